From an optimization exercise on the open Yosys and OpenROAD flow, aimed at small area, a short achievable clock period and few clock cycles per item; shortcuts taken in it are not production practice. At most, simulation tests tie the RTL to the original design; equivalence was not proved. Runs are listed by start time; runs that overlapped did not see each other's results, and the first one shown may already differ from the original design. Some runs may be left out. An edit can pass the tests and still lose a function that they never use. The RTL of runs 3 to 7, 16 to 18 and 20 to 23 was laid out without a check of its function. Power is estimated from default activity; no workload was simulated.

[run.sh]
#!/bin/bash
# synth_recipe.tcl (not shown) runs the flow's synth.tcl, then flattens the netlist and writes it again
# the make line also repeats each setting of config.mk as NAME=value (left out here)
make -C /OpenROAD-flow-scripts/flow DESIGN_CONFIG=/design/flow/config.mk WORK_HOME=/design/flow/orfs CLKGATE_MAP_FILE= SYNTH_SCRIPT=/design/flow/synth_recipe.tcl finish
[config.mk]
export PLATFORM = sky130hd
export DESIGN_NAME = fxp_alu_pipe
export DESIGN_NICKNAME = fxp_alu_pipe
export VERILOG_FILES = /design/flow/design.v
export SDC_FILE = /design/flow/constraint.sdc
export NUM_CORES = 4
export LEC_CHECK = 0
export CAP_MARGIN = 20
export CORE_MARGIN = 2
export CORE_UTILIZATION = 40
export SLEW_MARGIN = 20
[constraint.sdc]
create_clock -name core_clock -period 11.0 [get_ports {i_clk}]
set_input_delay 2.2000 -clock core_clock [delete_from_list [all_inputs] [get_ports {i_clk}]]
set_output_delay 2.2000 -clock core_clock [all_outputs]
set_load 0.01 [all_outputs]
[design.v]
package fxp_alu_pkg;
  localparam int OP_ADD = 0;
  localparam int OP_SUB = 1;
  localparam int OP_MUL = 2;
  localparam int OP_ACC = 3;
  localparam int OP_MAC = 4;
  localparam int OP_CLR = 5;
  localparam int OP_XOR = 6;
  localparam int OP_ARS = 7;
  localparam int OP_CLZ = 8;
  localparam int OP_MAX = 9;
  localparam int OP_MIN = 10;
  function automatic logic signed [63:0] pos_max(
    input int w
  );
    pos_max = (64'sd1 <<< (w - 1)) - 64'sd1;
  endfunction
  function automatic logic signed [63:0] neg_max(
    input int w
  );
    neg_max = -(64'sd1 <<< (w - 1));
  endfunction
  function automatic logic signed [63:0] sat_val(
    input logic signed [63:0] v,
    input int w
  );
    if (v > pos_max(w)) sat_val = pos_max(w);
    else if (v < neg_max(w)) sat_val = neg_max(w);
    else sat_val = v;
  endfunction
  function automatic logic is_sat(
    input logic signed [63:0] v,
    input int w
  );
    is_sat = (v > pos_max(w)) || (v < neg_max(w));
  endfunction
  function automatic logic signed [63:0] round_shift(
    input logic signed [63:0] v,
    input int f
  );
    round_shift = (v + (64'sd1 <<< (f - 1))) >>> f;
  endfunction
endpackage
module fxp_acc_bank #(
  parameter int DEPTH = 16,
  parameter int W     = 21,
  parameter int IW    = $clog2(DEPTH)
) (
  input  logic          i_clk,
  input  logic          i_rst_n,
  input  logic [IW-1:0] i_rd_idx,
  output logic [W-1:0]  o_rd_data,
  input  logic          i_we,
  input  logic          i_clr,
  input  logic [IW-1:0] i_wr_idx,
  input  logic [W-1:0]  i_wr_data
);
  logic [DEPTH-1:0][W-1:0] mem_q;
  logic [DEPTH-1:0]        vld_q;
  always_ff @(posedge i_clk) begin
    for (int i = 0; i < DEPTH; i++)
      if (i_we && i_wr_idx == IW'(i)) mem_q[i] <= i_wr_data;
  end
  always_ff @(posedge i_clk or negedge i_rst_n) begin
    if (!i_rst_n) begin
      vld_q <= '0;
    end else begin
      for (int i = 0; i < DEPTH; i++)
        if ((i_we || i_clr) && i_wr_idx == IW'(i)) vld_q[i] <= i_we;
    end
  end
  assign o_rd_data = vld_q[i_rd_idx] ? mem_q[i_rd_idx] : '0;
endmodule
module fxp_alu_pipe #(
  parameter int INST_W    = 4,
  parameter int INT_W     = 6,
  parameter int FRAC_W    = 10,
  parameter int DATA_W    = INT_W + FRAC_W,
  parameter int ACC_DEPTH = 16,
  parameter int ACC_GUARD = 5
) (
  input  logic              i_clk,
  input  logic              i_rst_n,
  input  logic              i_in_valid,
  output logic              o_in_ready,
  input  logic [INST_W-1:0] i_inst,
  input  logic [DATA_W-1:0] i_data_a,
  input  logic [DATA_W-1:0] i_data_b,
  output logic              o_out_valid,
  input  logic              i_out_ready,
  output logic [DATA_W-1:0] o_data,
  output logic              o_sat
);
  localparam int ACC_W = DATA_W + ACC_GUARD;    
  localparam int SW    = ACC_W + 1;             
  localparam int PW    = 2 * DATA_W;            
  localparam int IDX_W = $clog2(ACC_DEPTH);
  logic       rdy_q;
  logic [2:0] cnt_q, cnt_d;
  logic       acc_in, pop;
  assign o_in_ready = rdy_q;
  assign acc_in     = i_in_valid & rdy_q;
  localparam int NPP = DATA_W / 2;
  logic              in_mac, in_arith, in_p1, in_m1;
  logic [NPP-1:0]    bneg_d, bone_d, btwo_d;
  logic [DATA_W-1:0] mx_d;
  assign in_mac   = (i_inst == INST_W'(fxp_alu_pkg::OP_MAC));
  assign in_p1    = (i_inst == INST_W'(fxp_alu_pkg::OP_ADD))
                  | (i_inst == INST_W'(fxp_alu_pkg::OP_ACC));
  assign in_m1    = (i_inst == INST_W'(fxp_alu_pkg::OP_SUB));
  assign in_arith = (i_inst <= INST_W'(fxp_alu_pkg::OP_MAC));
  assign mx_d = in_p1 ? (DATA_W'(1) << FRAC_W)
              : in_m1 ? -(DATA_W'(1) << FRAC_W) : i_data_a;
  always_comb begin
    logic b_hi, b_md, b_lo;
    for (int j = 0; j < NPP; j++) begin
      b_hi = i_data_b[2*j+1];
      b_md = i_data_b[2*j];
      b_lo = (j == 0) ? 1'b0 : i_data_b[2*j-1];
      bneg_d[j] = in_arith & b_hi & ~(b_md & b_lo);
      bone_d[j] = in_arith & (b_md ^ b_lo);
      btwo_d[j] = in_arith & ((b_hi & ~b_md & ~b_lo) | (~b_hi & b_md & b_lo));
    end
  end
  logic              r0_v;
  logic [INST_W-1:0] r0_op;
  logic [DATA_W-1:0] r0_a, r0_b, mx;
  logic [IDX_W-1:0]  idx0;
  logic [NPP-1:0]    bneg, bone, btwo;
  logic              is_accop, is_addsub;
  always_ff @(posedge i_clk or negedge i_rst_n) begin
    if (!i_rst_n) r0_v <= 1'b0;
    else          r0_v <= acc_in;
  end
  always_ff @(posedge i_clk) begin
    r0_op     <= i_inst;
    r0_a      <= i_data_a;
    r0_b      <= i_data_b;
    idx0      <= in_mac ? i_data_b[IDX_W-1:0] : i_data_a[IDX_W-1:0];
    bneg      <= bneg_d;
    bone      <= bone_d;
    btwo      <= btwo_d;
    mx        <= mx_d;
    is_accop  <= (i_inst == INST_W'(fxp_alu_pkg::OP_ACC)) | in_mac
               | (i_inst == INST_W'(fxp_alu_pkg::OP_CLR));
    is_addsub <= (i_inst == INST_W'(fxp_alu_pkg::OP_ADD))
               | (i_inst == INST_W'(fxp_alu_pkg::OP_SUB));
  end
  logic is_mul, is_acc, is_mac, is_clr;
  assign is_mul = (r0_op == INST_W'(fxp_alu_pkg::OP_MUL));
  assign is_acc = (r0_op == INST_W'(fxp_alu_pkg::OP_ACC));
  assign is_mac = (r0_op == INST_W'(fxp_alu_pkg::OP_MAC));
  assign is_clr = (r0_op == INST_W'(fxp_alu_pkg::OP_CLR));
  logic [PW-1:0] row [NPP + 1];
  always_comb begin
    logic [DATA_W:0] mag, pp;
    logic [PW-1:0] k;
    k = PW'(1) << (FRAC_W - 1);
    for (int j = 0; j < NPP; j++) begin
      mag  = ({(DATA_W+1){bone[j]}} & {mx[DATA_W-1], mx})
           | ({(DATA_W+1){btwo[j]}} & {mx, 1'b0});
      pp   = mag ^ {(DATA_W+1){bneg[j]}};
      row[j] = PW'({~pp[DATA_W], pp[DATA_W-1:0]}) << (2 * j);
      k = k - (PW'(1) << (DATA_W + 2 * j));
      k = k | (PW'(bneg[j]) << (2 * j));
    end
    row[NPP] = k;
  end
  function automatic logic [2*PW-1:0] csa(input logic [PW-1:0] x,
                                           input logic [PW-1:0] y,
                                           input logic [PW-1:0] z);
    logic [PW-1:0] s, c;
    s = x ^ y ^ z;
    c = ((x & y) | (x & z) | (y & z)) << 1;
    csa = {c, s};
  endfunction
  logic [PW-1:0] s1a, c1a, s1b, c1b, s1c, c1c;
  logic [PW-1:0] s2a, c2a, s2b, c2b, s3, c3, ps, pc;
  assign {c1a, s1a} = csa(row[0], row[1], row[2]);
  assign {c1b, s1b} = csa(row[3], row[4], row[5]);
  assign {c1c, s1c} = csa(row[6], row[7], row[8]);
  assign {c2a, s2a} = csa(s1a, c1a, s1b);
  assign {c2b, s2b} = csa(c1b, s1c, c1c);
  assign {c3, s3}   = csa(s2a, c2a, s2b);
  assign {pc, ps}   = csa(s3, c3, c2b);
  logic [DATA_W-1:0] misc;
  logic [4:0]        clz;
  logic              a_gt_b;
  always_comb begin
    clz = 5'(DATA_W);
    for (int i = 0; i < DATA_W; i++)
      if (r0_a[i]) clz = 5'(DATA_W - 1 - i);
    a_gt_b = $signed(r0_a) > $signed(r0_b);
    case (r0_op)
      INST_W'(fxp_alu_pkg::OP_XOR): misc = r0_a ^ r0_b;
      INST_W'(fxp_alu_pkg::OP_ARS): misc = DATA_W'($signed(r0_a) >>> r0_b[3:0]);
      INST_W'(fxp_alu_pkg::OP_CLZ): misc = DATA_W'(clz);
      INST_W'(fxp_alu_pkg::OP_MAX): misc = a_gt_b ? r0_a : r0_b;
      INST_W'(fxp_alu_pkg::OP_MIN): misc = a_gt_b ? r0_b : r0_a;
      default:                      misc = '0;
    endcase
  end
  logic [ACC_W-1:0] bank_rd, fwd, accv;
  logic [SW-1:0]    opnd_d;
  logic             hit;
  logic              r1_v, r1_wr, r1_clr, r1_m21, r1_m22;
  logic [IDX_W-1:0]  r1_idx;
  logic [PW-1:0]     r1_s, r1_c;
  logic [SW-1:0]     r1_opnd;
  logic [SW-1:0]     sum;
  assign hit  = r1_v & (r1_wr | r1_clr) & (r1_idx == idx0);
  assign fwd  = r1_clr ? '0 : sum[ACC_W-1:0];
  assign accv = hit ? fwd : bank_rd;
  always_comb begin
    if (is_accop)           opnd_d = SW'($signed(accv));
    else if (is_addsub)     opnd_d = SW'($signed(r0_a));
    else                    opnd_d = SW'(misc);
  end
  always_ff @(posedge i_clk or negedge i_rst_n) begin
    if (!i_rst_n) r1_v <= 1'b0;
    else          r1_v <= r0_v;
  end
  always_ff @(posedge i_clk) begin
    r1_wr   <= is_acc | is_mac;
    r1_clr  <= is_clr;
    r1_m21  <= is_accop;
    r1_m22  <= is_addsub | is_mul;
    r1_idx  <= idx0;
    r1_s    <= ps;
    r1_c    <= pc;
    r1_opnd <= opnd_d;
  end
  logic [PW-1:0] ts, tc, sum_full;
  assign {tc, ts}  = csa({r1_opnd, FRAC_W'(0)}, r1_s, r1_c);
  assign sum_full  = ts + tc;
  assign sum       = sum_full[PW-1:FRAC_W];
  fxp_acc_bank #(
    .DEPTH (ACC_DEPTH),
    .W     (ACC_W)
  ) u_bank (
    .i_clk     (i_clk),
    .i_rst_n   (i_rst_n),
    .i_rd_idx  (idx0),
    .o_rd_data (bank_rd),
    .i_we      (r1_v & r1_wr),
    .i_clr     (r1_v & r1_clr),
    .i_wr_idx  (r1_idx),
    .i_wr_data (sum[ACC_W-1:0])
  );
  localparam int HB = FRAC_W + DATA_W - 1;    
  localparam int NH = PW - HB;                
  logic [HB:0]   c_lo;
  logic          c15;
  logic [NH-1:0] hp, hor, hand;
  logic [NH-1:0] t0;
  logic [NH:0]   t1;
  logic          sat0, sat1, sgn0, sgn1, sat, sgn;
  logic [DATA_W-1:0] rdata;
  assign c_lo = {1'b0, ts[HB-1:0]} + {1'b0, tc[HB-1:0]};
  assign c15  = c_lo[HB];
  assign hp   = ts[PW-1:HB] ^ tc[PW-1:HB];
  assign hor  = ts[PW-2:HB-1] | tc[PW-2:HB-1];
  assign hand = ts[PW-2:HB-1] & tc[PW-2:HB-1];
  assign t0   = ts[PW-1:HB] + tc[PW-1:HB];
  assign t1   = {ts[PW-1:HB], 1'b1} + {tc[PW-1:HB], 1'b1};
  function automatic logic sat_c(input logic c, input logic [NH-1:0] p,
                                 input logic [NH-1:0] o, input logic [NH-1:0] n,
                                 input logic m21, input logic m22);
    logic z6, o6, z7, o7;
    z6 = (p[0] == c);
    o6 = (p[0] == ~c);
    for (int i = 1; i < NH - 1; i++) begin
      z6 = z6 & (p[i] == o[i]);
      o6 = o6 & (p[i] == ~n[i]);
    end
    z7 = z6 & (p[NH-1] == o[NH-1]);
    o7 = o6 & (p[NH-1] == ~n[NH-1]);
    sat_c = (m21 & ~(z6 | o6)) | (m22 & ~(z7 | o7));
  endfunction
  assign sat0  = sat_c(1'b0, hp, hor, hand, r1_m21, r1_m22);
  assign sat1  = sat_c(1'b1, hp, hor, hand, r1_m21, r1_m22);
  assign sgn0  = r1_m21 ? t0[NH-2] : t0[NH-1];
  assign sgn1  = r1_m21 ? t1[NH-1] : t1[NH];
  assign sat   = c15 ? sat1 : sat0;
  assign sgn   = c15 ? sgn1 : sgn0;
  assign rdata = sat ? {sgn, {(DATA_W-1){~sgn}}} : sum[DATA_W-1:0];
  localparam int QW = DATA_W + 1;
  logic          hv_q;
  logic [QW-1:0] head_q;
  logic [2:0][QW-1:0] buf_q;
  logic [2:0]    wp_q, rp_q;      
  logic [1:0]    nb_q;
  logic [QW-1:0] res, buf_rd;
  logic          head_free;
  assign res       = {sat, rdata};
  assign pop       = hv_q & i_out_ready;
  assign head_free = ~hv_q | pop;
  assign buf_rd    = ({QW{rp_q[0]}} & buf_q[0]) | ({QW{rp_q[1]}} & buf_q[1])
                   | ({QW{rp_q[2]}} & buf_q[2]);
  logic buf_push, buf_pop;
  assign buf_pop  = head_free & (nb_q != 2'd0);
  assign buf_push = r1_v & ~(head_free & (nb_q == 2'd0));
  always_ff @(posedge i_clk or negedge i_rst_n) begin
    if (!i_rst_n) begin
      hv_q <= 1'b0;
      wp_q <= 3'b001;
      rp_q <= 3'b001;
      nb_q <= 2'd0;
    end else begin
      if (head_free) hv_q <= r1_v | (nb_q != 2'd0);
      if (buf_push) wp_q <= {wp_q[1:0], wp_q[2]};
      if (buf_pop)  rp_q <= {rp_q[1:0], rp_q[2]};
      nb_q <= nb_q + 2'(buf_push) - 2'(buf_pop);
    end
  end
  always_ff @(posedge i_clk) begin
    if (head_free) head_q <= (nb_q != 2'd0) ? buf_rd : res;
    for (int i = 0; i < 3; i++)
      if (r1_v && wp_q[i]) buf_q[i] <= res;
  end
  assign o_out_valid = hv_q;
  assign o_data      = head_q[DATA_W-1:0];
  assign o_sat       = head_q[DATA_W];
  assign cnt_d = cnt_q + 3'(acc_in) - 3'(pop);
  always_ff @(posedge i_clk or negedge i_rst_n) begin
    if (!i_rst_n) begin
      cnt_q <= 3'd0;
      rdy_q <= 1'b1;
    end else begin
      cnt_q <= cnt_d;
      rdy_q <= ~cnt_d[2];
    end
  end
endmodule
==> results.toml, run 1 <==
[status]
status = "no timing/DRC/antenna violations"

[place]
post-dp-hpwl_mm = 52.4
place.port_buffers = 58
place_congestion = 0.934

[route]
detail_route.drc_violations = 0
final_antenna_net_count = 0
route.final.wire_length_mm = 80.9
dr.first_iter.drc_count = 1994
detailedRoute.firstPassIterationCount = 5
route.detailed.vias_per_inst = 5.74
number_of_vias_after_detailed_routing = 18400
wire_per_inst_um = 25.3

[synth]
synth.largest_area_cell = "sky130_fd_sc_hd__edfxtp_1"
synth-seq-cells = 604
synth_top_area_frac = 0.403
ys_async_sr_fraction = 0.0513
cell_area_after_technology_mapping_mm2 = 0.0301
postSynthNetCount = 2419
synthesis.instances = 2150
syn-mean-instance-area_um2 = 14.0
most_used_dff_post_synth = "sky130_fd_sc_hd__edfxtp_1"
synth-warning-count = 3
cell_with_the_most_instances_after_synthesis = "sky130_fd_sc_hd__edfxtp_1"
synth_enable_flop_cells = 404
netlist-cell-type-count = 79
ys_seq_area_frac = 0.541
yosys-top-cells-count = "sky130_fd_sc_hd__edfxtp_1 (404), sky130_fd_sc_hd__dfxtp_1 (169), sky130_fd_sc_hd__inv_1 (141), sky130_fd_sc_hd__a22oi_1 (139), sky130_fd_sc_hd__mux4_2 (121)"
synth.top_cells.by_area = "sky130_fd_sc_hd__edfxtp_1 (40%), sky130_fd_sc_hd__dfxtp_1 (11%), sky130_fd_sc_hd__mux4_2 (9.0%)"

[timing]
timing.final.max_slew_violations = 0
worst_margin_pin_slew_ns = 1.06
final-hold-violation-count = 0
unrepaired_setup_endpoints_after_global_routing = "no"
fmax_ghz = 0.235
timing.clock.skew_ns = 0.0549
setup_tns_ns = 0
final-setup-viol-count = 0
finalWorstPathRequiredPeriod_ns = 4.26
layout_worst_path_cycle_share = 0.387
worst_slew_margin_rel = 0.293

[cells_and_area]
post-route-util = 0.458
synthToLayoutAreaGrowth_pct = 13.1
fillCellCount = 6497
nets = 2451
post_route_cells_drive_above_1_share = 0.150
ff_latch_area_mm2 = 0.0163
area_of_combinational_cells_with_multiple_inputs_mm2 = 0.0128
antenna_diode_count = 0

[pwr]
ir_drop_v = 0.000201
power-per-cell-area_mw_per_mm2 = 269
static_leakage_uw = 0.0123

[clock_network]
root_buffer = "sky130_fd_sc_hd__clkbuf_16"
ctsLongestPathBuffers = 3
htree_levels = 3
cts.repair_timing.setup_buffer_count = 0
cts_hold_repair.buffers = 0
clock_latency_ns = 0.63
clock-sinks = 604
post_cts.resized_instances = 0
clk_transition_reported_paths_ns = 0.06
cts_tree = "built"
cts_made_buffers = 69

[floorplanning]
ioPinCount = 59
core_area_mm2 = 0.0744
start_util = 0.405
die_area_mm2 = 0.0775
dieWidth_um = 278
floorplan.die.height_um = 278
placementRows = 100

[grt]
antenna_found_initial = 2
first_pass_grt_wire_length_mm = 123
number_of_global_route_vias_before_repair = 19300
track_usage = 0.211
global_route.overflow_total = 0
grt_max_degree = 65

[worst_setup_path]
critPathSlowestCell = "sky130_fd_sc_hd__o21ai_0"
worstSetupStartpointType = "register"
r2r_setup_slack_ns = 6.74
crit_fanout = 16
worstSetupPathType = "reg -> reg"
path_cells = "ha_1, ha_1, nand4_1, o21ai_0, a31oi_1, o31ai_1, o31ai_1, xor2_1, inv_1"
critPathRequiredTime_ns = 11.23
critical_path.endpoint_type = "register"
slowest_delay_ns = 0.70
cp_data_arrival_time_ns = 4.48

[job]
max-cap-violations = 0

[hold_path]
min-delay-path-class = "reg -> reg"
## final timing paths
path | start | endpoint | depth (start not counted)
min in group asynchronous | i_rst_n | u_bank.vld_q[7] | 2
max | r1_s[7] | u_bank.mem_q[134] | 9
max reg2reg | r1_s[7] | u_bank.mem_q[134] | 9
max in group asynchronous | i_rst_n | rp_q[0] | 2
min reg2reg | r0_v | r1_v | 0
min | r0_v | r1_v | 0
## critical path: cells and delay by family, from the launching register on
family	cells	cell delay, ns
xor gates and xnor gates	1	0.68
buffers and inverters	1	0.43
DFF	1	0.30
AOI/OAI and AO/OA	4	1.81
and+or+nand+nor	1	0.08
adders and majority gates	2	0.58
## through the flow
stage	total power (uW)	std cells	cell area, um2	worst slack (ns)	hold slack, ns
4_1_cts	9200	3203	34000	6.73	0.359
5_1_grt	9680	3203	34100	6.56	0.366
3_5_place_dp	6820	3080	31700	6.71	0.345
2_1_floorplan	5570	2150	30100	7.37	0.326
6_report	9160	3203	34100	6.74	0.356
3_3_place_gp	6680	3079	31700	6.81	0.341
## sequential cells by signal (all words and copies together), names as in the netlist, 16 cells and up
| register | flops |
|---|---|
| mx | 16 |
| r1_s | 30 |
| r0_a | 16 |
| u_bank.vld_q | 16 |
| r0_b | 16 |
| buf_q | 51 |
| r1_opnd | 21 |
| u_bank.mem_q | 336 |
| r1_c | 28 |
| head_q | 17 |
## placed cells by master, fill, tap and decap left out, types with 46 or more instances in the layout
master,instances
sky130_fd_sc_hd__mux4_2,121
sky130_fd_sc_hd__nand2_1,85
sky130_fd_sc_hd__edfxtp_1,404
sky130_fd_sc_hd__a21oi_1,59
sky130_fd_sc_hd__inv_1,141
sky130_fd_sc_hd__ha_1,116
sky130_fd_sc_hd__nor2_1,46
sky130_fd_sc_hd__buf_4,47
sky130_fd_sc_hd__clkbuf_16,69
sky130_fd_sc_hd__clkdlybuf4s50_1,58
sky130_fd_sc_hd__xor2_1,70
sky130_fd_sc_hd__xnor2_1,97
sky130_fd_sc_hd__dfxtp_1,164
sky130_fd_sc_hd__o21ai_0,76
sky130_fd_sc_hd__a22oi_1,139
sky130_fd_sc_hd__fa_1,113
## area by class of cell
type / count / area share
clock buffers: 89 / 0.0538
clock inverters: 34 / 0.0140
inverters: 144 / 0.0159
multi-input cells: 1258 / 0.375
flip-flops and latches: 604 / 0.479
well taps: 969 / 0.0356
repair buffers: 105 / 0.0274
## routing by layer
metal | routed length, um | GRT usage | vias to the layer above
li1 | - | - | 8063
met1 | 34000 | 0.286 | 9410
met2 | 38500 | 0.340 | 738
met3 | 5630 | 0.0393 | 181
met4 | 2840 | 0.0787 | 4
met5 | 28 | 0 | -
## power breakdown
part	leakage (uW)	switching, uW	internal [uW]
combinational	0.00576	2090	1030
clock	0.00112	946	1400
sequential	0.00546	189	3500
## cells by family (layout without fill, tap and decap cells)
group                    after synthesis  after routing  share of synthesized area
AND/OR/NAND/NOR                      298            298                     0.0505
multiplexers                         153            153                      0.102
buffers and inverters                288            372                     0.0375
adder cells (fa/ha/maj)              229            229                      0.123
AO/OA/AOI/OAI                        405            405                     0.0945
XOR/XNOR                             173            173                     0.0510
flip-flops                           604            604                      0.541
Testbench counts, summed over its fixed seeds: cycles 24,024, items 24,000.
==> inputs of run 2 (changes only) <==
==> flow/run.sh (new file) <==
#!/bin/bash
# Standard ORFS layout (standard.sh, unchanged synthesis), with the
# timing repair asked to leave setup slack for a shorter period than the
# 11 ns clock the constraints keep.
set -euo pipefail
MARGIN=$(cat flow/margin.txt)
bash standard.sh SETUP_SLACK_MARGIN=$MARGIN finish > flow_make.log 2>&1
==> flow/margin.txt (new file) <==
7.7
==> standard.sh (new file) <==
#!/bin/bash
# synth_recipe.tcl (not shown) runs the flow's synth.tcl, then flattens the netlist and writes it again
# the make line also repeats each setting of config.mk as NAME=value (left out here)
make -C /OpenROAD-flow-scripts/flow DESIGN_CONFIG=/design/flow/config.mk WORK_HOME=/design/flow/orfs CLKGATE_MAP_FILE= SYNTH_SCRIPT=/design/flow/synth_recipe.tcl "${@:-finish}"
removed: run.sh
==> results.toml, run 2 <==
[floorplanning]
dieWidth_um = 278
ioPinCount = 59
placementRows = 100
floorplan.die.height_um = 278
die_area_mm2 = 0.0775
core_area_mm2 = 0.0744
start_util = 0.405

[cells_and_area]
synthToLayoutAreaGrowth_pct = 18.1
mostFrequentLayoutCell = "sky130_fd_sc_hd__edfxtp_1"
layout.cells.most_common_list = "sky130_fd_sc_hd__edfxtp_1 (404), sky130_fd_sc_hd__a22oi_1 (137), sky130_fd_sc_hd__inv_1 (134)"
largest_registers = "u_bank.mem_q x336, buf_q x51, r1_s x30"
fillCellCount = 6320
flip_flop_count_of_the_largest_register_after_layout = 336
nets = 2525
registers.top_by_ff_count = "u_bank.mem_q"
post_route_cells_drive_above_1_share = 0.245

[timing]
fmax_ghz = 0.285
worst_margin_pin_slew_ns = 0.913
worst_slack_ns = 7.50
finalWorstPathRequiredPeriod_ns = 3.50
unrepaired_setup_endpoints_after_global_routing = "yes"
timing.clock.skew_ns = 0.0302
setup_tns_ns = 0
final-setup-viol-count = 0
layout_worst_path_cycle_share = 0.318
timing.final.max_slew_violations = 0
worst_slew_margin_rel = 0.391
final-hold-violation-count = 0

[synth]
synth_enable_flop_cells = 404
synth.top_cells.by_area = "sky130_fd_sc_hd__edfxtp_1 (40%), sky130_fd_sc_hd__dfxtp_1 (11%), sky130_fd_sc_hd__mux4_2 (9.0%)"
synth_top_area_frac = 0.403
yosys-top-cells-count = "sky130_fd_sc_hd__edfxtp_1 (404), sky130_fd_sc_hd__dfxtp_1 (169), sky130_fd_sc_hd__inv_1 (141), sky130_fd_sc_hd__a22oi_1 (139), sky130_fd_sc_hd__mux4_2 (121)"
cell_area_after_technology_mapping_mm2 = 0.0301
synthesis.instances = 2150
synth-seq-cells = 604
postSynthNetCount = 2419
synth-warning-count = 3
ys_async_sr_fraction = 0.0513
synth.largest_area_cell = "sky130_fd_sc_hd__edfxtp_1"
most_used_dff_post_synth = "sky130_fd_sc_hd__edfxtp_1"
syn-mean-instance-area_um2 = 14.0
netlist-cell-type-count = 79
cell_with_the_most_instances_after_synthesis = "sky130_fd_sc_hd__edfxtp_1"
ys_seq_area_frac = 0.541

[worst_setup_path]
cpLargestDelayFamily = "adder cells"
worstSetupPathType = "reg -> reg"
crit_buf_inv = 3
critical_path.endpoint_type = "register"
worstSetupStartpointType = "register"
crit_fanout = 3
critPathSlowestCell = "sky130_fd_sc_hd__fa_2"
slowest_delay_ns = 0.58
cp_data_arrival_time_ns = 3.87
crit_path_frequent_cell = "sky130_fd_sc_hd__inv_2"
critPathRequiredTime_ns = 11.37
path_cells = "fa_2, inv_2, ha_4, inv_2, fa_1, a2111oi_4, a22o_1, a211oi_4, mux2_4, buf_6, a21o_1, o21a_1"

[pwr]
switching_fraction = 0.364
power-per-cell-area_mw_per_mm2 = 286
share_clk_of_total_power = 0.219
static_leakage_uw = 0.0129
power.share.sequential = 0.361
share_comb_of_total_power = 0.420
ir_drop_v = 0.000202
internal_power_uw = 6470
net-switching-power_uw = 3700

[clock_network]
ctsLongestPathBuffers = 3
cts_tree = "built"
htree_levels = 3
cts_made_buffers = 67
clock_latency_ns = 0.63
clock-sinks = 604
root_buffer = "sky130_fd_sc_hd__clkbuf_16"
cts_hold_repair.buffers = 0
clk_transition_reported_paths_ns = 0.06

[place]
place.port_buffers = 58
post-dp-hpwl_mm = 53.1
place_congestion = 0.905
pre_cts_ws_ns = 6.54

[grt]
antenna_found_initial = 5
track_usage = 0.217
number_of_global_route_vias_before_repair = 19300
global_route.overflow_total = 0
grt_max_degree = 51
first_pass_grt_wire_length_mm = 125

[status]
status = "no timing/DRC/antenna violations"

[route]
route.detailed.vias_per_inst = 5.79
wire_per_inst_um = 25.8
dr.first_iter.drc_count = 1931
detail_route.drc_violations = 0
detailedRoute.firstPassIterationCount = 6
final_antenna_net_count = 0
route.final.wire_length_mm = 84.5
number_of_vias_after_detailed_routing = 19000

[job]
max-cap-violations = 0

[hold_path]
min-delay-path-class = "reg -> reg"
## run 2: cell types whose count changed in the layout (fill, tap and decap cells not counted), sizes merged, moves of 2 or more
cell / change
inv: -2
buf: +90
clkdlybuf4s50: -21
bufinv: -5
clkinvlp: +5
## run 2: routing by layer
metal,part of all wire,global-route usage,wire (um)
met1,0.41,0.293,34400
met2,0.49,0.355,41300
met3,0.073,0.0389,6200
met4,0.029,0.0717,2470
met5,0.00046,0,39
## run 2: worst paths after layout
| path | to | cells after the start | startpoint | slack [ns] |
|---|---|---|---|---|
| worst max-delay path | head_q[12] | 12 | r1_opnd[15] | 7.50 |
| worst min-delay path | r1_v | 0 | r0_v | 0.35 |
| worst max register to register | head_q[12] | 12 | r1_opnd[15] | 7.50 |
| worst min register to register | r1_v | 0 | r0_v | 0.35 |
| max in group asynchronous | rdy_q | 2 | i_rst_n | 8.66 |
| min in group asynchronous | rp_q[1] | 2 | i_rst_n | 2.00 |
## run 2: kinds of logic after synthesis
family,after synthesis,synth area share
compound gates,405,0.0945
xor+xnor,173,0.0510
fa+ha+maj,229,0.123
flops,604,0.541
mux,153,0.102
simple gates,298,0.0505
buf+inv,288,0.0375
## run 2: power groups by stage
stage	registers, uW	logic (uW)	clock network (uW)
floorplan	3640	1940	0
global placement	3730	3100	0
finish	3680	4270	2230
detailed placement	3730	3220	0
global route	3700	4610	2350
CTS	3680	3820	2260
## run 2: what timing repair did
action,in CTS,in global routing
pin swaps,31,19
setup endpoints to repair,352,227
setup buffers,39,31
cloned,3,4
gates resized for setup,232,93
## run 2: final cells by class
cell class,instances,area [um2],area share
antenna,1,2.50,0.0000703
inverter,144,564,0.0159
sequential,604,16500,0.462
clock buffer,88,1850,0.0519
clock inverter,32,352,0.00988
multi-input combinational,1260,13400,0.378
timing repair inverter,1,7.51,0.000211
tap,969,1210,0.0341
timing repair buffer,178,1700,0.0477
## run 2: per-stage QoR
stage	power [uW]	instance area, um2	hold slack [ns]	util	std cells
after floorplan	5580	30200	0.326	-	2150
after global placement	6840	31800	0.350	0.427	3079
after detailed placement	6950	31800	0.351	0.427	3079
after CTS	9760	34900	0.360	0.468	3241
after global routing	10700	35600	0.361	0.478	3276
final	10200	35600	0.355	0.478	3277
## run 2: worst reg2reg max path, cell delays in order (launching register included)
cell and delay, ns:
sky130_fd_sc_hd__dfxtp_4 0.36, sky130_fd_sc_hd__fa_2 0.58, sky130_fd_sc_hd__inv_2 0.06, sky130_fd_sc_hd__ha_4 0.16, sky130_fd_sc_hd__inv_2 0.05, sky130_fd_sc_hd__fa_1 0.44, sky130_fd_sc_hd__a2111oi_4 0.43, sky130_fd_sc_hd__a22o_1 0.26
sky130_fd_sc_hd__a211oi_4 0.06, sky130_fd_sc_hd__mux2_4 0.37, sky130_fd_sc_hd__buf_6 0.15, sky130_fd_sc_hd__a21o_1 0.16, sky130_fd_sc_hd__o21a_1 0.17
==> inputs of run 3 (changes only) <==
--- a/design.v
+++ b/design.v
@@ -103,3 +103,3 @@
   localparam int NPP = DATA_W / 2;
-  logic              in_mac, in_arith, in_p1, in_m1;
+  logic              in_mac, in_arith, in_p1, in_m1, is_addsub_d;
   logic [NPP-1:0]    bneg_d, bone_d, btwo_d;
@@ -110,2 +110,3 @@
   assign in_m1    = (i_inst == INST_W'(fxp_alu_pkg::OP_SUB));
+  assign is_addsub_d = (i_inst == INST_W'(fxp_alu_pkg::OP_ADD)) | in_m1;
   assign in_arith = (i_inst <= INST_W'(fxp_alu_pkg::OP_MAC));
@@ -126,3 +127,3 @@
   logic [INST_W-1:0] r0_op;
-  logic [DATA_W-1:0] r0_a, r0_b, mx;
+  logic [DATA_W-1:0] aux, mx;
   logic [IDX_W-1:0]  idx0;
@@ -136,4 +137,3 @@
     r0_op     <= i_inst;
-    r0_a      <= i_data_a;
-    r0_b      <= i_data_b;
+    aux       <= (is_addsub_d) ? i_data_a : i_data_b;
     idx0      <= in_mac ? i_data_b[IDX_W-1:0] : i_data_a[IDX_W-1:0];
@@ -145,4 +145,3 @@
                | (i_inst == INST_W'(fxp_alu_pkg::OP_CLR));
-    is_addsub <= (i_inst == INST_W'(fxp_alu_pkg::OP_ADD))
-               | (i_inst == INST_W'(fxp_alu_pkg::OP_SUB));
+    is_addsub <= is_addsub_d;
   end
@@ -191,10 +190,10 @@
     for (int i = 0; i < DATA_W; i++)
-      if (r0_a[i]) clz = 5'(DATA_W - 1 - i);
-    a_gt_b = $signed(r0_a) > $signed(r0_b);
+      if (mx[i]) clz = 5'(DATA_W - 1 - i);
+    a_gt_b = $signed(mx) > $signed(aux);
     case (r0_op)
-      INST_W'(fxp_alu_pkg::OP_XOR): misc = r0_a ^ r0_b;
-      INST_W'(fxp_alu_pkg::OP_ARS): misc = DATA_W'($signed(r0_a) >>> r0_b[3:0]);
+      INST_W'(fxp_alu_pkg::OP_XOR): misc = mx ^ aux;
+      INST_W'(fxp_alu_pkg::OP_ARS): misc = DATA_W'($signed(mx) >>> aux[3:0]);
       INST_W'(fxp_alu_pkg::OP_CLZ): misc = DATA_W'(clz);
-      INST_W'(fxp_alu_pkg::OP_MAX): misc = a_gt_b ? r0_a : r0_b;
-      INST_W'(fxp_alu_pkg::OP_MIN): misc = a_gt_b ? r0_b : r0_a;
+      INST_W'(fxp_alu_pkg::OP_MAX): misc = a_gt_b ? mx : aux;
+      INST_W'(fxp_alu_pkg::OP_MIN): misc = a_gt_b ? aux : mx;
       default:                      misc = '0;
@@ -215,3 +214,3 @@
     if (is_accop)           opnd_d = SW'($signed(accv));
-    else if (is_addsub)     opnd_d = SW'($signed(r0_a));
+    else if (is_addsub)     opnd_d = SW'($signed(aux));
     else                    opnd_d = SW'(misc);
==> results.toml, run 3 <==
[synth]
synth_enable_flop_cells = 404
ys_async_sr_fraction = 0.0527
synth.top_cells.by_area = "sky130_fd_sc_hd__edfxtp_1 (41%), sky130_fd_sc_hd__dfxtp_1 (10%), sky130_fd_sc_hd__mux4_2 (8.4%)"
yosys-top-cells-count = "sky130_fd_sc_hd__edfxtp_1 (404), sky130_fd_sc_hd__dfxtp_1 (153), sky130_fd_sc_hd__inv_1 (150), sky130_fd_sc_hd__a22oi_1 (124), sky130_fd_sc_hd__ha_1 (116)"
netlist-cell-type-count = 66
cell_with_the_most_instances_after_synthesis = "sky130_fd_sc_hd__edfxtp_1"
postSynthNetCount = 2450
syn-mean-instance-area_um2 = 13.7
synth-warning-count = 3
synth_top_area_frac = 0.406
synth_compound_gate_area_share = 0.0981
synth-simple-area-share = 0.0492
cell_area_after_technology_mapping_mm2 = 0.0299
synthesis.instances = 2181
synth.largest_area_cell = "sky130_fd_sc_hd__edfxtp_1"
most_used_dff_post_synth = "sky130_fd_sc_hd__edfxtp_1"
synth_xor_xnor_area_share = 0.0515
ys_seq_area_frac = 0.535
synth-seq-cells = 588
yosys-mux-area-fraction = 0.104
dominant_combinational_cell_family_by_area_after_synthesis = "adder cells"
synth_adder_area_share = 0.124

[worst_setup_path]
r2r_setup_slack_ns = 7.36
critical_path.endpoint_type = "register"
worstSetupStartpointType = "register"
cp_data_arrival_time_ns = 4.03
r2r_end = "head_q[13]"
worst-r2r-cell-count = 11
r2r-start = "r1_opnd[0]"
critPathRequiredTime_ns = 11.39
crit_fanout = 5
worstSetupPathType = "reg -> reg"

[floorplanning]
ioPinCount = 59
die_area_mm2 = 0.0769
floorplan.die.height_um = 277
dieWidth_um = 277
start_util = 0.402
placementRows = 100
core_area_mm2 = 0.0742

[pwr]
ir_drop_v = 0.000188
share_comb_of_total_power = 0.420
power-per-cell-area_mw_per_mm2 = 271
share_clk_of_total_power = 0.212
switching_fraction = 0.357
power.share.sequential = 0.368
static_leakage_uw = 0.0129
power_after_layout_uw = 9540
internal_power_uw = 6140
net-switching-power_uw = 3400

[grt]
global_route.overflow_total = 0
antenna_found_initial = 4
grt_max_degree = 43
track_usage = 0.208
first_pass_grt_wire_length_mm = 121
number_of_global_route_vias_before_repair = 19300

[cells_and_area]
synthToLayoutAreaGrowth_pct = 17.9
mostFrequentLayoutCell = "sky130_fd_sc_hd__edfxtp_1"
largest_registers = "u_bank.mem_q x336, buf_q x51, r1_s x30"
flip_flop_count_of_the_largest_register_after_layout = 336
post_route_cells_drive_above_1_share = 0.234
nets = 2556
registers.top_by_ff_count = "u_bank.mem_q"
layout.cells.most_common_list = "sky130_fd_sc_hd__edfxtp_1 (404), sky130_fd_sc_hd__inv_1 (147), sky130_fd_sc_hd__a22oi_1 (117)"
antenna_diode_count = 0

[timing]
final-hold-violation-count = 0
timing.final.max_slew_violations = 0
setup_tns_ns = 0
worst_slew_margin_rel = 0.328
timing.clock.skew_ns = 0.0384
unrepaired_setup_endpoints_after_global_routing = "yes"
finalWorstPathRequiredPeriod_ns = 3.64
fmax_ghz = 0.275
holdWs_ns = 0.357
final-setup-viol-count = 0
layout_worst_path_cycle_share = 0.331
worst_margin_pin_slew_ns = 1.00

[place]
place_congestion = 0.953
place.port_buffers = 58
post-dp-hpwl_mm = 51.0

[clock_network]
cts_hold_repair.buffers = 0
ctsLongestPathBuffers = 3
clock-sinks = 588
htree_levels = 2
cts_tree = "built"
root_buffer = "sky130_fd_sc_hd__clkbuf_16"
cts_made_buffers = 59
clk_transition_reported_paths_ns = 0.06
clock_latency_ns = 0.64

[route]
final_antenna_net_count = 0
wire_per_inst_um = 24.8
number_of_vias_after_detailed_routing = 18800
dr.first_iter.drc_count = 2010
route.final.wire_length_mm = 81.8
detail_route.drc_violations = 0
route.detailed.vias_per_inst = 5.70
detailedRoute.firstPassIterationCount = 6

[hold_path]
whs_endpoint = "r1_v"
min-delay-path-class = "reg -> reg"
timing.hold.worst_path_depth = 0
worst_hold_startpoint = "r0_v"

[job]
max-cap-violations = 0

[status]
status = "no timing/DRC/antenna violations"
run 3: cell count changes in the layout (fill, tap and decap cells not counted), sizes merged, moves of 8 or more:
| cell | change |
|---|---|
| and2 | -12 |
| nor2 | +28 |
| dfxtp | -16 |
| o21a | +17 |
| inv | +9 |
| o21ai | +8 |
| mux4 | -10 |
| and3 | +8 |
| a22oi | -15 |
| nand2b | -13 |
| mux2 | +20 |
| nand3b | -8 |
run 3: power groups by stage:
stage / Clock, uW / Sequential, uW / Combinational [uW]
after global routing: 2140 / 3530 / 4340
after global placement: 0 / 3550 / 3150
after detailed placement: 0 / 3560 / 3230
after floorplan: 0 / 3510 / 1920
after CTS: 2060 / 3510 / 3580
final: 2020 / 3510 / 4010
run 3: worst max-delay path, cell delays in order (launching register included):
cell and delay [ns]:
sky130_fd_sc_hd__dfxtp_4 0.38, sky130_fd_sc_hd__fa_1 0.51, sky130_fd_sc_hd__ha_4 0.30, sky130_fd_sc_hd__nand3_2 0.08
sky130_fd_sc_hd__or3_4 0.41, sky130_fd_sc_hd__and4_4 0.22, sky130_fd_sc_hd__or3_4 0.38, sky130_fd_sc_hd__a221o_1 0.39
sky130_fd_sc_hd__nand3_4 0.18, sky130_fd_sc_hd__inv_4 0.07, sky130_fd_sc_hd__mux2_4 0.32, sky130_fd_sc_hd__o21a_1 0.19
run 3: area by class of cell:
type / count / area [um2]
Fill cell: 6470 / 39000
Sequential cell: 588 / 16100
Multi-Input combinational cell: 1297 / 13400
Timing Repair Buffer: 187 / 1950
Clock buffer: 88 / 1670
Tap cell: 969 / 1210
Inverter: 154 / 598
Clock inverter: 21 / 274
run 3: cells by family (layout without fill, tap and decap cells):
| group | count (synthesis) | after routing |
|---|---|---|
| adders and majority gates | 229 | 229 |
| DFF | 588 | 588 |
| xor gates and xnor gates | 174 | 174 |
| and+or+nand+nor | 303 | 303 |
| muxes | 167 | 167 |
| AOI/OAI and AO/OA | 424 | 424 |
| buffers and inverters | 296 | 450 |
run 3: metrics by stage:
step           setup slack, ns  instances  cell area [um2]  utilization
6_report                  7.36       3304            35200        0.474
5_1_grt                   7.28       3304            35200        0.474
4_1_cts                   7.42       3259            34300        0.462
3_5_place_dp              6.55       3125            31700        0.428
3_3_place_gp              6.60       3125            31700        0.428
2_1_floorplan             7.48       2181            30100            -
run 3: what timing repair did:
action | in CTS | in global routing
endpoints found under the setup margin | 248 | 227
gates cloned | 2 | 6
pin swaps | 21 | 25
setup buffers | 23 | 39
resized for setup | 179 | 114
run 3: metal layers:
layer / track usage / vias up / routed length, um
met3: 0.0275 / 158 / 4860
met5: 0 / - / 0
li1: - / 8304 / -
met2: 0.356 / 655 / 40900
met1: 0.276 / 9726 / 33700
met4: 0.0617 / 0 / 2300
run 3: how the worst max path moves through the flow:
stage	start	to	slack (ns)	depth (start not counted)
floorplan	i_out_ready	rdy_q	7.48	9
global route	r1_opnd[12]	head_q[13]	7.28	13
global placement	idx0[0]	r1_opnd[5]	6.60	9
CTS	r1_opnd[0]	head_q[13]	7.42	11
detailed placement	idx0[0]	r1_opnd[10]	6.55	8
finish	r1_opnd[0]	head_q[13]	7.36	11
==> inputs of run 4 (changes only) <==
--- a/design.v
+++ b/design.v
@@ -45,13 +45,12 @@
   parameter int DEPTH = 16,
-  parameter int W     = 21,
-  parameter int IW    = $clog2(DEPTH)
+  parameter int W     = 21
 ) (
-  input  logic          i_clk,
-  input  logic          i_rst_n,
-  input  logic [IW-1:0] i_rd_idx,
-  output logic [W-1:0]  o_rd_data,
-  input  logic          i_we,
-  input  logic          i_clr,
-  input  logic [IW-1:0] i_wr_idx,
-  input  logic [W-1:0]  i_wr_data
+  input  logic             i_clk,
+  input  logic             i_rst_n,
+  input  logic [DEPTH-1:0] i_rd_sel,
+  output logic [W-1:0]     o_rd_data,
+  input  logic             i_we,
+  input  logic             i_clr,
+  input  logic [DEPTH-1:0] i_wr_sel,
+  input  logic [W-1:0]     i_wr_data
 );
@@ -61,3 +60,3 @@
     for (int i = 0; i < DEPTH; i++)
-      if (i_we && i_wr_idx == IW'(i)) mem_q[i] <= i_wr_data;
+      if (i_we && i_wr_sel[i]) mem_q[i] <= i_wr_data;
   end
@@ -68,6 +67,10 @@
       for (int i = 0; i < DEPTH; i++)
-        if ((i_we || i_clr) && i_wr_idx == IW'(i)) vld_q[i] <= i_we;
+        if ((i_we || i_clr) && i_wr_sel[i]) vld_q[i] <= i_we;
     end
   end
-  assign o_rd_data = vld_q[i_rd_idx] ? mem_q[i_rd_idx] : '0;
+  always_comb begin
+    o_rd_data = '0;
+    for (int i = 0; i < DEPTH; i++)
+      o_rd_data = o_rd_data | ({W{i_rd_sel[i] & vld_q[i]}} & mem_q[i]);
+  end
 endmodule
@@ -241,3 +244,3 @@
     .i_rst_n   (i_rst_n),
-    .i_rd_idx  (idx0),
+    .i_rd_sel  (ACC_DEPTH'(1) << idx0),
     .o_rd_data (bank_rd),
@@ -245,3 +248,3 @@
     .i_clr     (r1_v & r1_clr),
-    .i_wr_idx  (r1_idx),
+    .i_wr_sel  (ACC_DEPTH'(1) << r1_idx),
     .i_wr_data (sum[ACC_W-1:0])
==> results.toml, run 4 <==
[synth]
cell_with_the_most_instances_after_synthesis = "sky130_fd_sc_hd__edfxtp_1"
netlist-cell-type-count = 74
synth-warning-count = 3
synth_top_area_frac = 0.412
synth.largest_area_cell = "sky130_fd_sc_hd__edfxtp_1"
synthesis.instances = 2381
yosys-top-cells-count = "sky130_fd_sc_hd__edfxtp_1 (404), sky130_fd_sc_hd__a22oi_1 (271), sky130_fd_sc_hd__nand2_1 (154), sky130_fd_sc_hd__dfxtp_1 (153), sky130_fd_sc_hd__inv_1 (148)"
ys_async_sr_fraction = 0.0527
ys_seq_area_frac = 0.542
synth-seq-cells = 588
syn-mean-instance-area_um2 = 12.4
cell_area_after_technology_mapping_mm2 = 0.0295
most_used_dff_post_synth = "sky130_fd_sc_hd__edfxtp_1"
synth_enable_flop_cells = 404
postSynthNetCount = 2650
synth.top_cells.by_area = "sky130_fd_sc_hd__edfxtp_1 (41%), sky130_fd_sc_hd__dfxtp_1 (10%), sky130_fd_sc_hd__fa_1 (7.7%)"

[pwr]
power_after_layout_uw = 9790
static_leakage_uw = 0.0129
ir_drop_v = 0.000391
power-per-cell-area_mw_per_mm2 = 285

[worst_setup_path]
r2r_setup_slack_ns = 7.51
worstSetupStartpointType = "register"
crit_buf_inv = 1
worstSetupPathType = "reg -> out"
slowest_delay_ns = 0.55
critPathSlowestCell = "sky130_fd_sc_hd__dfstp_2"
cpLargestDelayFamily = "flip-flops"
path_cells = "buf_6"
critical_path.endpoint_type = "primary output"
r2r-start = "r1_c[26]"
crit_fanout = 2
r2r_end = "head_q[0]"
cp_data_arrival_time_ns = 1.31
worst-r2r-cell-count = 11
critPathRequiredTime_ns = 8.80

[clock_network]
cts_made_buffers = 58
ctsLongestPathBuffers = 3
clk_transition_reported_paths_ns = 0.06
root_buffer = "sky130_fd_sc_hd__clkbuf_16"
cts_tree = "built"
htree_levels = 2
cts_hold_repair.buffers = 0
clock_latency_ns = 0.65
clock-sinks = 588

[floorplanning]
ioPinCount = 59
placementRows = 99
floorplan.die.height_um = 275
core_area_mm2 = 0.0730
start_util = 0.404
die_area_mm2 = 0.0758
dieWidth_um = 275

[grt]
grt_max_degree = 32
number_of_global_route_vias_before_repair = 20300
first_pass_grt_wire_length_mm = 129
track_usage = 0.229
antenna_found_initial = 0
global_route.overflow_total = 0

[place]
place.port_buffers = 58
post-dp-hpwl_mm = 55.4
pre_cts_ws_ns = 6.67
place_congestion = 0.886

[timing]
unrepaired_setup_endpoints_after_global_routing = "yes"
worst_slack_ns = 7.49
fmax_ghz = 0.285
setup_tns_ns = 0
worst_slew_margin_rel = 0.231
final-hold-violation-count = 0
worst_margin_pin_slew_ns = 1.14
timing.final.max_slew_violations = 0
timing.clock.skew_ns = 0.0473
final-setup-viol-count = 0
layout_worst_path_cycle_share = 0.319
finalWorstPathRequiredPeriod_ns = 3.51

[route]
dr.first_iter.drc_count = 2208
detail_route.drc_violations = 0
route.final.wire_length_mm = 86.5
route.detailed.vias_per_inst = 5.86
detailedRoute.firstPassIterationCount = 7
number_of_vias_after_detailed_routing = 20300
wire_per_inst_um = 25.0
final_antenna_net_count = 0

[hold_path]
min-delay-path-class = "reg -> reg"
whs_endpoint = "r1_v"
timing.hold.worst_path_depth = 0
worst_hold_startpoint = "r0_v"

[cells_and_area]
post_route_cells_drive_above_1_share = 0.178
layout.cells.most_common_list = "sky130_fd_sc_hd__edfxtp_1 (404), sky130_fd_sc_hd__a22oi_1 (270), sky130_fd_sc_hd__inv_1 (146)"
mostFrequentLayoutCell = "sky130_fd_sc_hd__edfxtp_1"
antenna_diode_count = 0
synthToLayoutAreaGrowth_pct = 16.8
flip_flop_count_of_the_largest_register_after_layout = 336
nets = 2720
largest_registers = "u_bank.mem_q x336, buf_q x51, r1_s x30"
post-route-util = 0.472
registers.top_by_ff_count = "u_bank.mem_q"

[job]
max-cap-violations = 0

[status]
status = "no timing/DRC/antenna violations"
## run 4: final cells by class
cell class | instances | area (um2)
Inverter | 151 | 577
Fill cell | 6378 | 38500
Tap cell | 959 | 1200
Multi-Input combinational cell | 1491 | 13200
Clock buffer | 76 | 1680
Sequential cell | 588 | 16000
Timing Repair Buffer | 161 | 1480
Clock inverter | 33 | 292
## run 4: stage by stage
step	instance area [um2]	hold slack, ns	instances
after global placement	31400	0.335	3315
after floorplan	29700	0.331	2381
final	34400	0.348	3459
after global routing	34400	0.367	3459
after CTS	33900	0.350	3450
after detailed placement	31400	0.336	3315
## run 4: worst max path at each step
stage / depth (start not counted) / endpoint / startpoint
floorplan: 9 / rdy_q / i_out_ready
finish: 1 / o_in_ready / rdy_q
global route: 10 / head_q[2] / r1_opnd[18]
detailed placement: 11 / buf_q[3] / r1_s[12]
CTS: 1 / o_in_ready / rdy_q
global placement: 10 / rdy_q / i_out_ready
## run 4: kinds of logic after synthesis
logic type                 count (synthesis)  share of synthesized area
DFF                                      588                      0.542
muxes                                     65                     0.0265
xor gates and xnor gates                 174                     0.0523
AOI/OAI and AO/OA                        587                      0.143
adders and majority gates                229                      0.126
and+or+nand+nor                          433                     0.0701
buffers and inverters                    305                     0.0398
## run 4: routing by layer
layer  GRT usage  up-vias  part of all wire
met3      0.0405      152             0.090
met5           0        -                 0
li1            -     8929                 -
met2       0.355     1022              0.46
met4      0.0980        0             0.039
met1       0.316    10200              0.41
## run 4: power by group
| part | internal (uW) | total (uW) | switching [uW] |
|---|---|---|---|
| sequential | 3440 | 3570 | 134 |
| clock | 1150 | 2020 | 870 |
| combinational | 1640 | 4200 | 2560 |
## run 4: what timing repair did
item                                    in CTS  in global routing
setup buffers                               22                  8
endpoints found under the setup margin     241                212
resized for setup                          183                 82
cloned                                       4                  1
pin swaps                                   37                 31
==> inputs of run 5 (changes only) <==
--- a/config.mk
+++ b/config.mk
@@ -10,2 +10,3 @@
 export CORE_UTILIZATION = 40
+export CTS_BUF_LIST = sky130_fd_sc_hd__clkbuf_4 sky130_fd_sc_hd__clkbuf_8
 export SLEW_MARGIN = 20
==> results.toml, run 5 <==
[status]
status = "no timing/DRC/antenna violations"

[synth]
yosys-top-cells-count = "sky130_fd_sc_hd__edfxtp_1 (404), sky130_fd_sc_hd__a22oi_1 (271), sky130_fd_sc_hd__nand2_1 (154), sky130_fd_sc_hd__dfxtp_1 (153), sky130_fd_sc_hd__inv_1 (148)"
synth-seq-cells = 588
dominant_combinational_cell_family_by_area_after_synthesis = "compound AO/OA/AOI/OAI gates"
ys_seq_area_frac = 0.542
cell_area_after_technology_mapping_mm2 = 0.0295
synth_compound_gate_area_share = 0.143
synth.top_cells.by_area = "sky130_fd_sc_hd__edfxtp_1 (41%), sky130_fd_sc_hd__dfxtp_1 (10%), sky130_fd_sc_hd__fa_1 (7.7%)"
synthesis.instances = 2381
synth_enable_flop_cells = 404
most_used_dff_post_synth = "sky130_fd_sc_hd__edfxtp_1"
synth-warning-count = 3
postSynthNetCount = 2650
cell_with_the_most_instances_after_synthesis = "sky130_fd_sc_hd__edfxtp_1"
synth_xor_xnor_area_share = 0.0523
synth.largest_area_cell = "sky130_fd_sc_hd__edfxtp_1"
synth_adder_area_share = 0.126
ys_async_sr_fraction = 0.0527
syn-mean-instance-area_um2 = 12.4
synth_top_area_frac = 0.412
yosys-mux-area-fraction = 0.0265
synth-simple-area-share = 0.0701
netlist-cell-type-count = 74

[grt]
grt_max_degree = 32
grt_util_met1 = 0.320
number_of_global_route_vias_before_repair = 20500
use_met2 = 0.366
first_pass_grt_wire_length_mm = 130
antenna_found_initial = 2
track_usage = 0.230
global_route.overflow_total = 0
gr_util_met3 = 0.0341
globalRoute.busiestLayer = "met2"

[floorplanning]
ioPinCount = 59
die_area_mm2 = 0.0758
core_area_mm2 = 0.0730
placementRows = 99
dieWidth_um = 275
floorplan.die.height_um = 275
start_util = 0.404

[clock_network]
root_buffer = "sky130_fd_sc_hd__clkbuf_8"
htree_levels = 3
clk_transition_reported_paths_ns = 0.06
ctsLongestPathBuffers = 3
cts_made_buffers = 93
clock-sinks = 588
clock_latency_ns = 0.71
cts_tree = "built"
cts_hold_repair.buffers = 0

[cells_and_area]
finish.instance_area_mm2 = 0.0346
largest_registers = "u_bank.mem_q x336, buf_q x51, r1_s x30"
layout.cells.most_common_list = "sky130_fd_sc_hd__edfxtp_1 (404), sky130_fd_sc_hd__a22oi_1 (270), sky130_fd_sc_hd__inv_1 (145)"
registers.top_by_ff_count = "u_bank.mem_q"
mostFrequentLayoutCell = "sky130_fd_sc_hd__edfxtp_1"
synthToLayoutAreaGrowth_pct = 17.6
post_route_cells_drive_above_1_share = 0.204
nets = 2768
flip_flop_count_of_the_largest_register_after_layout = 336

[timing]
finalWorstPathRequiredPeriod_ns = 3.54
timing.final.max_slew_violations = 0
timing.clock.skew_ns = 0.0528
unrepaired_setup_endpoints_after_global_routing = "yes"
holdWs_ns = 0.345
layout_worst_path_cycle_share = 0.321
final-hold-violation-count = 0
fmax_ghz = 0.283
worst_slew_margin_rel = 0.324
setup_tns_ns = 0
final-setup-viol-count = 0
worst_margin_pin_slew_ns = 1.01

[pwr]
ir_drop_v = 0.000414
static_leakage_uw = 0.0130
power_after_layout_uw = 10000
power-per-cell-area_mw_per_mm2 = 290

[route]
detail_route.drc_violations = 0
detailedRoute.firstPassIterationCount = 7
dr.first_iter.drc_count = 2076
route.detailed.vias_per_inst = 5.81
number_of_vias_after_detailed_routing = 20600
wire_per_inst_um = 24.7
route.final.wire_length_mm = 87.3
final_antenna_net_count = 0

[worst_setup_path]
r2r-start = "r1_s[26]"
crit_buf_inv = 1
r2r_setup_slack_ns = 7.56
cp_data_arrival_time_ns = 1.34
crit_fanout = 2
r2r_end = "head_q[0]"
critPathRequiredTime_ns = 8.80
worstSetupStartpointType = "register"
worstSetupPathType = "reg -> out"
slowest_delay_ns = 0.54
critPathSlowestCell = "sky130_fd_sc_hd__dfstp_2"
worst-r2r-cell-count = 12
path_cells = "buf_6"
cpLargestDelayFamily = "flip-flops"
critical_path.endpoint_type = "primary output"
crit_start = "rdy_q"

[place]
post-dp-hpwl_mm = 55.4
place.port_buffers = 58
placedInstanceArea_mm2 = 0.0314
place_congestion = 0.886

[job]
max-cap-violations = 0

[hold_path]
timing.hold.worst_path_depth = 0
whs_endpoint = "r1_v"
min-delay-path-class = "reg -> reg"
worst_hold_startpoint = "r0_v"
run 5: cell counts after synthesis:
Identical to the previous run, type by type.
run 5: final cells by class:
class	instances	area (um2)
clock buffers	138	1680
diodes	2	5.00
clock inverters	34	332
well taps	959	1200
multi-input cells	1491	13200
repair buffers	174	1600
fillers	6402	38300
flip-flops and latches	588	16000
inverters	151	574
run 5: power breakdown:
group,internal (uW),switching (uW)
sequential,3440,133
clock,1110,874
combinational,1820,2660
run 5: per-layer routing:
metal / up-vias / part of all wire
met2: 1018 / 0.47
met5: - / 0
met4: 0 / 0.033
met3: 165 / 0.084
li1: 9048 / -
met1: 10300 / 0.42
run 5: worst max-delay path by stage:
stage	endpoint	depth (start not counted)
finish	o_in_ready	1
global route	o_in_ready	1
CTS	o_in_ready	1
detailed placement	buf_q[3]	11
global placement	rdy_q	10
floorplan	rdy_q	9
run 5: cells by family (layout without fill, tap and decap cells):
family                   count (synthesis)  in the layout
XOR/XNOR                               174            174
adder cells (fa/ha/maj)                229            229
AND/OR/NAND/NOR                        433            435
multiplexers                            65             66
flip-flops                             588            588
other                                    0              2
AO/OA/AOI/OAI                          587            587
buffers and inverters                  305            497
run 5: through the flow:
step           cells  utilization  setup WS [ns]
2_1_floorplan   2381            -           7.48
3_3_place_gp    3315        0.431           6.84
3_5_place_dp    3315        0.431           6.67
4_1_cts         3511        0.465           7.39
5_1_grt         3536        0.475           7.40
6_report        3537        0.475           7.46
run 5: timing repair:
action,CTS,global route
pin swaps,26,37
resized for setup,161,105
gates cloned,3,3
hold endpoints to repair,0,0
setup endpoints to repair,227,212
setup buffers,21,21
==> inputs of run 6 (changes only) <==
--- a/design.v
+++ b/design.v
@@ -327,10 +327,6 @@
   always_ff @(posedge i_clk or negedge i_rst_n) begin
-    if (!i_rst_n) begin
-      cnt_q <= 3'd0;
-      rdy_q <= 1'b1;
-    end else begin
-      cnt_q <= cnt_d;
-      rdy_q <= ~cnt_d[2];
-    end
+    if (!i_rst_n) cnt_q <= 3'd0;
+    else          cnt_q <= cnt_d;
   end
+  always_ff @(posedge i_clk) rdy_q <= ~cnt_d[2];
 endmodule
--- a/config.mk
+++ b/config.mk
@@ -10,3 +10,2 @@
 export CORE_UTILIZATION = 40
-export CTS_BUF_LIST = sky130_fd_sc_hd__clkbuf_4 sky130_fd_sc_hd__clkbuf_8
 export SLEW_MARGIN = 20
==> results.toml, run 6 <==
[cells_and_area]
layout.cells.most_common_list = "sky130_fd_sc_hd__edfxtp_1 (404), sky130_fd_sc_hd__a22oi_1 (266), sky130_fd_sc_hd__inv_1 (153)"
ff_latch_area_mm2 = 0.0160
antenna_diode_count = 0
mostFrequentLayoutCell = "sky130_fd_sc_hd__edfxtp_1"
registers.top_by_ff_count = "u_bank.mem_q"
flip_flop_count_of_the_largest_register_after_layout = 336
area_of_combinational_cells_with_multiple_inputs_mm2 = 0.0134
fillCellCount = 6399
nets = 2731
post_route_cells_drive_above_1_share = 0.193
synthToLayoutAreaGrowth_pct = 18.4
non_filler_instances = 3470
largest_registers = "u_bank.mem_q x336, buf_q x51, r1_s x30"

[route]
dr.first_iter.drc_count = 2481
wire_per_inst_um = 25.6
route.final.wire_length_mm = 88.8
detail_route.drc_violations = 0
final_antenna_net_count = 0
route.detailed.vias_per_inst = 5.84
number_of_vias_after_detailed_routing = 20300
detailedRoute.firstPassIterationCount = 6

[floorplanning]
placementRows = 99
die_area_mm2 = 0.0757
dieWidth_um = 275
floorplan.die.height_um = 275
ioPinCount = 59
core_area_mm2 = 0.0728
start_util = 0.404

[place]
post-dp-hpwl_mm = 54.0
pre_cts_ws_ns = 6.26
place.port_buffers = 58
dpl.cell_count = 3287
place_congestion = 0.868

[synth]
synth-warning-count = 3
synth-seq-cells = 588
synth_top_area_frac = 0.412
cell_with_the_most_instances_after_synthesis = "sky130_fd_sc_hd__edfxtp_1"
synthesis.instances = 2373
cell_area_after_technology_mapping_mm2 = 0.0294
netlist-cell-type-count = 70
synth.largest_area_cell = "sky130_fd_sc_hd__edfxtp_1"
synth.top_cells.by_area = "sky130_fd_sc_hd__edfxtp_1 (41%), sky130_fd_sc_hd__dfxtp_1 (10%), sky130_fd_sc_hd__fa_1 (7.7%)"
ys_async_sr_fraction = 0.0510
postSynthNetCount = 2642
synth_enable_flop_cells = 404
yosys-top-cells-count = "sky130_fd_sc_hd__edfxtp_1 (404), sky130_fd_sc_hd__a22oi_1 (266), sky130_fd_sc_hd__inv_1 (165), sky130_fd_sc_hd__dfxtp_1 (154), sky130_fd_sc_hd__nand2_1 (147)"
most_used_dff_post_synth = "sky130_fd_sc_hd__edfxtp_1"
ys_seq_area_frac = 0.543
syn-mean-instance-area_um2 = 12.4

[grt]
first_pass_grt_wire_length_mm = 130
global_route.overflow_total = 0
antenna_found_initial = 2
grt_max_degree = 38
track_usage = 0.232
number_of_global_route_vias_before_repair = 20000

[worst_setup_path]
crit_fanout = 6
r2r_setup_slack_ns = 7.36
critical_path.endpoint_type = "register"
critPathRequiredTime_ns = 11.50
worstSetupStartpointType = "register"
cp_data_arrival_time_ns = 4.14
critPathSlowestCell = "sky130_fd_sc_hd__or4b_4"
slowest_delay_ns = 0.65
cpLargestDelayFamily = "adder cells"
path_cells = "fa_1, inv_1, ha_2, inv_2, fa_2, or3_4, a2bb2oi_4, or4b_4, o31a_4, o21ai_4, o21a_1"
worstSetupPathType = "reg -> reg"
crit_buf_inv = 2

[clock_network]
htree_levels = 2
ctsLongestPathBuffers = 3
clock-sinks = 588
cts_tree = "built"
clk_transition_reported_paths_ns = 0.06
clock_latency_ns = 0.68
root_buffer = "sky130_fd_sc_hd__clkbuf_16"
cts_made_buffers = 60

[timing]
finalWorstPathRequiredPeriod_ns = 3.64
final-setup-viol-count = 0
unrepaired_setup_endpoints_after_global_routing = "yes"
final-hold-violation-count = 0
fmax_ghz = 0.274
worst_slew_margin_rel = 0.222
worst_margin_pin_slew_ns = 1.16
timing.final.max_slew_violations = 0
layout_worst_path_cycle_share = 0.331
timing.clock.skew_ns = 0.0581
setup_tns_ns = 0
worst_slack_ns = 7.36

[hold_path]
min-delay-path-class = "reg -> reg"

[pwr]
static_leakage_uw = 0.0129
power-per-cell-area_mw_per_mm2 = 285
power_after_layout_uw = 9940
ir_drop_v = 0.000157

[status]
status = "no timing/DRC/antenna violations"

[job]
max-cap-violations = 0
## run 6: changes by cell type after synthesis, moves of 8 or more
cell	before	now
sky130_fd_sc_hd__o211ai_2	10	0
sky130_fd_sc_hd__clkbuf_1	131	122
sky130_fd_sc_hd__o21ai_0	91	101
sky130_fd_sc_hd__o21ai_2	0	8
sky130_fd_sc_hd__o21a_1	5	23
sky130_fd_sc_hd__nand3_1	56	33
sky130_fd_sc_hd__inv_1	148	165
sky130_fd_sc_hd__mux2i_1	24	11
sky130_fd_sc_hd__o211ai_1	17	8
## run 6: path summary, 6_finish.rpt
check	startpoint	to	cells past startpoint
min reg2reg	r0_v	r1_v	0
max in group asynchronous	i_rst_n	rp_q[0]	2
max reg2reg	r1_s[25]	head_q[10]	11
min	r0_v	r1_v	0
max	r1_s[25]	head_q[10]	11
min in group asynchronous	i_rst_n	cnt_q[2]	2
## run 6: final cells by class
type                       instances  area share
sequential                       588       0.460
multi-input combinational       1474       0.384
timing repair buffer             172      0.0477
clock buffer                      77      0.0474
tap                              959      0.0345
inverter                         166      0.0189
clock inverter                    34     0.00719
## run 6: metal layers
| metal | share of wire | track usage | routed length [um] | vias up |
|---|---|---|---|---|
| met5 | 0.00015 | 0 | 13 | - |
| met4 | 0.035 | 0.0758 | 3100 | 2 |
| met3 | 0.077 | 0.0249 | 6840 | 173 |
| met2 | 0.48 | 0.383 | 42300 | 995 |
| met1 | 0.41 | 0.319 | 36500 | 10200 |
| li1 | - | - | - | 8924 |
## run 6: repair_timing
item,in CTS,in global routing
hold buffers,0,0
gates resized for setup,246,97
setup buffers,37,29
endpoints found under the setup margin,416,301
gates cloned,4,2
pin swaps,33,27
## run 6: power by group
part	internal [uW]	switching [uW]	leakage [uW]
clock network	1060	879	0.000937
registers	3440	131	0.00536
logic	1710	2720	0.00655
total	6210	3740	0.0129
## run 6: stage by stage
step                hold WS [ns]  area (um2)   util
floorplan                  0.329       29500      -
global placement           0.343       31100  0.427
detailed placement         0.341       31100  0.427
CTS                        0.364       34100  0.469
global route               0.380       34800  0.478
finish                     0.366       34800  0.478
## run 6: kinds of logic (layout without fill, tap and decap cells)
kind of cell / after synthesis / in the layout / synth area share
buffers and inverters: 314 / 449 / 0.0411
xor gates and xnor gates: 172 / 172 / 0.0520
AOI/OAI and AO/OA: 613 / 616 / 0.146
and+or+nand+nor: 401 / 401 / 0.0649
muxes: 56 / 56 / 0.0264
adders and majority gates: 229 / 229 / 0.126
DFF: 588 / 588 / 0.543
==> inputs of run 7 (changes only) <==
--- a/config.mk
+++ b/config.mk
@@ -10,2 +10,5 @@
 export CORE_UTILIZATION = 40
+export CTS_BUF_LIST = sky130_fd_sc_hd__clkbuf_8 sky130_fd_sc_hd__clkbuf_16
+export CTS_CLUSTER_DIAMETER = 100
+export CTS_CLUSTER_SIZE = 25
 export SLEW_MARGIN = 20
==> results.toml, run 7 <==
[status]
status = "no timing/DRC/antenna violations"

[route]
route.final.wire_length_mm = 88.1
number_of_vias_after_detailed_routing = 20000
route.detailed.vias_per_inst = 5.86
detailedRoute.firstPassIterationCount = 6
final_antenna_net_count = 0
dr.first_iter.drc_count = 2192
wire_per_inst_um = 25.8
detail_route.drc_violations = 0

[synth]
synth-warning-count = 3
syn-mean-instance-area_um2 = 12.4
synthesis.instances = 2373
cell_area_after_technology_mapping_mm2 = 0.0294
synth-seq-cells = 588
postSynthNetCount = 2642
synth.top_cells.by_area = "sky130_fd_sc_hd__edfxtp_1 (41%), sky130_fd_sc_hd__dfxtp_1 (10%), sky130_fd_sc_hd__fa_1 (7.7%)"
ys_seq_area_frac = 0.543
yosys-top-cells-count = "sky130_fd_sc_hd__edfxtp_1 (404), sky130_fd_sc_hd__a22oi_1 (266), sky130_fd_sc_hd__inv_1 (165), sky130_fd_sc_hd__dfxtp_1 (154), sky130_fd_sc_hd__nand2_1 (147)"
ys_async_sr_fraction = 0.0510
synth_enable_flop_cells = 404
most_used_dff_post_synth = "sky130_fd_sc_hd__edfxtp_1"
cell_with_the_most_instances_after_synthesis = "sky130_fd_sc_hd__edfxtp_1"
synth.largest_area_cell = "sky130_fd_sc_hd__edfxtp_1"
netlist-cell-type-count = 70
synth_top_area_frac = 0.412

[worst_setup_path]
cp_data_arrival_time_ns = 4.18
path_cells = "fa_2, ha_4, xor2_2, nand3_1, or3_4, a2bb2oi_4, or4b_4, o31a_4, o21ai_4, o21a_1"
worstSetupPathType = "reg -> reg"
critPathSlowestCell = "sky130_fd_sc_hd__or4b_4"
critPathRequiredTime_ns = 11.50
slowest_delay_ns = 0.64
crit_fanout = 9
worstSetupStartpointType = "register"
critical_path.endpoint_type = "register"

[place]
place.port_buffers = 58
post-dp-hpwl_mm = 54.0
dpl.cell_count = 3287
pre_cts_ws_ns = 6.26
place_congestion = 0.868

[cells_and_area]
layout.cells.most_common_list = "sky130_fd_sc_hd__edfxtp_1 (404), sky130_fd_sc_hd__a22oi_1 (266), sky130_fd_sc_hd__inv_1 (171)"
fillCellCount = 6494
registers.top_by_ff_count = "u_bank.mem_q"
post-route-util = 0.465
ff_latch_area_mm2 = 0.0160
area_of_combinational_cells_with_multiple_inputs_mm2 = 0.0134
nets = 2700
synthToLayoutAreaGrowth_pct = 15.1
antenna_diode_count = 0
largest_registers = "u_bank.mem_q x336, buf_q x51, r1_s x30"
non_filler_instances = 3412
mostFrequentLayoutCell = "sky130_fd_sc_hd__edfxtp_1"
flip_flop_count_of_the_largest_register_after_layout = 336
post_route_cells_drive_above_1_share = 0.177

[grt]
global_route.overflow_total = 0
grt_max_degree = 38
antenna_found_initial = 1
number_of_global_route_vias_before_repair = 19600
first_pass_grt_wire_length_mm = 129
track_usage = 0.229

[pwr]
static_leakage_uw = 0.0124
power-per-cell-area_mw_per_mm2 = 274
ir_drop_v = 0.000167
power_after_layout_uw = 9270

[clock_network]
clk_transition_reported_paths_ns = 0.10
clock-sinks = 588
cts_hold_repair.buffers = 0
root_buffer = "sky130_fd_sc_hd__clkbuf_16"
htree_levels = 1
ctsLongestPathBuffers = 3
cts_made_buffers = 29
clock_latency_ns = 0.65
cts_tree = "built"

[timing]
timing.clock.skew_ns = 0.0249
worst_slack_ns = 7.32
setup_tns_ns = 0
final-hold-violation-count = 0
worst_margin_pin_slew_ns = 1.14
unrepaired_setup_endpoints_after_global_routing = "yes"
layout_worst_path_cycle_share = 0.334
finalWorstPathRequiredPeriod_ns = 3.68
fmax_ghz = 0.272
timing.final.max_slew_violations = 0
final-setup-viol-count = 0
worst_slew_margin_rel = 0.236

[floorplanning]
die_area_mm2 = 0.0757
ioPinCount = 59
start_util = 0.404
floorplan.die.height_um = 275
placementRows = 99
dieWidth_um = 275
core_area_mm2 = 0.0728

[job]
max-cap-violations = 0

[hold_path]
min-delay-path-class = "reg -> reg"
==> run 7: area by class of cell <==
type / instances / area share
sequential: 588 / 0.474
multi-input combinational: 1473 / 0.397
timing repair buffer: 173 / 0.0478
tap: 959 / 0.0354
clock buffer: 29 / 0.0214
inverter: 166 / 0.0196
clock inverter: 24 / 0.00484
==> run 7: per-stage QoR <==
step | hold WS (ns) | cell area [um2]
5_1_grt | 0.392 | 33800
3_3_place_gp | 0.343 | 31100
2_1_floorplan | 0.329 | 29500
4_1_cts | 0.373 | 33200
6_report | 0.375 | 33800
3_5_place_dp | 0.341 | 31100
==> run 7: cell families (layout without fill, tap and decap cells) <==
logic type,Yosys count,in the layout,share of synthesized area
buffers and inverters,314,392,0.0411
XOR/XNOR,172,172,0.0520
flip-flops,588,588,0.543
AND/OR/NAND/NOR,401,401,0.0649
multiplexers,56,56,0.0264
adder cells (fa/ha/maj),229,229,0.126
AO/OA/AOI/OAI,613,615,0.146
==> run 7: where the power goes <==
part | switching, uW | internal, uW | leakage (uW)
registers | 130 | 3430 | 0.00536
clock network | 728 | 499 | 0.000492
logic | 2710 | 1760 | 0.00656
total | 3570 | 5690 | 0.0124
==> run 7: what timing repair did <==
action | 4_1_cts | 5_1_grt
setup buffers | 39 | 28
setup endpoints to repair | 414 | 346
gates cloned | 4 | 1
gates resized for setup | 261 | 84
pin swaps | 29 | 31
==> run 7: worst max-delay path: cells and delay by family, from the launching register on <==
kind,cells,cell delay (ns)
compound gates,4,0.84
xor+xnor,1,0.15
fa+ha+maj,2,0.94
flops,1,0.35
simple gates,3,1.22
==> run 7: final timing paths <==
path	from	end	slack, ns	depth (start not counted)
min reg2reg	r0_v	r1_v	0.38	0
max in group asynchronous	i_rst_n	rp_q[0]	8.70	2
min	r0_v	r1_v	0.38	0
max reg2reg	r1_opnd[17]	head_q[10]	7.32	10
max	r1_opnd[17]	head_q[10]	7.32	10
min in group asynchronous	i_rst_n	cnt_q[2]	1.95	2
==> run 7: layer usage <==
layer / wire [um] / vias up / global-route usage
met1: 36300 / 10100 / 0.315
li1: - / 8830 / -
met4: 2420 / 0 / 0.0615
met5: 0 / - / 0
met3: 6530 / 111 / 0.0237
met2: 42900 / 897 / 0.385
==> inputs of run 8 (changes only) <==
--- a/design.v
+++ b/design.v
@@ -251,47 +251,28 @@
   );
-  localparam int HB = FRAC_W + DATA_W - 1;    
-  localparam int NH = PW - HB;                
-  logic [HB:0]   c_lo;
-  logic          c15;
-  logic [NH-1:0] hp, hor, hand;
-  logic [NH-1:0] t0;
-  logic [NH:0]   t1;
-  logic          sat0, sat1, sgn0, sgn1, sat, sgn;
+  logic          r2_v, r2_m21, r2_m22;
+  logic [SW-1:0] r2_sum;
+  always_ff @(posedge i_clk or negedge i_rst_n) begin
+    if (!i_rst_n) r2_v <= 1'b0;
+    else          r2_v <= r1_v;
+  end
+  always_ff @(posedge i_clk) begin
+    r2_m21 <= r1_m21;
+    r2_m22 <= r1_m22;
+    r2_sum <= sum;
+  end
+  logic              eq6, sat, sgn;
   logic [DATA_W-1:0] rdata;
-  assign c_lo = {1'b0, ts[HB-1:0]} + {1'b0, tc[HB-1:0]};
-  assign c15  = c_lo[HB];
-  assign hp   = ts[PW-1:HB] ^ tc[PW-1:HB];
-  assign hor  = ts[PW-2:HB-1] | tc[PW-2:HB-1];
-  assign hand = ts[PW-2:HB-1] & tc[PW-2:HB-1];
-  assign t0   = ts[PW-1:HB] + tc[PW-1:HB];
-  assign t1   = {ts[PW-1:HB], 1'b1} + {tc[PW-1:HB], 1'b1};
-  function automatic logic sat_c(input logic c, input logic [NH-1:0] p,
-                                 input logic [NH-1:0] o, input logic [NH-1:0] n,
-                                 input logic m21, input logic m22);
-    logic z6, o6, z7, o7;
-    z6 = (p[0] == c);
-    o6 = (p[0] == ~c);
-    for (int i = 1; i < NH - 1; i++) begin
-      z6 = z6 & (p[i] == o[i]);
-      o6 = o6 & (p[i] == ~n[i]);
-    end
-    z7 = z6 & (p[NH-1] == o[NH-1]);
-    o7 = o6 & (p[NH-1] == ~n[NH-1]);
-    sat_c = (m21 & ~(z6 | o6)) | (m22 & ~(z7 | o7));
-  endfunction
-  assign sat0  = sat_c(1'b0, hp, hor, hand, r1_m21, r1_m22);
-  assign sat1  = sat_c(1'b1, hp, hor, hand, r1_m21, r1_m22);
-  assign sgn0  = r1_m21 ? t0[NH-2] : t0[NH-1];
-  assign sgn1  = r1_m21 ? t1[NH-1] : t1[NH];
-  assign sat   = c15 ? sat1 : sat0;
-  assign sgn   = c15 ? sgn1 : sgn0;
-  assign rdata = sat ? {sgn, {(DATA_W-1){~sgn}}} : sum[DATA_W-1:0];
+  assign eq6   = (r2_sum[ACC_W-1:DATA_W-1] == {(ACC_W-DATA_W+1){r2_sum[ACC_W-1]}});
+  assign sat   = (r2_m21 & ~eq6) | (r2_m22 & (~eq6 | (r2_sum[SW-1] ^ r2_sum[ACC_W-1])));
+  assign sgn   = r2_m21 ? r2_sum[ACC_W-1] : r2_sum[SW-1];
+  assign rdata = sat ? {sgn, {(DATA_W-1){~sgn}}} : r2_sum[DATA_W-1:0];
   localparam int QW = DATA_W + 1;
-  logic          hv_q;
-  logic [QW-1:0] head_q;
-  logic [2:0][QW-1:0] buf_q;
-  logic [2:0]    wp_q, rp_q;      
-  logic [1:0]    nb_q;
-  logic [QW-1:0] res, buf_rd;
-  logic          head_free;
+  localparam int NB = 4;
+  logic               hv_q;
+  logic [QW-1:0]      head_q;
+  logic [NB-1:0][QW-1:0] buf_q;
+  logic [NB-1:0]      wp_q, rp_q;      
+  logic [2:0]         nb_q;
+  logic [QW-1:0]      res, buf_rd;
+  logic               head_free, buf_any;
   assign res       = {sat, rdata};
@@ -299,7 +280,11 @@
   assign head_free = ~hv_q | pop;
-  assign buf_rd    = ({QW{rp_q[0]}} & buf_q[0]) | ({QW{rp_q[1]}} & buf_q[1])
-                   | ({QW{rp_q[2]}} & buf_q[2]);
+  assign buf_any   = (nb_q != 3'd0);
+  always_comb begin
+    buf_rd = '0;
+    for (int i = 0; i < NB; i++)
+      buf_rd = buf_rd | ({QW{rp_q[i]}} & buf_q[i]);
+  end
   logic buf_push, buf_pop;
-  assign buf_pop  = head_free & (nb_q != 2'd0);
-  assign buf_push = r1_v & ~(head_free & (nb_q == 2'd0));
+  assign buf_pop  = head_free & buf_any;
+  assign buf_push = r2_v & ~(head_free & ~buf_any);
   always_ff @(posedge i_clk or negedge i_rst_n) begin
@@ -307,10 +292,10 @@
       hv_q <= 1'b0;
-      wp_q <= 3'b001;
-      rp_q <= 3'b001;
-      nb_q <= 2'd0;
+      wp_q <= NB'(1);
+      rp_q <= NB'(1);
+      nb_q <= 3'd0;
     end else begin
-      if (head_free) hv_q <= r1_v | (nb_q != 2'd0);
-      if (buf_push) wp_q <= {wp_q[1:0], wp_q[2]};
-      if (buf_pop)  rp_q <= {rp_q[1:0], rp_q[2]};
-      nb_q <= nb_q + 2'(buf_push) - 2'(buf_pop);
+      if (head_free) hv_q <= r2_v | buf_any;
+      if (buf_push) wp_q <= {wp_q[NB-2:0], wp_q[NB-1]};
+      if (buf_pop)  rp_q <= {rp_q[NB-2:0], rp_q[NB-1]};
+      nb_q <= nb_q + 3'(buf_push) - 3'(buf_pop);
     end
@@ -318,5 +303,5 @@
   always_ff @(posedge i_clk) begin
-    if (head_free) head_q <= (nb_q != 2'd0) ? buf_rd : res;
-    for (int i = 0; i < 3; i++)
-      if (r1_v && wp_q[i]) buf_q[i] <= res;
+    if (head_free) head_q <= buf_any ? buf_rd : res;
+    for (int i = 0; i < NB; i++)
+      if (r2_v && wp_q[i]) buf_q[i] <= res;
   end
@@ -330,3 +315,3 @@
   end
-  always_ff @(posedge i_clk) rdy_q <= ~cnt_d[2];
+  always_ff @(posedge i_clk) rdy_q <= (cnt_d < 3'd5);
 endmodule
==> flow/margin.txt (replaced) <==
7.85
==> results.toml, run 8 <==
[timing]
layout_worst_path_cycle_share = 0.307
unrepaired_setup_endpoints_after_global_routing = "yes"
fmax_ghz = 0.296
timing.clock.skew_ns = 0.0308
worst_margin_pin_slew_ns = 1.01
finalWorstPathRequiredPeriod_ns = 3.38
final-hold-violation-count = 0
timing.final.max_slew_violations = 0
holdWs_ns = 0.340
final-setup-viol-count = 0
worst_slew_margin_rel = 0.318
setup_tns_ns = 0

[floorplanning]
core_area_mm2 = 0.0746
dieWidth_um = 279
floorplan.die.height_um = 279
placementRows = 100
ioPinCount = 59
start_util = 0.405
die_area_mm2 = 0.0777

[place]
post-dp-hpwl_mm = 56.7
place_congestion = 0.935
place.port_buffers = 58
dpl.cell_count = 3336

[synth]
most_used_dff_post_synth = "sky130_fd_sc_hd__edfxtp_1"
synth_top_area_frac = 0.418
ys_seq_area_frac = 0.565
synthesis.instances = 2389
synth_enable_flop_cells = 421
synth.top_cells.by_area = "sky130_fd_sc_hd__edfxtp_1 (42%), sky130_fd_sc_hd__dfxtp_1 (12%), sky130_fd_sc_hd__a22oi_1 (7.5%)"
postSynthNetCount = 2647
cell_area_after_technology_mapping_mm2 = 0.0302
syn-mean-instance-area_um2 = 12.6
netlist-cell-type-count = 81
ys_async_sr_fraction = 0.0537
synth.largest_area_cell = "sky130_fd_sc_hd__edfxtp_1"
yosys-top-cells-count = "sky130_fd_sc_hd__edfxtp_1 (421), sky130_fd_sc_hd__a22oi_1 (300), sky130_fd_sc_hd__dfxtp_1 (178), sky130_fd_sc_hd__inv_1 (133)"
cell_with_the_most_instances_after_synthesis = "sky130_fd_sc_hd__edfxtp_1"
synth-warning-count = 3
synth-seq-cells = 633

[cells_and_area]
antenna_diode_count = 0
layout.cells.most_common_list = "sky130_fd_sc_hd__edfxtp_1 (421), sky130_fd_sc_hd__a22oi_1 (281), sky130_fd_sc_hd__inv_1 (146)"
mostFrequentLayoutCell = "sky130_fd_sc_hd__edfxtp_1"
fillCellCount = 6633
flip_flop_count_of_the_largest_register_after_layout = 336
largest_registers = "u_bank.mem_q x336, buf_q x68, r1_s x30"
synthToLayoutAreaGrowth_pct = 16.2
registers.top_by_ff_count = "u_bank.mem_q"
nets = 2737
ff_latch_area_mm2 = 0.0172
post-route-util = 0.471
area_of_combinational_cells_with_multiple_inputs_mm2 = 0.0129
post_route_cells_drive_above_1_share = 0.172
non_filler_instances = 3475

[route]
detailedRoute.firstPassIterationCount = 6
wire_per_inst_um = 26.4
number_of_vias_after_detailed_routing = 20600
route.final.wire_length_mm = 91.6
final_antenna_net_count = 0
route.detailed.vias_per_inst = 5.94
dr.first_iter.drc_count = 2349
detail_route.drc_violations = 0

[clock_network]
root_buffer = "sky130_fd_sc_hd__clkbuf_16"
ctsLongestPathBuffers = 3
cts_hold_repair.buffers = 0
clk_transition_reported_paths_ns = 0.10
cts_made_buffers = 35
cts_tree = "built"
clock-sinks = 633
clock_latency_ns = 0.61
htree_levels = 2

[job]
max-cap-violations = 0

[pwr]
static_leakage_uw = 0.0131
power-per-cell-area_mw_per_mm2 = 252
ir_drop_v = 0.000222

[worst_setup_path]
slowest_delay_ns = 0.41
cp_data_arrival_time_ns = 1.18
critical_path.endpoint_type = "primary output"
worstSetupPathType = "reg -> out"
critPathRequiredTime_ns = 8.80
crit_fanout = 1
worstSetupStartpointType = "register"
critPathSlowestCell = "sky130_fd_sc_hd__edfxtp_1"
crit_buf_inv = 1
r2r-start = "r1_s[22]"
crit_start = "head_q[5]"
cpLargestDelayFamily = "flip-flops"
path_cells = "buf_2"

[grt]
first_pass_grt_wire_length_mm = 132
global_route.overflow_total = 0
antenna_found_initial = 1
number_of_global_route_vias_before_repair = 20300
track_usage = 0.227
grt_max_degree = 36

[status]
status = "no timing/DRC/antenna violations"

[hold_path]
worst_hold_startpoint = "r1_m22"
min-delay-path-class = "reg -> reg"
## run 8: cells by family after synthesis
logic type | share of synthesized area
adders and majority gates | 0.117
AOI/OAI and AO/OA | 0.144
xor gates and xnor gates | 0.0478
buffers and inverters | 0.0370
and+or+nand+nor | 0.0666
DFF | 0.565
muxes | 0.0226
## run 8: metrics by stage
| stage | cell area, um2 | setup slack [ns] | total power (uW) |
|---|---|---|---|
| finish | 35100 | 7.62 | 8850 |
| global route | 35100 | 7.57 | 9250 |
| CTS | 34000 | 7.59 | 8260 |
| detailed placement | 32100 | 6.79 | 6260 |
| global placement | 32100 | 6.80 | 6170 |
| floorplan | 30400 | 7.40 | 5190 |
## run 8: power breakdown
| group | switching, uW | total, uW | internal (uW) | leakage (uW) |
|---|---|---|---|---|
| sequential | 170 | 3660 | 3500 | 0.00577 |
| combinational | 2130 | 3720 | 1590 | 0.00674 |
| clock | 841 | 1460 | 621 | 0.000608 |
| total | 3140 | 8850 | 5700 | 0.0131 |
## run 8: area by class of cell
cell class                      instances  area share
Timing Repair Buffer                  201      0.0618
Inverter                              137      0.0152
Clock inverter                         29     0.00731
Clock buffer                           35      0.0249
Tap cell                              969      0.0345
Multi-Input combinational cell       1471       0.367
Sequential cell                       633       0.489
## run 8: what timing repair did
| item | 4_1_cts | 5_1_grt |
|---|---|---|
| resized for setup | 207 | 147 |
| cloned | 7 | 16 |
| endpoints found under the hold margin | 0 | 0 |
| setup endpoints to repair | 329 | 261 |
| setup buffers | 31 | 21 |
| pin swaps | 29 | 41 |
## run 8: metal layers
metal,part of all wire,up-vias,global-route usage
li1,-,8971,-
met1,0.42,10500,0.323
met2,0.47,984,0.361
met3,0.081,142,0.0317
met4,0.028,0,0.0662
met5,0,-,0
## run 8: path summary, 6_finish.rpt
check                               endpoint  slack, ns  depth (start not counted)
max in group asynchronous    u_bank.vld_q[5]       8.75                          1
hold / removal                        r2_m22       0.34                          0
hold reg to reg                       r2_m22       0.34                          0
setup reg to reg           u_bank.mem_q[309]       7.69                         10
min in group asynchronous            rp_q[3]       1.68                          1
setup / recovery                   o_data[5]       7.62                          1
Testbench counts for the RTL of run 8, summed over its fixed seeds: cycles 24,032, items 24,000.
==> inputs of run 9 (changes only) <==
==> flow/margin.txt (replaced) <==
7.55
==> results.toml, run 9 <==
[timing]
final-setup-viol-count = 0
layout_worst_path_cycle_share = 0.311
unrepaired_setup_endpoints_after_global_routing = "yes"
worst_margin_pin_slew_ns = 1.02
setup_tns_ns = 0
worst_slew_margin_rel = 0.316
finalWorstPathRequiredPeriod_ns = 3.42
timing.clock.skew_ns = 0.0402
final-hold-violation-count = 0
holdWs_ns = 0.338
fmax_ghz = 0.293
timing.final.max_slew_violations = 0

[pwr]
power_after_layout_uw = 7830
static_leakage_uw = 0.0124
power-per-cell-area_mw_per_mm2 = 235
ir_drop_v = 0.000235

[worst_setup_path]
path_cells = "clkdlybuf4s15_2"
worstSetupStartpointType = "register"
crit_start = "head_q[11]"
r2r_setup_slack_ns = 7.65
crit_fanout = 1
critPathSlowestCell = "sky130_fd_sc_hd__edfxtp_1"
worstSetupPathDepth = 1
worstSetupPathType = "reg -> out"
slowest_delay_ns = 0.39
cp_data_arrival_time_ns = 1.22
worstSetupEndpoint = "o_data[11]"
cpLargestDelayFamily = "flip-flops"
crit_buf_inv = 1
r2r-start = "r1_opnd[1]"
r2r_end = "r1_opnd[14]"
critical_path.endpoint_type = "primary output"
critPathRequiredTime_ns = 8.80
worst-r2r-cell-count = 10

[floorplanning]
placementRows = 100
start_util = 0.405
floorplan.die.height_um = 279
die_area_mm2 = 0.0777
ioPinCount = 59
dieWidth_um = 279
core_area_mm2 = 0.0746

[synth]
synth_top_area_frac = 0.418
cell_area_after_technology_mapping_mm2 = 0.0302
synth_enable_flop_cells = 421
synth-warning-count = 3
synth.largest_area_cell = "sky130_fd_sc_hd__edfxtp_1"
ys_async_sr_fraction = 0.0537
postSynthNetCount = 2647
synth-seq-cells = 633
syn-mean-instance-area_um2 = 12.6
synth.top_cells.by_area = "sky130_fd_sc_hd__edfxtp_1 (42%), sky130_fd_sc_hd__dfxtp_1 (12%), sky130_fd_sc_hd__a22oi_1 (7.5%)"
ys_seq_area_frac = 0.565
most_used_dff_post_synth = "sky130_fd_sc_hd__edfxtp_1"
yosys-top-cells-count = "sky130_fd_sc_hd__edfxtp_1 (421), sky130_fd_sc_hd__a22oi_1 (300), sky130_fd_sc_hd__dfxtp_1 (178), sky130_fd_sc_hd__inv_1 (133)"
cell_with_the_most_instances_after_synthesis = "sky130_fd_sc_hd__edfxtp_1"
netlist-cell-type-count = 81
synthesis.instances = 2389

[cells_and_area]
flip_flop_count_of_the_largest_register_after_layout = 336
post-route-util = 0.448
fillCellCount = 6770
registers.top_by_ff_count = "u_bank.mem_q"
ff_latch_area_mm2 = 0.0171
synthToLayoutAreaGrowth_pct = 10.5
largest_registers = "u_bank.mem_q x336, buf_q x68, r1_s x30"
nets = 2672
antenna_diode_count = 0
layout.cells.most_common_list = "sky130_fd_sc_hd__edfxtp_1 (421), sky130_fd_sc_hd__a22oi_1 (300), sky130_fd_sc_hd__dfxtp_1 (160)"
non_filler_instances = 3408
mostFrequentLayoutCell = "sky130_fd_sc_hd__edfxtp_1"
post_route_cells_drive_above_1_share = 0.116
area_of_combinational_cells_with_multiple_inputs_mm2 = 0.0123

[route]
final_antenna_net_count = 0
dr.first_iter.drc_count = 2416
number_of_vias_after_detailed_routing = 20200
route.detailed.vias_per_inst = 5.94
route.final.wire_length_mm = 88.4
wire_per_inst_um = 25.9
detail_route.drc_violations = 0
detailedRoute.firstPassIterationCount = 6

[clock_network]
cts_made_buffers = 34
ctsLongestPathBuffers = 3
cts_tree = "built"
clock-sinks = 633
root_buffer = "sky130_fd_sc_hd__clkbuf_16"
clock_latency_ns = 0.60
clk_transition_reported_paths_ns = 0.10
htree_levels = 2
cts_hold_repair.buffers = 0

[grt]
first_pass_grt_wire_length_mm = 131
global_route.overflow_total = 0
number_of_global_route_vias_before_repair = 20300
track_usage = 0.225
antenna_found_initial = 2
grt_max_degree = 36

[place]
dpl.cell_count = 3338
place_congestion = 0.884
place.port_buffers = 58
post-dp-hpwl_mm = 56.1

[hold_path]
min-delay-path-class = "reg -> reg"
timing.hold.worst_path_depth = 0

[job]
max-cap-violations = 0

[status]
status = "no timing/DRC/antenna violations"
==> run 9: logic make-up (layout without fill, tap and decap cells) <==
| logic type | after synthesis | in the layout | share of synthesized area |
|---|---|---|---|
| flip-flops | 633 | 633 | 0.565 |
| AO/OA/AOI/OAI | 618 | 618 | 0.144 |
| AND/OR/NAND/NOR | 410 | 410 | 0.0666 |
| buffers and inverters | 288 | 337 | 0.0370 |
| adder cells (fa/ha/maj) | 218 | 218 | 0.117 |
| XOR/XNOR | 165 | 165 | 0.0478 |
| multiplexers | 57 | 58 | 0.0226 |
==> run 9: layout make-up <==
type / instances / share of cell area
inverters: 137 / 0.0155
flip-flops and latches: 633 / 0.512
well taps: 969 / 0.0363
multi-input cells: 1469 / 0.369
clock buffers: 35 / 0.0262
repair buffers: 139 / 0.0348
clock inverters: 26 / 0.00607
==> run 9: worst min-delay path by stage <==
stage / slack (ns) / end / startpoint
2_1_floorplan: 0.31 / r2_m21 / r1_m21
3_3_place_gp: 0.31 / r2_m22 / r1_m22
3_5_place_dp: 0.32 / r2_m22 / r1_m22
4_1_cts: 0.34 / r2_m22 / r1_m22
5_1_grt: 0.35 / r2_m21 / r1_m21
6_report: 0.34 / r2_m22 / r1_m22
==> run 9: through the flow <==
step | instance area (um2) | worst slack, ns
finish | 33400 | 7.58
global route | 33400 | 7.49
CTS | 33200 | 7.44
detailed placement | 32100 | 6.75
global placement | 32100 | 6.67
floorplan | 30300 | 7.40
==> run 9: power breakdown <==
part / switching (uW) / leakage (uW) / internal, uW
clock network: 819 / 0.000583 / 610
registers: 171 / 0.00576 / 3500
logic: 1830 / 0.00606 / 903
==> run 9: per-layer routing <==
| layer | wire length (um) | part of all wire | vias to the layer above | GRT usage |
|---|---|---|---|---|
| li1 | - | - | 8831 | - |
| met1 | 37700 | 0.43 | 10300 | 0.321 |
| met2 | 41000 | 0.46 | 947 | 0.359 |
| met3 | 7230 | 0.082 | 147 | 0.0318 |
| met4 | 2500 | 0.028 | 2 | 0.0660 |
| met5 | 13 | 0.00015 | - | 0 |
==> run 9: what timing repair did <==
action                                  4_1_cts  5_1_grt
endpoints found under the setup margin      154      175
pin swaps                                     5        3
gates cloned                                  0        1
setup buffers                                 2        6
gates resized for setup                      74       36
==> inputs of run 10 (changes only) <==
==> flow/margin.txt (replaced) <==
7.7
==> results.toml, run 10 <==
[timing]
layout_worst_path_cycle_share = 0.305
worst_slack_ns = 7.65
setup_tns_ns = 0
worst_margin_pin_slew_ns = 1.04
finalWorstPathRequiredPeriod_ns = 3.35
final-hold-violation-count = 0
unrepaired_setup_endpoints_after_global_routing = "yes"
final-setup-viol-count = 0
holdWs_ns = 0.335
worst_slew_margin_rel = 0.309
timing.clock.skew_ns = 0.0229
fmax_ghz = 0.299
timing.final.max_slew_violations = 0

[synth]
most_used_dff_post_synth = "sky130_fd_sc_hd__edfxtp_1"
synth.largest_area_cell = "sky130_fd_sc_hd__edfxtp_1"
postSynthNetCount = 2647
synth-seq-cells = 633
synth-warning-count = 3
synth_top_area_frac = 0.418
cell_area_after_technology_mapping_mm2 = 0.0302
ys_async_sr_fraction = 0.0537
synth_enable_flop_cells = 421
synthesis.instances = 2389
synth.top_cells.by_area = "sky130_fd_sc_hd__edfxtp_1 (42%), sky130_fd_sc_hd__dfxtp_1 (12%), sky130_fd_sc_hd__a22oi_1 (7.5%)"
ys_seq_area_frac = 0.565
netlist-cell-type-count = 81
cell_with_the_most_instances_after_synthesis = "sky130_fd_sc_hd__edfxtp_1"
syn-mean-instance-area_um2 = 12.6
yosys-top-cells-count = "sky130_fd_sc_hd__edfxtp_1 (421), sky130_fd_sc_hd__a22oi_1 (300), sky130_fd_sc_hd__dfxtp_1 (178), sky130_fd_sc_hd__inv_1 (133)"

[worst_setup_path]
crit_fanout = 1
critical_path.endpoint_type = "primary output"
worstSetupPathType = "reg -> out"
worstSetupStartpointType = "register"
cpLargestDelayFamily = "flip-flops"
crit_buf_inv = 1
cp_data_arrival_time_ns = 1.15
slowest_delay_ns = 0.41
critPathRequiredTime_ns = 8.80
path_cells = "buf_2"
critPathSlowestCell = "sky130_fd_sc_hd__edfxtp_1"

[grt]
number_of_global_route_vias_before_repair = 20000
global_route.overflow_total = 0
track_usage = 0.223
first_pass_grt_wire_length_mm = 130
antenna_found_initial = 0
grt_max_degree = 36

[clock_network]
htree_levels = 2
clock_latency_ns = 0.58
cts_hold_repair.buffers = 0
cts_made_buffers = 34
root_buffer = "sky130_fd_sc_hd__clkbuf_16"
clk_transition_reported_paths_ns = 0.10
cts_tree = "built"
clock-sinks = 633
ctsLongestPathBuffers = 3

[floorplanning]
die_area_mm2 = 0.0777
start_util = 0.405
floorplan.die.height_um = 279
dieWidth_um = 279
placementRows = 100
core_area_mm2 = 0.0746
ioPinCount = 59

[route]
detail_route.drc_violations = 0
final_antenna_net_count = 0
wire_per_inst_um = 25.7
detailedRoute.firstPassIterationCount = 5
route.final.wire_length_mm = 88.1
dr.first_iter.drc_count = 2214
number_of_vias_after_detailed_routing = 20200
route.detailed.vias_per_inst = 5.89

[cells_and_area]
post_route_cells_drive_above_1_share = 0.133
flip_flop_count_of_the_largest_register_after_layout = 336
registers.top_by_ff_count = "u_bank.mem_q"
layout.cells.most_common_list = "sky130_fd_sc_hd__edfxtp_1 (421), sky130_fd_sc_hd__a22oi_1 (300), sky130_fd_sc_hd__dfxtp_1 (152)"
mostFrequentLayoutCell = "sky130_fd_sc_hd__edfxtp_1"
nets = 2694
synthToLayoutAreaGrowth_pct = 11.8
antenna_diode_count = 0
largest_registers = "u_bank.mem_q x336, buf_q x68, r1_s x30"

[hold_path]
min-delay-path-class = "reg -> reg"

[pwr]
ir_drop_v = 0.000200
power-per-cell-area_mw_per_mm2 = 237
static_leakage_uw = 0.0126

[place]
place_congestion = 0.938
place.port_buffers = 58
pre_cts_ws_ns = 6.77
post-dp-hpwl_mm = 56.8

[status]
status = "no timing/DRC/antenna violations"

[job]
max-cap-violations = 0
[run 10: cell types whose count changed in the layout (fill, tap and decap cells not counted), sizes merged]
cell	change
a211o	+2
buf	+31
clkbuf	-4
clkdlybuf4s15	-5
clkdlybuf4s50	+1
clkinv	+2
clkinvlp	+1
dlygate4sd2	-2
inv	-2
mux2i	-1
[run 10: cell families after synthesis]
family	Yosys count	share of synthesized area
and+or+nand+nor	410	0.0666
buffers and inverters	288	0.0370
DFF	633	0.565
xor gates and xnor gates	165	0.0478
adders and majority gates	218	0.117
AOI/OAI and AO/OA	618	0.144
muxes	57	0.0226
[run 10: layout make-up]
class / instances / area, um2
Fill cell: 6734 / 40800
Sequential cell: 633 / 17100
Multi-Input combinational cell: 1470 / 12500
Timing Repair Buffer: 160 / 1340
Tap cell: 969 / 1210
Clock buffer: 35 / 876
Inverter: 137 / 523
Clock inverter: 27 / 214
[run 10: worst paths after layout]
kind                       startpoint                to  slack (ns)  depth (start not counted)
max in group asynchronous     i_rst_n  u_bank.vld_q[15]        8.59                          2
min in group asynchronous     i_rst_n           rp_q[1]        2.04                          2
setup / recovery            head_q[0]         o_data[0]        7.65                          1
hold / removal                 r1_m22            r2_m22        0.34                          0
setup reg to reg           r1_opnd[6]       r1_opnd[12]        7.78                         10
hold reg to reg                r1_m22            r2_m22        0.34                          0
[run 10: what timing repair did]
item,in CTS,in global routing
gates cloned,0,3
endpoints found under the setup margin,285,183
gates resized for setup,130,49
pin swaps,9,16
endpoints found under the hold margin,0,0
setup buffers,12,13
[run 10: worst register-to-register path, stage by stage (launching register included)]
cell and delay, ns:
sky130_fd_sc_hd__dfxtp_1 0.43, sky130_fd_sc_hd__fa_1 0.47, sky130_fd_sc_hd__ha_2 0.41, sky130_fd_sc_hd__o21ai_0 0.13, sky130_fd_sc_hd__a32oi_2 0.30, sky130_fd_sc_hd__o2111ai_4 0.19
sky130_fd_sc_hd__a21oi_4 0.29, sky130_fd_sc_hd__a21oi_1 0.14, sky130_fd_sc_hd__xnor2_1 0.15, sky130_fd_sc_hd__buf_6 0.16, sky130_fd_sc_hd__a2111o_1 0.43
[run 10: where the power goes]
part,total [uW],leakage (uW),internal [uW],switching [uW]
clock,1410,0.000589,611,804
sequential,3670,0.00576,3500,170
combinational,2920,0.00620,1050,1870
total,8000,0.0126,5160,2850
[run 10: layer usage]
metal,vias up,track usage,part of all wire
li1,8879,-,-
met1,10300,0.321,0.43
met2,907,0.359,0.46
met3,124,0.0258,0.074
met4,0,0.0615,0.028
met5,-,0,0
[run 10: metrics by stage]
| stage | instance area (um2) | power, uW | utilization | cells |
|---|---|---|---|---|
| after global placement | 32100 | 6170 | 0.430 | 3341 |
| after global routing | 33800 | 8420 | 0.453 | 3431 |
| after CTS | 33400 | 7840 | 0.448 | 3415 |
| final | 33800 | 8000 | 0.453 | 3431 |
| after detailed placement | 32100 | 6270 | 0.431 | 3341 |
| after floorplan | 30300 | 5190 | - | 2389 |
==> inputs of run 11 (changes only) <==
--- a/design.v
+++ b/design.v
@@ -187,2 +187,5 @@
   assign {pc, ps}   = csa(s3, c3, c2b);
+  localparam int LB = 6;
+  logic [LB:0] lo_sum;
+  assign lo_sum = {1'b0, ps[LB-1:0]} + {1'b0, pc[LB-1:0]};
   logic [DATA_W-1:0] misc;
@@ -209,3 +212,4 @@
   logic [IDX_W-1:0]  r1_idx;
-  logic [PW-1:0]     r1_s, r1_c;
+  logic [PW-1:LB]    r1_s, r1_c;
+  logic              r1_clb;
   logic [SW-1:0]     r1_opnd;
@@ -230,10 +234,15 @@
     r1_idx  <= idx0;
-    r1_s    <= ps;
-    r1_c    <= pc;
+    r1_s    <= ps[PW-1:LB];
+    r1_c    <= pc[PW-1:LB];
+    r1_clb  <= lo_sum[LB];
     r1_opnd <= opnd_d;
   end
-  logic [PW-1:0] ts, tc, sum_full;
-  assign {tc, ts}  = csa({r1_opnd, FRAC_W'(0)}, r1_s, r1_c);
+  localparam int HW = PW - LB;    
+  logic [HW-1:0] x, ts, tc, sum_full;
+  assign x         = {r1_opnd, (FRAC_W-LB)'(0)};
+  assign ts        = x ^ r1_s ^ r1_c;
+  assign tc        = {((x[HW-2:0] & r1_s[PW-2:LB]) | (x[HW-2:0] & r1_c[PW-2:LB])
+                     | (r1_s[PW-2:LB] & r1_c[PW-2:LB])), r1_clb};
   assign sum_full  = ts + tc;
-  assign sum       = sum_full[PW-1:FRAC_W];
+  assign sum       = sum_full[HW-1:FRAC_W-LB];
   fxp_acc_bank #(
==> flow/run.sh (replaced) <==
#!/bin/bash
# Standard ORFS layout (standard.sh, unchanged synthesis), with the
# timing repair asked to leave setup slack for a shorter period than the
# 11 ns clock the constraints keep, and plain buffers on the ports.
set -euo pipefail
MARGIN=$(cat flow/margin.txt)
bash standard.sh SETUP_SLACK_MARGIN=$MARGIN \
  "BUFFER_PORTS_ARGS=-buffer_cell sky130_fd_sc_hd__buf_2" finish > flow_make.log 2>&1
==> results.toml, run 11 <==
[status]
status = "no timing/DRC/antenna violations"

[floorplanning]
ioPinCount = 59
die_area_mm2 = 0.0774
start_util = 0.404
floorplan.die.height_um = 278
dieWidth_um = 278
placementRows = 100
core_area_mm2 = 0.0744

[synth]
ys_async_sr_fraction = 0.0541
synth-warning-count = 3
postSynthNetCount = 2625
synth.largest_area_cell = "sky130_fd_sc_hd__edfxtp_1"
synth_top_area_frac = 0.420
synth_enable_flop_cells = 421
synth.top_cells.by_area = "sky130_fd_sc_hd__edfxtp_1 (42%), sky130_fd_sc_hd__dfxtp_1 (12%), sky130_fd_sc_hd__a22oi_1 (7.9%)"
synthesis.instances = 2368
synth_xor_xnor_area_share = 0.0466
netlist-cell-type-count = 83
yosys-top-cells-count = "sky130_fd_sc_hd__edfxtp_1 (421), sky130_fd_sc_hd__a22oi_1 (316), sky130_fd_sc_hd__dfxtp_1 (173), sky130_fd_sc_hd__inv_1 (138), sky130_fd_sc_hd__nand2_1 (135)"
cell_area_after_technology_mapping_mm2 = 0.0301
most_used_dff_post_synth = "sky130_fd_sc_hd__edfxtp_1"
synth-seq-cells = 628
synth_adder_area_share = 0.117
synth_compound_gate_area_share = 0.139
syn-mean-instance-area_um2 = 12.7
cell_with_the_most_instances_after_synthesis = "sky130_fd_sc_hd__edfxtp_1"
synth-simple-area-share = 0.0690
yosys-mux-area-fraction = 0.0264
dominant_combinational_cell_family_by_area_after_synthesis = "compound AO/OA/AOI/OAI gates"
ys_seq_area_frac = 0.564

[timing]
layout_worst_path_cycle_share = 0.309
final-setup-viol-count = 0
worst_margin_pin_slew_ns = 1.03
finalWorstPathRequiredPeriod_ns = 3.40
worst_slew_margin_rel = 0.305
timing.final.max_slew_violations = 0
final-hold-violation-count = 0
unrepaired_setup_endpoints_after_global_routing = "yes"
fmax_ghz = 0.294
timing.clock.skew_ns = 0.0307
setup_tns_ns = 0

[grt]
track_usage = 0.222
number_of_global_route_vias_before_repair = 20200
first_pass_grt_wire_length_mm = 130
antenna_found_initial = 2
global_route.overflow_total = 0
grt_max_degree = 36

[worst_setup_path]
worst-r2r-cell-count = 10
slowest_delay_ns = 0.41
crit_buf_inv = 1
worstSetupStartpointType = "register"
r2r-start = "r1_s[11]"
r2r_end = "u_bank.mem_q[269]"
critical_path.endpoint_type = "primary output"
worstSetupPathType = "reg -> out"
r2r_setup_slack_ns = 7.76
path_cells = "buf_2"
critPathSlowestCell = "sky130_fd_sc_hd__dfrtp_1"
crit_fanout = 2
critPathRequiredTime_ns = 8.80
cp_data_arrival_time_ns = 1.20
cpLargestDelayFamily = "flip-flops"

[cells_and_area]
mostFrequentLayoutCell = "sky130_fd_sc_hd__edfxtp_1"
registers.top_by_ff_count = "u_bank.mem_q"
synthToLayoutAreaGrowth_pct = 10.7
flip_flop_count_of_the_largest_register_after_layout = 336
largest_registers = "u_bank.mem_q x336, buf_q x68"
antenna_diode_count = 0
post_route_cells_drive_above_1_share = 0.153
layout.cells.most_common_list = "sky130_fd_sc_hd__edfxtp_1 (421), sky130_fd_sc_hd__a22oi_1 (316), sky130_fd_sc_hd__inv_1 (153)"
finish.instance_area_mm2 = 0.0333
nets = 2655

[job]
max-cap-violations = 0

[pwr]
power-per-cell-area_mw_per_mm2 = 233
ir_drop_v = 0.000207
static_leakage_uw = 0.0124

[clock_network]
cts_hold_repair.buffers = 0
clock_latency_ns = 0.65
root_buffer = "sky130_fd_sc_hd__clkbuf_16"
ctsLongestPathBuffers = 3
clk_transition_reported_paths_ns = 0.10
clock-sinks = 628
cts_made_buffers = 31
htree_levels = 1
cts_tree = "built"

[hold_path]
min-delay-path-class = "reg -> reg"
worst_hold_startpoint = "r1_m22"
whs_endpoint = "r2_m22"
timing.hold.worst_path_depth = 0

[place]
post-dp-hpwl_mm = 55.6
place.port_buffers = 58
placedInstanceArea_mm2 = 0.0316
place_congestion = 0.960

[route]
dr.first_iter.drc_count = 1815
detailedRoute.firstPassIterationCount = 5
number_of_vias_after_detailed_routing = 19800
route.final.wire_length_mm = 86.3
final_antenna_net_count = 0
wire_per_inst_um = 25.4
route.detailed.vias_per_inst = 5.84
detail_route.drc_violations = 0
==> run 11: changes by cell type after synthesis, moves of 6 or more <==
| cell | before | now |
|---|---|---|
| sky130_fd_sc_hd__a22oi_1 | 300 | 316 |
| sky130_fd_sc_hd__o21ai_0 | 91 | 78 |
| sky130_fd_sc_hd__a21oi_1 | 63 | 52 |
| sky130_fd_sc_hd__nor4_1 | 15 | 24 |
| sky130_fd_sc_hd__a221oi_1 | 21 | 13 |
| sky130_fd_sc_hd__nand2_1 | 127 | 135 |
| sky130_fd_sc_hd__a22o_1 | 11 | 5 |
| sky130_fd_sc_hd__mux4_2 | 5 | 11 |
| sky130_fd_sc_hd__nand3_1 | 45 | 39 |
==> run 11: how the worst max path moves through the flow <==
stage	slack (ns)	endpoint	depth (start not counted)	start
floorplan	7.35	nb_q[2]	9	i_out_ready
global placement	6.90	r1_opnd[1]	10	aux[3]
detailed placement	6.83	r1_opnd[5]	10	aux[3]
CTS	7.57	o_out_valid	1	hv_q
global route	7.56	o_out_valid	1	hv_q
finish	7.60	o_out_valid	1	hv_q
==> run 11: kinds of logic after synthesis <==
family / Yosys count
AND/OR/NAND/NOR: 422
flip-flops: 628
buffers and inverters: 289
adder cells (fa/ha/maj): 217
XOR/XNOR: 160
AO/OA/AOI/OAI: 591
multiplexers: 61
==> run 11: final cells by class <==
| type | instances | area (um2) |
|---|---|---|
| fillers | 6740 | 41100 |
| flip-flops and latches | 628 | 17000 |
| multi-input cells | 1453 | 12500 |
| well taps | 969 | 1210 |
| repair buffers | 142 | 1050 |
| clock buffers | 32 | 790 |
| inverters | 142 | 546 |
| clock inverters | 26 | 176 |
==> run 11: timing repair <==
| item | 4_1_cts | 5_1_grt |
|---|---|---|
| setup buffers | 13 | 13 |
| hold endpoints to repair | 0 | 0 |
| cloned | 0 | 2 |
| pin swaps | 6 | 10 |
| setup endpoints to repair | 252 | 227 |
| resized for setup | 74 | 53 |
==> run 11: layer usage <==
metal	wire length [um]	up-vias	track usage
met1	35000	9986	0.285
li1	-	8777	-
met4	3940	2	0.0854
met3	5180	197	0.0236
met5	11	-	0
met2	42200	838	0.386
==> run 11: per-stage QoR <==
step | util | setup WS (ns) | total power (uW) | hold slack [ns] | std cells
after floorplan | - | 7.35 | 5130 | 0.310 | 2368
after global placement | 0.424 | 6.90 | 5980 | 0.333 | 3306
after detailed placement | 0.424 | 6.83 | 6080 | 0.318 | 3306
after CTS | 0.443 | 7.57 | 7630 | 0.341 | 3377
after global routing | 0.447 | 7.56 | 8160 | 0.345 | 3392
final | 0.447 | 7.60 | 7770 | 0.339 | 3392
==> run 11: power by group <==
part           internal, uW  total [uW]  switching, uW
clock network           541        1310            771
logic                  1020        2820           1800
registers              3480        3640            162
total                  5040        7770           2730
Testbench counts for the RTL of run 11, summed over its fixed seeds: cycles 24,032, items 24,000.
==> inputs of run 12 (changes only) <==
--- a/config.mk
+++ b/config.mk
@@ -11,4 +11,4 @@
 export CTS_BUF_LIST = sky130_fd_sc_hd__clkbuf_8 sky130_fd_sc_hd__clkbuf_16
-export CTS_CLUSTER_DIAMETER = 100
-export CTS_CLUSTER_SIZE = 25
+export CTS_CLUSTER_DIAMETER = 80
+export CTS_CLUSTER_SIZE = 30
 export SLEW_MARGIN = 20
==> results.toml, run 12 <==
[synth]
synth-warning-count = 3
synth.largest_area_cell = "sky130_fd_sc_hd__edfxtp_1"
ys_seq_area_frac = 0.564
postSynthNetCount = 2625
synth-seq-cells = 628
yosys-top-cells-count = "sky130_fd_sc_hd__edfxtp_1 (421), sky130_fd_sc_hd__a22oi_1 (316), sky130_fd_sc_hd__dfxtp_1 (173), sky130_fd_sc_hd__inv_1 (138), sky130_fd_sc_hd__nand2_1 (135)"
synthesis.instances = 2368
cell_area_after_technology_mapping_mm2 = 0.0301
most_used_dff_post_synth = "sky130_fd_sc_hd__edfxtp_1"
ys_async_sr_fraction = 0.0541
synth_top_area_frac = 0.420
cell_with_the_most_instances_after_synthesis = "sky130_fd_sc_hd__edfxtp_1"
syn-mean-instance-area_um2 = 12.7
netlist-cell-type-count = 83
synth.top_cells.by_area = "sky130_fd_sc_hd__edfxtp_1 (42%), sky130_fd_sc_hd__dfxtp_1 (12%), sky130_fd_sc_hd__a22oi_1 (7.9%)"
synth_enable_flop_cells = 421

[clock_network]
cts_made_buffers = 34
cts_hold_repair.buffers = 0
htree_levels = 2
root_buffer = "sky130_fd_sc_hd__clkbuf_16"
clock-sinks = 628
clock_latency_ns = 0.63
clk_transition_reported_paths_ns = 0.10
cts_tree = "built"
ctsLongestPathBuffers = 3

[worst_setup_path]
cpLargestDelayFamily = "flip-flops"
path_cells = "buf_2"
crit_buf_inv = 1
critPathRequiredTime_ns = 8.80
critical_path.endpoint_type = "primary output"
critPathSlowestCell = "sky130_fd_sc_hd__dfrtp_1"
crit_fanout = 2
cp_data_arrival_time_ns = 1.19
worstSetupPathType = "reg -> out"
worstSetupStartpointType = "register"
slowest_delay_ns = 0.41

[floorplanning]
dieWidth_um = 278
die_area_mm2 = 0.0774
floorplan.die.height_um = 278
core_area_mm2 = 0.0744
placementRows = 100
start_util = 0.404
ioPinCount = 59

[place]
place_congestion = 0.960
place.port_buffers = 58
placedInstanceArea_mm2 = 0.0316
post-dp-hpwl_mm = 55.6
pre_cts_ws_ns = 6.83
dpl.cell_count = 3306

[timing]
setup_tns_ns = 0
holdWs_ns = 0.334
timing.final.max_slew_violations = 0
final-setup-viol-count = 0
unrepaired_setup_endpoints_after_global_routing = "yes"
finalWorstPathRequiredPeriod_ns = 3.39
worst_margin_pin_slew_ns = 1.14
fmax_ghz = 0.295
worst_slack_ns = 7.61
worst_slew_margin_rel = 0.232
final-hold-violation-count = 0
timing.clock.skew_ns = 0.0548
layout_worst_path_cycle_share = 0.308

[route]
route.detailed.vias_per_inst = 5.85
detail_route.drc_violations = 0
wire_per_inst_um = 25.5
final_antenna_net_count = 0
detailedRoute.firstPassIterationCount = 8
route.final.wire_length_mm = 86.7
number_of_vias_after_detailed_routing = 19900
dr.first_iter.drc_count = 1970

[cells_and_area]
antenna_diode_count = 0
non_filler_instances = 3392
post_route_cells_drive_above_1_share = 0.155
finish.instance_area_mm2 = 0.0335
layout.cells.most_common_list = "sky130_fd_sc_hd__edfxtp_1 (421), sky130_fd_sc_hd__a22oi_1 (316), sky130_fd_sc_hd__inv_1 (142)"
largest_registers = "u_bank.mem_q x336, buf_q x68"
mostFrequentLayoutCell = "sky130_fd_sc_hd__edfxtp_1"
flip_flop_count_of_the_largest_register_after_layout = 336
registers.top_by_ff_count = "u_bank.mem_q"
synthToLayoutAreaGrowth_pct = 11.2
nets = 2654

[pwr]
power-per-cell-area_mw_per_mm2 = 235
static_leakage_uw = 0.0125
ir_drop_v = 0.000176

[hold_path]
min-delay-path-class = "reg -> reg"

[job]
max-cap-violations = 0

[grt]
antenna_found_initial = 1
track_usage = 0.224
first_pass_grt_wire_length_mm = 130
global_route.overflow_total = 0
number_of_global_route_vias_before_repair = 20300
grt_max_degree = 36

[status]
status = "no timing/DRC/antenna violations"
run 12: power by group:
part | switching [uW] | total, uW | internal [uW]
clock | 864 | 1490 | 625
sequential | 164 | 3640 | 3480
combinational | 1780 | 2740 | 962
total | 2800 | 7870 | 5060
run 12: area by class of cell:
cell class | instances | area (um2)
inverter | 142 | 546
multi-input combinational | 1452 | 12500
clock buffer | 34 | 851
sequential | 628 | 17000
fill | 6711 | 41000
timing repair buffer | 139 | 1000
clock inverter | 28 | 313
tap | 969 | 1210
run 12: what timing repair did:
item,in CTS,in global routing
cloned,0,1
pin swaps,5,12
setup endpoints to repair,252,236
setup buffers,11,12
gates resized for setup,75,47
run 12: final timing paths:
check,from,end,slack (ns),cells after the start
setup / recovery,hv_q,o_out_valid,7.61,1
hold / removal,r1_m22,r2_m22,0.33,0
setup reg to reg,idx0[1],r1_opnd[11],7.77,8
hold reg to reg,r1_m22,r2_m22,0.33,0
max in group asynchronous,i_rst_n,u_bank.vld_q[8],8.82,1
min in group asynchronous,i_rst_n,nb_q[2],1.64,1
run 12: through the flow:
stage | utilization | power (uW)
finish | 0.449 | 7870
global route | 0.449 | 8270
CTS | 0.445 | 7750
detailed placement | 0.424 | 6080
global placement | 0.424 | 5980
floorplan | - | 5130
run 12: cells by family after synthesis:
kind of cell    Yosys count  share of synthesized area
compound gates          591                      0.139
xor+xnor                160                     0.0466
fa+ha+maj               217                      0.117
buf+inv                 289                     0.0378
flops                   628                      0.564
mux                      61                     0.0264
simple gates            422                     0.0690
run 12: routing by layer:
| metal | GRT usage | vias to the layer above | share of wire |
|---|---|---|---|
| li1 | - | 8780 | - |
| met1 | 0.285 | 10100 | 0.41 |
| met2 | 0.389 | 785 | 0.49 |
| met3 | 0.0275 | 177 | 0.059 |
| met4 | 0.0879 | 0 | 0.042 |
| met5 | 0 | - | 0 |
==> inputs of run 13 (changes only) <==
--- a/config.mk
+++ b/config.mk
@@ -9,6 +9,6 @@
 export CORE_MARGIN = 2
-export CORE_UTILIZATION = 40
+export CORE_UTILIZATION = 65
 export CTS_BUF_LIST = sky130_fd_sc_hd__clkbuf_8 sky130_fd_sc_hd__clkbuf_16
-export CTS_CLUSTER_DIAMETER = 80
-export CTS_CLUSTER_SIZE = 30
+export CTS_CLUSTER_DIAMETER = 100
+export CTS_CLUSTER_SIZE = 25
 export SLEW_MARGIN = 20
==> results.toml, run 13 <==
[status]
status = "no timing/DRC/antenna violations"

[worst_setup_path]
path_cells = "buf_2"
slowest_delay_ns = 0.40
crit_fanout = 1
worstSetupPathType = "reg -> out"
crit_buf_inv = 1
critical_path.endpoint_type = "primary output"
cp_data_arrival_time_ns = 1.15
cpLargestDelayFamily = "flip-flops"
critPathRequiredTime_ns = 8.80
r2r_end = "u_bank.mem_q[122]"
r2r_setup_slack_ns = 7.73
r2r-start = "r1_opnd[3]"
worstSetupStartpointType = "register"
critPathSlowestCell = "sky130_fd_sc_hd__edfxtp_1"
worst-r2r-cell-count = 10

[cells_and_area]
post_route_cells_drive_above_1_share = 0.150
finish.instance_area_mm2 = 0.0328
registers.top_by_ff_count = "u_bank.mem_q"
antenna_diode_count = 0
largest_registers = "u_bank.mem_q x336, buf_q x68"
synthToLayoutAreaGrowth_pct = 8.85
flip_flop_count_of_the_largest_register_after_layout = 336
nets = 2661
mostFrequentLayoutCell = "sky130_fd_sc_hd__edfxtp_1"
layout.cells.most_common_list = "sky130_fd_sc_hd__edfxtp_1 (421), sky130_fd_sc_hd__a22oi_1 (315), sky130_fd_sc_hd__inv_1 (156)"

[job]
max-cap-violations = 0

[route]
detailedRoute.firstPassIterationCount = 6
detail_route.drc_violations = 0
dr.first_iter.drc_count = 2400
final_antenna_net_count = 0
wire_per_inst_um = 27.3
route.detailed.vias_per_inst = 6.62
number_of_vias_after_detailed_routing = 20000
route.final.wire_length_mm = 82.8

[synth]
synth_enable_flop_cells = 421
synth_top_area_frac = 0.420
ys_async_sr_fraction = 0.0541
synth-seq-cells = 628
ys_seq_area_frac = 0.564
postSynthNetCount = 2625
synth.top_cells.by_area = "sky130_fd_sc_hd__edfxtp_1 (42%), sky130_fd_sc_hd__dfxtp_1 (12%), sky130_fd_sc_hd__a22oi_1 (7.9%)"
synth-warning-count = 3
netlist-cell-type-count = 83
synthesis.instances = 2368
most_used_dff_post_synth = "sky130_fd_sc_hd__edfxtp_1"
synth.largest_area_cell = "sky130_fd_sc_hd__edfxtp_1"
cell_area_after_technology_mapping_mm2 = 0.0301
yosys-top-cells-count = "sky130_fd_sc_hd__edfxtp_1 (421), sky130_fd_sc_hd__a22oi_1 (316), sky130_fd_sc_hd__dfxtp_1 (173), sky130_fd_sc_hd__inv_1 (138), sky130_fd_sc_hd__nand2_1 (135)"
cell_with_the_most_instances_after_synthesis = "sky130_fd_sc_hd__edfxtp_1"
syn-mean-instance-area_um2 = 12.7

[floorplanning]
floorplan.die.height_um = 219
start_util = 0.660
core_area_mm2 = 0.0456
placementRows = 78
dieWidth_um = 219
die_area_mm2 = 0.0480
ioPinCount = 59

[grt]
number_of_global_route_vias_before_repair = 19800
first_pass_grt_wire_length_mm = 121
antenna_found_initial = 1
track_usage = 0.344
global_route.overflow_total = 0
grt_max_degree = 36

[timing]
layout_worst_path_cycle_share = 0.305
finalWorstPathRequiredPeriod_ns = 3.35
final-setup-viol-count = 0
timing.final.max_slew_violations = 0
final-hold-violation-count = 0
worst_slack_ns = 7.65
fmax_ghz = 0.298
worst_margin_pin_slew_ns = 1.09
unrepaired_setup_endpoints_after_global_routing = "yes"
worst_slew_margin_rel = 0.273
setup_tns_ns = 0
timing.clock.skew_ns = 0.0689

[place]
placedInstanceArea_mm2 = 0.0311
pre_cts_ws_ns = 6.72
place.port_buffers = 58
post-dp-hpwl_mm = 53.8
place_congestion = 0.956

[pwr]
static_leakage_uw = 0.0124
share_comb_of_total_power = 0.371
ir_drop_v = 0.000250
net-switching-power_uw = 2730
power-per-cell-area_mw_per_mm2 = 236
power.share.sequential = 0.472
switching_fraction = 0.353
share_clk_of_total_power = 0.157
internal_power_uw = 5010

[clock_network]
cts_tree = "built"
clock_latency_ns = 0.66
htree_levels = 1
cts_made_buffers = 29
clock-sinks = 628
cts_hold_repair.buffers = 0
root_buffer = "sky130_fd_sc_hd__clkbuf_16"
clk_transition_reported_paths_ns = 0.12
ctsLongestPathBuffers = 3

[hold_path]
worst_hold_startpoint = "r1_m21"
whs_endpoint = "r2_m21"
timing.hold.worst_path_depth = 0
min-delay-path-class = "reg -> reg"
-- run 13: cell counts after synthesis --
Identical to the previous run, type by type.
-- run 13: area by class of cell --
class	count	area, um2
flip-flops and latches	628	17000
fillers	3033	12800
multi-input cells	1453	12500
well taps	600	751
clock buffers	29	726
repair buffers	150	1050
clock inverters	24	131
inverters	142	542
-- run 13: cell families after synthesis --
kind of cell | after synthesis | share of synthesized area
DFF | 628 | 0.564
adders and majority gates | 217 | 0.117
xor gates and xnor gates | 160 | 0.0466
AOI/OAI and AO/OA | 591 | 0.139
muxes | 61 | 0.0264
and+or+nand+nor | 422 | 0.0690
buffers and inverters | 289 | 0.0378
-- run 13: routing by layer --
| layer | vias to the layer above | global-route usage | share of wire |
|---|---|---|---|
| li1 | 8792 | - | - |
| met1 | 9913 | 0.461 | 0.38 |
| met2 | 1160 | 0.564 | 0.48 |
| met3 | 164 | 0.0764 | 0.11 |
| met4 | 0 | 0.111 | 0.033 |
| met5 | - | 0 | 0 |
-- run 13: how the worst max path moves through the flow --
stage / start / endpoint / slack (ns) / cells after the start
detailed placement: r1_s[13] / u_bank.mem_q[251] / 6.72 / 10
CTS: head_q[4] / o_data[4] / 7.63 / 1
global placement: r1_s[13] / u_bank.mem_q[251] / 6.86 / 10
global route: head_q[12] / o_data[12] / 7.61 / 1
finish: head_q[4] / o_data[4] / 7.65 / 1
floorplan: i_out_ready / nb_q[2] / 7.35 / 9
-- run 13: repair_timing --
| item | in CTS | in global routing |
|---|---|---|
| gates cloned | 0 | 2 |
| pin swaps | 6 | 22 |
| setup endpoints to repair | 267 | 232 |
| setup buffers | 13 | 16 |
| hold endpoints to repair | 0 | 0 |
| gates resized for setup | 72 | 58 |
-- run 13: through the flow --
| step | utilization | hold slack [ns] | power, uW | std cells |
|---|---|---|---|---|
| detailed placement | 0.683 | 0.315 | 6090 | 2942 |
| CTS | 0.710 | 0.317 | 7440 | 3008 |
| global placement | 0.683 | 0.318 | 5990 | 2942 |
| floorplan | - | 0.310 | 5130 | 2368 |
| global route | 0.719 | 0.327 | 8120 | 3026 |
| finish | 0.719 | 0.311 | 7740 | 3026 |
-- run 13: power groups by stage --
| stage | clock network (uW) | logic, uW | registers, uW |
|---|---|---|---|
| 4_1_cts | 1220 | 2560 | 3660 |
| 6_report | 1210 | 2870 | 3660 |
| 3_5_place_dp | 0 | 2370 | 3720 |
| 5_1_grt | 1310 | 3140 | 3670 |
| 3_3_place_gp | 0 | 2280 | 3710 |
| 2_1_floorplan | 0 | 1500 | 3630 |
==> inputs of run 14 (changes only) <==
--- a/config.mk
+++ b/config.mk
@@ -9,3 +9,3 @@
 export CORE_MARGIN = 2
-export CORE_UTILIZATION = 65
+export CORE_UTILIZATION = 55
 export CTS_BUF_LIST = sky130_fd_sc_hd__clkbuf_8 sky130_fd_sc_hd__clkbuf_16
==> results.toml, run 14 <==
[floorplanning]
placementRows = 85
dieWidth_um = 238
die_area_mm2 = 0.0566
core_area_mm2 = 0.0539
floorplan.die.height_um = 238
ioPinCount = 59
start_util = 0.558

[worst_setup_path]
crit_start = "head_q[13]"
r2r_setup_slack_ns = 7.77
worstSetupPathDepth = 1
worstSetupStartpointType = "register"
path_cells = "buf_2"
worstSetupPathType = "reg -> out"
cp_data_arrival_time_ns = 1.18
worst-r2r-cell-count = 9
critical_path.endpoint_type = "primary output"
cpLargestDelayFamily = "flip-flops"
critPathRequiredTime_ns = 8.80
crit_fanout = 1
critPathSlowestCell = "sky130_fd_sc_hd__edfxtp_1"
worstSetupEndpoint = "o_data[13]"
crit_buf_inv = 1
slowest_delay_ns = 0.41
r2r-start = "idx0[3]"
r2r_end = "r1_opnd[8]"

[grt]
grt_max_degree = 36
track_usage = 0.295
first_pass_grt_wire_length_mm = 124
global_route.overflow_total = 0
number_of_global_route_vias_before_repair = 19400
antenna_found_initial = 2

[synth]
ys_async_sr_fraction = 0.0541
most_used_dff_post_synth = "sky130_fd_sc_hd__edfxtp_1"
postSynthNetCount = 2625
syn-mean-instance-area_um2 = 12.7
ys_seq_area_frac = 0.564
netlist-cell-type-count = 83
cell_area_after_technology_mapping_mm2 = 0.0301
synth_top_area_frac = 0.420
cell_with_the_most_instances_after_synthesis = "sky130_fd_sc_hd__edfxtp_1"
synth.top_cells.by_area = "sky130_fd_sc_hd__edfxtp_1 (42%), sky130_fd_sc_hd__dfxtp_1 (12%), sky130_fd_sc_hd__a22oi_1 (7.9%)"
synthesis.instances = 2368
yosys-top-cells-count = "sky130_fd_sc_hd__edfxtp_1 (421), sky130_fd_sc_hd__a22oi_1 (316), sky130_fd_sc_hd__dfxtp_1 (173), sky130_fd_sc_hd__inv_1 (138), sky130_fd_sc_hd__nand2_1 (135)"
synth.largest_area_cell = "sky130_fd_sc_hd__edfxtp_1"
synth-warning-count = 3
synth-seq-cells = 628
synth_enable_flop_cells = 421

[place]
place_congestion = 0.916
pre_cts_ws_ns = 6.89
post-dp-hpwl_mm = 55.1
place.port_buffers = 58

[route]
number_of_vias_after_detailed_routing = 19900
wire_per_inst_um = 27.1
detail_route.drc_violations = 0
detailedRoute.firstPassIterationCount = 6
detail_route.wirelength.met1_mm = 35.3
met2_wirelength_mm = 38.9
route.detailed.vias_per_inst = 6.38
dr.first_iter.drc_count = 2003
route.met3.wl_mm = 7.44
highest_layer = "met5"
route.final.wire_length_mm = 84.4
final_antenna_net_count = 0

[timing]
timing.clock.skew_ns = 0.0169
setup_tns_ns = 0
worst_slack_ns = 7.62
timing.final.max_slew_violations = 0
finalWorstPathRequiredPeriod_ns = 3.38
layout_worst_path_cycle_share = 0.307
unrepaired_setup_endpoints_after_global_routing = "yes"
final-setup-viol-count = 0
fmax_ghz = 0.296
worst_margin_pin_slew_ns = 1.08
final-hold-violation-count = 0
worst_slew_margin_rel = 0.278
holdWs_ns = 0.338

[clock_network]
clk_transition_reported_paths_ns = 0.10
htree_levels = 1
cts_hold_repair.buffers = 0
clock-sinks = 628
ctsLongestPathBuffers = 3
cts_made_buffers = 30
cts_tree = "built"
clock_latency_ns = 0.62
root_buffer = "sky130_fd_sc_hd__clkbuf_16"

[cells_and_area]
layout.cells.most_common_list = "sky130_fd_sc_hd__edfxtp_1 (421), sky130_fd_sc_hd__a22oi_1 (316), sky130_fd_sc_hd__inv_1 (153)"
registers.top_by_ff_count = "u_bank.mem_q"
post_route_cells_drive_above_1_share = 0.148
post-route-util = 0.608
nets = 2654
synthToLayoutAreaGrowth_pct = 8.99
flip_flop_count_of_the_largest_register_after_layout = 336
antenna_diode_count = 0
largest_registers = "u_bank.mem_q x336, buf_q x68"
mostFrequentLayoutCell = "sky130_fd_sc_hd__edfxtp_1"

[pwr]
ir_drop_v = 0.000164
static_leakage_uw = 0.0124
power-per-cell-area_mw_per_mm2 = 234

[status]
status = "no timing/DRC/antenna violations"

[hold_path]
min-delay-path-class = "reg -> reg"

[job]
max-cap-violations = 0
[run 14: cell counts after synthesis]
Identical to the previous run, type by type.
[run 14: per-stage QoR]
step           cells  instance area [um2]  total power [uW]
6_report        3117                32800              7660
5_1_grt         3117                32800              8050
4_1_cts         3106                32500              7500
3_5_place_dp    3039                31300              6130
3_3_place_gp    3039                31300              6050
2_1_floorplan   2368                30200              5130
[run 14: kinds of logic (layout without fill, tap and decap cells)]
logic type | after synthesis | in the layout | share of synthesized area
flip-flops | 628 | 628 | 0.564
AND/OR/NAND/NOR | 422 | 425 | 0.0690
XOR/XNOR | 160 | 160 | 0.0466
buffers and inverters | 289 | 339 | 0.0378
AO/OA/AOI/OAI | 591 | 591 | 0.139
multiplexers | 61 | 61 | 0.0264
adder cells (fa/ha/maj) | 217 | 217 | 0.117
[run 14: area by class of cell]
cell class                 count  area [um2]
multi-input combinational   1454       12500
fill                        4319       21100
clock inverter                25         155
inverter                     142         542
timing repair buffer         141         951
sequential                   628       17000
clock buffer                  31         776
tap                          696         871
[run 14: how the worst min path moves through the flow]
| stage | start | to | slack (ns) | depth (start not counted) |
|---|---|---|---|---|
| global route | r1_m21 | r2_m21 | 0.35 | 0 |
| floorplan | r1_m21 | r2_m21 | 0.31 | 0 |
| global placement | r1_m21 | r2_m21 | 0.32 | 0 |
| finish | r1_m21 | r2_m21 | 0.34 | 0 |
| detailed placement | r1_m22 | r2_m22 | 0.31 | 0 |
| CTS | r1_m21 | r2_m21 | 0.34 | 0 |
[run 14: what timing repair did]
item / in CTS / in global routing
gates resized for setup: 59 / 50
pin swaps: 6 / 18
setup endpoints to repair: 277 / 226
setup buffers: 11 / 8
cloned: 0 / 3
[run 14: routing by layer]
metal / global-route usage / vias up
met4: 0.0869 / 2
met3: 0.0540 / 135
met2: 0.473 / 940
met1: 0.414 / 10000
li1: - / 8779
met5: 0 / -
[run 14: where the power goes]
part	internal, uW	switching [uW]	total (uW)
logic	940	1790	2730
clock network	545	738	1280
registers	3480	168	3640
==> inputs of run 15 (changes only) <==
==> flow/run.sh (replaced) <==
#!/bin/bash
# Standard ORFS layout (standard.sh, unchanged synthesis), with the
# timing repair asked to leave setup slack for a shorter period than the
# 11 ns clock the constraints keep, plain buffers on the ports, and larger
# clock-tree sink clusters.
set -euo pipefail
MARGIN=$(cat flow/margin.txt)
CTS="$(cat flow/cts_args.txt)"
bash standard.sh SETUP_SLACK_MARGIN=$MARGIN \
  "BUFFER_PORTS_ARGS=-buffer_cell sky130_fd_sc_hd__buf_2" \
  "CTS_ARGS=$CTS" finish > flow_make.log 2>&1
==> flow/cts_args.txt (new file) <==
-sink_clustering_enable -repair_clock_nets -sink_clustering_size 40 -sink_clustering_max_diameter 60 -buf_list sky130_fd_sc_hd__clkbuf_16 -root_buf sky130_fd_sc_hd__clkbuf_16
--- a/config.mk
+++ b/config.mk
@@ -10,5 +10,2 @@
 export CORE_UTILIZATION = 55
-export CTS_BUF_LIST = sky130_fd_sc_hd__clkbuf_8 sky130_fd_sc_hd__clkbuf_16
-export CTS_CLUSTER_DIAMETER = 100
-export CTS_CLUSTER_SIZE = 25
 export SLEW_MARGIN = 20
==> results.toml, run 15 <==
[clock_network]
clock-sinks = 628
clock_latency_ns = 0.63
clk_transition_reported_paths_ns = 0.09
cts_tree = "built"
cts_hold_repair.buffers = 0
root_buffer = "sky130_fd_sc_hd__clkbuf_16"
ctsLongestPathBuffers = 3
cts_made_buffers = 42
htree_levels = 2

[cells_and_area]
mostFrequentLayoutCell = "sky130_fd_sc_hd__edfxtp_1"
antenna_diode_count = 0
nets = 2663
layout.cells.most_common_list = "sky130_fd_sc_hd__edfxtp_1 (421), sky130_fd_sc_hd__a22oi_1 (316), sky130_fd_sc_hd__dfxtp_1 (145)"
ff_latch_area_mm2 = 0.0170
flip_flop_count_of_the_largest_register_after_layout = 336
post_route_cells_drive_above_1_share = 0.157
registers.top_by_ff_count = "u_bank.mem_q"
synthToLayoutAreaGrowth_pct = 10.6
area_of_combinational_cells_with_multiple_inputs_mm2 = 0.0124
fillCellCount = 4265
largest_registers = "u_bank.mem_q x336, buf_q x68"

[worst_setup_path]
slowest_delay_ns = 0.40
crit_start = "head_q[13]"
worstSetupPathType = "reg -> out"
r2r_setup_slack_ns = 7.73
path_cells = "buf_2"
crit_buf_inv = 1
cpLargestDelayFamily = "flip-flops"
worst-r2r-cell-count = 11
cp_data_arrival_time_ns = 1.17
crit_fanout = 1
critical_path.endpoint_type = "primary output"
worstSetupStartpointType = "register"
r2r-start = "r1_c[10]"
critPathSlowestCell = "sky130_fd_sc_hd__edfxtp_1"
worstSetupPathDepth = 1
worstSetupEndpoint = "o_data[13]"
critPathRequiredTime_ns = 8.80
r2r_end = "r1_opnd[15]"

[synth]
synth.top_cells.by_area = "sky130_fd_sc_hd__edfxtp_1 (42%), sky130_fd_sc_hd__dfxtp_1 (12%), sky130_fd_sc_hd__a22oi_1 (7.9%)"
yosys-top-cells-count = "sky130_fd_sc_hd__edfxtp_1 (421), sky130_fd_sc_hd__a22oi_1 (316), sky130_fd_sc_hd__dfxtp_1 (173), sky130_fd_sc_hd__inv_1 (138), sky130_fd_sc_hd__nand2_1 (135)"
synth_enable_flop_cells = 421
most_used_dff_post_synth = "sky130_fd_sc_hd__edfxtp_1"
synthesis.instances = 2368
syn-mean-instance-area_um2 = 12.7
synth_top_area_frac = 0.420
synth-seq-cells = 628
netlist-cell-type-count = 83
cell_with_the_most_instances_after_synthesis = "sky130_fd_sc_hd__edfxtp_1"
synth.largest_area_cell = "sky130_fd_sc_hd__edfxtp_1"
cell_area_after_technology_mapping_mm2 = 0.0301
ys_async_sr_fraction = 0.0541
postSynthNetCount = 2625
synth-warning-count = 3
ys_seq_area_frac = 0.564

[grt]
number_of_global_route_vias_before_repair = 19500
grt_util_met1 = 0.428
gr_util_met3 = 0.0464
first_pass_grt_wire_length_mm = 125
track_usage = 0.299
grt_max_degree = 36
use_met2 = 0.483
antenna_found_initial = 1
global_route.overflow_total = 0
globalRoute.busiestLayer = "met2"

[pwr]
ir_drop_v = 0.000183
static_leakage_uw = 0.0126
power-per-cell-area_mw_per_mm2 = 242
power_after_layout_uw = 8070

[timing]
layout_worst_path_cycle_share = 0.306
worst_slack_ns = 7.63
fmax_ghz = 0.297
timing.clock.skew_ns = 0.0482
setup_tns_ns = 0
final-hold-violation-count = 0
finalWorstPathRequiredPeriod_ns = 3.37
final-setup-viol-count = 0
worst_margin_pin_slew_ns = 1.07
worst_slew_margin_rel = 0.280
unrepaired_setup_endpoints_after_global_routing = "yes"
timing.final.max_slew_violations = 0

[floorplanning]
placementRows = 85
die_area_mm2 = 0.0566
floorplan.die.height_um = 238
dieWidth_um = 238
ioPinCount = 59
start_util = 0.558
core_area_mm2 = 0.0539

[place]
place_congestion = 0.916
pre_cts_ws_ns = 6.89
place.port_buffers = 58
post-dp-hpwl_mm = 55.1

[hold_path]
min-delay-path-class = "reg -> reg"

[route]
final_antenna_net_count = 0
number_of_vias_after_detailed_routing = 20000
wire_per_inst_um = 27.0
dr.first_iter.drc_count = 2151
detail_route.drc_violations = 0
detailedRoute.firstPassIterationCount = 5
route.detailed.vias_per_inst = 6.37
route.final.wire_length_mm = 84.6

[status]
status = "no timing/DRC/antenna violations"

[job]
max-cap-violations = 0
run 15: cell counts after synthesis:
No cell type changed its count.
run 15: worst min path at each step:
stage | to | from | cells after the start | slack, ns
floorplan | r2_m21 | r1_m21 | 0 | 0.31
finish | r2_m22 | r1_m22 | 0 | 0.34
global route | r2_m21 | r1_m21 | 0 | 0.35
global placement | r2_m21 | r1_m21 | 0 | 0.32
detailed placement | r2_m22 | r1_m22 | 0 | 0.31
CTS | r2_m21 | r1_m21 | 0 | 0.34
run 15: through the flow:
stage	hold WS, ns	instances	area, um2	util
final	0.343	3135	33300	0.617
after global routing	0.353	3135	33300	0.617
after CTS	0.342	3125	33000	0.613
after detailed placement	0.315	3039	31300	0.580
after global placement	0.316	3039	31300	0.580
after floorplan	0.310	2368	30200	-
run 15: logic make-up after synthesis:
| logic type | share of synthesized area |
|---|---|
| simple gates | 0.0690 |
| compound gates | 0.139 |
| xor+xnor | 0.0466 |
| buf+inv | 0.0378 |
| mux | 0.0264 |
| flops | 0.564 |
| fa+ha+maj | 0.117 |
run 15: area by class of cell:
type	count	share of cell area
Clock buffer	43	0.0323
Clock inverter	34	0.0129
Inverter	142	0.0163
Multi-Input combinational cell	1453	0.374
Sequential cell	628	0.511
Tap cell	696	0.0262
Timing Repair Buffer	139	0.0276
run 15: repair_timing:
action | in CTS | in global routing
cloned | 0 | 2
setup buffers | 9 | 8
pin swaps | 5 | 11
gates resized for setup | 52 | 41
hold endpoints to repair | 0 | 0
setup endpoints to repair | 274 | 253
run 15: power breakdown:
part	total [uW]	switching (uW)	leakage [uW]	internal, uW
clock	1730	908	0.000734	824
combinational	2690	1780	0.00610	911
sequential	3640	168	0.00572	3480
run 15: routing by layer:
layer,wire (um),part of all wire
met2,39700,0.47
met5,0,0
met3,6900,0.081
met1,36100,0.43
met4,1950,0.023
==> inputs of run 16 (changes only) <==
--- a/design.v
+++ b/design.v
@@ -155,7 +155,6 @@
   assign is_clr = (r0_op == INST_W'(fxp_alu_pkg::OP_CLR));
-  logic [PW-1:0] row [NPP + 1];
+  logic [NPP-1:0][DATA_W:0] pp;
+  logic [PW-1:0]            ps, pc;
   always_comb begin
-    logic [DATA_W:0] mag, pp;
-    logic [PW-1:0] k;
-    k = PW'(1) << (FRAC_W - 1);
+    logic [DATA_W:0] mag, p;
     for (int j = 0; j < NPP; j++) begin
@@ -163,26 +162,12 @@
            | ({(DATA_W+1){btwo[j]}} & {mx, 1'b0});
-      pp   = mag ^ {(DATA_W+1){bneg[j]}};
-      row[j] = PW'({~pp[DATA_W], pp[DATA_W-1:0]}) << (2 * j);
-      k = k - (PW'(1) << (DATA_W + 2 * j));
-      k = k | (PW'(bneg[j]) << (2 * j));
+      p     = mag ^ {(DATA_W+1){bneg[j]}};
+      pp[j] = {~p[DATA_W], p[DATA_W-1:0]};
     end
-    row[NPP] = k;
   end
-  function automatic logic [2*PW-1:0] csa(input logic [PW-1:0] x,
-                                           input logic [PW-1:0] y,
-                                           input logic [PW-1:0] z);
-    logic [PW-1:0] s, c;
-    s = x ^ y ^ z;
-    c = ((x & y) | (x & z) | (y & z)) << 1;
-    csa = {c, s};
-  endfunction
-  logic [PW-1:0] s1a, c1a, s1b, c1b, s1c, c1c;
-  logic [PW-1:0] s2a, c2a, s2b, c2b, s3, c3, ps, pc;
-  assign {c1a, s1a} = csa(row[0], row[1], row[2]);
-  assign {c1b, s1b} = csa(row[3], row[4], row[5]);
-  assign {c1c, s1c} = csa(row[6], row[7], row[8]);
-  assign {c2a, s2a} = csa(s1a, c1a, s1b);
-  assign {c2b, s2b} = csa(c1b, s1c, c1c);
-  assign {c3, s3}   = csa(s2a, c2a, s2b);
-  assign {pc, ps}   = csa(s3, c3, c2b);
+  fxp_booth_tree u_tree (
+    .pp  (pp),
+    .neg (bneg),
+    .o_s (ps),
+    .o_c (pc)
+  );
   localparam int LB = 6;
@@ -326 +311,315 @@
 endmodule
+module fxp_booth_tree (
+  input  logic [7:0][16:0] pp,
+  input  logic [7:0]  neg,
+  output logic [31:0] o_s,
+  output logic [31:0] o_c
+);
+  logic c2, c4, c6, c8, c10, c12, c14, c16, c18, c20, c22, c24;
+  logic c26, c28, c30, c32, c34, c36, c38, c40, c42, c44, c46, c48;
+  logic c50, c52, c54, c56, c58, c60, c62, c64, c66, c68, c70, c72;
+  logic c74, c76, c78, c80, c82, c84, c86, c88, c90, c92, c94, c96;
+  logic c98, c100, c102, c104, c106, c108, c110, c112, c114, c116, c118, c120;
+  logic c122, c124, c126, c128, c130, c132, c134, c136, c138, c140, c142, c144;
+  logic c146, c148, c150, c152, c154, c156, c158, c160, c162, c164, c166, c168;
+  logic c170, c172, c174, c176, c178, c180, c182, c184, c186, c188, c190, c192;
+  logic c194, c196, c198, c200, c202, c204, c206, c208, c210, c212, c214, c216;
+  logic c218, c220, c222, c224, s1, s3, s5, s7, s9, s11, s13, s15;
+  logic s17, s19, s21, s23, s25, s27, s29, s31, s33, s35, s37, s39;
+  logic s41, s43, s45, s47, s49, s51, s53, s55, s57, s59, s61, s63;
+  logic s65, s67, s69, s71, s73, s75, s77, s79, s81, s83, s85, s87;
+  logic s89, s91, s93, s95, s97, s99, s101, s103, s105, s107, s109, s111;
+  logic s113, s115, s117, s119, s121, s123, s125, s127, s129, s131, s133, s135;
+  logic s137, s139, s141, s143, s145, s147, s149, s151, s153, s155, s157, s159;
+  logic s161, s163, s165, s167, s169, s171, s173, s175, s177, s179, s181, s183;
+  logic s185, s187, s189, s191, s193, s195, s197, s199, s201, s203, s205, s207;
+  logic s209, s211, s213, s215, s217, s219, s221, s223;
+  assign s1 = pp[0][10] ^ pp[1][8];
+  assign c2 = pp[0][10] & pp[1][8];
+  assign s3 = pp[0][11] ^ pp[1][9];
+  assign c4 = pp[0][11] & pp[1][9];
+  assign s5 = pp[0][12] ^ pp[1][10] ^ pp[2][8];
+  assign c6 = (pp[0][12] & pp[1][10]) | (pp[0][12] & pp[2][8]) | (pp[1][10] & pp[2][8]);
+  assign s7 = pp[3][6] ^ pp[4][4];
+  assign c8 = pp[3][6] & pp[4][4];
+  assign s9 = pp[0][13] ^ pp[1][11] ^ pp[2][9];
+  assign c10 = (pp[0][13] & pp[1][11]) | (pp[0][13] & pp[2][9]) | (pp[1][11] & pp[2][9]);
+  assign s11 = pp[3][7] ^ pp[4][5];
+  assign c12 = pp[3][7] & pp[4][5];
+  assign s13 = pp[0][14] ^ pp[1][12] ^ pp[2][10];
+  assign c14 = (pp[0][14] & pp[1][12]) | (pp[0][14] & pp[2][10]) | (pp[1][12] & pp[2][10]);
+  assign s15 = pp[3][8] ^ pp[4][6] ^ pp[5][4];
+  assign c16 = (pp[3][8] & pp[4][6]) | (pp[3][8] & pp[5][4]) | (pp[4][6] & pp[5][4]);
+  assign s17 = pp[6][2] ^ pp[7][0];
+  assign c18 = pp[6][2] & pp[7][0];
+  assign s19 = pp[0][15] ^ pp[1][13] ^ pp[2][11];
+  assign c20 = (pp[0][15] & pp[1][13]) | (pp[0][15] & pp[2][11]) | (pp[1][13] & pp[2][11]);
+  assign s21 = pp[3][9] ^ pp[4][7] ^ pp[5][5];
+  assign c22 = (pp[3][9] & pp[4][7]) | (pp[3][9] & pp[5][5]) | (pp[4][7] & pp[5][5]);
+  assign s23 = pp[6][3] ^ pp[7][1];
+  assign c24 = pp[6][3] & pp[7][1];
+  assign s25 = pp[0][16] ^ pp[1][14] ^ pp[2][12];
+  assign c26 = (pp[0][16] & pp[1][14]) | (pp[0][16] & pp[2][12]) | (pp[1][14] & pp[2][12]);
+  assign s27 = pp[3][10] ^ pp[4][8] ^ pp[5][6];
+  assign c28 = (pp[3][10] & pp[4][8]) | (pp[3][10] & pp[5][6]) | (pp[4][8] & pp[5][6]);
+  assign s29 = pp[6][4] ^ pp[7][2] ^ 1'b1;
+  assign c30 = (pp[6][4] & pp[7][2]) | (pp[6][4] & 1'b1) | (pp[7][2] & 1'b1);
+  assign s31 = pp[1][15] ^ pp[2][13] ^ pp[3][11];
+  assign c32 = (pp[1][15] & pp[2][13]) | (pp[1][15] & pp[3][11]) | (pp[2][13] & pp[3][11]);
+  assign s33 = pp[4][9] ^ pp[5][7] ^ pp[6][5];
+  assign c34 = (pp[4][9] & pp[5][7]) | (pp[4][9] & pp[6][5]) | (pp[5][7] & pp[6][5]);
+  assign s35 = pp[7][3] ^ 1'b1;
+  assign c36 = pp[7][3] & 1'b1;
+  assign s37 = pp[1][16] ^ pp[2][14] ^ pp[3][12];
+  assign c38 = (pp[1][16] & pp[2][14]) | (pp[1][16] & pp[3][12]) | (pp[2][14] & pp[3][12]);
+  assign s39 = pp[4][10] ^ pp[5][8] ^ pp[6][6];
+  assign c40 = (pp[4][10] & pp[5][8]) | (pp[4][10] & pp[6][6]) | (pp[5][8] & pp[6][6]);
+  assign s41 = pp[2][15] ^ pp[3][13] ^ pp[4][11];
+  assign c42 = (pp[2][15] & pp[3][13]) | (pp[2][15] & pp[4][11]) | (pp[3][13] & pp[4][11]);
+  assign s43 = pp[5][9] ^ pp[6][7];
+  assign c44 = pp[5][9] & pp[6][7];
+  assign s45 = pp[2][16] ^ pp[3][14] ^ pp[4][12];
+  assign c46 = (pp[2][16] & pp[3][14]) | (pp[2][16] & pp[4][12]) | (pp[3][14] & pp[4][12]);
+  assign s47 = pp[3][15] ^ pp[4][13];
+  assign c48 = pp[3][15] & pp[4][13];
+  assign s49 = pp[0][6] ^ pp[1][4];
+  assign c50 = pp[0][6] & pp[1][4];
+  assign s51 = pp[0][7] ^ pp[1][5];
+  assign c52 = pp[0][7] & pp[1][5];
+  assign s53 = pp[0][8] ^ pp[1][6] ^ pp[2][4];
+  assign c54 = (pp[0][8] & pp[1][6]) | (pp[0][8] & pp[2][4]) | (pp[1][6] & pp[2][4]);
+  assign s55 = pp[3][2] ^ pp[4][0];
+  assign c56 = pp[3][2] & pp[4][0];
+  assign s57 = pp[0][9] ^ pp[1][7] ^ pp[2][5];
+  assign c58 = (pp[0][9] & pp[1][7]) | (pp[0][9] & pp[2][5]) | (pp[1][7] & pp[2][5]);
+  assign s59 = pp[3][3] ^ pp[4][1] ^ 1'b1;
+  assign c60 = (pp[3][3] & pp[4][1]) | (pp[3][3] & 1'b1) | (pp[4][1] & 1'b1);
+  assign s61 = pp[2][6] ^ pp[3][4] ^ pp[4][2];
+  assign c62 = (pp[2][6] & pp[3][4]) | (pp[2][6] & pp[4][2]) | (pp[3][4] & pp[4][2]);
+  assign s63 = pp[5][0] ^ neg[5] ^ s1;
+  assign c64 = (pp[5][0] & neg[5]) | (pp[5][0] & s1) | (neg[5] & s1);
+  assign s65 = pp[2][7] ^ pp[3][5] ^ pp[4][3];
+  assign c66 = (pp[2][7] & pp[3][5]) | (pp[2][7] & pp[4][3]) | (pp[3][5] & pp[4][3]);
+  assign s67 = pp[5][1] ^ c2 ^ s3;
+  assign c68 = (pp[5][1] & c2) | (pp[5][1] & s3) | (c2 & s3);
+  assign s69 = pp[5][2] ^ pp[6][0] ^ neg[6];
+  assign c70 = (pp[5][2] & pp[6][0]) | (pp[5][2] & neg[6]) | (pp[6][0] & neg[6]);
+  assign s71 = c4 ^ s5 ^ s7;
+  assign c72 = (c4 & s5) | (c4 & s7) | (s5 & s7);
+  assign s73 = pp[5][3] ^ pp[6][1] ^ c6;
+  assign c74 = (pp[5][3] & pp[6][1]) | (pp[5][3] & c6) | (pp[6][1] & c6);
+  assign s75 = c8 ^ s9 ^ s11;
+  assign c76 = (c8 & s9) | (c8 & s11) | (s9 & s11);
+  assign s77 = neg[7] ^ c10 ^ c12;
+  assign c78 = (neg[7] & c10) | (neg[7] & c12) | (c10 & c12);
+  assign s79 = s13 ^ s15 ^ s17;
+  assign c80 = (s13 & s15) | (s13 & s17) | (s15 & s17);
+  assign s81 = c14 ^ c16 ^ c18;
+  assign c82 = (c14 & c16) | (c14 & c18) | (c16 & c18);
+  assign s83 = s19 ^ s21 ^ s23;
+  assign c84 = (s19 & s21) | (s19 & s23) | (s21 & s23);
+  assign s85 = c20 ^ c22 ^ c24;
+  assign c86 = (c20 & c22) | (c20 & c24) | (c22 & c24);
+  assign s87 = s25 ^ s27 ^ s29;
+  assign c88 = (s25 & s27) | (s25 & s29) | (s27 & s29);
+  assign s89 = c26 ^ c28 ^ c30;
+  assign c90 = (c26 & c28) | (c26 & c30) | (c28 & c30);
+  assign s91 = s31 ^ s33 ^ s35;
+  assign c92 = (s31 & s33) | (s31 & s35) | (s33 & s35);
+  assign s93 = pp[7][4] ^ c32 ^ c34;
+  assign c94 = (pp[7][4] & c32) | (pp[7][4] & c34) | (c32 & c34);
+  assign s95 = c36 ^ s37 ^ s39;
+  assign c96 = (c36 & s37) | (c36 & s39) | (s37 & s39);
+  assign s97 = pp[7][5] ^ 1'b1 ^ c38;
+  assign c98 = (pp[7][5] & 1'b1) | (pp[7][5] & c38) | (1'b1 & c38);
+  assign s99 = c40 ^ s41 ^ s43;
+  assign c100 = (c40 & s41) | (c40 & s43) | (s41 & s43);
+  assign s101 = pp[5][10] ^ pp[6][8] ^ pp[7][6];
+  assign c102 = (pp[5][10] & pp[6][8]) | (pp[5][10] & pp[7][6]) | (pp[6][8] & pp[7][6]);
+  assign s103 = c42 ^ c44 ^ s45;
+  assign c104 = (c42 & c44) | (c42 & s45) | (c44 & s45);
+  assign s105 = pp[5][11] ^ pp[6][9] ^ pp[7][7];
+  assign c106 = (pp[5][11] & pp[6][9]) | (pp[5][11] & pp[7][7]) | (pp[6][9] & pp[7][7]);
+  assign s107 = 1'b1 ^ c46 ^ s47;
+  assign c108 = (1'b1 & c46) | (1'b1 & s47) | (c46 & s47);
+  assign s109 = pp[3][16] ^ pp[4][14] ^ pp[5][12];
+  assign c110 = (pp[3][16] & pp[4][14]) | (pp[3][16] & pp[5][12]) | (pp[4][14] & pp[5][12]);
+  assign s111 = pp[6][10] ^ pp[7][8] ^ c48;
+  assign c112 = (pp[6][10] & pp[7][8]) | (pp[6][10] & c48) | (pp[7][8] & c48);
+  assign s113 = pp[4][15] ^ pp[5][13] ^ pp[6][11];
+  assign c114 = (pp[4][15] & pp[5][13]) | (pp[4][15] & pp[6][11]) | (pp[5][13] & pp[6][11]);
+  assign s115 = pp[7][9] ^ 1'b1;
+  assign c116 = pp[7][9] & 1'b1;
+  assign s117 = pp[4][16] ^ pp[5][14] ^ pp[6][12];
+  assign c118 = (pp[4][16] & pp[5][14]) | (pp[4][16] & pp[6][12]) | (pp[5][14] & pp[6][12]);
+  assign s119 = pp[5][15] ^ pp[6][13];
+  assign c120 = pp[5][15] & pp[6][13];
+  assign s121 = pp[0][4] ^ pp[1][2];
+  assign c122 = pp[0][4] & pp[1][2];
+  assign s123 = pp[0][5] ^ pp[1][3];
+  assign c124 = pp[0][5] & pp[1][3];
+  assign s125 = pp[2][2] ^ pp[3][0] ^ neg[3];
+  assign c126 = (pp[2][2] & pp[3][0]) | (pp[2][2] & neg[3]) | (pp[3][0] & neg[3]);
+  assign s127 = pp[2][3] ^ pp[3][1] ^ c50;
+  assign c128 = (pp[2][3] & pp[3][1]) | (pp[2][3] & c50) | (pp[3][1] & c50);
+  assign s129 = neg[4] ^ c52 ^ s53;
+  assign c130 = (neg[4] & c52) | (neg[4] & s53) | (c52 & s53);
+  assign s131 = c54 ^ c56 ^ s57;
+  assign c132 = (c54 & c56) | (c54 & s57) | (c56 & s57);
+  assign s133 = c58 ^ c60 ^ s61;
+  assign c134 = (c58 & c60) | (c58 & s61) | (c60 & s61);
+  assign s135 = c62 ^ c64 ^ s65;
+  assign c136 = (c62 & c64) | (c62 & s65) | (c64 & s65);
+  assign s137 = c66 ^ c68 ^ s69;
+  assign c138 = (c66 & c68) | (c66 & s69) | (c68 & s69);
+  assign s139 = c70 ^ c72 ^ s73;
+  assign c140 = (c70 & c72) | (c70 & s73) | (c72 & s73);
+  assign s141 = c74 ^ c76 ^ s77;
+  assign c142 = (c74 & c76) | (c74 & s77) | (c76 & s77);
+  assign s143 = c78 ^ c80 ^ s81;
+  assign c144 = (c78 & c80) | (c78 & s81) | (c80 & s81);
+  assign s145 = c82 ^ c84 ^ s85;
+  assign c146 = (c82 & c84) | (c82 & s85) | (c84 & s85);
+  assign s147 = c86 ^ c88 ^ s89;
+  assign c148 = (c86 & c88) | (c86 & s89) | (c88 & s89);
+  assign s149 = c90 ^ c92 ^ s93;
+  assign c150 = (c90 & c92) | (c90 & s93) | (c92 & s93);
+  assign s151 = c94 ^ c96 ^ s97;
+  assign c152 = (c94 & c96) | (c94 & s97) | (c96 & s97);
+  assign s153 = c98 ^ c100 ^ s101;
+  assign c154 = (c98 & c100) | (c98 & s101) | (c100 & s101);
+  assign s155 = c102 ^ c104 ^ s105;
+  assign c156 = (c102 & c104) | (c102 & s105) | (c104 & s105);
+  assign s157 = c106 ^ c108 ^ s109;
+  assign c158 = (c106 & c108) | (c106 & s109) | (c108 & s109);
+  assign s159 = c110 ^ c112 ^ s113;
+  assign c160 = (c110 & c112) | (c110 & s113) | (c112 & s113);
+  assign s161 = pp[7][10] ^ c114 ^ c116;
+  assign c162 = (pp[7][10] & c114) | (pp[7][10] & c116) | (c114 & c116);
+  assign s163 = pp[7][11] ^ 1'b1 ^ c118;
+  assign c164 = (pp[7][11] & 1'b1) | (pp[7][11] & c118) | (1'b1 & c118);
+  assign s165 = pp[5][16] ^ pp[6][14] ^ pp[7][12];
+  assign c166 = (pp[5][16] & pp[6][14]) | (pp[5][16] & pp[7][12]) | (pp[6][14] & pp[7][12]);
+  assign s167 = pp[6][15] ^ pp[7][13];
+  assign c168 = pp[6][15] & pp[7][13];
+  assign s169 = pp[0][2] ^ pp[1][0];
+  assign c170 = pp[0][2] & pp[1][0];
+  assign s171 = pp[0][3] ^ pp[1][1];
+  assign c172 = pp[0][3] & pp[1][1];
+  assign s173 = pp[2][0] ^ neg[2] ^ s121;
+  assign c174 = (pp[2][0] & neg[2]) | (pp[2][0] & s121) | (neg[2] & s121);
+  assign s175 = pp[2][1] ^ c122 ^ s123;
+  assign c176 = (pp[2][1] & c122) | (pp[2][1] & s123) | (c122 & s123);
+  assign s177 = s49 ^ c124 ^ s125;
+  assign c178 = (s49 & c124) | (s49 & s125) | (c124 & s125);
+  assign s179 = s51 ^ c126 ^ s127;
+  assign c180 = (s51 & c126) | (s51 & s127) | (c126 & s127);
+  assign s181 = s55 ^ c128 ^ s129;
+  assign c182 = (s55 & c128) | (s55 & s129) | (c128 & s129);
+  assign s183 = s59 ^ c130 ^ s131;
+  assign c184 = (s59 & c130) | (s59 & s131) | (c130 & s131);
+  assign s185 = s63 ^ c132 ^ s133;
+  assign c186 = (s63 & c132) | (s63 & s133) | (c132 & s133);
+  assign s187 = s67 ^ c134 ^ s135;
+  assign c188 = (s67 & c134) | (s67 & s135) | (c134 & s135);
+  assign s189 = s71 ^ c136 ^ s137;
+  assign c190 = (s71 & c136) | (s71 & s137) | (c136 & s137);
+  assign s191 = s75 ^ c138 ^ s139;
+  assign c192 = (s75 & c138) | (s75 & s139) | (c138 & s139);
+  assign s193 = s79 ^ c140 ^ s141;
+  assign c194 = (s79 & c140) | (s79 & s141) | (c140 & s141);
+  assign s195 = s83 ^ c142 ^ s143;
+  assign c196 = (s83 & c142) | (s83 & s143) | (c142 & s143);
+  assign s197 = s87 ^ c144 ^ s145;
+  assign c198 = (s87 & c144) | (s87 & s145) | (c144 & s145);
+  assign s199 = s91 ^ c146 ^ s147;
+  assign c200 = (s91 & c146) | (s91 & s147) | (c146 & s147);
+  assign s201 = s95 ^ c148 ^ s149;
+  assign c202 = (s95 & c148) | (s95 & s149) | (c148 & s149);
+  assign s203 = s99 ^ c150 ^ s151;
+  assign c204 = (s99 & c150) | (s99 & s151) | (c150 & s151);
+  assign s205 = s103 ^ c152 ^ s153;
+  assign c206 = (s103 & c152) | (s103 & s153) | (c152 & s153);
+  assign s207 = s107 ^ c154 ^ s155;
+  assign c208 = (s107 & c154) | (s107 & s155) | (c154 & s155);
+  assign s209 = s111 ^ c156 ^ s157;
+  assign c210 = (s111 & c156) | (s111 & s157) | (c156 & s157);
+  assign s211 = s115 ^ c158 ^ s159;
+  assign c212 = (s115 & c158) | (s115 & s159) | (c158 & s159);
+  assign s213 = s117 ^ c160 ^ s161;
+  assign c214 = (s117 & c160) | (s117 & s161) | (c160 & s161);
+  assign s215 = s119 ^ c162 ^ s163;
+  assign c216 = (s119 & c162) | (s119 & s163) | (c162 & s163);
+  assign s217 = c120 ^ c164 ^ s165;
+  assign c218 = (c120 & c164) | (c120 & s165) | (c164 & s165);
+  assign s219 = 1'b1 ^ c166 ^ s167;
+  assign c220 = (1'b1 & c166) | (1'b1 & s167) | (c166 & s167);
+  assign s221 = pp[6][16] ^ pp[7][14] ^ c168;
+  assign c222 = (pp[6][16] & pp[7][14]) | (pp[6][16] & c168) | (pp[7][14] & c168);
+  assign s223 = pp[7][15] ^ 1'b1;
+  assign c224 = pp[7][15] & 1'b1;
+  assign o_s[0] = pp[0][0];
+  assign o_c[0] = neg[0];
+  assign o_s[1] = pp[0][1];
+  assign o_c[1] = 1'b0;
+  assign o_s[2] = neg[1];
+  assign o_c[2] = s169;
+  assign o_s[3] = c170;
+  assign o_c[3] = s171;
+  assign o_s[4] = c172;
+  assign o_c[4] = s173;
+  assign o_s[5] = c174;
+  assign o_c[5] = s175;
+  assign o_s[6] = c176;
+  assign o_c[6] = s177;
+  assign o_s[7] = c178;
+  assign o_c[7] = s179;
+  assign o_s[8] = c180;
+  assign o_c[8] = s181;
+  assign o_s[9] = c182;
+  assign o_c[9] = s183;
+  assign o_s[10] = c184;
+  assign o_c[10] = s185;
+  assign o_s[11] = c186;
+  assign o_c[11] = s187;
+  assign o_s[12] = c188;
+  assign o_c[12] = s189;
+  assign o_s[13] = c190;
+  assign o_c[13] = s191;
+  assign o_s[14] = c192;
+  assign o_c[14] = s193;
+  assign o_s[15] = c194;
+  assign o_c[15] = s195;
+  assign o_s[16] = c196;
+  assign o_c[16] = s197;
+  assign o_s[17] = c198;
+  assign o_c[17] = s199;
+  assign o_s[18] = c200;
+  assign o_c[18] = s201;
+  assign o_s[19] = c202;
+  assign o_c[19] = s203;
+  assign o_s[20] = c204;
+  assign o_c[20] = s205;
+  assign o_s[21] = c206;
+  assign o_c[21] = s207;
+  assign o_s[22] = c208;
+  assign o_c[22] = s209;
+  assign o_s[23] = c210;
+  assign o_c[23] = s211;
+  assign o_s[24] = c212;
+  assign o_c[24] = s213;
+  assign o_s[25] = c214;
+  assign o_c[25] = s215;
+  assign o_s[26] = c216;
+  assign o_c[26] = s217;
+  assign o_s[27] = c218;
+  assign o_c[27] = s219;
+  assign o_s[28] = c220;
+  assign o_c[28] = s221;
+  assign o_s[29] = c222;
+  assign o_c[29] = s223;
+  assign o_s[30] = pp[7][16];
+  assign o_c[30] = c224;
+  assign o_s[31] = 1'b1;
+  assign o_c[31] = 1'b0;
+endmodule
==> flow/run.sh (replaced) <==
#!/bin/bash
# Standard ORFS layout (standard.sh, unchanged synthesis), with the
# timing repair asked to leave setup slack for a shorter period than the
# 11 ns clock the constraints keep, and plain buffers on the ports.
set -euo pipefail
MARGIN=$(cat flow/margin.txt)
bash standard.sh SETUP_SLACK_MARGIN=$MARGIN \
  "BUFFER_PORTS_ARGS=-buffer_cell sky130_fd_sc_hd__buf_2" finish > flow_make.log 2>&1
--- a/config.mk
+++ b/config.mk
@@ -10,2 +10,5 @@
 export CORE_UTILIZATION = 55
+export CTS_BUF_LIST = sky130_fd_sc_hd__clkbuf_8 sky130_fd_sc_hd__clkbuf_16
+export CTS_CLUSTER_DIAMETER = 100
+export CTS_CLUSTER_SIZE = 25
 export SLEW_MARGIN = 20
removed: flow/cts_args.txt
==> results.toml, run 16 <==
[clock_network]
clock-sinks = 626
ctsLongestPathBuffers = 3
clk_transition_reported_paths_ns = 0.10
cts_tree = "built"
clock_latency_ns = 0.64
root_buffer = "sky130_fd_sc_hd__clkbuf_16"
cts_made_buffers = 30
cts_hold_repair.buffers = 0
htree_levels = 1

[route]
number_of_vias_after_detailed_routing = 19500
detail_route.drc_violations = 0
route.detailed.vias_per_inst = 6.31
final_antenna_net_count = 0
wire_per_inst_um = 27.1
dr.first_iter.drc_count = 1924
detailedRoute.firstPassIterationCount = 5
route.final.wire_length_mm = 83.8

[worst_setup_path]
slowest_delay_ns = 0.39
crit_fanout = 2
r2r_end = "r1_opnd[8]"
r2r-start = "idx0[2]"
critPathRequiredTime_ns = 8.80
critPathSlowestCell = "sky130_fd_sc_hd__dfrtp_1"
worst-r2r-cell-count = 9
crit_buf_inv = 1
cpLargestDelayFamily = "flip-flops"
r2r_setup_slack_ns = 7.64
worstSetupStartpointType = "register"
worstSetupPathType = "reg -> out"
path_cells = "buf_2"
cp_data_arrival_time_ns = 1.18
critical_path.endpoint_type = "primary output"

[grt]
grt_max_degree = 36
global_route.overflow_total = 0
track_usage = 0.300
antenna_found_initial = 5
first_pass_grt_wire_length_mm = 125
number_of_global_route_vias_before_repair = 19600

[cells_and_area]
largest_registers = "u_bank.mem_q x336, buf_q x68"
fillCellCount = 4198
layout.cells.most_common_list = "sky130_fd_sc_hd__edfxtp_1 (421), sky130_fd_sc_hd__a22oi_1 (311), sky130_fd_sc_hd__inv_1 (157)"
nets = 2600
synthToLayoutAreaGrowth_pct = 10.8
flip_flop_count_of_the_largest_register_after_layout = 336
post_route_cells_drive_above_1_share = 0.161
antenna_diode_count = 0
mostFrequentLayoutCell = "sky130_fd_sc_hd__edfxtp_1"
registers.top_by_ff_count = "u_bank.mem_q"

[timing]
final-setup-viol-count = 0
layout_worst_path_cycle_share = 0.307
fmax_ghz = 0.296
worst_margin_pin_slew_ns = 1.12
setup_tns_ns = 0
final-hold-violation-count = 0
timing.clock.skew_ns = 0.0328
unrepaired_setup_endpoints_after_global_routing = "yes"
timing.final.max_slew_violations = 0
worst_slew_margin_rel = 0.249
finalWorstPathRequiredPeriod_ns = 3.38

[pwr]
ir_drop_v = 0.000151
power-per-cell-area_mw_per_mm2 = 259
static_leakage_uw = 0.0121
power_after_layout_uw = 8510

[floorplanning]
core_area_mm2 = 0.0535
start_util = 0.553
die_area_mm2 = 0.0557
placementRows = 85
ioPinCount = 59
floorplan.die.height_um = 236
dieWidth_um = 236

[synth]
synth-warning-count = 2
cell_with_the_most_instances_after_synthesis = "sky130_fd_sc_hd__edfxtp_1"
synth.largest_area_cell = "sky130_fd_sc_hd__edfxtp_1"
ys_seq_area_frac = 0.572
synth.top_cells.by_area = "sky130_fd_sc_hd__edfxtp_1 (43%), sky130_fd_sc_hd__dfxtp_1 (12%), sky130_fd_sc_hd__a22oi_1 (7.9%)"
synth_enable_flop_cells = 421
cell_area_after_technology_mapping_mm2 = 0.0296
yosys-top-cells-count = "sky130_fd_sc_hd__edfxtp_1 (421), sky130_fd_sc_hd__a22oi_1 (312), sky130_fd_sc_hd__dfxtp_1 (171), sky130_fd_sc_hd__inv_1 (140), sky130_fd_sc_hd__nand2_1 (139)"
synth_top_area_frac = 0.427
postSynthNetCount = 2552
netlist-cell-type-count = 79
ys_async_sr_fraction = 0.0543
syn-mean-instance-area_um2 = 12.7
synth-seq-cells = 626
most_used_dff_post_synth = "sky130_fd_sc_hd__edfxtp_1"
synthesis.instances = 2325

[hold_path]
timing.hold.worst_path_depth = 0
whs_endpoint = "r2_m21"
worst_hold_startpoint = "r1_m21"
min-delay-path-class = "reg -> reg"

[place]
place.port_buffers = 58
place_congestion = 0.911
post-dp-hpwl_mm = 52.1

[job]
max-cap-violations = 0

[status]
status = "no timing/DRC/antenna violations"
run 16: cell types whose count changed after synthesis, sizes merged, moves of 8 or more:
cell and change:
o21ai +11, xnor2 +9, ha -27, buf +10, nand3 -8
run 16: logic make-up after synthesis:
kind of cell,after synthesis,share of synthesized area
AOI/OAI and AO/OA,599,0.145
xor gates and xnor gates,162,0.0479
adders and majority gates,187,0.106
buffers and inverters,290,0.0369
DFF,626,0.572
muxes,60,0.0268
and+or+nand+nor,401,0.0663
run 16: area by class of cell:
type,instances,area [um2],share of cell area
Timing Repair inverter,2,20.0,0.000610
Inverter,142,551,0.0168
Clock buffer,30,751,0.0229
Timing Repair Buffer,160,1210,0.0369
Sequential cell,626,17000,0.517
Multi-Input combinational cell,1411,12300,0.374
Clock inverter,26,161,0.00492
Tap cell,696,871,0.0266
run 16: metrics by stage:
| step | hold slack (ns) | std cells | util | area, um2 | setup slack, ns |
|---|---|---|---|---|---|
| 3_5_place_dp | 0.313 | 2993 | 0.577 | 30900 | 7.03 |
| 3_3_place_gp | 0.315 | 2992 | 0.576 | 30800 | 6.78 |
| 5_1_grt | 0.342 | 3093 | 0.613 | 32800 | 7.56 |
| 2_1_floorplan | 0.310 | 2325 | - | 29700 | 7.35 |
| 4_1_cts | 0.337 | 3080 | 0.607 | 32400 | 7.58 |
| 6_report | 0.339 | 3093 | 0.613 | 32800 | 7.62 |
run 16: worst max-delay path by stage:
stage,to,depth (start not counted),startpoint,slack [ns]
finish,o_out_valid,1,hv_q,7.62
global route,u_bank.mem_q[335],12,r1_opnd[3],7.56
CTS,r1_opnd[8],11,r1_opnd[3],7.58
detailed placement,r1_opnd[13],10,r1_s[8],7.03
global placement,r1_opnd[7],9,r1_s[8],6.78
floorplan,nb_q[2],9,i_out_ready,7.35
run 16: timing repair:
action | in CTS | in global routing
gates resized for setup | 73 | 50
setup buffers | 29 | 11
pin swaps | 25 | 11
cloned | 2 | 2
setup endpoints to repair | 280 | 200
run 16: per-layer routing:
metal / share of wire / vias up / global-route usage
li1: - / 8657 / -
met1: 0.41 / 9912 / 0.408
met2: 0.49 / 825 / 0.509
met3: 0.071 / 132 / 0.0389
met4: 0.026 / 4 / 0.0834
met5: 0.00027 / - / 0
run 16: worst reg2reg max path, delay by kind of cell (launching register included):
kind | cells | cell delay [ns]
AO/OA/AOI/OAI | 3 | 0.63
buffers and inverters | 1 | 0.34
flip-flops | 1 | 0.53
AND/OR/NAND/NOR | 5 | 1.73
run 16: where the power goes:
part	switching [uW]	leakage, uW	internal, uW	total, uW
sequential	144	0.00571	3590	3740
clock	754	0.000518	514	1270
combinational	2150	0.00591	1350	3500
total	3050	0.0121	5460	8510
==> inputs of run 17 (changes only) <==
--- a/design.v
+++ b/design.v
@@ -131,3 +131,3 @@
   logic [DATA_W-1:0] aux, mx;
-  logic [IDX_W-1:0]  idx0;
+  logic [ACC_DEPTH-1:0] idx0;    
   logic [NPP-1:0]    bneg, bone, btwo;
@@ -141,3 +141,3 @@
     aux       <= (is_addsub_d) ? i_data_a : i_data_b;
-    idx0      <= in_mac ? i_data_b[IDX_W-1:0] : i_data_a[IDX_W-1:0];
+    idx0      <= ACC_DEPTH'(1) << (in_mac ? i_data_b[IDX_W-1:0] : i_data_a[IDX_W-1:0]);
     bneg      <= bneg_d;
@@ -196,3 +196,3 @@
   logic              r1_v, r1_wr, r1_clr, r1_m21, r1_m22;
-  logic [IDX_W-1:0]  r1_idx;
+  logic [ACC_DEPTH-1:0] r1_idx;
   logic [PW-1:LB]    r1_s, r1_c;
@@ -201,3 +201,3 @@
   logic [SW-1:0]     sum;
-  assign hit  = r1_v & (r1_wr | r1_clr) & (r1_idx == idx0);
+  assign hit  = r1_v & (r1_wr | r1_clr) & (|(r1_idx & idx0));
   assign fwd  = r1_clr ? '0 : sum[ACC_W-1:0];
@@ -238,3 +238,3 @@
     .i_rst_n   (i_rst_n),
-    .i_rd_sel  (ACC_DEPTH'(1) << idx0),
+    .i_rd_sel  (idx0),
     .o_rd_data (bank_rd),
@@ -242,3 +242,3 @@
     .i_clr     (r1_v & r1_clr),
-    .i_wr_sel  (ACC_DEPTH'(1) << r1_idx),
+    .i_wr_sel  (r1_idx),
     .i_wr_data (sum[ACC_W-1:0])
==> results.toml, run 17 <==
[status]
status = "no timing/DRC/antenna violations"

[pwr]
static_leakage_uw = 0.0122
ir_drop_v = 0.000298
power-per-cell-area_mw_per_mm2 = 252

[synth]
synth-warning-count = 2
synth_enable_flop_cells = 421
netlist-cell-type-count = 74
cell_area_after_technology_mapping_mm2 = 0.0300
postSynthNetCount = 2533
yosys-top-cells-count = "sky130_fd_sc_hd__edfxtp_1 (421), sky130_fd_sc_hd__a22oi_1 (227), sky130_fd_sc_hd__dfxtp_1 (195), sky130_fd_sc_hd__inv_1 (130), sky130_fd_sc_hd__clkbuf_1 (118)"
synth_top_area_frac = 0.421
most_used_dff_post_synth = "sky130_fd_sc_hd__edfxtp_1"
synth-seq-cells = 650
cell_with_the_most_instances_after_synthesis = "sky130_fd_sc_hd__edfxtp_1"
ys_seq_area_frac = 0.580
syn-mean-instance-area_um2 = 13.0
synth.top_cells.by_area = "sky130_fd_sc_hd__edfxtp_1 (42%), sky130_fd_sc_hd__dfxtp_1 (13%), sky130_fd_sc_hd__fa_1 (7.0%)"
synthesis.instances = 2306
ys_async_sr_fraction = 0.0523
synth.largest_area_cell = "sky130_fd_sc_hd__edfxtp_1"

[place]
place_congestion = 0.977
post-dp-hpwl_mm = 54.2
placedInstanceArea_mm2 = 0.0313
place.port_buffers = 58

[cells_and_area]
synthToLayoutAreaGrowth_pct = 9.42
registers.top_by_ff_count = "u_bank.mem_q"
layout.cells.most_common_list = "sky130_fd_sc_hd__edfxtp_1 (421), sky130_fd_sc_hd__a22oi_1 (227), sky130_fd_sc_hd__dfxtp_1 (173)"
mostFrequentLayoutCell = "sky130_fd_sc_hd__edfxtp_1"
fillCellCount = 4204
finish.instance_area_mm2 = 0.0328
post_route_cells_drive_above_1_share = 0.134
nets = 2569
largest_registers = "u_bank.mem_q x336, buf_q x68"
flip_flop_count_of_the_largest_register_after_layout = 336

[floorplanning]
core_area_mm2 = 0.0539
start_util = 0.557
ioPinCount = 59
dieWidth_um = 238
die_area_mm2 = 0.0564
floorplan.die.height_um = 238
placementRows = 85

[route]
dr.first_iter.drc_count = 2014
route.final.wire_length_mm = 87.5
wire_per_inst_um = 28.6
route.detailed.vias_per_inst = 6.50
number_of_vias_after_detailed_routing = 19900
detailedRoute.firstPassIterationCount = 6
final_antenna_net_count = 0
detail_route.drc_violations = 0

[timing]
timing.clock.skew_ns = 0.0257
setup_tns_ns = 0
unrepaired_setup_endpoints_after_global_routing = "yes"
final-hold-violation-count = 0
final-setup-viol-count = 0
worst_slew_margin_rel = 0.322
finalWorstPathRequiredPeriod_ns = 3.42
timing.final.max_slew_violations = 0
fmax_ghz = 0.293
layout_worst_path_cycle_share = 0.311
worst_margin_pin_slew_ns = 1.02

[worst_setup_path]
worstSetupStartpointType = "register"
crit_fanout = 1
r2r-start = "r1_opnd[0]"
critPathSlowestCell = "sky130_fd_sc_hd__edfxtp_1"
r2r_setup_slack_ns = 7.68
slowest_delay_ns = 0.41
worstSetupPathType = "reg -> out"
r2r_end = "u_bank.mem_q[335]"
critical_path.endpoint_type = "primary output"
crit_start = "head_q[2]"
worstSetupPathDepth = 1
critPathRequiredTime_ns = 8.80
cp_data_arrival_time_ns = 1.22
crit_buf_inv = 1
worstSetupEndpoint = "o_data[2]"
cpLargestDelayFamily = "flip-flops"
path_cells = "buf_2"
worst-r2r-cell-count = 11

[grt]
global_route.overflow_total = 0
antenna_found_initial = 1
first_pass_grt_wire_length_mm = 128
number_of_global_route_vias_before_repair = 19500
track_usage = 0.308
grt_max_degree = 36

[hold_path]
min-delay-path-class = "reg -> reg"

[clock_network]
cts_hold_repair.buffers = 0
clock-sinks = 650
clock_latency_ns = 0.65
htree_levels = 1
ctsLongestPathBuffers = 3
clk_transition_reported_paths_ns = 0.10
cts_made_buffers = 31
root_buffer = "sky130_fd_sc_hd__clkbuf_16"
cts_tree = "built"

[job]
max-cap-violations = 0
[run 17: cell types whose count changed after synthesis, sizes merged, moves of 23 or more]
cell	change
a221oi	+50
a22o	+49
a22oi	-85
and2	+23
dfxtp	+24
nand2	-44
o21ai	-35
[run 17: cell families after synthesis]
family                   synth area share
AO/OA/AOI/OAI                       0.149
XOR/XNOR                           0.0455
adder cells (fa/ha/maj)             0.104
buffers and inverters              0.0354
flip-flops                          0.580
multiplexers                       0.0242
AND/OR/NAND/NOR                    0.0623
[run 17: routing by layer]
metal  part of all wire  track usage  vias to the layer above
li1                   -            -                     8652
met1               0.41        0.434                    10200
met2               0.48        0.503                      887
met3              0.080       0.0424                      152
met4              0.031       0.0919                        0
met5                  0            0                        -
[run 17: cell type report]
type	instances	area [um2]	area share
clock buffer	32	790	0.0240
antenna	2	5.00	0.000152
multi-input combinational	1379	11900	0.363
timing repair buffer	150	1140	0.0347
clock inverter	25	158	0.00480
inverter	130	495	0.0151
sequential	650	17400	0.531
tap	696	871	0.0265
[run 17: through the flow]
stage	cells	setup slack (ns)	hold WS, ns	total power [uW]	utilization
3_3_place_gp	2985	6.93	0.312	6550	0.580
6_report	3064	7.58	0.338	8290	0.609
5_1_grt	3062	7.55	0.356	8670	0.609
4_1_cts	3056	7.56	0.340	8140	0.604
2_1_floorplan	2306	7.35	0.310	5410	-
3_5_place_dp	2985	6.89	0.315	6610	0.580
[run 17: where the power goes]
part	switching, uW	internal [uW]
Combinational	2050	1100
Sequential	134	3690
Clock	781	536
[run 17: worst min-delay path by stage]
stage	start	to	slack [ns]	cells after the start
floorplan	r1_m21	r2_m21	0.31	0
global placement	r1_m21	r2_m21	0.31	0
detailed placement	r1_m21	r2_m21	0.31	0
CTS	r1_m21	r2_m21	0.34	0
global route	r1_m21	r2_m21	0.36	0
finish	r1_m21	r2_m21	0.34	0
[run 17: what timing repair did]
item	4_1_cts	5_1_grt
cloned	1	2
endpoints found under the setup margin	193	135
resized for setup	47	52
pin swaps	9	11
setup buffers	13	4
==> inputs of run 18 (changes only) <==
--- a/design.v
+++ b/design.v
@@ -131,3 +131,3 @@
   logic [DATA_W-1:0] aux, mx;
-  logic [ACC_DEPTH-1:0] idx0;    
+  logic [IDX_W-1:0]  idx0;
   logic [NPP-1:0]    bneg, bone, btwo;
@@ -141,3 +141,3 @@
     aux       <= (is_addsub_d) ? i_data_a : i_data_b;
-    idx0      <= ACC_DEPTH'(1) << (in_mac ? i_data_b[IDX_W-1:0] : i_data_a[IDX_W-1:0]);
+    idx0      <= in_mac ? i_data_b[IDX_W-1:0] : i_data_a[IDX_W-1:0];
     bneg      <= bneg_d;
@@ -196,3 +196,3 @@
   logic              r1_v, r1_wr, r1_clr, r1_m21, r1_m22;
-  logic [ACC_DEPTH-1:0] r1_idx;
+  logic [IDX_W-1:0]  r1_idx;
   logic [PW-1:LB]    r1_s, r1_c;
@@ -201,3 +201,3 @@
   logic [SW-1:0]     sum;
-  assign hit  = r1_v & (r1_wr | r1_clr) & (|(r1_idx & idx0));
+  assign hit  = r1_v & (r1_wr | r1_clr) & (r1_idx == idx0);
   assign fwd  = r1_clr ? '0 : sum[ACC_W-1:0];
@@ -238,3 +238,3 @@
     .i_rst_n   (i_rst_n),
-    .i_rd_sel  (idx0),
+    .i_rd_sel  (ACC_DEPTH'(1) << idx0),
     .o_rd_data (bank_rd),
@@ -242,3 +242,3 @@
     .i_clr     (r1_v & r1_clr),
-    .i_wr_sel  (r1_idx),
+    .i_wr_sel  (ACC_DEPTH'(1) << r1_idx),
     .i_wr_data (sum[ACC_W-1:0])
==> flow/run.sh (replaced) <==
#!/bin/bash
# Standard ORFS layout (standard.sh, unchanged synthesis), with the
# timing repair asked to leave setup slack for a shorter period than the
# 11 ns clock the constraints keep, plain buffers on the ports, and larger
# clock-tree sink clusters.
set -euo pipefail
MARGIN=$(cat flow/margin.txt)
CTS="$(cat flow/cts_args.txt)"
bash standard.sh SETUP_SLACK_MARGIN=$MARGIN \
  "BUFFER_PORTS_ARGS=-buffer_cell sky130_fd_sc_hd__buf_2" \
  "CTS_ARGS=$CTS" finish > flow_make.log 2>&1
==> flow/cts_args.txt (new file) <==
-repair_clock_nets -buf_list sky130_fd_sc_hd__clkbuf_16 -root_buf sky130_fd_sc_hd__clkbuf_16
--- a/config.mk
+++ b/config.mk
@@ -10,4 +10,2 @@
 export CORE_UTILIZATION = 55
-export CTS_BUF_LIST = sky130_fd_sc_hd__clkbuf_8 sky130_fd_sc_hd__clkbuf_16
-export CTS_CLUSTER_DIAMETER = 100
 export CTS_CLUSTER_SIZE = 25
==> results.toml, run 18 <==
[status]
status = "no timing/DRC/antenna violations"

[floorplanning]
ioPinCount = 59
dieWidth_um = 236
placementRows = 85
floorplan.die.height_um = 236
start_util = 0.553
die_area_mm2 = 0.0557
core_area_mm2 = 0.0535

[hold_path]
worst_hold_startpoint = "r1_m21"
whs_endpoint = "r2_m21"
timing.hold.worst_path_depth = 0
min-delay-path-class = "reg -> reg"

[timing]
final-setup-viol-count = 0
worst_margin_pin_slew_ns = 1.21
timing.final.max_slew_violations = 0
setup_tns_ns = 0
worst_slew_margin_rel = 0.192
unrepaired_setup_endpoints_after_global_routing = "yes"
finalWorstPathRequiredPeriod_ns = 3.46
worst_slack_ns = 7.54
fmax_ghz = 0.289
timing.clock.skew_ns = 0.0264
final-hold-violation-count = 0
layout_worst_path_cycle_share = 0.315

[pwr]
static_leakage_uw = 0.0130
share_comb_of_total_power = 0.369
ir_drop_v = 0.000215
power_after_layout_uw = 9940
power.share.sequential = 0.377
net-switching-power_uw = 3250
internal_power_uw = 6680
switching_fraction = 0.327
share_clk_of_total_power = 0.254
power-per-cell-area_mw_per_mm2 = 287

[synth]
synth-simple-area-share = 0.0663
synth_compound_gate_area_share = 0.145
synthesis.instances = 2325
synth_xor_xnor_area_share = 0.0479
ys_async_sr_fraction = 0.0543
ys_seq_area_frac = 0.572
synth-seq-cells = 626
cell_with_the_most_instances_after_synthesis = "sky130_fd_sc_hd__edfxtp_1"
synth_adder_area_share = 0.106
synth-warning-count = 2
yosys-mux-area-fraction = 0.0268
most_used_dff_post_synth = "sky130_fd_sc_hd__edfxtp_1"
syn-mean-instance-area_um2 = 12.7
netlist-cell-type-count = 79
synth.largest_area_cell = "sky130_fd_sc_hd__edfxtp_1"
dominant_combinational_cell_family_by_area_after_synthesis = "compound AO/OA/AOI/OAI gates"
postSynthNetCount = 2552
yosys-top-cells-count = "sky130_fd_sc_hd__edfxtp_1 (421), sky130_fd_sc_hd__a22oi_1 (312), sky130_fd_sc_hd__dfxtp_1 (171), sky130_fd_sc_hd__inv_1 (140), sky130_fd_sc_hd__nand2_1 (139)"
synth.top_cells.by_area = "sky130_fd_sc_hd__edfxtp_1 (43%), sky130_fd_sc_hd__dfxtp_1 (12%), sky130_fd_sc_hd__a22oi_1 (7.9%)"
synth_enable_flop_cells = 421
synth_top_area_frac = 0.427
cell_area_after_technology_mapping_mm2 = 0.0296

[place]
place_congestion = 0.911
pre_cts_ws_ns = 7.03
post-dp-hpwl_mm = 52.1
placedInstanceArea_mm2 = 0.0309
place.port_buffers = 58

[worst_setup_path]
worstSetupPathType = "reg -> reg"
r2r-start = "r1_opnd[2]"
critPathSlowestCell = "sky130_fd_sc_hd__fa_1"
cp_data_arrival_time_ns = 3.81
worstSetupStartpointType = "register"
critPathRequiredTime_ns = 11.35
path_cells = "fa_1, ha_4, and4_4, a221o_1, a211oi_4, buf_6, o211ai_4, a41o_4, a21oi_4, mux2i_4, buf_12, nand2_8"
critical_path.endpoint_type = "register"
crit_start = "r1_opnd[2]"
crit_fanout = 8
worst-r2r-cell-count = 12
r2r_setup_slack_ns = 7.54
slowest_delay_ns = 0.59
r2r_end = "u_bank.mem_q[335]"

[route]
wire_per_inst_um = 26.8
number_of_vias_after_detailed_routing = 19800
final_antenna_net_count = 0
detail_route.drc_violations = 0
route.final.wire_length_mm = 85.1
dr.first_iter.drc_count = 2049
route.detailed.vias_per_inst = 6.25
detailedRoute.firstPassIterationCount = 6

[cells_and_area]
registers.top_by_ff_count = "u_bank.mem_q"
largest_registers = "u_bank.mem_q x336, buf_q x68"
mostFrequentLayoutCell = "sky130_fd_sc_hd__edfxtp_1"
nets = 2663
antenna_diode_count = 0
layout.cells.most_common_list = "sky130_fd_sc_hd__edfxtp_1 (421), sky130_fd_sc_hd__a22oi_1 (311), sky130_fd_sc_hd__dfxtp_1 (145)"
post-route-util = 0.647
finish.instance_area_mm2 = 0.0346
flip_flop_count_of_the_largest_register_after_layout = 336
post_route_cells_drive_above_1_share = 0.194
synthToLayoutAreaGrowth_pct = 16.9

[clock_network]
root_buffer = "sky130_fd_sc_hd__clkbuf_16"
clock_latency_ns = 0.65
cts_made_buffers = 81
ctsLongestPathBuffers = 3
htree_levels = 6
clk_transition_reported_paths_ns = 0.06
clock-sinks = 626
cts_tree = "built"

[grt]
first_pass_grt_wire_length_mm = 127
number_of_global_route_vias_before_repair = 20000
global_route.overflow_total = 0
antenna_found_initial = 4
grt_max_degree = 36
track_usage = 0.309

[job]
max-cap-violations = 0
==> run 18: cell types whose count changed in the layout (fill, tap and decap cells not counted), sizes merged, moves of 23 or more <==
cell    change
a221oi     -50
a22o       -49
a22oi      +85
and2       -23
buf        +25
clkbuf     +48
clkinv     +24
dfxtp      -24
nand2      +44
o21ai      +35
==> run 18: metrics by stage <==
step	hold slack (ns)	instances
after floorplan	0.310	2325
after global placement	0.315	2992
final	0.327	3176
after CTS	0.326	3149
after detailed placement	0.313	2993
after global routing	0.329	3176
==> run 18: routing by layer <==
layer | part of all wire | wire length [um] | track usage
met1 | 0.41 | 34700 | 0.411
met2 | 0.50 | 42200 | 0.516
met3 | 0.072 | 6090 | 0.0561
met4 | 0.025 | 2170 | 0.102
met5 | 0.00011 | 9 | 0
==> run 18: what timing repair did <==
action                                  4_1_cts  5_1_grt
endpoints found under the setup margin      280      218
setup buffers                                27       27
cloned                                        2        0
gates resized for setup                      80       53
pin swaps                                    25       23
hold buffers                                  0        0
==> run 18: critical path: cells and delay by family, from the launching register on <==
kind,cells,cell delay (ns)
buffers and inverters,2,0.33
AOI/OAI and AO/OA,5,1.17
adders and majority gates,2,0.82
DFF,1,0.31
muxes,1,0.29
and+or+nand+nor,2,0.23
==> run 18: how the worst max path moves through the flow <==
stage / endpoint / slack (ns) / depth (start not counted)
6_report: u_bank.mem_q[335] / 7.54 / 12
5_1_grt: u_bank.mem_q[335] / 7.46 / 12
4_1_cts: u_bank.mem_q[250] / 7.47 / 8
3_5_place_dp: r1_opnd[13] / 7.03 / 10
3_3_place_gp: r1_opnd[7] / 6.78 / 9
2_1_floorplan: nb_q[2] / 7.35 / 9
==> run 18: kinds of logic (layout without fill, tap and decap cells) <==
group                    after synthesis  in the layout
AO/OA/AOI/OAI                        599            599
XOR/XNOR                             162            162
adder cells (fa/ha/maj)              187            187
buffers and inverters                290            443
flip-flops                           626            626
multiplexers                          60             60
AND/OR/NAND/NOR                      401            403
==> run 18: cell type report <==
| class | count | area (um2) |
|---|---|---|
| clock buffer | 81 | 2030 |
| clock inverter | 46 | 508 |
| fill | 4008 | 18900 |
| inverter | 142 | 546 |
| multi-input combinational | 1411 | 12300 |
| sequential | 626 | 17000 |
| tap | 696 | 871 |
| timing repair buffer | 174 | 1360 |
==> run 18: power by group through the flow <==
stage	Clock, uW	Sequential (uW)	Combinational (uW)
detailed placement	0	3810	2580
CTS	2560	3750	3170
finish	2530	3740	3660
floorplan	0	3750	1570
global route	2650	3760	3960
global placement	0	3810	2440
==> inputs of run 19 (changes only) <==
==> design.v: back to that of run 11 <==
==> flow/run.sh (replaced) <==
#!/bin/bash
# Standard ORFS layout (standard.sh, unchanged synthesis), with the
# timing repair asked to leave setup slack for a shorter period than the
# 11 ns clock the constraints keep, and plain buffers on the ports.
set -euo pipefail
MARGIN=$(cat flow/margin.txt)
bash standard.sh SETUP_SLACK_MARGIN=$MARGIN \
  "BUFFER_PORTS_ARGS=-buffer_cell sky130_fd_sc_hd__buf_2" finish > flow_make.log 2>&1
==> flow/margin.txt (replaced) <==
7.75
--- a/config.mk
+++ b/config.mk
@@ -10,2 +10,4 @@
 export CORE_UTILIZATION = 55
+export CTS_BUF_LIST = sky130_fd_sc_hd__clkbuf_8 sky130_fd_sc_hd__clkbuf_16
+export CTS_CLUSTER_DIAMETER = 100
 export CTS_CLUSTER_SIZE = 25
removed: flow/cts_args.txt
==> results.toml, run 19 <==
[worst_setup_path]
cpLargestDelayFamily = "flip-flops"
critPathSlowestCell = "sky130_fd_sc_hd__dfrtp_1"
r2r_end = "u_bank.mem_q[143]"
worst-r2r-cell-count = 11
critical_path.endpoint_type = "primary output"
critPathRequiredTime_ns = 8.80
worstSetupStartpointType = "register"
r2r-start = "r1_s[15]"
worstSetupPathType = "reg -> out"
r2r_setup_slack_ns = 7.78
worstSetupEndpoint = "o_out_valid"
crit_start = "hv_q"
crit_buf_inv = 1
crit_fanout = 3
worstSetupPathDepth = 1
path_cells = "buf_2"
slowest_delay_ns = 0.42
cp_data_arrival_time_ns = 1.19

[timing]
timing.final.max_slew_violations = 0
final-hold-violation-count = 0
setup_tns_ns = 0
unrepaired_setup_endpoints_after_global_routing = "yes"
finalWorstPathRequiredPeriod_ns = 3.39
worst_slack_ns = 7.61
layout_worst_path_cycle_share = 0.308
fmax_ghz = 0.295
worst_margin_pin_slew_ns = 1.12
final-setup-viol-count = 0
worst_slew_margin_rel = 0.251
timing.clock.skew_ns = 0.0319

[pwr]
power-per-cell-area_mw_per_mm2 = 237
share_comb_of_total_power = 0.372
static_leakage_uw = 0.0124
net-switching-power_uw = 2770
power.share.sequential = 0.467
switching_fraction = 0.354
ir_drop_v = 0.000211
share_clk_of_total_power = 0.161
internal_power_uw = 5050
power_after_layout_uw = 7820

[synth]
synth_compound_gate_area_share = 0.139
cell_with_the_most_instances_after_synthesis = "sky130_fd_sc_hd__edfxtp_1"
postSynthNetCount = 2625
dominant_combinational_cell_family_by_area_after_synthesis = "compound AO/OA/AOI/OAI gates"
syn-mean-instance-area_um2 = 12.7
synth_top_area_frac = 0.420
synth_adder_area_share = 0.117
synth-seq-cells = 628
synthesis.instances = 2368
synth_xor_xnor_area_share = 0.0466
netlist-cell-type-count = 83
yosys-top-cells-count = "sky130_fd_sc_hd__edfxtp_1 (421), sky130_fd_sc_hd__a22oi_1 (316), sky130_fd_sc_hd__dfxtp_1 (173), sky130_fd_sc_hd__inv_1 (138), sky130_fd_sc_hd__nand2_1 (135)"
synth.top_cells.by_area = "sky130_fd_sc_hd__edfxtp_1 (42%), sky130_fd_sc_hd__dfxtp_1 (12%), sky130_fd_sc_hd__a22oi_1 (7.9%)"
cell_area_after_technology_mapping_mm2 = 0.0301
synth-warning-count = 3
ys_seq_area_frac = 0.564
synth.largest_area_cell = "sky130_fd_sc_hd__edfxtp_1"
synth-simple-area-share = 0.0690
synth_enable_flop_cells = 421
yosys-mux-area-fraction = 0.0264
most_used_dff_post_synth = "sky130_fd_sc_hd__edfxtp_1"
ys_async_sr_fraction = 0.0541

[place]
pre_cts_ws_ns = 6.94
place_congestion = 0.917
place.port_buffers = 58
dpl.cell_count = 3034
post-dp-hpwl_mm = 56.4

[cells_and_area]
post_route_cells_drive_above_1_share = 0.153
flip_flop_count_of_the_largest_register_after_layout = 336
fillCellCount = 4275
registers.top_by_ff_count = "u_bank.mem_q"
synthToLayoutAreaGrowth_pct = 9.65
layout.cells.most_common_list = "sky130_fd_sc_hd__edfxtp_1 (421), sky130_fd_sc_hd__a22oi_1 (315), sky130_fd_sc_hd__inv_1 (152)"
mostFrequentLayoutCell = "sky130_fd_sc_hd__edfxtp_1"
largest_registers = "u_bank.mem_q x336, buf_q x68"
non_filler_instances = 3115
nets = 2652

[clock_network]
root_buffer = "sky130_fd_sc_hd__clkbuf_16"
cts_tree = "built"
clk_transition_reported_paths_ns = 0.10
cts_made_buffers = 30
clock-sinks = 628
htree_levels = 1
clock_latency_ns = 0.63
ctsLongestPathBuffers = 3

[grt]
track_usage = 0.307
global_route.overflow_total = 0
first_pass_grt_wire_length_mm = 129
grt_max_degree = 36
antenna_found_initial = 2
number_of_global_route_vias_before_repair = 19800

[route]
final_antenna_net_count = 0
route.detailed.vias_per_inst = 6.46
detail_route.drc_violations = 0
number_of_vias_after_detailed_routing = 20100
wire_per_inst_um = 28.1
detailedRoute.firstPassIterationCount = 5
dr.first_iter.drc_count = 2357
route.final.wire_length_mm = 87.6

[floorplanning]
start_util = 0.558
ioPinCount = 59
core_area_mm2 = 0.0539
placementRows = 85
dieWidth_um = 238
die_area_mm2 = 0.0566
floorplan.die.height_um = 238

[job]
max-cap-violations = 0

[status]
status = "no timing/DRC/antenna violations"

[hold_path]
min-delay-path-class = "reg -> reg"
worst_hold_startpoint = "r1_m21"
==> run 19: cell count changes after synthesis, sizes merged, moves of 5 or more <==
cell / previous run / this run
nand3: 31 / 39
clkbuf: 118 / 125
and4: 8 / 1
a21o: 20 / 27
xnor2: 104 / 95
o211ai: 16 / 9
ha: 82 / 109
xor2: 58 / 65
or3: 4 / 9
buf: 30 / 20
o21ai: 90 / 79
==> run 19: layer usage <==
| metal | GRT usage | up-vias | share of wire |
|---|---|---|---|
| met1 | 0.454 | 10300 | 0.43 |
| met5 | 0 | - | 0 |
| met4 | 0.0671 | 0 | 0.021 |
| met3 | 0.0398 | 120 | 0.081 |
| met2 | 0.491 | 908 | 0.47 |
| li1 | - | 8773 | - |
==> run 19: kinds of logic (layout without fill, tap and decap cells) <==
logic type	count (synthesis)	after routing
flops	628	628
compound gates	591	591
simple gates	422	424
buf+inv	289	337
fa+ha+maj	217	217
xor+xnor	160	160
mux	61	61
other cells	0	1
==> run 19: worst min-delay path by stage <==
stage	endpoint	cells past startpoint
after floorplan	r2_m21	0
after global placement	r2_m21	0
after detailed placement	r2_m21	0
after CTS	r2_m21	0
after global routing	r2_m21	0
final	r2_m21	0
==> run 19: area by class of cell <==
class	count	area [um2]	share of cell area
timing repair buffer	140	1080	0.0327
inverter	142	552	0.0167
tap	696	871	0.0264
clock inverter	24	129	0.00391
sequential	628	17000	0.516
antenna	1	2.50	0.0000758
clock buffer	31	776	0.0235
multi-input combinational	1453	12500	0.380
==> run 19: through the flow <==
stage | cell area, um2 | utilization | hold WS, ns
6_report | 33000 | 0.612 | 0.338
5_1_grt | 33000 | 0.612 | 0.352
4_1_cts | 32500 | 0.603 | 0.336
3_5_place_dp | 31300 | 0.580 | 0.313
3_3_place_gp | 31200 | 0.580 | 0.315
2_1_floorplan | 30200 | - | 0.310
==> run 19: power by group through the flow <==
stage,logic (uW),registers (uW),clock network [uW]
2_1_floorplan,1510,3630,0
3_3_place_gp,2370,3700,0
3_5_place_dp,2440,3710,0
4_1_cts,2650,3650,1280
5_1_grt,3170,3670,1360
6_report,2910,3650,1260
==> run 19: timing repair <==
item / 4_1_cts / 5_1_grt
setup buffers: 12 / 9
cloned: 0 / 4
resized for setup: 77 / 79
hold endpoints to repair: 0 / 0
pin swaps: 6 / 14
hold buffers: 0 / 0
setup endpoints to repair: 296 / 241
Testbench counts for the RTL of run 19, summed over its fixed seeds: cycles 24,032, items 24,000.
==> inputs of run 20 (changes only) <==
==> design.v: back to that of run 17 <==
==> results.toml, run 20 <==
[status]
status = "no timing/DRC/antenna violations"

[pwr]
ir_drop_v = 0.000414
power-per-cell-area_mw_per_mm2 = 256
internal_power_uw = 5390
share_comb_of_total_power = 0.392
net-switching-power_uw = 3030
static_leakage_uw = 0.0122
power.share.sequential = 0.453
switching_fraction = 0.360
share_clk_of_total_power = 0.155

[timing]
setup_tns_ns = 0
worst_slack_ns = 7.58
timing.final.max_slew_violations = 0
fmax_ghz = 0.293
unrepaired_setup_endpoints_after_global_routing = "yes"
worst_margin_pin_slew_ns = 1.05
holdWs_ns = 0.343
worst_slew_margin_rel = 0.294
timing.clock.skew_ns = 0.0267
layout_worst_path_cycle_share = 0.310
final-setup-viol-count = 0
final-hold-violation-count = 0
finalWorstPathRequiredPeriod_ns = 3.42

[worst_setup_path]
critPathRequiredTime_ns = 8.80
slowest_delay_ns = 0.42
crit_fanout = 1
r2r_setup_slack_ns = 7.75
worstSetupStartpointType = "register"
cp_data_arrival_time_ns = 1.22
path_cells = "buf_2"
critical_path.endpoint_type = "primary output"
worstSetupPathType = "reg -> out"
critPathSlowestCell = "sky130_fd_sc_hd__edfxtp_1"
crit_buf_inv = 1
cpLargestDelayFamily = "flip-flops"

[floorplanning]
floorplan.die.height_um = 238
dieWidth_um = 238
ioPinCount = 59
placementRows = 85
start_util = 0.557
die_area_mm2 = 0.0564
core_area_mm2 = 0.0539

[synth]
synth.largest_area_cell = "sky130_fd_sc_hd__edfxtp_1"
ys_async_sr_fraction = 0.0523
synth-warning-count = 2
postSynthNetCount = 2533
ys_seq_area_frac = 0.580
yosys-top-cells-count = "sky130_fd_sc_hd__edfxtp_1 (421), sky130_fd_sc_hd__a22oi_1 (227), sky130_fd_sc_hd__dfxtp_1 (195), sky130_fd_sc_hd__inv_1 (130), sky130_fd_sc_hd__clkbuf_1 (118)"
synth-seq-cells = 650
synth_enable_flop_cells = 421
netlist-cell-type-count = 74
cell_with_the_most_instances_after_synthesis = "sky130_fd_sc_hd__edfxtp_1"
synth.top_cells.by_area = "sky130_fd_sc_hd__edfxtp_1 (42%), sky130_fd_sc_hd__dfxtp_1 (13%), sky130_fd_sc_hd__fa_1 (7.0%)"
synth_top_area_frac = 0.421
syn-mean-instance-area_um2 = 13.0
cell_area_after_technology_mapping_mm2 = 0.0300
synthesis.instances = 2306
most_used_dff_post_synth = "sky130_fd_sc_hd__edfxtp_1"

[hold_path]
min-delay-path-class = "reg -> reg"

[route]
route.final.wire_length_mm = 85.8
number_of_vias_after_detailed_routing = 19800
detailedRoute.firstPassIterationCount = 5
route.detailed.vias_per_inst = 6.44
final_antenna_net_count = 0
detail_route.drc_violations = 0
dr.first_iter.drc_count = 1960
wire_per_inst_um = 27.9

[cells_and_area]
largest_registers = "u_bank.mem_q x336, buf_q x68"
post_route_cells_drive_above_1_share = 0.145
synthToLayoutAreaGrowth_pct = 9.89
flip_flop_count_of_the_largest_register_after_layout = 336
nets = 2579
mostFrequentLayoutCell = "sky130_fd_sc_hd__edfxtp_1"
fillCellCount = 4249
registers.top_by_ff_count = "u_bank.mem_q"
layout.cells.most_common_list = "sky130_fd_sc_hd__edfxtp_1 (421), sky130_fd_sc_hd__a22oi_1 (227), sky130_fd_sc_hd__dfxtp_1 (169)"

[clock_network]
clock-sinks = 650
cts_hold_repair.buffers = 0
cts_tree = "built"
clk_transition_reported_paths_ns = 0.10
clock_latency_ns = 0.64
cts_made_buffers = 31
root_buffer = "sky130_fd_sc_hd__clkbuf_16"
ctsLongestPathBuffers = 3
htree_levels = 1

[place]
post-dp-hpwl_mm = 53.6
place.port_buffers = 58
pre_cts_ws_ns = 6.91
place_congestion = 0.921

[grt]
number_of_global_route_vias_before_repair = 19600
track_usage = 0.303
antenna_found_initial = 0
first_pass_grt_wire_length_mm = 126
grt_max_degree = 36
global_route.overflow_total = 0

[job]
max-cap-violations = 0
-- run 20: cell count changes in the layout (fill, tap and decap cells not counted), moves of 19 or more --
| cell | before | now |
|---|---|---|
| sky130_fd_sc_hd__a22o_1 | 5 | 54 |
| sky130_fd_sc_hd__and2_1 | 18 | 37 |
| sky130_fd_sc_hd__ha_1 | 98 | 72 |
| sky130_fd_sc_hd__o21ai_0 | 74 | 47 |
| sky130_fd_sc_hd__a22oi_1 | 315 | 227 |
| sky130_fd_sc_hd__nand2_1 | 133 | 93 |
| sky130_fd_sc_hd__a221oi_1 | 12 | 60 |
| sky130_fd_sc_hd__dfxtp_1 | 140 | 169 |
-- run 20: area by class of cell --
type                            count  area, um2  share of cell area
Inverter                          130        495              0.0150
Sequential cell                   650      17400               0.529
Timing Repair Buffer              161       1190              0.0362
Clock buffer                       32        801              0.0243
Tap cell                          696        871              0.0264
Antenna cell                        1       2.50           0.0000759
Multi-Input combinational cell   1378      12000               0.365
Clock inverter                     25        143             0.00433
-- run 20: repair_timing --
item / CTS / global route
resized for setup: 66 / 61
gates cloned: 2 / 1
setup buffers: 20 / 10
endpoints found under the setup margin: 210 / 161
pin swaps: 13 / 23
-- run 20: stage by stage --
| stage | util | cells | power (uW) | cell area (um2) |
|---|---|---|---|---|
| global route | 0.612 | 3072 | 8810 | 33000 |
| global placement | 0.579 | 2982 | 6550 | 31200 |
| detailed placement | 0.579 | 2982 | 6620 | 31200 |
| finish | 0.612 | 3073 | 8430 | 33000 |
| floorplan | - | 2306 | 5410 | 30100 |
| CTS | 0.605 | 3061 | 8250 | 32600 |
-- run 20: cells by family after synthesis --
logic type / count (synthesis) / share of synthesized area
AND/OR/NAND/NOR: 374 / 0.0623
XOR/XNOR: 156 / 0.0455
multiplexers: 57 / 0.0242
buffers and inverters: 279 / 0.0354
flip-flops: 650 / 0.580
adder cells (fa/ha/maj): 187 / 0.104
AO/OA/AOI/OAI: 603 / 0.149
-- run 20: layer usage --
layer  track usage  wire, um
met1         0.428     35400
met2         0.500     41200
met3        0.0360      6500
met4        0.0812      2690
met5             0         0
-- run 20: final timing paths --
| kind | from | end | depth (start not counted) |
|---|---|---|---|
| min in group asynchronous | i_rst_n | nb_q[1] | 1 |
| max reg2reg | r1_opnd[2] | u_bank.mem_q[83] | 12 |
| min reg2reg | r1_m21 | r2_m21 | 0 |
| min | r1_m21 | r2_m21 | 0 |
| max | head_q[15] | o_data[15] | 1 |
| max in group asynchronous | i_rst_n | u_bank.vld_q[4] | 1 |
-- run 20: power by group through the flow --
stage / clock network, uW / logic, uW / registers (uW)
2_1_floorplan: 0 / 1550 / 3850
3_3_place_gp: 0 / 2680 / 3870
3_5_place_dp: 0 / 2740 / 3880
4_1_cts: 1330 / 3110 / 3820
5_1_grt: 1410 / 3560 / 3840
6_report: 1300 / 3310 / 3820
==> inputs of run 21 (changes only) <==
--- a/design.v
+++ b/design.v
@@ -131,3 +131,3 @@
   logic [DATA_W-1:0] aux, mx;
-  logic [ACC_DEPTH-1:0] idx0;    
+  logic [IDX_W-1:0]  idx0;
   logic [NPP-1:0]    bneg, bone, btwo;
@@ -141,3 +141,3 @@
     aux       <= (is_addsub_d) ? i_data_a : i_data_b;
-    idx0      <= ACC_DEPTH'(1) << (in_mac ? i_data_b[IDX_W-1:0] : i_data_a[IDX_W-1:0]);
+    idx0      <= in_mac ? i_data_b[IDX_W-1:0] : i_data_a[IDX_W-1:0];
     bneg      <= bneg_d;
@@ -196,3 +196,3 @@
   logic              r1_v, r1_wr, r1_clr, r1_m21, r1_m22;
-  logic [ACC_DEPTH-1:0] r1_idx;
+  logic [IDX_W-1:0]  r1_idx;
   logic [PW-1:LB]    r1_s, r1_c;
@@ -201,3 +201,3 @@
   logic [SW-1:0]     sum;
-  assign hit  = r1_v & (r1_wr | r1_clr) & (|(r1_idx & idx0));
+  assign hit  = r1_v & (r1_wr | r1_clr) & (r1_idx == idx0);
   assign fwd  = r1_clr ? '0 : sum[ACC_W-1:0];
@@ -238,3 +238,3 @@
     .i_rst_n   (i_rst_n),
-    .i_rd_sel  (idx0),
+    .i_rd_sel  (ACC_DEPTH'(1) << idx0),
     .o_rd_data (bank_rd),
@@ -242,3 +242,3 @@
     .i_clr     (r1_v & r1_clr),
-    .i_wr_sel  (r1_idx),
+    .i_wr_sel  (ACC_DEPTH'(1) << r1_idx),
     .i_wr_data (sum[ACC_W-1:0])
==> flow/margin.txt (replaced) <==
7.7
--- a/config.mk
+++ b/config.mk
@@ -13,2 +13,3 @@
 export CTS_CLUSTER_SIZE = 25
+export PLACE_DENSITY = 0.75
 export SLEW_MARGIN = 20
==> results.toml, run 21 <==
[status]
status = "no timing/DRC/antenna violations"

[clock_network]
clk_transition_reported_paths_ns = 0.10
cts_made_buffers = 29
cts_hold_repair.buffers = 0
htree_levels = 1
root_buffer = "sky130_fd_sc_hd__clkbuf_16"
cts_tree = "built"
ctsLongestPathBuffers = 3
clock_latency_ns = 0.63
clock-sinks = 626

[worst_setup_path]
worstSetupPathType = "reg -> out"
r2r_setup_slack_ns = 7.63
critPathRequiredTime_ns = 8.80
critical_path.endpoint_type = "primary output"
crit_buf_inv = 1
r2r-start = "r1_opnd[3]"
crit_fanout = 1
cpLargestDelayFamily = "flip-flops"
worstSetupStartpointType = "register"
cp_data_arrival_time_ns = 1.18
critPathSlowestCell = "sky130_fd_sc_hd__edfxtp_1"
worst-r2r-cell-count = 11
path_cells = "buf_2"
slowest_delay_ns = 0.39
r2r_end = "u_bank.mem_q[188]"

[synth]
ys_seq_area_frac = 0.572
synth_enable_flop_cells = 421
syn-mean-instance-area_um2 = 12.7
postSynthNetCount = 2552
yosys-top-cells-count = "sky130_fd_sc_hd__edfxtp_1 (421), sky130_fd_sc_hd__a22oi_1 (312), sky130_fd_sc_hd__dfxtp_1 (171), sky130_fd_sc_hd__inv_1 (140), sky130_fd_sc_hd__nand2_1 (139)"
netlist-cell-type-count = 79
synth.largest_area_cell = "sky130_fd_sc_hd__edfxtp_1"
synth.top_cells.by_area = "sky130_fd_sc_hd__edfxtp_1 (43%), sky130_fd_sc_hd__dfxtp_1 (12%), sky130_fd_sc_hd__a22oi_1 (7.9%)"
cell_area_after_technology_mapping_mm2 = 0.0296
most_used_dff_post_synth = "sky130_fd_sc_hd__edfxtp_1"
synth-warning-count = 2
synthesis.instances = 2325
cell_with_the_most_instances_after_synthesis = "sky130_fd_sc_hd__edfxtp_1"
synth_top_area_frac = 0.427
synth-seq-cells = 626
ys_async_sr_fraction = 0.0543

[timing]
worst_margin_pin_slew_ns = 1.32
holdWs_ns = 0.369
final-hold-violation-count = 0
fmax_ghz = 0.296
unrepaired_setup_endpoints_after_global_routing = "yes"
setup_tns_ns = 0
worst_slew_margin_rel = 0.0963
timing.clock.skew_ns = 0.0312
final-setup-viol-count = 0
timing.final.max_slew_violations = 0
finalWorstPathRequiredPeriod_ns = 3.38
layout_worst_path_cycle_share = 0.307

[cells_and_area]
largest_registers = "u_bank.mem_q x336, buf_q x68"
antenna_diode_count = 0
synthToLayoutAreaGrowth_pct = 10.4
nets = 2600
non_filler_instances = 3091
post-route-util = 0.611
registers.top_by_ff_count = "u_bank.mem_q"
fillCellCount = 4072
mostFrequentLayoutCell = "sky130_fd_sc_hd__edfxtp_1"
layout.cells.most_common_list = "sky130_fd_sc_hd__edfxtp_1 (421), sky130_fd_sc_hd__a22oi_1 (312), sky130_fd_sc_hd__inv_1 (155)"
finish.instance_area_mm2 = 0.0327
post_route_cells_drive_above_1_share = 0.155
flip_flop_count_of_the_largest_register_after_layout = 336

[pwr]
power-per-cell-area_mw_per_mm2 = 253
ir_drop_v = 0.000203
static_leakage_uw = 0.0121

[place]
dpl.cell_count = 2997
place_congestion = 0.953
place.port_buffers = 58
placedInstanceArea_mm2 = 0.0308
post-dp-hpwl_mm = 52.5

[floorplanning]
ioPinCount = 59
core_area_mm2 = 0.0535
floorplan.die.height_um = 236
placementRows = 85
start_util = 0.553
die_area_mm2 = 0.0557
dieWidth_um = 236

[grt]
track_usage = 0.289
first_pass_grt_wire_length_mm = 122
grt_max_degree = 36
global_route.overflow_total = 0
number_of_global_route_vias_before_repair = 19900
antenna_found_initial = 2

[route]
detail_route.drc_violations = 0
wire_per_inst_um = 26.2
final_antenna_net_count = 0
route.detailed.vias_per_inst = 6.48
number_of_vias_after_detailed_routing = 20000
detailedRoute.firstPassIterationCount = 7
route.final.wire_length_mm = 81.1
dr.first_iter.drc_count = 2659

[hold_path]
timing.hold.worst_path_depth = 0
whs_endpoint = "r2_m22"
min-delay-path-class = "reg -> reg"
worst_hold_startpoint = "r1_m22"

[job]
max-cap-violations = 0
run 21: changes by cell type after synthesis, moves of 24 or more:
cell and delta:
sky130_fd_sc_hd__a22oi_1 +85, sky130_fd_sc_hd__dfxtp_1 -24, sky130_fd_sc_hd__a221oi_1 -51, sky130_fd_sc_hd__a22o_1 -49, sky130_fd_sc_hd__nand2_1 +44, sky130_fd_sc_hd__o21ai_0 +36
run 21: final cells by class:
type / count / area (um2) / share of cell area
sequential: 626 / 17000 / 0.519
multi-input combinational: 1411 / 12200 / 0.374
timing repair buffer: 163 / 1200 / 0.0366
tap: 696 / 871 / 0.0266
clock buffer: 29 / 726 / 0.0222
inverter: 142 / 552 / 0.0169
clock inverter: 24 / 148 / 0.00452
run 21: stage by stage:
stage	total power (uW)	worst slack, ns
after CTS	7780	7.49
after detailed placement	6270	6.93
final	8260	7.62
after floorplan	5320	7.35
after global routing	8620	7.55
after global placement	6160	7.08
run 21: cells by family after synthesis:
family,after synthesis,share of synthesized area
compound gates,599,0.145
xor+xnor,162,0.0479
buf+inv,290,0.0369
simple gates,401,0.0663
mux,60,0.0268
fa+ha+maj,187,0.106
flops,626,0.572
run 21: what timing repair did:
action / in CTS / in global routing
setup buffers: 21 / 17
setup endpoints to repair: 244 / 207
resized for setup: 66 / 53
gates cloned: 2 / 0
pin swaps: 24 / 12
run 21: per-layer routing:
layer	routed length [um]	GRT usage
met1	31300	0.406
met4	2500	0.0840
met2	38300	0.464
met3	8830	0.0517
met5	71	0.00693
run 21: worst max path at each step:
stage / cells past startpoint / slack (ns) / end / start
5_1_grt: 13 / 7.55 / r1_opnd[12] / r1_opnd[3]
3_5_place_dp: 9 / 6.93 / u_bank.mem_q[82] / r1_s[4]
6_report: 1 / 7.62 / o_data[12] / head_q[12]
2_1_floorplan: 9 / 7.35 / nb_q[2] / i_out_ready
4_1_cts: 8 / 7.49 / u_bank.mem_q[124] / r1_opnd[11]
3_3_place_gp: 9 / 7.08 / u_bank.mem_q[334] / r1_s[4]
run 21: power by group:
part | internal, uW | total (uW) | switching (uW)
sequential | 3590 | 3750 | 151
combinational | 1260 | 3300 | 2030
clock | 514 | 1220 | 709
==> inputs of run 22 (changes only) <==
--- a/config.mk
+++ b/config.mk
@@ -9,3 +9,3 @@
 export CORE_MARGIN = 2
-export CORE_UTILIZATION = 55
+export CORE_UTILIZATION = 60
 export CTS_BUF_LIST = sky130_fd_sc_hd__clkbuf_8 sky130_fd_sc_hd__clkbuf_16
@@ -13,3 +13,3 @@
 export CTS_CLUSTER_SIZE = 25
-export PLACE_DENSITY = 0.75
+export PLACE_DENSITY = 0.7
 export SLEW_MARGIN = 20
==> results.toml, run 22 <==
[pwr]
net-switching-power_uw = 3090
share_comb_of_total_power = 0.423
power_after_layout_uw = 8640
switching_fraction = 0.358
ir_drop_v = 0.000233
power.share.sequential = 0.434
share_clk_of_total_power = 0.143
static_leakage_uw = 0.0121
internal_power_uw = 5550
power-per-cell-area_mw_per_mm2 = 264

[cells_and_area]
mostFrequentLayoutCell = "sky130_fd_sc_hd__edfxtp_1"
registers.top_by_ff_count = "u_bank.mem_q"
area_of_combinational_cells_with_multiple_inputs_mm2 = 0.0122
layout.cells.most_common_list = "sky130_fd_sc_hd__edfxtp_1 (421), sky130_fd_sc_hd__a22oi_1 (312), sky130_fd_sc_hd__inv_1 (157)"
post_route_cells_drive_above_1_share = 0.162
nets = 2601
ff_latch_area_mm2 = 0.0170
largest_registers = "u_bank.mem_q x336, buf_q x68"
synthToLayoutAreaGrowth_pct = 10.6
flip_flop_count_of_the_largest_register_after_layout = 336
fillCellCount = 3557

[floorplanning]
dieWidth_um = 226
core_area_mm2 = 0.0488
ioPinCount = 59
die_area_mm2 = 0.0511
placementRows = 81
floorplan.die.height_um = 226
start_util = 0.606

[clock_network]
cts_hold_repair.buffers = 0
cts_made_buffers = 29
root_buffer = "sky130_fd_sc_hd__clkbuf_16"
clock_latency_ns = 0.63
ctsLongestPathBuffers = 3
cts_tree = "built"
htree_levels = 1
clock-sinks = 626
clk_transition_reported_paths_ns = 0.11

[timing]
worst_slew_margin_rel = 0.326
layout_worst_path_cycle_share = 0.311
setup_tns_ns = 0
final-hold-violation-count = 0
final-setup-viol-count = 0
finalWorstPathRequiredPeriod_ns = 3.42
fmax_ghz = 0.293
timing.final.max_slew_violations = 0
timing.clock.skew_ns = 0.0207
unrepaired_setup_endpoints_after_global_routing = "yes"
worst_margin_pin_slew_ns = 1.01

[synth]
yosys-top-cells-count = "sky130_fd_sc_hd__edfxtp_1 (421), sky130_fd_sc_hd__a22oi_1 (312), sky130_fd_sc_hd__dfxtp_1 (171), sky130_fd_sc_hd__inv_1 (140), sky130_fd_sc_hd__nand2_1 (139)"
synth.largest_area_cell = "sky130_fd_sc_hd__edfxtp_1"
cell_area_after_technology_mapping_mm2 = 0.0296
ys_async_sr_fraction = 0.0543
synth_top_area_frac = 0.427
synthesis.instances = 2325
synth-warning-count = 2
ys_seq_area_frac = 0.572
synth.top_cells.by_area = "sky130_fd_sc_hd__edfxtp_1 (43%), sky130_fd_sc_hd__dfxtp_1 (12%), sky130_fd_sc_hd__a22oi_1 (7.9%)"
postSynthNetCount = 2552
synth_enable_flop_cells = 421
most_used_dff_post_synth = "sky130_fd_sc_hd__edfxtp_1"
netlist-cell-type-count = 79
syn-mean-instance-area_um2 = 12.7
synth-seq-cells = 626
cell_with_the_most_instances_after_synthesis = "sky130_fd_sc_hd__edfxtp_1"

[route]
wire_per_inst_um = 26.7
route.final.wire_length_mm = 81.7
detailedRoute.firstPassIterationCount = 6
dr.first_iter.drc_count = 2527
detail_route.drc_violations = 0
number_of_vias_after_detailed_routing = 20000
route.detailed.vias_per_inst = 6.52
final_antenna_net_count = 0

[status]
status = "no timing/DRC/antenna violations"

[worst_setup_path]
path_cells = "buf_2"
critPathSlowestCell = "sky130_fd_sc_hd__edfxtp_1"
slowest_delay_ns = 0.43
cp_data_arrival_time_ns = 1.22
worstSetupPathType = "reg -> out"
critPathRequiredTime_ns = 8.80
crit_buf_inv = 1
worstSetupStartpointType = "register"
cpLargestDelayFamily = "flip-flops"
critical_path.endpoint_type = "primary output"
crit_fanout = 1

[place]
post-dp-hpwl_mm = 51.6
place_congestion = 0.958
place.port_buffers = 58

[grt]
number_of_global_route_vias_before_repair = 19000
first_pass_grt_wire_length_mm = 121
grt_max_degree = 36
antenna_found_initial = 2
global_route.overflow_total = 0
track_usage = 0.320

[job]
max-cap-violations = 0

[hold_path]
min-delay-path-class = "reg -> reg"
-- run 22: final timing paths --
path	start	end	slack [ns]	cells after the start
max	head_q[7]	o_data[7]	7.58	1
min	r1_m21	r2_m21	0.33	0
max reg2reg	r1_s[15]	u_bank.mem_q[41]	7.59	11
min reg2reg	r1_m21	r2_m21	0.33	0
max in group asynchronous	i_rst_n	nb_q[2]	8.78	1
min in group asynchronous	i_rst_n	u_bank.vld_q[5]	1.67	1
-- run 22: cells by family after synthesis --
family	share of synthesized area
AND/OR/NAND/NOR	0.0663
multiplexers	0.0268
AO/OA/AOI/OAI	0.145
flip-flops	0.572
buffers and inverters	0.0369
adder cells (fa/ha/maj)	0.106
XOR/XNOR	0.0479
-- run 22: what timing repair did --
item                                    CTS  global route
endpoints found under the setup margin  248           239
setup buffers                            34             7
gates resized for setup                  93            47
pin swaps                                26            14
gates cloned                              6             1
-- run 22: layout make-up --
cell class                      count  share of cell area
Multi-Input combinational cell   1412               0.374
Clock buffer                       29              0.0222
Timing Repair inverter              2            0.000497
Timing Repair Buffer              161              0.0383
Tap cell                          664              0.0254
Inverter                          142              0.0168
Sequential cell                   626               0.519
Clock inverter                     25             0.00436
Antenna cell                        2            0.000153
-- run 22: routing by layer --
layer,routed length (um),vias to the layer above,global-route usage
li1,-,8665,-
met1,33300,10100,0.471
met2,38200,1085,0.506
met3,7990,136,0.0453
met4,2240,0,0.0821
met5,0,-,0
-- run 22: power groups by stage --
stage	combinational (uW)	clock [uW]	sequential, uW
after floorplan	1570	0	3750
after global placement	2470	0	3810
after detailed placement	2600	0	3810
after CTS	3330	1240	3750
after global routing	3880	1320	3770
final	3650	1240	3750
-- run 22: stage by stage --
step | area (um2) | worst slack [ns] | std cells | utilization | hold slack (ns)
finish | 32700 | 7.58 | 3063 | 0.670 | 0.331
global route | 32700 | 7.51 | 3061 | 0.670 | 0.338
CTS | 32500 | 7.53 | 3053 | 0.665 | 0.328
detailed placement | 30800 | 6.91 | 2959 | 0.630 | 0.314
global placement | 30800 | 7.07 | 2959 | 0.630 | 0.316
floorplan | 29700 | 7.35 | 2325 | - | 0.310
==> inputs of run 23 (changes only) <==
==> flow/margin.txt (replaced) <==
7.65
--- a/config.mk
+++ b/config.mk
@@ -9,3 +9,3 @@
 export CORE_MARGIN = 2
-export CORE_UTILIZATION = 60
+export CORE_UTILIZATION = 55
 export CTS_BUF_LIST = sky130_fd_sc_hd__clkbuf_8 sky130_fd_sc_hd__clkbuf_16
@@ -13,3 +13,2 @@
 export CTS_CLUSTER_SIZE = 25
-export PLACE_DENSITY = 0.7
 export SLEW_MARGIN = 20
==> results.toml, run 23 <==
[floorplanning]
floorplan.die.height_um = 236
placementRows = 85
start_util = 0.553
ioPinCount = 59
dieWidth_um = 236
die_area_mm2 = 0.0557
core_area_mm2 = 0.0535

[clock_network]
cts_made_buffers = 29
htree_levels = 1
clk_transition_reported_paths_ns = 0.10
clock_latency_ns = 0.64
root_buffer = "sky130_fd_sc_hd__clkbuf_16"
ctsLongestPathBuffers = 3
cts_tree = "built"
clock-sinks = 626

[hold_path]
min-delay-path-class = "reg -> reg"

[grt]
grt_util_met1 = 0.417
track_usage = 0.300
globalRoute.busiestLayer = "met2"
antenna_found_initial = 0
use_met2 = 0.503
global_route.overflow_total = 0
grt_max_degree = 36
number_of_global_route_vias_before_repair = 19300
first_pass_grt_wire_length_mm = 125
gr_util_met3 = 0.0345

[synth]
cell_area_after_technology_mapping_mm2 = 0.0296
synth_top_area_frac = 0.427
synth.top_cells.by_area = "sky130_fd_sc_hd__edfxtp_1 (43%), sky130_fd_sc_hd__dfxtp_1 (12%), sky130_fd_sc_hd__a22oi_1 (7.9%)"
cell_with_the_most_instances_after_synthesis = "sky130_fd_sc_hd__edfxtp_1"
ys_async_sr_fraction = 0.0543
synth-warning-count = 2
synthesis.instances = 2325
synth-seq-cells = 626
postSynthNetCount = 2552
syn-mean-instance-area_um2 = 12.7
synth.largest_area_cell = "sky130_fd_sc_hd__edfxtp_1"
most_used_dff_post_synth = "sky130_fd_sc_hd__edfxtp_1"
netlist-cell-type-count = 79
yosys-top-cells-count = "sky130_fd_sc_hd__edfxtp_1 (421), sky130_fd_sc_hd__a22oi_1 (312), sky130_fd_sc_hd__dfxtp_1 (171), sky130_fd_sc_hd__inv_1 (140), sky130_fd_sc_hd__nand2_1 (139)"
ys_seq_area_frac = 0.572
synth_enable_flop_cells = 421

[worst_setup_path]
r2r_setup_slack_ns = 7.55
worstSetupPathType = "reg -> reg"
worstSetupStartpointType = "register"
crit_fanout = 8
critPathRequiredTime_ns = 11.34
critical_path.endpoint_type = "register"
cp_data_arrival_time_ns = 3.79

[route]
detail_route.drc_violations = 0
route.detailed.vias_per_inst = 6.26
wire_per_inst_um = 27.2
route.final.wire_length_mm = 84.2
detailedRoute.firstPassIterationCount = 5
dr.first_iter.drc_count = 2160
number_of_vias_after_detailed_routing = 19400
final_antenna_net_count = 0

[cells_and_area]
antenna_diode_count = 0
post-route-util = 0.612
nets = 2605
registers.top_by_ff_count = "u_bank.mem_q"
fillCellCount = 4234
non_filler_instances = 3096
post_route_cells_drive_above_1_share = 0.159
synthToLayoutAreaGrowth_pct = 10.5
mostFrequentLayoutCell = "sky130_fd_sc_hd__edfxtp_1"
layout.cells.most_common_list = "sky130_fd_sc_hd__edfxtp_1 (421), sky130_fd_sc_hd__a22oi_1 (312), sky130_fd_sc_hd__inv_1 (157)"
finish.instance_area_mm2 = 0.0327
largest_registers = "u_bank.mem_q x336, buf_q x68"
flip_flop_count_of_the_largest_register_after_layout = 336

[pwr]
internal_power_uw = 5360
share_comb_of_total_power = 0.404
net-switching-power_uw = 2970
share_clk_of_total_power = 0.147
ir_drop_v = 0.000166
power.share.sequential = 0.449
power-per-cell-area_mw_per_mm2 = 255
static_leakage_uw = 0.0121
switching_fraction = 0.357

[timing]
worst_margin_pin_slew_ns = 1.08
holdWs_ns = 0.330
timing.final.max_slew_violations = 0
timing.clock.skew_ns = 0.0232
unrepaired_setup_endpoints_after_global_routing = "yes"
finalWorstPathRequiredPeriod_ns = 3.45
fmax_ghz = 0.290
final-hold-violation-count = 0
worst_slew_margin_rel = 0.277
setup_tns_ns = 0
layout_worst_path_cycle_share = 0.314
final-setup-viol-count = 0

[job]
max-cap-violations = 0

[place]
place_congestion = 0.947
post-dp-hpwl_mm = 52.6
placedInstanceArea_mm2 = 0.0309
place.port_buffers = 58
dpl.cell_count = 2999

[status]
status = "no timing/DRC/antenna violations"
[run 23: changes by cell type in the layout (fill, tap and decap cells not counted), moves of 4 or more]
cell / before / now
sky130_fd_sc_hd__and3_1: 17 / 12
sky130_fd_sc_hd__and3_2: 2 / 6
sky130_fd_sc_hd__dfxtp_4: 9 / 4
sky130_fd_sc_hd__buf_4: 81 / 91
sky130_fd_sc_hd__dfxtp_1: 132 / 145
sky130_fd_sc_hd__buf_12: 7 / 3
sky130_fd_sc_hd__dfxtp_2: 30 / 22
[run 23: power by group through the flow]
stage	Clock (uW)	Sequential [uW]	Combinational (uW)
2_1_floorplan	0	3750	1570
3_3_place_gp	0	3800	2450
3_5_place_dp	0	3810	2550
4_1_cts	1240	3740	3020
5_1_grt	1320	3760	3630
6_report	1220	3740	3370
[run 23: routing by layer]
metal	routed length [um]	vias to the layer above
met5	0	-
met4	2700	0
met3	6130	150
met2	40500	827
met1	34900	9758
li1	-	8659
[run 23: what timing repair did]
action                     4_1_cts  5_1_grt
hold buffers                     0        0
setup buffers                   28       13
hold endpoints to repair         0        0
cloned                           2        1
setup endpoints to repair      294      232
pin swaps                       20       10
resized for setup               72       56
[run 23: critical path, stage by stage, from the launching register on]
cell and delay (ns):
sky130_fd_sc_hd__dfxtp_2 0.33, sky130_fd_sc_hd__fa_1 0.57, sky130_fd_sc_hd__ha_4 0.21, sky130_fd_sc_hd__and4_4 0.19, sky130_fd_sc_hd__a221o_1 0.40, sky130_fd_sc_hd__a211oi_4 0.34, sky130_fd_sc_hd__o211ai_4 0.15, sky130_fd_sc_hd__a41o_4 0.26
sky130_fd_sc_hd__a21oi_4 0.17, sky130_fd_sc_hd__mux2i_4 0.27, sky130_fd_sc_hd__buf_12 0.17, sky130_fd_sc_hd__nand2_8 0.09
[run 23: final timing paths]
path,to,from,cells past startpoint
setup / recovery,u_bank.mem_q[188],r1_opnd[3],11
hold / removal,r2_m22,r1_m22,0
setup reg to reg,u_bank.mem_q[188],r1_opnd[3],11
hold reg to reg,r2_m22,r1_m22,0
max in group asynchronous,u_bank.vld_q[13],i_rst_n,1
min in group asynchronous,rp_q[2],i_rst_n,1
[run 23: cells by family (layout without fill, tap and decap cells)]
kind of cell,Yosys count,after routing,synth area share
flops,626,626,0.572
compound gates,599,599,0.145
mux,60,60,0.0268
buf+inv,290,363,0.0369
fa+ha+maj,187,187,0.106
simple gates,401,403,0.0663
xor+xnor,162,162,0.0479
[run 23: metrics by stage]
stage          power (uW)  setup slack (ns)
2_1_floorplan        5320              7.35
3_3_place_gp         6260              7.04
3_5_place_dp         6360              6.91
4_1_cts              8000              7.53
5_1_grt              8720              7.51
6_report             8340              7.55
[run 23: area by class of cell]
type,count,area (um2),share of cell area
Tap cell,696,871,0.0266
Multi-Input combinational cell,1411,12300,0.375
Timing Repair Buffer,168,1220,0.0373
Clock inverter,24,124,0.00379
Clock buffer,29,726,0.0222
Sequential cell,626,17000,0.518
Inverter,142,548,0.0168
==> inputs of run 24 (changes only) <==
==> design.v: back to that of run 11 <==
==> flow/margin.txt (replaced) <==
7.7
--- a/config.mk
+++ b/config.mk
@@ -9,3 +9,3 @@
 export CORE_MARGIN = 2
-export CORE_UTILIZATION = 55
+export CORE_UTILIZATION = 60
 export CTS_BUF_LIST = sky130_fd_sc_hd__clkbuf_8 sky130_fd_sc_hd__clkbuf_16
==> results.toml, run 24 <==
[status]
status = "no timing/DRC/antenna violations"

[synth]
synthesis.instances = 2368
synth-warning-count = 3
synth_top_area_frac = 0.420
ys_seq_area_frac = 0.564
synth_compound_gate_area_share = 0.139
most_used_dff_post_synth = "sky130_fd_sc_hd__edfxtp_1"
synth_adder_area_share = 0.117
yosys-top-cells-count = "sky130_fd_sc_hd__edfxtp_1 (421), sky130_fd_sc_hd__a22oi_1 (316), sky130_fd_sc_hd__dfxtp_1 (173), sky130_fd_sc_hd__inv_1 (138), sky130_fd_sc_hd__nand2_1 (135)"
cell_area_after_technology_mapping_mm2 = 0.0301
synth.largest_area_cell = "sky130_fd_sc_hd__edfxtp_1"
synth-seq-cells = 628
synth_enable_flop_cells = 421
dominant_combinational_cell_family_by_area_after_synthesis = "compound AO/OA/AOI/OAI gates"
synth-simple-area-share = 0.0690
synth_xor_xnor_area_share = 0.0466
yosys-mux-area-fraction = 0.0264
syn-mean-instance-area_um2 = 12.7
netlist-cell-type-count = 83
ys_async_sr_fraction = 0.0541
postSynthNetCount = 2625
cell_with_the_most_instances_after_synthesis = "sky130_fd_sc_hd__edfxtp_1"
synth.top_cells.by_area = "sky130_fd_sc_hd__edfxtp_1 (42%), sky130_fd_sc_hd__dfxtp_1 (12%), sky130_fd_sc_hd__a22oi_1 (7.9%)"

[clock_network]
htree_levels = 1
clock-sinks = 628
root_buffer = "sky130_fd_sc_hd__clkbuf_16"
clk_transition_reported_paths_ns = 0.11
clock_latency_ns = 0.65
ctsLongestPathBuffers = 3
cts_tree = "built"
cts_made_buffers = 29

[grt]
track_usage = 0.323
grt_max_degree = 36
global_route.overflow_total = 0
first_pass_grt_wire_length_mm = 126
antenna_found_initial = 2
number_of_global_route_vias_before_repair = 19600

[place]
dpl.cell_count = 3016
place_congestion = 0.950
pre_cts_ws_ns = 6.72
post-dp-hpwl_mm = 55.2
place.port_buffers = 58

[timing]
layout_worst_path_cycle_share = 0.309
worst_margin_pin_slew_ns = 1.24
timing.clock.skew_ns = 0.0400
worst_slack_ns = 7.60
finalWorstPathRequiredPeriod_ns = 3.40
unrepaired_setup_endpoints_after_global_routing = "yes"
worst_slew_margin_rel = 0.163
setup_tns_ns = 0
final-hold-violation-count = 0
timing.final.max_slew_violations = 0
fmax_ghz = 0.294
final-setup-viol-count = 0

[floorplanning]
ioPinCount = 59
core_area_mm2 = 0.0499
die_area_mm2 = 0.0520
dieWidth_um = 228
start_util = 0.604
floorplan.die.height_um = 228
placementRows = 82

[cells_and_area]
flip_flop_count_of_the_largest_register_after_layout = 336
fillCellCount = 3788
registers.top_by_ff_count = "u_bank.mem_q"
synthToLayoutAreaGrowth_pct = 9.63
layout.cells.most_common_list = "sky130_fd_sc_hd__edfxtp_1 (421), sky130_fd_sc_hd__a22oi_1 (316), sky130_fd_sc_hd__inv_1 (156)"
non_filler_instances = 3105
nets = 2667
post-route-util = 0.662
largest_registers = "u_bank.mem_q x336, buf_q x68"
mostFrequentLayoutCell = "sky130_fd_sc_hd__edfxtp_1"
post_route_cells_drive_above_1_share = 0.155

[route]
route.final.wire_length_mm = 85.6
route.detailed.vias_per_inst = 6.56
detailedRoute.firstPassIterationCount = 6
wire_per_inst_um = 27.6
dr.first_iter.drc_count = 2275
final_antenna_net_count = 0
detail_route.drc_violations = 0
number_of_vias_after_detailed_routing = 20400

[worst_setup_path]
critPathRequiredTime_ns = 8.80
critPathSlowestCell = "sky130_fd_sc_hd__edfxtp_1"
slowest_delay_ns = 0.43
worstSetupStartpointType = "register"
cpLargestDelayFamily = "flip-flops"
crit_buf_inv = 1
r2r-start = "r1_opnd[13]"
worstSetupPathType = "reg -> out"
cp_data_arrival_time_ns = 1.20
crit_start = "head_q[6]"
crit_fanout = 1
critical_path.endpoint_type = "primary output"
path_cells = "buf_2"

[pwr]
ir_drop_v = 0.000169
static_leakage_uw = 0.0125
power-per-cell-area_mw_per_mm2 = 238

[hold_path]
worst_hold_startpoint = "r1_m21"
min-delay-path-class = "reg -> reg"

[job]
max-cap-violations = 0
-- run 24: final timing paths --
check                               endpoint  slack (ns)  cells after the start
max                                o_data[6]        7.60                      1
min                                   r2_m21        0.34                      0
max reg2reg                u_bank.mem_q[250]        7.62                     10
min reg2reg                           r2_m21        0.34                      0
max in group asynchronous    u_bank.vld_q[1]        8.84                      1
min in group asynchronous            nb_q[0]        1.65                      1
-- run 24: area by class of cell --
type	count	area [um2]	area share
diodes	1	2.50	0.0000758
clock buffers	29	726	0.0220
clock inverters	24	126	0.00383
inverters	142	542	0.0164
multi-input cells	1455	12600	0.381
flip-flops and latches	628	17000	0.516
well taps	672	841	0.0255
repair buffers	154	1150	0.0347
-- run 24: power breakdown --
| group | total, uW | switching [uW] | internal, uW | leakage [uW] |
|---|---|---|---|---|
| clock network | 1220 | 732 | 490 | 0.000492 |
| logic | 2980 | 1900 | 1090 | 0.00625 |
| registers | 3640 | 169 | 3480 | 0.00572 |
-- run 24: what timing repair did --
item | in CTS | in global routing
cloned | 0 | 6
setup buffers | 12 | 17
setup endpoints to repair | 282 | 214
hold buffers | 0 | 0
pin swaps | 6 | 29
resized for setup | 70 | 69
-- run 24: per-stage QoR --
stage                     hold WS (ns)  power [uW]  cell area [um2]
after floorplan                  0.310        5130            30200
after global placement           0.312        6030            31300
after detailed placement         0.314        6120            31300
after CTS                        0.339        7470            32500
after global routing             0.343        8210            33000
final                            0.339        7850            33000
-- run 24: layer usage --
| layer | global-route usage | share of wire | up-vias |
|---|---|---|---|
| li1 | - | - | 8796 |
| met1 | 0.452 | 0.40 | 10300 |
| met2 | 0.533 | 0.48 | 1070 |
| met3 | 0.0465 | 0.085 | 155 |
| met4 | 0.0921 | 0.030 | 0 |
| met5 | 0 | 0 | - |
-- run 24: cell families (layout without fill, tap and decap cells) --
group	Yosys count	in the layout
DFF	628	628
AOI/OAI and AO/OA	591	591
and+or+nand+nor	422	426
buffers and inverters	289	349
adders and majority gates	217	217
xor gates and xnor gates	160	160
muxes	61	61
other	0	1
Testbench counts for the RTL of run 24, summed over its fixed seeds: cycles 24,032, items 24,000.
==> inputs of run 25 (changes only) <==
--- a/config.mk
+++ b/config.mk
@@ -9,3 +9,3 @@
 export CORE_MARGIN = 2
-export CORE_UTILIZATION = 60
+export CORE_UTILIZATION = 55
 export CTS_BUF_LIST = sky130_fd_sc_hd__clkbuf_8 sky130_fd_sc_hd__clkbuf_16
@@ -14 +14,2 @@
 export SLEW_MARGIN = 20
+export TNS_END_PERCENT = 30
==> results.toml, run 25 <==
[cells_and_area]
largest_registers = "u_bank.mem_q x336, buf_q x68"
area_of_combinational_cells_with_multiple_inputs_mm2 = 0.0124
ff_latch_area_mm2 = 0.0170
mostFrequentLayoutCell = "sky130_fd_sc_hd__edfxtp_1"
layout.cells.most_common_list = "sky130_fd_sc_hd__edfxtp_1 (421), sky130_fd_sc_hd__a22oi_1 (316), sky130_fd_sc_hd__inv_1 (154)"
fillCellCount = 4305
flip_flop_count_of_the_largest_register_after_layout = 336
antenna_diode_count = 0
synthToLayoutAreaGrowth_pct = 8.54
nets = 2647
registers.top_by_ff_count = "u_bank.mem_q"
post_route_cells_drive_above_1_share = 0.141

[synth]
netlist-cell-type-count = 83
cell_with_the_most_instances_after_synthesis = "sky130_fd_sc_hd__edfxtp_1"
ys_seq_area_frac = 0.564
syn-mean-instance-area_um2 = 12.7
synth_enable_flop_cells = 421
synth.top_cells.by_area = "sky130_fd_sc_hd__edfxtp_1 (42%), sky130_fd_sc_hd__dfxtp_1 (12%), sky130_fd_sc_hd__a22oi_1 (7.9%)"
ys_async_sr_fraction = 0.0541
most_used_dff_post_synth = "sky130_fd_sc_hd__edfxtp_1"
synthesis.instances = 2368
synth-warning-count = 3
yosys-top-cells-count = "sky130_fd_sc_hd__edfxtp_1 (421), sky130_fd_sc_hd__a22oi_1 (316), sky130_fd_sc_hd__dfxtp_1 (173), sky130_fd_sc_hd__inv_1 (138), sky130_fd_sc_hd__nand2_1 (135)"
synth_top_area_frac = 0.420
synth.largest_area_cell = "sky130_fd_sc_hd__edfxtp_1"
postSynthNetCount = 2625
synth-seq-cells = 628
cell_area_after_technology_mapping_mm2 = 0.0301

[timing]
worst_slew_margin_rel = 0.245
layout_worst_path_cycle_share = 0.316
timing.clock.skew_ns = 0.0202
final-hold-violation-count = 0
setup_tns_ns = 0
unrepaired_setup_endpoints_after_global_routing = "yes"
worst_margin_pin_slew_ns = 1.13
fmax_ghz = 0.288
finalWorstPathRequiredPeriod_ns = 3.47
final-setup-viol-count = 0
holdWs_ns = 0.337
timing.final.max_slew_violations = 0

[pwr]
ir_drop_v = 0.000167
share_comb_of_total_power = 0.354
static_leakage_uw = 0.0123
share_clk_of_total_power = 0.168
internal_power_uw = 4930
power-per-cell-area_mw_per_mm2 = 233
switching_fraction = 0.353
power.share.sequential = 0.478
net-switching-power_uw = 2690

[grt]
grt_max_degree = 36
antenna_found_initial = 0
first_pass_grt_wire_length_mm = 126
global_route.overflow_total = 0
number_of_global_route_vias_before_repair = 19500
track_usage = 0.300

[floorplanning]
placementRows = 85
die_area_mm2 = 0.0566
ioPinCount = 59
dieWidth_um = 238
floorplan.die.height_um = 238
core_area_mm2 = 0.0539
start_util = 0.558

[route]
wire_per_inst_um = 27.5
detail_route.drc_violations = 0
number_of_vias_after_detailed_routing = 20000
route.detailed.vias_per_inst = 6.43
final_antenna_net_count = 0
route.final.wire_length_mm = 85.4
detailedRoute.firstPassIterationCount = 5
dr.first_iter.drc_count = 1920

[clock_network]
clock-sinks = 628
cts_made_buffers = 30
htree_levels = 1
cts_hold_repair.buffers = 0
clock_latency_ns = 0.63
root_buffer = "sky130_fd_sc_hd__clkbuf_16"
ctsLongestPathBuffers = 3
clk_transition_reported_paths_ns = 0.10
cts_tree = "built"

[place]
place.port_buffers = 58
post-dp-hpwl_mm = 55.2
place_congestion = 0.949

[status]
status = "no timing/DRC/antenna violations"

[worst_setup_path]
cp_data_arrival_time_ns = 3.93
worstSetupStartpointType = "register"
critPathRequiredTime_ns = 11.45
crit_fanout = 21
worstSetupPathType = "reg -> reg"
critical_path.endpoint_type = "register"

[hold_path]
min-delay-path-class = "reg -> reg"

[job]
max-cap-violations = 0
-- run 25: what timing repair did --
item	4_1_cts	5_1_grt
pin swaps	5	9
setup buffers	11	6
hold endpoints to repair	0	0
gates cloned	0	1
setup endpoints to repair	266	240
gates resized for setup	60	28
-- run 25: path summary, 6_finish.rpt --
check | end | cells after the start | startpoint | slack, ns
max | r1_opnd[14] | 8 | idx0[2] | 7.53
min in group asynchronous | hv_q | 1 | i_rst_n | 1.65
max reg2reg | r1_opnd[14] | 8 | idx0[2] | 7.53
max in group asynchronous | r2_v | 1 | i_rst_n | 8.85
min reg2reg | r2_m22 | 0 | r1_m22 | 0.34
min | r2_m22 | 0 | r1_m22 | 0.34
-- run 25: layout make-up --
type	instances	area share
clock buffer	32	0.0242
clock inverter	23	0.00379
timing repair buffer	136	0.0274
inverter	142	0.0167
tap	696	0.0267
sequential	628	0.521
multi-input combinational	1452	0.381
-- run 25: stage by stage --
step | util | total power, uW | setup slack, ns | instances | cell area [um2]
after floorplan | - | 5130 | 7.35 | 2368 | 30200
after global placement | 0.580 | 6040 | 6.87 | 3036 | 31300
after detailed placement | 0.580 | 6130 | 6.81 | 3036 | 31300
after CTS | 0.603 | 7530 | 7.62 | 3102 | 32500
after global routing | 0.606 | 8000 | 7.59 | 3109 | 32700
final | 0.606 | 7630 | 7.53 | 3109 | 32700
-- run 25: kinds of logic (layout without fill, tap and decap cells) --
group,count (synthesis),after routing,share of synthesized area
flops,628,628,0.564
compound gates,591,591,0.139
simple gates,422,423,0.0690
buf+inv,289,333,0.0378
fa+ha+maj,217,217,0.117
xor+xnor,160,160,0.0466
mux,61,61,0.0264
-- run 25: layer usage --
layer	vias to the layer above	track usage	wire length [um]
li1	8759	-	-
met1	10200	0.442	37300
met2	902	0.483	39900
met3	98	0.0374	6450
met4	0	0.0617	1710
met5	-	0	0
-- run 25: worst max-delay path, cell delays in order (launching register included) --
cell and delay [ns]:
sky130_fd_sc_hd__dfxtp_1 0.62, sky130_fd_sc_hd__nor2b_1 0.18, sky130_fd_sc_hd__and3_2 0.52, sky130_fd_sc_hd__a22oi_1 0.25, sky130_fd_sc_hd__nand2_1 0.08, sky130_fd_sc_hd__nor4_1 0.87
sky130_fd_sc_hd__nor2_1 0.22, sky130_fd_sc_hd__a311oi_1 0.30, sky130_fd_sc_hd__o221ai_1 0.23
-- run 25: power by group through the flow --
| stage | sequential (uW) | combinational (uW) | clock (uW) |
|---|---|---|---|
| finish | 3650 | 2700 | 1280 |
| global route | 3670 | 2950 | 1380 |
| CTS | 3650 | 2580 | 1300 |
| detailed placement | 3710 | 2420 | 0 |
| global placement | 3710 | 2340 | 0 |
| floorplan | 3630 | 1500 | 0 |

re-timing with driven ports:
The results above use ideal ports. As a check the final layouts listed here were re-extracted and re-timed, cells and wires unchanged.
Step 1 (the two cells are an assumption about what drives the block):
set clk [get_ports {i_clk}]
set_driving_cell -lib_cell sky130_fd_sc_hd__clkbuf_16 $clk
set_driving_cell -lib_cell sky130_fd_sc_hd__buf_2 [delete_from_list [all_inputs] $clk]
Step 2 times the ports against the registers' clock, not the clock port: input delays grow and output delays shrink by t, the midpoint of the rising clock arrivals with the driver on.
Three values: ideal ports, drivers, drivers and shift; two values: the first two.
run | t (ns) | setup WS [ns] | worst setup path at the end | worst slew at a driven data input, ns | cell pins on the clock port's net
run 1 | 0.670 | 6.744 / 6.744 / 6.667 | input to register | 0.09 | 1
run 2 | 0.678 | 7.497 / 7.470 / 7.129 | input to register | 0.08 | 1
run 3 | 0.680 | 7.362 / 7.362 / 7.071 | input to register | 0.05 | 1
run 4 | 0.696 | 7.490 / 7.420 / 7.124 | input to register | 0.05 | 1
run 5 | 0.746 | 7.465 / 7.405 / 6.953 | input to register | 0.05 | 1
run 6 | 0.707 | 7.357 / 7.357 / 7.156 | input to register | 0.04 | 1
run 7 | 0.698 | 7.322 / 7.322 / 7.113 | input to register | 0.04 | 1
run 8 | 0.661 | 7.624 / 7.555 / 7.225 | input to register | 0.06 | 1
run 9 | 0.646 | 7.582 / 7.516 / 7.003 | input to register | 0.05 | 1
run 10 | 0.635 | 7.650 / 7.585 / 7.145 | input to register | 0.05 | 1
run 11 | 0.694 | 7.603 / 7.542 / 7.092 | input to register | 0.07 | 1
run 12 | 0.670 | 7.612 / 7.549 / 7.112 | input to register | 0.07 | 1
run 13 | 0.687 | 7.645 / 7.587 / 7.092 | input to register | 0.04 | 1
run 14 | 0.673 | 7.618 / 7.556 / 7.145 | input to register | 0.04 | 1
run 15 | 0.660 | 7.634 / 7.571 / 7.121 | input to register | 0.04 | 1
run 16 | 0.687 | 7.624 / 7.565 / 7.154 | input to register | 0.04 | 1
run 17 | 0.697 | 7.583 / 7.524 / 7.129 | input to register | 0.04 | 1
run 18 | 0.700 | 7.540 / 7.540 / 7.134 | input to register | 0.04 | 1
run 19 | 0.681 | 7.613 / 7.550 / 7.147 | input to register | 0.05 | 1
run 20 | 0.684 | 7.585 / 7.521 / 7.088 | input to register | 0.05 | 1
run 21 | 0.671 | 7.621 / 7.561 / 7.126 | input to register | 0.07 | 1
run 22 | 0.689 | 7.582 / 7.517 / 7.128 | input to register | 0.04 | 1
run 23 | 0.684 | 7.546 / 7.546 / 7.179 | input to register | 0.04 | 1
run 24 | 0.692 | 7.596 / 7.531 / 7.110 | input to register | 0.04 | 1
run 25 | 0.686 | 7.526 / 7.526 / 7.131 | input to register | 0.04 | 1
After both steps every run listed still meets setup and hold. The setup slack of run 9, which loses most, moves by -0.066 ns with the drivers and by -0.579 ns with both steps.
